This design comes from an exercise in tuning for small area and few clock cycles on the open sky130 flow, not from production work.
Where RTL was checked, it was by simulation tests only, not by an equivalence proof against the original.
The runs stand in the order in which they began. Some may have run side by side, so a run need not build on the results above it, and the first need not be the original design.
Some runs may be left out. An edit can pass the tests and still lose a function that they never use.
Only the layout flow was run in runs 9 to 11, 22, 28, 29 and 33; the RTL was not checked for function there.
No driver is modelled on the clock port, so clocking that relies on it looks cheaper here than on a real chip.
Power figures rest on the tool's default switching activity, not on a simulated workload.

File: design.v
package video_pkg;
  localparam int LINE_CNT_W = 16;   
  typedef struct packed {
    logic [7:0] red;     
    logic [7:0] green;
    logic [7:0] blue;
  } pixel_t;
  typedef struct packed {
    pixel_t pixel;
    logic   sof;         
    logic   eol;         
  } video_beat_t;
  localparam int PIXELS_PER_WORD = 4;
  localparam int SLOT_W          = $clog2(PIXELS_PER_WORD);   
  localparam logic [7:0] FILL_BYTE = 8'hff;                    
  typedef struct packed {
    pixel_t     pixel;
    logic [7:0] fill;
  } word_slot_t;
  localparam int SLOT_BITS = 32;   
endpackage
package mem_pkg;
  localparam int MEM_ADDR_W = 29;    
  localparam int MEM_DATA_W = 128;   
  typedef logic [MEM_DATA_W-1:0] mem_word_t;
  typedef logic [MEM_ADDR_W-1:0] mem_addr_t;
  localparam mem_addr_t ADDR_STEP = 8;
  typedef struct packed {
    mem_addr_t addr;   
    mem_word_t data;
  } mem_wr_cmd_t;
  localparam int FIFO_DEPTH = 16;   
endpackage
`timescale 1ns/1ps
import video_pkg::*;
module frame_capture (
  input  logic                             clk,
  input  logic                             mem_reset,
  input  logic                             trigger,
  input  logic [video_pkg::LINE_CNT_W-1:0] height,
  input  video_pkg::video_beat_t           s_beat,
  input  logic                             s_valid,
  output logic                             s_ready,
  output video_pkg::video_beat_t           pix_beat,
  output logic                             pix_valid,
  input  logic                             pix_ready,
  input  logic                             writer_idle,
  output logic                             frame_active,
  output logic                             frame_done,
  output logic                             skipped
);
  typedef enum logic [1:0] {
    ST_IDLE,
    ST_WAIT,
    ST_STORE
  } cap_state_t;
  cap_state_t            state;
  logic                  armed;       
  logic [LINE_CNT_W-1:0] line_cnt;    
  logic                  fwd;         
  logic                  pix_fire;
  logic                  line_last;
  assign fwd = (state == ST_STORE) || ((state == ST_WAIT) && s_beat.sof);
  assign s_ready   = fwd ? pix_ready : 1'b1;   
  assign pix_valid = s_valid && fwd;
  assign pix_beat  = s_beat;
  assign pix_fire  = pix_valid && pix_ready;
  assign line_last = (line_cnt >= height - 1'b1);   
  always_ff @(posedge clk or posedge mem_reset) begin
    if (mem_reset) begin
      state        <= ST_IDLE;
      armed        <= 1'b0;
      line_cnt     <= '0;
      frame_active <= 1'b0;
      frame_done   <= 1'b0;
      skipped      <= 1'b0;
    end else begin
      frame_done <= 1'b0;   
      skipped    <= 1'b0;
      if (trigger) begin
        armed <= 1'b1;
      end
      case (state)
        ST_IDLE: begin
          if (armed && writer_idle) begin
            state    <= ST_WAIT;
            armed    <= trigger;   
            line_cnt <= '0;
          end
          if (s_valid && s_beat.sof) begin
            skipped <= 1'b1;
          end
        end
        default: begin   
          if (pix_fire) begin
            state        <= ST_STORE;
            frame_active <= 1'b1;
            if (pix_beat.eol) begin
              if (line_last) begin
                state        <= ST_IDLE;
                frame_active <= 1'b0;
                frame_done   <= 1'b1;
              end else begin
                line_cnt <= line_cnt + 1'b1;
              end
            end
          end
        end
      endcase
    end
  end
endmodule
`timescale 1ns/1ps
import video_pkg::*;
import mem_pkg::*;
module pixel_packer (
  input  logic                   clk,
  input  logic                   mem_reset,
  input  video_pkg::video_beat_t pix_beat,
  input  logic                   pix_valid,
  output logic                   pix_ready,
  output mem_pkg::mem_word_t     push_word,
  output logic                   push_valid,
  input  logic                   push_ready,
  output logic                   packer_empty
);
  logic [SLOT_W-1:0] slot;        
  logic [SLOT_W-1:0] slot_idx;    
  video_pkg::word_slot_t        new_slot;
  mem_pkg::mem_word_t         acc;         
  mem_pkg::mem_word_t         next_acc;
  mem_pkg::mem_word_t         out_word;    
  logic              out_valid;
  logic              pix_fire;
  logic              word_done;   
  assign pix_ready = !out_valid || push_ready;   
  assign pix_fire  = pix_valid && pix_ready;
  assign slot_idx  = pix_beat.sof ? '0 : slot;   
  assign word_done = pix_fire && (slot_idx == PIXELS_PER_WORD - 1);
  assign new_slot = {pix_beat.pixel, FILL_BYTE};   
  assign next_acc = {acc[MEM_DATA_W-SLOT_BITS-1:0], new_slot};
  always_ff @(posedge clk or posedge mem_reset) begin
    if (mem_reset) begin
      slot      <= '0;
      out_valid <= 1'b0;
    end else begin
      if (pix_fire) begin
        slot <= slot_idx + 1'b1;   
      end
      if (word_done) begin
        out_valid <= 1'b1;
      end else if (push_ready) begin
        out_valid <= 1'b0;
      end
    end
  end
  always_ff @(posedge clk) begin
    if (pix_fire) begin
      acc <= next_acc;
    end
    if (word_done) begin
      out_word <= next_acc;
    end
  end
  assign push_word    = out_word;
  assign push_valid   = out_valid;
  assign packer_empty = (slot == '0) && !out_valid;   
endmodule
`timescale 1ns/1ps
import mem_pkg::*;
module word_fifo #(
  parameter int DEPTH = mem_pkg::FIFO_DEPTH   
) (
  input  logic               clk,
  input  logic               mem_reset,
  input  mem_pkg::mem_word_t push_word,
  input  logic               push_valid,
  output logic               push_ready,
  output mem_pkg::mem_word_t pop_word,
  output logic               pop_valid,
  input  logic               pop_ready
);
  localparam int          AW       = $clog2(DEPTH);
  localparam logic [AW:0] FULL_CNT = DEPTH;
  mem_pkg::mem_word_t     ram [DEPTH];
  logic [AW-1:0] wr_ptr;
  logic [AW-1:0] rd_ptr;
  logic [AW:0]   count;       
  logic          push_fire;
  logic          pop_fire;
  assign push_ready = (count != FULL_CNT);
  assign pop_valid  = (count != '0);
  assign pop_word   = ram[rd_ptr];   
  assign push_fire  = push_valid && push_ready;
  assign pop_fire   = pop_valid && pop_ready;
  always_ff @(posedge clk or posedge mem_reset) begin
    if (mem_reset) begin
      wr_ptr <= '0;
      rd_ptr <= '0;
      count  <= '0;
    end else begin
      if (push_fire) begin
        wr_ptr <= wr_ptr + 1'b1;   
      end
      if (pop_fire) begin
        rd_ptr <= rd_ptr + 1'b1;
      end
      case ({push_fire, pop_fire})
        2'b10:   count <= count + 1'b1;
        2'b01:   count <= count - 1'b1;
        default: count <= count;   
      endcase
    end
  end
  always_ff @(posedge clk) begin
    if (push_fire) begin
      ram[wr_ptr] <= push_word;
    end
  end
endmodule
`timescale 1ns/1ps
import mem_pkg::*;
module burst_writer (
  input  logic                 clk,
  input  logic                 mem_reset,
  input  mem_pkg::mem_addr_t   start_addr,
  input  logic                 frame_active,
  input  logic                 packer_empty,
  input  mem_pkg::mem_word_t   pop_word,
  input  logic                 pop_valid,
  output logic                 pop_ready,
  output logic                 writer_idle,
  output logic                 mem_wr_req,
  output mem_pkg::mem_wr_cmd_t mem_wr_cmd,
  input  logic                 mem_wr_ack,
  output logic                 frame_written
);
  typedef enum logic [1:0] {
    ST_IDLE,
    ST_REQ,        
    ST_WAIT_ACK    
  } wr_state_t;
  wr_state_t state;
  logic      active_q;      
  logic      frame_start;
  logic      drained;
  mem_pkg::mem_addr_t wr_addr;       
  assign frame_start = frame_active && !active_q;
  assign drained     = !frame_active && !pop_valid && packer_empty;
  assign writer_idle = (state == ST_IDLE);
  assign pop_ready   = (state == ST_WAIT_ACK) && mem_wr_ack;   
  always_ff @(posedge clk or posedge mem_reset) begin
    if (mem_reset) begin
      state         <= ST_IDLE;
      active_q      <= 1'b0;
      mem_wr_req    <= 1'b0;
      frame_written <= 1'b0;
    end else begin
      active_q      <= frame_active;
      frame_written <= 1'b0;
      case (state)
        ST_IDLE: begin
          if (frame_start) begin
            state <= ST_REQ;
          end
        end
        ST_REQ: begin
          if (pop_valid) begin
            mem_wr_req <= 1'b1;
            state      <= ST_WAIT_ACK;
          end else if (drained) begin
            frame_written <= 1'b1;   
            state         <= ST_IDLE;
          end
        end
        ST_WAIT_ACK: begin
          if (mem_wr_ack) begin
            mem_wr_req <= 1'b0;
            state      <= ST_REQ;
          end
        end
        default: state <= ST_IDLE;
      endcase
    end
  end
  always_ff @(posedge clk) begin
    if ((state == ST_IDLE) && frame_start) begin
      wr_addr <= start_addr;
    end else if (pop_ready) begin
      wr_addr <= wr_addr + ADDR_STEP;
    end
    if ((state == ST_REQ) && pop_valid) begin
      mem_wr_cmd <= {wr_addr, pop_word};   
    end
  end
endmodule
`timescale 1ns/1ps
import video_pkg::*;
import mem_pkg::*;
module image_capture_top (
  input  logic                             clk,
  input  logic                             mem_reset,
  input  logic                             trigger,
  input  logic [15:0]                      height,       
  input  logic [28:0]                      start_addr,   
  input  logic [25:0]                      s_beat,       
  input  logic                             s_valid,
  output logic                             s_ready,
  output logic                             frame_done,
  output logic                             skipped,
  output logic                             mem_wr_req,
  output logic [156:0]                     mem_wr_cmd,   
  input  logic                             mem_wr_ack,
  output logic                             frame_written
);
  video_pkg::video_beat_t pix_beat;
  logic        pix_valid;
  logic        pix_ready;
  mem_pkg::mem_word_t   push_word;
  logic        push_valid;
  logic        push_ready;
  mem_pkg::mem_word_t   pop_word;
  logic        pop_valid;
  logic        pop_ready;
  logic        frame_active;
  logic        writer_idle;
  logic        packer_empty;
  frame_capture u_capture (
    .clk          (clk),
    .mem_reset    (mem_reset),
    .trigger      (trigger),
    .height       (height),
    .s_beat       (s_beat),
    .s_valid      (s_valid),
    .s_ready      (s_ready),
    .pix_beat     (pix_beat),
    .pix_valid    (pix_valid),
    .pix_ready    (pix_ready),
    .writer_idle  (writer_idle),
    .frame_active (frame_active),
    .frame_done   (frame_done),
    .skipped      (skipped)
  );
  pixel_packer u_packer (
    .clk          (clk),
    .mem_reset    (mem_reset),
    .pix_beat     (pix_beat),
    .pix_valid    (pix_valid),
    .pix_ready    (pix_ready),
    .push_word    (push_word),
    .push_valid   (push_valid),
    .push_ready   (push_ready),
    .packer_empty (packer_empty)
  );
  word_fifo #(
    .DEPTH (FIFO_DEPTH)
  ) u_fifo (
    .clk        (clk),
    .mem_reset  (mem_reset),
    .push_word  (push_word),
    .push_valid (push_valid),
    .push_ready (push_ready),
    .pop_word   (pop_word),
    .pop_valid  (pop_valid),
    .pop_ready  (pop_ready)
  );
  burst_writer u_writer (
    .clk           (clk),
    .mem_reset     (mem_reset),
    .start_addr    (start_addr),
    .frame_active  (frame_active),
    .packer_empty  (packer_empty),
    .pop_word      (pop_word),
    .pop_valid     (pop_valid),
    .pop_ready     (pop_ready),
    .writer_idle   (writer_idle),
    .mem_wr_req    (mem_wr_req),
    .mem_wr_cmd    (mem_wr_cmd),
    .mem_wr_ack    (mem_wr_ack),
    .frame_written (frame_written)
  );
endmodule
File: run.sh
#!/bin/bash
# synth_recipe.tcl (not shown) runs the flow's synth.tcl, then flattens the netlist and writes it again
# the make line also repeats each setting of config.mk as NAME=value (left out here)
make -C /OpenROAD-flow-scripts/flow DESIGN_CONFIG=/design/flow/config.mk WORK_HOME=/design/flow/orfs CLKGATE_MAP_FILE= SYNTH_SCRIPT=/design/flow/synth_recipe.tcl finish
File: config.mk
export PLATFORM = sky130hd
export DESIGN_NAME = image_capture_top
export DESIGN_NICKNAME = image_capture_top
export VERILOG_FILES = /design/flow/design.v
export SDC_FILE = /design/flow/constraint.sdc
export NUM_CORES = 4
export LEC_CHECK = 0
export CAP_MARGIN = 20
export CORE_MARGIN = 2
export CORE_UTILIZATION = 40
export SLEW_MARGIN = 20
File: constraint.sdc
create_clock -name core_clock -period 4.5 [get_ports {clk}]
set_input_delay 0.9000 -clock core_clock [delete_from_list [all_inputs] [get_ports {clk}]]
set_output_delay 0.9000 -clock core_clock [all_outputs]
set_load 0.01 [all_outputs]
==> flow_metrics.tcl, run 1 <==
set metrics [dict create \
    wl_per_cell_um 27.7 \
    grt_pass1_vias 32370 \
    timing.hold.ws_ns 0.414 \
    area_delta_synth_final_pct 16.6 \
    routed_wl_um 160000 \
    cp_cell_sequence "clkdlybuf4s50_1, or3_1, or2_2, nor4_1, xnor2_1, ha_1, nand4_1, nor3_1, nor4_2, nand4b_4, buf_4, nor4_1, a211o_1" \
    slowest_stage "clkdlybuf4s50_1" \
    cts_tree "done" \
    die_area_um2 181000 \
    ys_types 58 \
    clock-skew-final_ns 0.102 \
    synthArstFlopShare_pct 2.26 \
    nFillCells 14276 \
    holdPathStages 0 \
    synth_top_area_cell "edfxtp_1" \
    setup_tns_ns 0 \
    grt_first_pass_wirelength_um 231000 \
    die_w_um 425 \
    worstPathRequired_ns 5.25 \
    status "timing/DRC/antenna clean" \
    nets 3396 \
    fmax_mhz 272 \
    r2r_cells 13 \
    crit_family "simple AND/OR/NAND/NOR gates" \
    cts.sinks 1901 \
    yosysMostFrequentCell "edfxtp_1" \
    worst_slack_ns 0.821 \
    synth_edf_count 1858 \
    gp_congestion 0.728 \
    setup_violations 0 \
    ys_top_cells_by_count "1858 x edfxtp_1, 480 x mux4_2, 70 x clkbuf_1" \
    cts-root-buf "clkbuf_16" \
    criticalPathCategory "in2reg" \
    worstHoldPathType "reg2reg" \
    syn_area_per_cell_um2 24.2 \
    cpMostUsedCell "nor4_1" \
    ios 238 \
    preCtsSetupSlack_ns 0.0218 \
    startpoint "height[6]" \
    start_util_pct 40.3 \
    start_kind "primary input" \
    finalCriticalPeriod_ns 3.68 \
    rows 154 \
    port_buffers 205 \
    worst-path-buf-inv 2 \
    slew_headroom_pct 28.7 \
    syn_area_um2 71000 \
    grt_max_degree 97 \
    cp.depth 13 \
    clk_latency_ns 0.86 \
    dp_hpwl_um 83500 \
    synth_top_area_share_pct 78.6 \
    cts_resized 0 \
    hold_violations 0 \
    numCtsBuffers 186 \
    cts_hold_buffers 0 \
    powerDensity_nw_per_um2 521 \
    maxSlewViolCount 0 \
    cp_slowest_stage_delay_ns 0.45 \
    cp.arrival_ns 4.42 \
    vias 31352 \
    layout-drive-gt1-share_pct 25.4 \
    antenna_found_initial 7 \
    drc_errors 0 \
    min_to "u_writer.mem_wr_cmd[130]" \
    p_leak_nw 25.5 \
    first_iter_violations 3171 \
    htreeDepth 4 \
    grt_usage_pct 17.8 \
    cts_setup_buffers 0 \
    maxCapViolCount 0 \
    reg2reg_from "u_fifo.count[1]" \
    ir_worst_vdd_mv 0.365 \
    crit_fanout 9 \
    hp-start "u_writer.wr_addr[2]" \
    clockBufferDepth 3 \
    drtAntennaViolNets 0 \
    worstMarginPinSlew_ns 1.07 \
    core-area_um2 176000 \
    grt_setup_unrepaired "no" \
    ys_seq_area_share_pct 80.1 \
    ys_ff_latch 1901 \
    synthTopCellsByArea "edfxtp_1 79%, mux4_2 15%, dfrtp_1 1.5%, ha_1 0.51%, clkbuf_1 0.37%" \
    dr.pass1.iters 5 \
    endpoint_kind "register" \
    overflow 0 \
    synthFlopType "edfxtp_1" \
    r2r_end "u_fifo.count[4]" \
    fin_crit_sh_pct 81.7 \
    die_h_um 425 \
    cts.reportedPaths.clkPinSlew_ns 0.06 \
    ff2ff_setup_slack_ns 1.55 \
    syn_inst 2937 \
    synth_warnings 4 \
    via_per_inst 5.41 \
]
## flip-flops by register name (all words and copies together) (netlist names), 4 cells and up
register / flops
u_capture.line_cnt: 16
u_fifo.count: 5
u_fifo.ram: 1536
u_fifo.rd_ptr: 4
u_fifo.wr_ptr: 4
u_packer.acc: 72
u_packer.out_word: 96
u_writer.mem_wr_cmd: 125
u_writer.wr_addr: 29
## metal layers
| layer | vias up | GRT usage [%] | share of wire, % |
|---|---|---|---|
| li1 | 13104 | - | - |
| met1 | 17157 | 24.1 | 42 |
| met2 | 887 | 29.8 | 51 |
| met3 | 204 | 3.03 | 5.1 |
| met4 | 0 | 4.75 | 2.1 |
| met5 | - | 0 | 0 |
## report_power, final
part / total, mW / switching [mW] / leakage [nW] / internal, mW
Clock: 15.4 / 6.80 / 2.97 / 8.64
Combinational: 7.77 / 3.41 / 5.28 / 4.37
Sequential: 19.9 / 0.357 / 17.3 / 19.5
Total: 43.1 / 10.6 / 25.5 / 32.5
## final cells by class
cell class	count	area [um^2]	share of cell area (%)
clock buffer	216	4790	5.78
clock inverter	128	1350	1.63
tap	2340	2930	3.54
multi-input combinational	894	13500	16.3
inverter	18	70.1	0.0847
sequential	1901	56900	68.7
antenna	5	12.5	0.0151
timing repair buffer	289	3210	3.88
## per-stage QoR
stage          cells  power (mW)  instance area (um^2)  util (%)
6_report        5791        43.1                 82800      47.0
5_1_grt         5787        44.7                 82800      47.0
3_3_place_gp    5442        28.2                 76600      43.5
4_1_cts         5786        43.7                 82800      47.0
3_5_place_dp    5442        28.2                 76600      43.5
2_1_floorplan   2968        26.0                 71100         -
## worst max-delay path by stage
stage                                  to  slack, ns
floorplan             u_fifo.ram[15][104]      -1.23
global placement    u_capture.line_cnt[6]       0.15
detailed placement  u_capture.line_cnt[6]       0.02
CTS                 u_capture.line_cnt[6]       0.89
global route        u_capture.line_cnt[6]       0.64
finish              u_capture.line_cnt[6]       0.82
## placed cells by master, fill, tap and decap left out, drive strengths merged, types with 8 or more instances in the layout
| cell type | count |
|---|---|
| ha | 29 |
| o21ai | 45 |
| clkbuf | 216 |
| and3 | 13 |
| clkdlybuf4s50 | 205 |
| nor3 | 19 |
| a21oi | 24 |
| mux4 | 480 |
| nand3 | 25 |
| inv | 21 |
| buf | 84 |
| nor2 | 45 |
| xnor2 | 28 |
| xor2 | 21 |
| conb | 32 |
| nand2 | 65 |
| nand4 | 8 |
| dfrtp | 43 |
| bufinv | 16 |
| clkinv | 102 |
| edfxtp | 1858 |
## cell families (layout without fill, tap and decap cells)
| group | count (synthesis) | count (layout) | synth area share, % |
|---|---|---|---|
| compound gates | 88 | 88 | 0.741 |
| xor+xnor | 49 | 49 | 0.605 |
| fa+ha+maj | 30 | 30 | 0.540 |
| buf+inv | 173 | 651 | 1.18 |
| flops | 1901 | 1901 | 80.1 |
| mux | 483 | 483 | 15.3 |
| other cells | 1 | 37 | 0.00528 |
| simple gates | 212 | 212 | 1.51 |
Testbench counts, summed over its fixed seeds: cycles 13,248.
==> inputs of run 2 (changes only) <==
==> design.v (replaced) <==
`timescale 1ns/1ps
module image_capture_top (
  input  logic         clk,
  input  logic         mem_reset,
  input  logic         trigger,
  input  logic [15:0]  height,       
  input  logic [28:0]  start_addr,   
  input  logic [25:0]  s_beat,       
  input  logic         s_valid,
  output logic         s_ready,
  output logic         frame_done,
  output logic         skipped,
  output logic         mem_wr_req,
  output logic [156:0] mem_wr_cmd,   
  input  logic         mem_wr_ack,
  output logic         frame_written
);
  localparam logic [1:0] ST_IDLE  = 2'd0;   
  localparam logic [1:0] ST_WAIT  = 2'd1;   
  localparam logic [1:0] ST_STORE = 2'd2;   
  logic [1:0]  state;
  logic [15:0] line_cnt;    
  logic [1:0]  slot;        
  logic        last_word;   
  logic [95:0] pix;         
  logic [28:0] wr_addr;     
  logic sof, eol;
  logic fwd;                
  logic word_free;          
  logic fire;               
  logic ack;                
  logic [15:0] line_nxt;
  logic line_last;
  assign sof = s_beat[1];
  assign eol = s_beat[0];
  assign ack       = mem_wr_req && mem_wr_ack;
  assign word_free = !mem_wr_req || mem_wr_ack;
  assign fwd       = (state == ST_STORE) || ((state == ST_WAIT) && sof);
  assign s_ready   = fwd ? word_free : 1'b1;
  assign fire      = s_valid && fwd && word_free;
  assign line_nxt  = line_cnt + 1'b1;
  assign line_last = (line_nxt == height);
  always_ff @(posedge clk or posedge mem_reset) begin
    if (mem_reset) begin
      state         <= ST_IDLE;
      slot          <= 2'd0;
      last_word     <= 1'b0;
      mem_wr_req    <= 1'b0;
      frame_done    <= 1'b0;
      frame_written <= 1'b0;
      skipped       <= 1'b0;
    end else begin
      frame_done    <= 1'b0;
      skipped       <= 1'b0;
      frame_written <= ack && last_word;
      if (ack) begin
        mem_wr_req <= 1'b0;
        last_word  <= 1'b0;
      end
      if (fire) begin
        slot <= slot + 1'b1;
        if (slot == 2'd3) mem_wr_req <= 1'b1;
      end
      case (state)
        ST_IDLE: begin
          if (trigger) state <= ST_WAIT;
          if (s_valid && sof) skipped <= 1'b1;
        end
        default: begin
          if (fire) begin
            state <= ST_STORE;
            if (eol && line_last) begin
              state      <= ST_IDLE;
              frame_done <= 1'b1;
              last_word  <= 1'b1;
            end
          end
        end
      endcase
    end
  end
  always_ff @(posedge clk) begin
    if (state == ST_IDLE) begin
      line_cnt <= 16'd0;
    end else if (fire && eol) begin
      line_cnt <= line_nxt;
    end
    if (fire) begin
      pix <= {pix[71:0], s_beat[25:2]};
    end
    if (fire && (state == ST_WAIT)) begin
      wr_addr <= start_addr;
    end else if (ack) begin
      wr_addr <= wr_addr + 29'd8;
    end
  end
  assign mem_wr_cmd = {wr_addr,
                       pix[95:72], 8'hff, pix[71:48], 8'hff,
                       pix[47:24], 8'hff, pix[23:0],  8'hff};
endmodule
==> run 2 against run 1 <==
  * Non-clock buffer count fell by 81
  * Clock power fell by 91%
  * Sequential share of layout area fell by 21 points
  * Hold slack improved by 0.031 ns
  * Highest routed layer unchanged
==> flow_metrics.tcl, run 2 <==
set metrics [dict create \
    status "timing/DRC/antenna clean" \
    cp_slowest_stage_delay_ns 0.50 \
    numCtsBuffers 17 \
    synthArstFlopShare_pct 6.00 \
    synth_edf_count 125 \
    clk_latency_ns 0.41 \
    r2r_cells 5 \
    worstHoldPathType "reg2reg" \
    yosysMostFrequentCell "edfxtp_1" \
    grt_pass1_vias 4012 \
    worstMarginPinSlew_ns 0.784 \
    nFillCells 1256 \
    fin_area_um2 8930 \
    ys_seq_area_share_pct 69.1 \
    hold_violations 0 \
    slew_headroom_pct 47.3 \
    clockBufferDepth 2 \
    syn_inst 464 \
    ir_worst_vdd_mv 0.249 \
    cts-root-buf "clkbuf_16" \
    rows 45 \
    vias 4211 \
    cts_hold_buffers 0 \
    cp.arrival_ns 2.39 \
    dp_hpwl_um 10400 \
    mostFrequentLayoutCells "205 x clkdlybuf4s50_1, 125 x edfxtp_1, 56 x nand2_1" \
    grt_max_degree 62 \
    preCtsSetupSlack_ns 0.891 \
    powerDensity_nw_per_um2 455 \
    diodes 0 \
    cts_tree "done" \
    ios 238 \
    layoutNonFillerInstCount 881 \
    p_leak_nw 3.15 \
    die_area_um2 16600 \
    fin_crit_sh_pct 73.1 \
    area_delta_synth_final_pct 43.4 \
    drtAntennaViolNets 0 \
    ff2ff_setup_slack_ns 1.81 \
    cts.reportedPaths.clkPinSlew_ns 0.07 \
    grt_setup_unrepaired "no" \
    antenna_found_initial 0 \
    cts.sinks 150 \
    synth_warnings 1 \
    hp-start "pix[40]" \
    cp_cell_sequence "clkdlybuf4s50_1, nor2b_1, nand2_1, clkdlybuf4s50_1" \
    overflow 0 \
    syn_area_um2 6220 \
    top_register "pix" \
    setup_violations 0 \
    core-area_um2 15200 \
    htreeDepth 4 \
    final_common_cell "clkdlybuf4s50_1" \
    routed_wl_um 14100 \
    criticalPathCategory "in2out" \
    cts_setup_buffers 0 \
    drc_errors 0 \
    min_to "pix[64]" \
    crit_fanout 4 \
    synth_top_area_cell "edfxtp_1" \
    syn_area_per_cell_um2 13.4 \
    via_per_inst 4.78 \
    finish.utilization_pct 58.7 \
    slowest_stage "clkdlybuf4s50_1" \
    maxCapViolCount 0 \
    placed_cells 849 \
    nets 759 \
    layout-drive-gt1-share_pct 6.49 \
    dr.pass1.iters 4 \
    endpoint_kind "output port" \
    fmax_mhz 304 \
    synth_top_area_share_pct 60.3 \
    synthTopCellsByArea "edfxtp_1 60%, dfxtp_1 5.1%, xor2_1 4.4%, buf_4 3.9%, dfrtp_1 3.6%" \
    top_regs "pix (96), wr_addr (29), line_cnt (16)" \
    ys_types 49 \
    finalCriticalPeriod_ns 3.29 \
    worst-path-buf-inv 2 \
    ys_ff_latch 150 \
    grt_first_pass_wirelength_um 21200 \
    reg2reg_from "state[1]" \
    wl_per_cell_um 16.1 \
    cpMostUsedCell "clkdlybuf4s50_1" \
    synthFlopType "edfxtp_1" \
    grt_usage_pct 16.8 \
    clock-skew-final_ns 0.00752 \
    dpl_cell_area_um2 8380 \
    worst_slack_ns 1.21 \
    port_buffers 205 \
    worstPathRequired_ns 3.60 \
    die_w_um 129 \
    ys_top_cells_by_count "125 x edfxtp_1, 57 x nand2_1, 39 x o21ai_0" \
    maxSlewViolCount 0 \
    die_h_um 129 \
    holdPathStages 0 \
    largest_reg_flops 96 \
    start_kind "primary input" \
    start_util_pct 40.9 \
    cts_resized 0 \
    gp_congestion 0.819 \
    crit_family "buffers and inverters" \
    r2r_end "slot[1]" \
    first_iter_violations 255 \
]
## run 2: cell types whose count changed in the layout (fill, tap and decap cells not counted), moves of 30 or more
cell	previous run	this run
edfxtp_1	1858	125
mux4_2	480	0
clkbuf_16	186	17
clkinv_1	48	0
buf_12	42	0
buf_4	42	3
clkinv_2	40	3
dfrtp_1	39	9
o21ai_0	44	14
## run 2: report_power, final
| part | total, mW | internal, mW | switching (mW) |
|---|---|---|---|
| Sequential | 1.94 | 1.78 | 0.154 |
| Clock | 1.31 | 0.721 | 0.590 |
| Combinational | 0.811 | 0.441 | 0.370 |
| Total | 4.06 | 2.94 | 1.11 |
## run 2: layout make-up
| cell class | instances | area (um^2) | area share [%] |
|---|---|---|---|
| timing repair buffer | 208 | 2070 | 23.2 |
| inverter | 9 | 35.0 | 0.392 |
| multi-input combinational | 294 | 1740 | 19.5 |
| clock buffer | 18 | 429 | 4.81 |
| sequential | 150 | 4300 | 48.2 |
| tap | 188 | 235 | 2.63 |
| clock inverter | 14 | 118 | 1.32 |
## run 2: worst max path at each step
stage	startpoint	to	cells past startpoint
after floorplan	s_beat[1]	state[1]	6
after global placement	s_beat[1]	slot[1]	6
after detailed placement	s_beat[1]	slot[1]	6
after CTS	mem_wr_ack	s_ready	4
after global routing	mem_wr_ack	s_ready	4
final	mem_wr_ack	s_ready	4
## run 2: worst reg2reg max path, cell delays in order, from the launching register on
cell,delay [ns]
dfrtp_1,0.46
nand3b_4,0.23
a211oi_4,0.28
buf_4,0.47
buf_4,0.72
mux2_2,0.41
## run 2: stage by stage
stage / hold WS [ns] / power [mW] / TNS [ns]
2_1_floorplan: 0.448 / 2.32 / -23.20
3_3_place_gp: 0.429 / 2.76 / 0
3_5_place_dp: 0.432 / 2.78 / 0
4_1_cts: 0.446 / 4.10 / 0
5_1_grt: 0.453 / 4.24 / 0
6_report: 0.445 / 4.06 / 0
## run 2: metal layers
metal	vias to the layer above	track usage, %	wire (um)	share of wire, %
met4	0	5.37	116	0.82
met2	139	28.8	7330	52
met3	9	4.16	756	5.3
met5	-	0	0	0
met1	2013	21.0	5940	42
li1	2050	-	-	-
## run 2: cells by family after synthesis
| logic type | count (synthesis) | synth area share [%] |
|---|---|---|
| adder cells (fa/ha/maj) | 3 | 0.603 |
| XOR/XNOR | 52 | 7.32 |
| AND/OR/NAND/NOR | 145 | 11.7 |
| multiplexers | 3 | 0.503 |
| buffers and inverters | 51 | 5.07 |
| other | 1 | 0.0602 |
| AO/OA/AOI/OAI | 59 | 5.71 |
| flip-flops | 150 | 69.1 |
Testbench counts for the RTL of run 2, summed over its fixed seeds: cycles 15,331.
==> inputs of run 3 (changes only) <==
--- a/config.mk
+++ b/config.mk
@@ -6,4 +6,5 @@
 export NUM_CORES = 4
 export LEC_CHECK = 0
+export ABC_AREA = 1
 export CAP_MARGIN = 20
 export CORE_MARGIN = 2
==> run 3 against run 2 <==
  * Count of clock-buffer cells in the layout unchanged
  * Sequential share of layout area decreased by 2.2 points
  * Hold slack improved by 0.00076 ns
  * Critical endpoint unchanged
  * Clock power increased by 9%
  * Power is 29% higher
  * Final cell count up 17%
  * Area after synthesis up 5.4%
  * Critical path depth increased by 1
  * Die area up 5.3%
  * Combinational power grew 96%
  * Global-route usage is 1.6 points higher
==> flow_metrics.tcl, run 3 <==
set metrics [dict create \
    seqPwrFrac_pct 42.2 \
    crit_fanout 4 \
    criticalPathCategory "in2out" \
    htreeDepth 4 \
    first_iter_violations 276 \
    multi_input_area_um2 1910 \
    cts_hold_buffers 0 \
    p_sw_share_pct 32.8 \
    grt_max_degree 58 \
    gp_congestion 0.879 \
    ys_top_cells_by_count "135 x nand2_1, 125 x edfxtp_1, 45 x inv_1" \
    p_leak_nw 3.69 \
    cts_resized 0 \
    synth_top_area_share_pct 57.2 \
    cts-root-buf "clkbuf_16" \
    wl_per_cell_um 15.4 \
    via_per_inst 4.65 \
    worstMarginPinSlew_ns 0.707 \
    final_common_cell "clkdlybuf4s50_1" \
    syn_area_um2 6560 \
    seq_area_um2 4300 \
    grt_usage_pct 18.3 \
    cts.sinks 150 \
    worst-path-buf-inv 3 \
    die_h_um 132 \
    cts_tree "done" \
    synth_edf_count 125 \
    routed_wl_um 15900 \
    ys_seq_area_share_pct 65.5 \
    ios 238 \
    maxSlewViolCount 0 \
    clock-skew-final_ns 0.00781 \
    ir_worst_vdd_mv 0.282 \
    maxCapViolCount 0 \
    grt_pass1_vias 4648 \
    syn_inst 584 \
    nFillCells 1373 \
    slowest_stage "clkdlybuf4s50_1" \
    fin_crit_sh_pct 69.8 \
    grt_setup_unrepaired "no" \
    clkPwrFrac_pct 27.3 \
    r2r_end "pix[91]" \
    nets 881 \
    pwr-share-comb_pct 30.5 \
    crit_family "buffers and inverters" \
    reg2reg_from "state[1]" \
    die_area_um2 17500 \
    hp-start "pix[17]" \
    die_w_um 132 \
    antenna_found_initial 0 \
    synthTopCellsByArea "edfxtp_1 57%, nand2_1 7.7%, dfxtp_1 4.9%, buf_4 3.7%, dfrtp_1 3.4%" \
    slew_headroom_pct 52.8 \
    drtAntennaViolNets 0 \
    endpoint_kind "output port" \
    yosysMostFrequentCell "nand2_1" \
    numCtsBuffers 17 \
    cpMostUsedCell "clkdlybuf4s50_1" \
    top_register "pix" \
    cp_slowest_stage_delay_ns 0.47 \
    cts.reportedPaths.clkPinSlew_ns 0.06 \
    worstPathRequired_ns 3.60 \
    cts_setup_buffers 0 \
    finalCriticalPeriod_ns 3.14 \
    core-area_um2 15900 \
    setup_tns_ns 0 \
    syn_area_per_cell_um2 11.2 \
    holdPathStages 0 \
    diodes 0 \
    clockBufferDepth 2 \
    synth_top_area_cell "edfxtp_1" \
    setup_violations 0 \
    fmax_mhz 318 \
    synthArstFlopShare_pct 6.00 \
    p_total_mw 5.22 \
    area_delta_synth_final_pct 42.5 \
    dr.pass1.iters 4 \
    port_buffers 205 \
    vias 4797 \
    start_util_pct 41.2 \
    top_regs "pix (96), wr_addr (29), line_cnt (16)" \
    layout-drive-gt1-share_pct 8.34 \
    start_kind "primary input" \
    dp_hpwl_um 12000 \
    clk_latency_ns 0.42 \
    drc_errors 0 \
    min_to "pix[41]" \
    ff2ff_setup_slack_ns 2.38 \
    hold_violations 0 \
    overflow 0 \
    powerDensity_nw_per_um2 558 \
    intPower_mw 3.50 \
    ys_types 36 \
    worstHoldPathType "reg2reg" \
    cp.arrival_ns 2.24 \
    synthFlopType "edfxtp_1" \
    switching_power_mw 1.71 \
    largest_reg_flops 96 \
    rows 46 \
    r2r_cells 6 \
    cp_cell_sequence "clkdlybuf4s50_1, or2_2, inv_1, nand2_1, clkdlybuf4s50_1" \
    grt_first_pass_wirelength_um 25000 \
    status "timing/DRC/antenna clean" \
    synth_warnings 1 \
    mostFrequentLayoutCells "205 x clkdlybuf4s50_1, 135 x nand2_1, 125 x edfxtp_1" \
    ys_ff_latch 150 \
]
-- run 3: metrics by stage --
stage	util, %	area [um^2]	worst slack [ns]	hold slack [ns]	cells
after floorplan	-	6680	0.905	0.453	615
final	58.7	9360	1.36	0.446	1031
after global routing	58.7	9360	1.30	0.446	1031
after CTS	58.7	9360	1.36	0.446	1031
after global placement	55.0	8760	1.37	0.429	999
after detailed placement	55.0	8760	1.36	0.432	999
-- run 3: worst max path at each step --
stage / startpoint / endpoint / slack, ns / depth (start not counted)
floorplan: s_beat[1] / pix[0] / 0.90 / 4
global placement: mem_wr_ack / s_ready / 1.37 / 5
detailed placement: mem_wr_ack / s_ready / 1.36 / 5
CTS: mem_wr_ack / s_ready / 1.36 / 5
global route: mem_wr_ack / s_ready / 1.30 / 5
finish: mem_wr_ack / s_ready / 1.36 / 5
-- run 3: power groups by stage --
stage          combinational, mW  sequential, mW  clock, mW
2_1_floorplan              0.778            2.31          0
3_3_place_gp                1.57            2.21          0
3_5_place_dp                1.60            2.23          0
4_1_cts                     1.61            2.20       1.46
5_1_grt                     1.76            2.24       1.52
6_report                    1.59            2.20       1.43
-- run 3: worst register-to-register path, cell delays in order, from the launching register on --
cell and delay, ns:
dfrtp_1 0.42, inv_1 0.09, nand3_1 0.06, nand2_1 0.11, nand3_1 0.24, inv_4 0.47
buf_12 0.35
-- run 3: cells by family (layout without fill, tap and decap cells) --
family	after synthesis	in the layout	synth area share (%)
AO/OA/AOI/OAI	60	60	4.71
XOR/XNOR	25	25	3.34
adder cells (fa/ha/maj)	3	3	0.572
buffers and inverters	90	290	7.11
flip-flops	150	150	65.5
other	1	32	0.0571
AND/OR/NAND/NOR	255	255	18.7
-- run 3: final cells by class --
| cell class | instances | area share (%) |
|---|---|---|
| Sequential cell | 150 | 46.0 |
| Inverter | 50 | 2.03 |
| Clock buffer | 18 | 4.59 |
| Tap cell | 216 | 2.89 |
| Multi-Input combinational cell | 375 | 20.5 |
| Timing Repair Buffer | 208 | 22.3 |
| Clock inverter | 14 | 1.77 |
-- run 3: routing by layer --
metal	global-route usage, %	vias to the layer above	wire length, um
met5	0	-	0
met4	5.31	0	149
met3	5.27	12	889
met2	32.1	142	8250
li1	-	2372	-
met1	22.0	2271	6640
==> inputs of run 4 (changes only) <==
==> flow/run.sh (new file) <==
#!/bin/bash
# Standard ORFS layout, with the smallest buffer on each port and a clock tree of small buffers.
set -euo pipefail
export BUFFER_PORTS_ARGS="-buffer_cell sky130_fd_sc_hd__buf_1"
export CTS_ARGS="-sink_clustering_enable -repair_clock_nets -buf_list {sky130_fd_sc_hd__clkbuf_4 sky130_fd_sc_hd__clkbuf_8} -dont_use_dummy_load"
bash standard.sh > flow_standard.log 2>&1
==> standard.sh (new file) <==
#!/bin/bash
# synth_recipe.tcl (not shown) runs the flow's synth.tcl, then flattens the netlist and writes it again
# the make line also repeats each setting of config.mk as NAME=value (left out here)
make -C /OpenROAD-flow-scripts/flow DESIGN_CONFIG=/design/flow/config.mk WORK_HOME=/design/flow/orfs CLKGATE_MAP_FILE= SYNTH_SCRIPT=/design/flow/synth_recipe.tcl "${@:-finish}"
removed: run.sh
==> run 4 against run 3 <==
  * Via count fell by 0.25%
  * Combinational power fell by 21%
  * Clock power fell by 47%
  * Register-to-register slack got worse by 0.27 ns
  * Non-clock buffer count fell by 1
  * Critical endpoint is now wr_addr[23]
==> flow_metrics.tcl, run 4 <==
set metrics [dict create \
    largest_reg_flops 96 \
    reg2reg_from "state[0]" \
    clock-skew-final_ns 0.0195 \
    port_buffers 205 \
    cts_tree "done" \
    numCtsBuffers 17 \
    cts-root-buf "clkbuf_8" \
    setup_violations 0 \
    clk_latency_ns 0.44 \
    finalCriticalPeriod_ns 2.45 \
    core-area_um2 15900 \
    worstHoldPathType "in2async" \
    grt_max_degree 99 \
    synth_warnings 1 \
    ys_seq_area_share_pct 65.5 \
    die_h_um 132 \
    diodes 0 \
    ys_ff_latch 150 \
    final_common_cell "buf_1" \
    ff2ff_setup_slack_ns 2.11 \
    yosysMostFrequentCell "nand2_1" \
    die_w_um 132 \
    synthTopCellsByArea "edfxtp_1 57%, nand2_1 7.7%, dfxtp_1 4.9%, buf_4 3.7%, dfrtp_1 3.4%" \
    p_total_mw 4.20 \
    die_area_um2 17500 \
    p_leak_nw 2.95 \
    hold_violations 0 \
    ir_worst_vdd_mv 0.247 \
    ys_types 36 \
    top_register "pix" \
    ios 238 \
    cts.reportedPaths.clkPinSlew_ns 0.07 \
    slew_headroom_pct 42.6 \
    status "timing/DRC/antenna clean" \
    nets 880 \
    syn_area_um2 6560 \
    r2r_cells 8 \
    synth_top_area_share_pct 57.2 \
    rows 46 \
    wl_per_cell_um 14.6 \
    criticalPathCategory "in2reg" \
    syn_inst 584 \
    antenna_found_initial 0 \
    grt_setup_unrepaired "no" \
    r2r_end "wr_addr[23]" \
    mostFrequentLayoutCells "205 x buf_1, 135 x nand2_1, 125 x edfxtp_1" \
    start_util_pct 41.2 \
    fin_crit_sh_pct 54.4 \
    cts_setup_buffers 0 \
    dr.pass1.iters 5 \
    nFillCells 1540 \
    startpoint "s_beat[1]" \
    maxSlewViolCount 0 \
    start_kind "primary input" \
    powerDensity_nw_per_um2 546 \
    area_delta_synth_final_pct 17.2 \
    synthFlopType "edfxtp_1" \
    drc_errors 0 \
    grt_pass1_vias 4810 \
    worstPathRequired_ns 4.61 \
    overflow 0 \
    synth_edf_count 125 \
    cp.arrival_ns 2.56 \
    setup_tns_ns 0 \
    clockBufferDepth 2 \
    first_iter_violations 277 \
    crit_fanout 14 \
    via_per_inst 4.71 \
    synth_top_area_cell "edfxtp_1" \
    finish.utilization_pct 48.3 \
    cts.sinks 150 \
    vias 4785 \
    synthArstFlopShare_pct 6.00 \
    cts_resized 0 \
    cts_hold_buffers 0 \
    routed_wl_um 14800 \
    grt_first_pass_wirelength_um 23100 \
    endpoint_kind "register" \
    fmax_mhz 409 \
    top_regs "pix (96), wr_addr (29), line_cnt (16)" \
    syn_area_per_cell_um2 11.2 \
    seq_area_um2 4300 \
    placed_cells 998 \
    ys_top_cells_by_count "135 x nand2_1, 125 x edfxtp_1, 45 x inv_1" \
    drtAntennaViolNets 0 \
    dp_hpwl_um 11100 \
    htreeDepth 4 \
    layoutNonFillerInstCount 1015 \
    multi_input_area_um2 1910 \
    gp_congestion 0.832 \
    maxCapViolCount 0 \
    worstMarginPinSlew_ns 0.862 \
    grt_usage_pct 16.8 \
    layout-drive-gt1-share_pct 6.63 \
]
==> run 4: kinds of logic (layout without fill, tap and decap cells) <==
group,after synthesis,in the layout,synth area share [%]
DFF,150,150,65.5
other,1,32,0.0571
and+or+nand+nor,255,255,18.7
xor gates and xnor gates,25,25,3.34
AOI/OAI and AO/OA,60,60,4.71
adders and majority gates,3,3,0.572
buffers and inverters,90,274,7.11
==> run 4: layout make-up <==
type	instances	share of cell area, %
timing repair buffer	207	10.2
tap	216	3.51
inverter	50	2.50
clock buffer	17	3.04
multi-input combinational	375	24.9
sequential	150	55.9
==> run 4: power breakdown <==
group          total [mW]  leakage, nW  switching [mW]  internal, mW
clock network       0.753        0.122           0.420         0.333
logic                1.25         1.39           0.858         0.389
registers            2.20         1.44           0.247          1.95
==> run 4: worst max-delay path, cell delays in order <==
cell and delay, ns:
buf_1 0.09, nand3_1 0.08, nand2_1 0.12, nand3_1 0.25, nor2_2 0.20, inv_2 0.14, nand2_1 0.44, buf_4 0.33
==> run 4: per-layer routing <==
metal / global-route usage, % / share of wire, %
met5: 0 / 0
met4: 8.39 / 3.3
met3: 5.73 / 6.5
met2: 28.6 / 51
met1: 18.9 / 40
==> run 4: worst max-delay path by stage <==
stage                              to  slack (ns)
after floorplan                pix[0]        0.90
after CTS                     s_ready        2.06
final                     wr_addr[23]        2.05
after global placement    wr_addr[12]        1.68
after global routing      wr_addr[23]        1.87
after detailed placement  wr_addr[12]        1.64
==> run 4: metrics by stage <==
step	area (um^2)	hold WS [ns]	setup WS [ns]
2_1_floorplan	6680	0.453	0.905
3_3_place_gp	7460	0.429	1.68
3_5_place_dp	7460	0.432	1.64
4_1_cts	7690	0.402	2.06
5_1_grt	7690	0.417	1.87
6_report	7690	0.413	2.05
==> inputs of run 5 (changes only) <==
==> flow/run.sh (replaced) <==
#!/bin/bash
# Standard ORFS layout, with the smallest buffer on each port and a clock tree of small buffers.
set -euo pipefail
export BUFFER_PORTS_ARGS="-buffer_cell sky130_fd_sc_hd__buf_1"
export CTS_ARGS="-sink_clustering_enable -repair_clock_nets -buf_list {sky130_fd_sc_hd__clkbuf_4 sky130_fd_sc_hd__clkbuf_8} -dont_use_dummy_load -sink_clustering_size 30 -sink_clustering_max_diameter 100"
bash standard.sh > flow_standard.log 2>&1
--- a/config.mk
+++ b/config.mk
@@ -6,5 +6,4 @@
 export NUM_CORES = 4
 export LEC_CHECK = 0
-export ABC_AREA = 1
 export CAP_MARGIN = 20
 export CORE_MARGIN = 2
==> run 5 against run 4 <==
  * Clock power shrank 2%
  * Power down 23%
  * Hold slack got worse by 0.0078 ns
  * Synthesized cell count decreased by 21%
  * Routed wire length down 13%
  * Core utilization about the same
  * Count of clock-buffer cells in the layout unchanged
  * Combinational power is 54% lower
  * Critical endpoint is now s_ready
  * Largest cell class unchanged
==> flow_metrics.tcl, run 5 <==
set metrics [dict create \
    status "timing/DRC/antenna clean" \
    synth_top_area_share_pct 60.3 \
    grt_max_degree 76 \
    maxCapViolCount 0 \
    synth_edf_count 125 \
    pwr-share-comb_pct 17.6 \
    grt_pass1_vias 3848 \
    endpoint_kind "output port" \
    ios 238 \
    ys_seq_area_share_pct 69.1 \
    core-area_um2 15200 \
    mostFrequentLayoutCells "205 x buf_1, 125 x edfxtp_1, 56 x nand2_1" \
    clkPwrFrac_pct 22.8 \
    nets 759 \
    cts.sinks 150 \
    syn_area_per_cell_um2 13.4 \
    first_iter_violations 203 \
    die_h_um 129 \
    ys_ff_latch 150 \
    fmax_mhz 386 \
    cts_tree "done" \
    criticalPathCategory "in2out" \
    cts_hold_buffers 0 \
    die_area_um2 16600 \
    synth_top_area_cell "edfxtp_1" \
    grt_usage_pct 15.2 \
    worstHoldPathType "in2async" \
    worstMarginPinSlew_ns 0.909 \
    hold_violations 0 \
    gp_congestion 0.801 \
    powerDensity_nw_per_um2 442 \
    seq_area_um2 4300 \
    cts.reportedPaths.clkPinSlew_ns 0.08 \
    multi_input_area_um2 1740 \
    syn_area_um2 6220 \
    synthTopCellsByArea "edfxtp_1 60%, dfxtp_1 5.1%, xor2_1 4.4%, buf_4 3.9%, dfrtp_1 3.6%" \
    grt_setup_unrepaired "no" \
    overflow 0 \
    slew_headroom_pct 39.4 \
    top_regs "pix (96), wr_addr (29), line_cnt (16)" \
    die_w_um 129 \
    wl_per_cell_um 14.9 \
    dr.pass1.iters 4 \
    cts_resized 0 \
    dp_hpwl_um 9440 \
    fin_crit_sh_pct 57.6 \
    start_util_pct 40.9 \
    layoutNonFillerInstCount 866 \
    finalCriticalPeriod_ns 2.59 \
    nFillCells 1437 \
    crit_fanout 4 \
    vias 4128 \
    routed_wl_um 12900 \
    port_buffers 205 \
    seqPwrFrac_pct 59.6 \
    cts-root-buf "clkbuf_8" \
    setup_tns_ns 0 \
    layout-drive-gt1-share_pct 4.57 \
    area_delta_synth_final_pct 17.8 \
    p_leak_nw 2.45 \
    drtAntennaViolNets 0 \
    setup_violations 0 \
    grt_first_pass_wirelength_um 19200 \
    ir_worst_vdd_mv 0.210 \
    placed_cells 849 \
    htreeDepth 4 \
    worstPathRequired_ns 3.60 \
    diodes 0 \
    cts_setup_buffers 0 \
    rows 45 \
    largest_reg_flops 96 \
    numCtsBuffers 17 \
    ys_top_cells_by_count "125 x edfxtp_1, 57 x nand2_1, 39 x o21ai_0" \
    fin_area_um2 7330 \
    ys_types 49 \
    cp.arrival_ns 1.69 \
    clock-skew-final_ns 0.0240 \
    dpl_cell_area_um2 7100 \
    yosysMostFrequentCell "edfxtp_1" \
    drc_errors 0 \
    intPower_mw 2.32 \
    clockBufferDepth 2 \
    switching_power_mw 0.918 \
    final_common_cell "buf_1" \
    p_total_mw 3.24 \
    via_per_inst 4.77 \
    clk_latency_ns 0.43 \
    synthFlopType "edfxtp_1" \
    syn_inst 464 \
    maxSlewViolCount 0 \
    start_kind "primary input" \
    top_register "pix" \
    p_sw_share_pct 28.3 \
    antenna_found_initial 0 \
    synth_warnings 1 \
    synthArstFlopShare_pct 6.00 \
]
==> run 5: critical path: stages <==
cell	delay (ns)
buf_1	0.10
nor2b_1	0.43
nand2_1	0.11
buf_1	0.15
==> run 5: power groups by stage <==
stage                     combinational, mW  sequential (mW)  clock, mW
after floorplan                       0.312             2.01          0
after global routing                  0.637             1.96      0.818
after detailed placement              0.577             1.96          0
after CTS                             0.579             1.93      0.776
after global placement                0.568             1.95          0
final                                 0.569             1.93      0.739
==> run 5: area by class of cell <==
type | instances | area share, %
Clock buffer | 17 | 3.19
Timing Repair Buffer | 208 | 10.8
Multi-Input combinational cell | 294 | 23.7
Inverter | 9 | 0.478
Tap cell | 188 | 3.21
Sequential cell | 150 | 58.6
==> run 5: worst paths after layout <==
path | slack (ns) | cells past startpoint | to | from
min in group core_clock | 0.44 | 0 | pix[95] | pix[71]
setup reg to reg | 2.01 | 4 | pix[58] | state[1]
hold reg to reg | 0.44 | 0 | pix[95] | pix[71]
hold / removal | 0.41 | 2 | slot[0] | mem_reset
max in group asynchronous | 3.79 | 2 | frame_written | mem_reset
setup / recovery | 1.91 | 4 | s_ready | mem_wr_ack
==> run 5: stage by stage <==
stage / hold slack, ns / setup slack, ns / utilization [%]
floorplan: 0.448 / -0.519 / -
global placement: 0.429 / 1.57 / 46.7
detailed placement: 0.430 / 1.47 / 46.7
CTS: 0.384 / 1.91 / 48.2
global route: 0.403 / 1.79 / 48.2
finish: 0.405 / 1.91 / 48.2
==> run 5: cells by family (layout without fill, tap and decap cells) <==
group / after synthesis / in the layout / synth area share [%]
flip-flops: 150 / 150 / 69.1
AND/OR/NAND/NOR: 145 / 145 / 11.7
AO/OA/AOI/OAI: 59 / 59 / 5.71
XOR/XNOR: 52 / 52 / 7.32
buffers and inverters: 51 / 234 / 5.07
adder cells (fa/ha/maj): 3 / 3 / 0.603
multiplexers: 3 / 3 / 0.503
other: 1 / 32 / 0.0602
==> run 5: per-layer routing <==
metal	vias up	track usage, %	part of all wire, %
li1	2028	-	-
met1	1943	19.0	43
met2	136	24.9	49
met3	21	4.57	6.0
met4	0	6.27	2.2
met5	-	0	0
==> inputs of run 6 (changes only) <==
==> flow/run.sh (replaced) <==
#!/bin/bash
# Standard ORFS layout, with the smallest buffer on each port and a clock tree of small buffers.
set -euo pipefail
export BUFFER_PORTS_ARGS="-buffer_cell sky130_fd_sc_hd__buf_1"
export CTS_ARGS="-sink_clustering_enable -repair_clock_nets -buf_list {sky130_fd_sc_hd__clkbuf_4 sky130_fd_sc_hd__clkbuf_8} -dont_use_dummy_load -root_buf sky130_fd_sc_hd__clkbuf_8 -sink_clustering_buffer sky130_fd_sc_hd__clkbuf_4"
bash standard.sh > flow_standard.log 2>&1
--- a/config.mk
+++ b/config.mk
@@ -8,4 +8,4 @@
 export CAP_MARGIN = 20
 export CORE_MARGIN = 2
-export CORE_UTILIZATION = 40
+export CORE_UTILIZATION = 65
 export SLEW_MARGIN = 20
==> run 6 against run 5 <==
  * Critical path type unchanged
  * Critical path depth unchanged
  * Final cell count down 7.0%
  * Sequential share of layout area up 0.67 points
  * Hold slack better by 0.011 ns
  * Final area down 1.1%
  * Register-to-register slack better by 0.10 ns
  * Still clean on timing, DRC and antenna
  * Routed wire length down 4.6%
  * Clock skew up 0.0066 ns
  * Sequential cell count unchanged
  * Power down 0.45%
==> flow_metrics.tcl, run 6 <==
set metrics [dict create \
    setup_violations 0 \
    synthArstFlopShare_pct 6.00 \
    grt_first_pass_wirelength_um 18200 \
    cts_hold_buffers 0 \
    fin_crit_sh_pct 58.4 \
    reg2reg_from "line_cnt[0]" \
    syn_area_per_cell_um2 13.4 \
    dr.pass1.iters 4 \
    mostFrequentLayoutCells "205 x buf_1, 125 x edfxtp_1, 56 x nand2_1" \
    worstSetupEndpoint "s_ready" \
    cts.reportedPaths.clkPinSlew_ns 0.06 \
    diodes 0 \
    top_register "pix" \
    powerDensity_nw_per_um2 445 \
    cts_setup_buffers 0 \
    maxSlewViolCount 0 \
    cts.sinks 150 \
    crit_fanout 4 \
    status "timing/DRC/antenna clean" \
    fmax_mhz 381 \
    cts_tree "done" \
    first_iter_violations 141 \
    worstHoldPathType "in2async" \
    criticalPathCategory "in2out" \
    gp_congestion 0.851 \
    die_h_um 102 \
    clk_latency_ns 0.42 \
    htreeDepth 4 \
    r2r_cells 7 \
    ys_ff_latch 150 \
    synthTopCellsByArea "edfxtp_1 60%, dfxtp_1 5.1%, xor2_1 4.4%, buf_4 3.9%, dfrtp_1 3.6%" \
    layout-drive-gt1-share_pct 4.44 \
    numCtsBuffers 17 \
    port_buffers 205 \
    cts-root-buf "clkbuf_8" \
    endpoint_kind "output port" \
    setup_tns_ns 0 \
    area_delta_synth_final_pct 16.5 \
    slew_headroom_pct 42.8 \
    timing.hold.ws_ns 0.416 \
    maxCapViolCount 0 \
    synth_top_area_cell "edfxtp_1" \
    hold_violations 0 \
    ys_top_cells_by_count "125 x edfxtp_1, 57 x nand2_1, 39 x o21ai_0" \
    via_per_inst 5.19 \
    drtAntennaViolNets 0 \
    synthFlopType "edfxtp_1" \
    start_kind "primary input" \
    rows 35 \
    overflow 0 \
    vias 4179 \
    synth_top_area_share_pct 60.3 \
    r2r_end "state[1]" \
    core-area_um2 9280 \
    top_regs "pix (96), wr_addr (29), line_cnt (16)" \
    die_area_um2 10400 \
    drc_errors 0 \
    clockBufferDepth 2 \
    finalCriticalPeriod_ns 2.63 \
    nFillCells 633 \
    ff2ff_setup_slack_ns 2.11 \
    routed_wl_um 12300 \
    grt_pass1_vias 3916 \
    start_util_pct 67.0 \
    final_common_cell "buf_1" \
    clock-skew-final_ns 0.0306 \
    worstMarginPinSlew_ns 0.857 \
    ios 238 \
    nets 757 \
    grt_usage_pct 23.0 \
    die_w_um 102 \
    ir_worst_vdd_mv 0.264 \
    yosysMostFrequentCell "edfxtp_1" \
    p_leak_nw 2.44 \
    ys_types 49 \
    syn_area_um2 6220 \
    dp_hpwl_um 9120 \
    cts_resized 0 \
    syn_inst 464 \
    ys_seq_area_share_pct 69.1 \
    largest_reg_flops 96 \
    wl_per_cell_um 15.2 \
    synth_warnings 1 \
    grt_setup_unrepaired "no" \
    cp.arrival_ns 1.73 \
    worstPathRequired_ns 3.60 \
    synth_edf_count 125 \
    startpoint "mem_wr_ack" \
    antenna_found_initial 0 \
    grt_max_degree 101 \
]
-- run 6: cell counts after synthesis --
No cell type changed its count.
-- run 6: worst min path at each step --
| stage | endpoint | cells past startpoint |
|---|---|---|
| 2_1_floorplan | slot[0] | 1 |
| 3_3_place_gp | pix[59] | 0 |
| 6_report | slot[0] | 2 |
| 5_1_grt | slot[1] | 2 |
| 3_5_place_dp | pix[44] | 0 |
| 4_1_cts | slot[0] | 2 |
-- run 6: cell type report --
class	count	area (um^2)	share of cell area, %
timing repair buffer	206	781	10.8
multi-input combinational	294	1740	24.0
inverter	9	35.0	0.483
clock buffer	17	234	3.23
sequential	150	4300	59.3
tap	129	161	2.23
-- run 6: cell families (layout without fill, tap and decap cells) --
| logic type | after synthesis | count (layout) | share of synthesized area (%) |
|---|---|---|---|
| xor+xnor | 52 | 52 | 7.32 |
| fa+ha+maj | 3 | 3 | 0.603 |
| buf+inv | 51 | 232 | 5.07 |
| flops | 150 | 150 | 69.1 |
| other cells | 1 | 32 | 0.0602 |
| simple gates | 145 | 145 | 11.7 |
| compound gates | 59 | 59 | 5.71 |
| mux | 3 | 3 | 0.503 |
-- run 6: layer usage --
layer / global-route usage (%) / wire length (um) / vias up
met5: 0 / 0 / -
met4: 8.00 / 238 / 0
met3: 7.39 / 999 / 20
met2: 39.6 / 6240 / 174
met1: 27.6 / 4800 / 1961
li1: - / - / 2024
-- run 6: worst max-delay path: stages --
cell and delay (ns):
buf_1 0.11, nor2b_1 0.44, nand2_1 0.10, buf_1 0.17
-- run 6: power breakdown --
part           internal [mW]  switching [mW]
registers               1.78           0.152
clock network          0.333           0.390
logic                  0.205           0.363
-- run 6: through the flow --
stage / area, um^2 / setup WS [ns] / utilization (%) / std cells / power (mW)
6_report: 7250 / 1.87 / 78.1 / 805 / 3.23
5_1_grt: 7250 / 1.81 / 78.1 / 805 / 3.39
4_1_cts: 7250 / 1.88 / 78.0 / 805 / 3.26
3_5_place_dp: 7010 / 1.49 / 75.5 / 788 / 2.53
3_3_place_gp: 7010 / 1.54 / 75.5 / 788 / 2.51
2_1_floorplan: 6390 / -0.519 / - / 495 / 2.32
==> inputs of run 7 (changes only) <==
--- a/config.mk
+++ b/config.mk
@@ -8,4 +8,4 @@
 export CAP_MARGIN = 20
 export CORE_MARGIN = 2
-export CORE_UTILIZATION = 65
+export CORE_UTILIZATION = 40
 export SLEW_MARGIN = 20
==> run 7 against run 6 <==
  * Still clean
  * Synthesized cell count is the same
  * Final cell count grew 7.6%
  * Final area grew 1.1%
  * Largest power group unchanged
==> flow_metrics.tcl, run 7 <==
set metrics [dict create \
    criticalPathCategory "in2out" \
    dpl_cell_area_um2 7100 \
    drtAntennaViolNets 0 \
    yosysMostFrequentCell "edfxtp_1" \
    cts_resized 0 \
    die_area_um2 16600 \
    timing.hold.ws_ns 0.405 \
    wl_per_cell_um 14.9 \
    nFillCells 1437 \
    clock-skew-final_ns 0.0240 \
    cts_tree "done" \
    vias 4128 \
    start_util_pct 40.9 \
    die_w_um 129 \
    die_h_um 129 \
    antenna_found_initial 0 \
    routed_wl_um 12900 \
    syn_area_per_cell_um2 13.4 \
    clockBufferDepth 2 \
    largest_reg_flops 96 \
    area_delta_synth_final_pct 17.8 \
    clk_latency_ns 0.43 \
    setup_tns_ns 0 \
    via_per_inst 4.77 \
    ys_seq_area_share_pct 69.1 \
    grt_usage_pct 15.2 \
    powerDensity_nw_per_um2 442 \
    layout-drive-gt1-share_pct 4.57 \
    nets 759 \
    ys_top_cells_by_count "125 x edfxtp_1, 57 x nand2_1, 39 x o21ai_0" \
    cts.reportedPaths.clkPinSlew_ns 0.08 \
    top_regs "pix (96), wr_addr (29), line_cnt (16)" \
    cts_setup_buffers 0 \
    synth_top_area_share_pct 60.3 \
    worstMarginPinSlew_ns 0.909 \
    first_iter_violations 203 \
    finish.utilization_pct 48.2 \
    cts_hold_buffers 0 \
    synthFlopType "edfxtp_1" \
    status "timing/DRC/antenna clean" \
    synth_edf_count 125 \
    fin_crit_sh_pct 57.6 \
    endpoint_kind "output port" \
    core-area_um2 15200 \
    p_total_mw 3.24 \
    worst_slack_ns 1.91 \
    maxCapViolCount 0 \
    grt_max_degree 76 \
    synth_warnings 1 \
    diodes 0 \
    p_leak_nw 2.45 \
    worstPathRequired_ns 3.60 \
    port_buffers 205 \
    grt_pass1_vias 3848 \
    numCtsBuffers 17 \
    placed_cells 849 \
    syn_area_um2 6220 \
    grt_setup_unrepaired "no" \
    setup_violations 0 \
    synthTopCellsByArea "edfxtp_1 60%, dfxtp_1 5.1%, xor2_1 4.4%, buf_4 3.9%, dfrtp_1 3.6%" \
    drc_errors 0 \
    top_register "pix" \
    layoutNonFillerInstCount 866 \
    htreeDepth 4 \
    crit_fanout 4 \
    preCtsSetupSlack_ns 1.47 \
    ios 238 \
    worstHoldPathType "in2async" \
    syn_inst 464 \
    finalCriticalPeriod_ns 2.59 \
    synth_top_area_cell "edfxtp_1" \
    overflow 0 \
    final_common_cell "buf_1" \
    cts.sinks 150 \
    cts-root-buf "clkbuf_8" \
    ys_types 49 \
    cp.arrival_ns 1.69 \
    fin_area_um2 7330 \
    mostFrequentLayoutCells "205 x buf_1, 125 x edfxtp_1, 56 x nand2_1" \
    synthArstFlopShare_pct 6.00 \
    dp_hpwl_um 9440 \
    ys_ff_latch 150 \
    hold_violations 0 \
    dr.pass1.iters 4 \
    slew_headroom_pct 39.4 \
    rows 45 \
    fmax_mhz 386 \
    maxSlewViolCount 0 \
    grt_first_pass_wirelength_um 19200 \
    start_kind "primary input" \
    gp_congestion 0.801 \
    ir_worst_vdd_mv 0.210 \
]
-- run 7: path summary, 6_finish.rpt --
kind | from | to | slack, ns | cells past startpoint
min in group core_clock | pix[71] | pix[95] | 0.44 | 0
worst min-delay path | mem_reset | slot[0] | 0.41 | 2
max in group asynchronous | mem_reset | frame_written | 3.79 | 2
worst max-delay path | mem_wr_ack | s_ready | 1.91 | 4
worst max register to register | state[1] | pix[58] | 2.01 | 4
worst min register to register | pix[71] | pix[95] | 0.44 | 0
-- run 7: cell type report --
cell class / instances / area [um^2] / share of cell area, %
inverters: 9 / 35.0 / 0.478
well taps: 188 / 235 / 3.21
flip-flops and latches: 150 / 4300 / 58.6
repair buffers: 208 / 792 / 10.8
clock buffers: 17 / 234 / 3.19
multi-input cells: 294 / 1740 / 23.7
-- run 7: power by group --
part | leakage (nW) | internal (mW) | total, mW | switching (mW)
Combinational | 0.888 | 0.207 | 0.569 | 0.362
Clock | 0.122 | 0.333 | 0.739 | 0.406
Sequential | 1.44 | 1.78 | 1.93 | 0.150
-- run 7: kinds of logic after synthesis --
group / after synthesis / share of synthesized area, %
adder cells (fa/ha/maj): 3 / 0.603
XOR/XNOR: 52 / 7.32
multiplexers: 3 / 0.503
AO/OA/AOI/OAI: 59 / 5.71
buffers and inverters: 51 / 5.07
AND/OR/NAND/NOR: 145 / 11.7
other: 1 / 0.0602
flip-flops: 150 / 69.1
-- run 7: critical path, stage by stage --
cell and delay (ns):
buf_1 0.10, nor2b_1 0.43, nand2_1 0.11, buf_1 0.15
-- run 7: per-layer routing --
| metal | part of all wire, % | up-vias | track usage [%] |
|---|---|---|---|
| met1 | 43 | 1943 | 19.0 |
| met2 | 49 | 136 | 24.9 |
| met4 | 2.2 | 0 | 6.27 |
| li1 | - | 2028 | - |
| met3 | 6.0 | 21 | 4.57 |
| met5 | 0 | - | 0 |
==> inputs of run 8 (changes only) <==
==> flow/run.sh (replaced) <==
#!/bin/bash
# Standard ORFS layout, with the smallest buffer on each port and a clock tree of small buffers.
set -euo pipefail
export BUFFER_PORTS_ARGS="-buffer_cell sky130_fd_sc_hd__buf_1"
export CTS_ARGS="-sink_clustering_enable -repair_clock_nets -buf_list {sky130_fd_sc_hd__clkbuf_4} -dont_use_dummy_load -sink_clustering_size 10 -sink_clustering_max_diameter 40"
bash standard.sh > flow_standard.log 2>&1
--- a/config.mk
+++ b/config.mk
@@ -8,4 +8,4 @@
 export CAP_MARGIN = 20
 export CORE_MARGIN = 2
-export CORE_UTILIZATION = 40
+export CORE_UTILIZATION = 50
 export SLEW_MARGIN = 20
==> run 8 against run 7 <==
  * Count of clock-buffer cells in the layout stayed put
  * Global-route usage rose by 3.7 points
  * Still clean on timing, DRC and antenna
  * Core utilization rose by 11 points
  * Critical path type is now in2reg
==> flow_metrics.tcl, run 8 <==
set metrics [dict create \
    status "timing/DRC/antenna clean" \
    cts_hold_buffers 0 \
    cts.reportedPaths.clkPinSlew_ns 0.12 \
    ios 238 \
    ys_types 49 \
    grt_max_degree 62 \
    dp_hpwl_um 9420 \
    wl_per_cell_um 15.1 \
    cts_setup_buffers 0 \
    cts-root-buf "clkbuf_4" \
    ys_seq_area_share_pct 69.1 \
    maxCapViolCount 0 \
    htreeDepth 4 \
    ir_worst_vdd_mv 0.251 \
    port_buffers 205 \
    grt_setup_unrepaired "no" \
    die_area_um2 13400 \
    r2r_cells 5 \
    synth_warnings 1 \
    rows 40 \
    syn_area_per_cell_um2 13.4 \
    routed_wl_um 12800 \
    setup_violations 0 \
    cts_tree "done" \
    overflow 0 \
    yosysMostFrequentCell "edfxtp_1" \
    drtAntennaViolNets 0 \
    mostFrequentLayoutCells "205 x buf_1, 125 x edfxtp_1, 56 x nand2_1" \
    top_regs "pix (96), wr_addr (29), line_cnt (16)" \
    start_util_pct 51.6 \
    synthFlopType "edfxtp_1" \
    worst-path-buf-inv 3 \
    criticalPathCategory "in2reg" \
    synth_edf_count 125 \
    fin_crit_sh_pct 57.7 \
    seq_area_um2 4300 \
    die_w_um 116 \
    first_iter_violations 338 \
    antenna_found_initial 1 \
    syn_inst 464 \
    synth_top_area_share_pct 60.3 \
    r2r_end "slot[1]" \
    crit_family "buffers and inverters" \
    dr.pass1.iters 4 \
    endpoint_kind "register" \
    synthArstFlopShare_pct 6.00 \
    cp_cell_sequence "buf_1, nand3b_4, a211oi_4, buf_4, buf_4, mux2_2" \
    slew_headroom_pct 49.0 \
    largest_reg_flops 96 \
    nFillCells 1037 \
    reg2reg_from "state[1]" \
    clock-skew-final_ns 0.0353 \
    ys_ff_latch 150 \
    gp_congestion 0.804 \
    finish.utilization_pct 59.7 \
    hold_violations 0 \
    p_leak_nw 2.41 \
    synth_top_area_cell "edfxtp_1" \
    start_kind "primary input" \
    cpMostUsedCell "buf_4" \
    syn_area_um2 6220 \
    top_register "pix" \
    crit_fanout 61 \
    grt_pass1_vias 3857 \
    ff2ff_setup_slack_ns 1.90 \
    synthTopCellsByArea "edfxtp_1 60%, dfxtp_1 5.1%, xor2_1 4.4%, buf_4 3.9%, dfrtp_1 3.6%" \
    multi_input_area_um2 1740 \
    worstMarginPinSlew_ns 0.759 \
    die_h_um 116 \
    setup_tns_ns 0 \
    grt_first_pass_wirelength_um 19200 \
    ys_top_cells_by_count "125 x edfxtp_1, 57 x nand2_1, 39 x o21ai_0" \
    core-area_um2 12100 \
    worst_slack_ns 1.90 \
    p_total_mw 3.05 \
    preCtsSetupSlack_ns 1.33 \
    cp.arrival_ns 3.01 \
    nets 759 \
    worstPathRequired_ns 4.91 \
    fmax_mhz 385 \
    cts.sinks 150 \
    grt_usage_pct 19.0 \
    slowest_stage "buf_4" \
    vias 4166 \
    layout-drive-gt1-share_pct 4.57 \
    maxSlewViolCount 0 \
    clk_latency_ns 0.52 \
    area_delta_synth_final_pct 15.7 \
    powerDensity_nw_per_um2 424 \
    numCtsBuffers 17 \
    cp_slowest_stage_delay_ns 0.68 \
    cts_resized 0 \
    final_common_cell "buf_1" \
    clockBufferDepth 2 \
    finalCriticalPeriod_ns 2.60 \
    via_per_inst 4.92 \
    worstHoldPathType "in2async" \
    drc_errors 0 \
]
==> run 8: kinds of logic (layout without fill, tap and decap cells) <==
family | Yosys count | in the layout | share of synthesized area, %
AND/OR/NAND/NOR | 145 | 145 | 11.7
XOR/XNOR | 52 | 52 | 7.32
other | 1 | 33 | 0.0602
adder cells (fa/ha/maj) | 3 | 3 | 0.603
buffers and inverters | 51 | 234 | 5.07
multiplexers | 3 | 3 | 0.503
flip-flops | 150 | 150 | 69.1
AO/OA/AOI/OAI | 59 | 59 | 5.71
==> run 8: power breakdown <==
group / total [mW] / internal [mW] / switching (mW)
logic: 0.571 / 0.206 / 0.365
clock network: 0.554 / 0.173 / 0.381
registers: 1.93 / 1.78 / 0.150
==> run 8: metal layers <==
| layer | GRT usage [%] | vias to the layer above | wire length (um) |
|---|---|---|---|
| met3 | 5.81 | 27 | 1040 |
| met4 | 9.48 | 0 | 338 |
| li1 | - | 2034 | - |
| met5 | 0 | - | 0 |
| met1 | 23.3 | 1945 | 5100 |
| met2 | 30.6 | 160 | 6310 |
==> run 8: per-stage QoR <==
step | hold slack (ns) | cell area, um^2 | instances
global route | 0.264 | 7200 | 847
finish | 0.282 | 7200 | 847
detailed placement | 0.432 | 7070 | 829
CTS | 0.243 | 7200 | 846
floorplan | 0.448 | 6390 | 495
global placement | 0.429 | 7070 | 829
==> run 8: worst max path at each step <==
stage	start	endpoint	slack (ns)	cells after the start
final	s_beat[1]	slot[1]	1.90	6
after CTS	state[1]	slot[1]	1.87	5
after detailed placement	s_beat[1]	slot[1]	1.33	6
after global placement	s_beat[1]	slot[1]	1.39	6
after floorplan	s_beat[1]	state[1]	-0.52	6
after global routing	state[1]	slot[1]	1.71	5
==> run 8: final cells by class <==
cell class / count / share of cell area, %
Antenna cell: 1 / 0.0347
Clock buffer: 17 / 1.77
Inverter: 9 / 0.486
Multi-Input combinational cell: 294 / 24.1
Sequential cell: 150 / 59.7
Tap cell: 168 / 2.92
Timing Repair Buffer: 208 / 11.0
==> inputs of run 9 (changes only) <==
--- a/design.v
+++ b/design.v
@@ -20,9 +20,10 @@
   localparam logic [1:0] ST_STORE = 2'd2;   
   logic [1:0]  state;
-  logic [15:0] line_cnt;    
+  logic [15:0] lines_left;  
   logic [1:0]  slot;        
   logic        last_word;   
   logic [95:0] pix;         
-  logic [28:0] wr_addr;     
+  logic [28:3] wr_addr;     
+  logic [2:0]  addr_lo;     
   logic sof, eol;
   logic fwd;                
@@ -30,5 +31,4 @@
   logic fire;               
   logic ack;                
-  logic [15:0] line_nxt;
   logic line_last;
   assign sof = s_beat[1];
@@ -39,6 +39,5 @@
   assign s_ready   = fwd ? word_free : 1'b1;
   assign fire      = s_valid && fwd && word_free;
-  assign line_nxt  = line_cnt + 1'b1;
-  assign line_last = (line_nxt == height);
+  assign line_last = (lines_left == 16'd1);
   always_ff @(posedge clk or posedge mem_reset) begin
     if (mem_reset) begin
@@ -82,18 +81,19 @@
   always_ff @(posedge clk) begin
     if (state == ST_IDLE) begin
-      line_cnt <= 16'd0;
+      lines_left <= height;   
     end else if (fire && eol) begin
-      line_cnt <= line_nxt;
+      lines_left <= lines_left - 1'b1;
     end
     if (fire) begin
       pix <= {pix[71:0], s_beat[25:2]};
     end
-    if (fire && (state == ST_WAIT)) begin
-      wr_addr <= start_addr;
+    addr_lo <= start_addr[2:0];   
+    if (trigger) begin
+      wr_addr <= start_addr[28:3];
     end else if (ack) begin
-      wr_addr <= wr_addr + 29'd8;
+      wr_addr <= wr_addr + 1'b1;
     end
   end
-  assign mem_wr_cmd = {wr_addr,
+  assign mem_wr_cmd = {wr_addr, addr_lo,
                        pix[95:72], 8'hff, pix[71:48], 8'hff,
                        pix[47:24], 8'hff, pix[23:0],  8'hff};
==> flow/run.sh (replaced) <==
#!/bin/bash
# Standard ORFS layout, with the smallest buffer on each port and a clock tree of small buffers.
set -euo pipefail
export BUFFER_PORTS_ARGS="-buffer_cell sky130_fd_sc_hd__buf_1"
export CTS_ARGS="-sink_clustering_enable -repair_clock_nets -buf_list sky130_fd_sc_hd__clkbuf_4 -dont_use_dummy_load -sink_clustering_size 10 -sink_clustering_max_diameter 40"

bash standard.sh > flow_standard.log 2>&1
==> run 9 against run 8 <==
  * Die area fell by 1.5%
  * Critical path depth is 2 lower
  * Still clean on timing, DRC and antenna
  * Core utilization fell by 0.66 points
  * Largest power group unchanged
  * Non-clock buffer count rose by 1
  * Register-to-register slack gained 0.25 ns
  * Final area shrank 1.9%
  * Clock power is 1% lower
  * Sequential share of layout area up 3.0 points
  * Clock skew shrank 0.013 ns
  * First-iteration DRC count decreased by 17%
==> flow_metrics.tcl, run 9 <==
set metrics [dict create \
    status "timing/DRC/antenna clean" \
    synthFlopType "edfxtp_1" \
    start_kind "register" \
    clk_latency_ns 0.52 \
    synth_edf_count 138 \
    grt_setup_unrepaired "no" \
    cts_setup_buffers 0 \
    die_h_um 115 \
    syn_area_um2 6130 \
    ios 238 \
    drtAntennaViolNets 0 \
    syn_inst 433 \
    setup_tns_ns 0 \
    drc_errors 0 \
    grt_max_degree 68 \
    core-area_um2 12000 \
    cts.sinks 150 \
    grt_usage_pct 19.0 \
    reg2reg_from "state[0]" \
    start_util_pct 51.2 \
    numCtsBuffers 17 \
    ff2ff_setup_slack_ns 2.15 \
    startpoint "state[0]" \
    fin_crit_sh_pct 52.2 \
    top_register "pix" \
    area_delta_synth_final_pct 15.3 \
    synth_top_area_cell "edfxtp_1" \
    endpoint_kind "register" \
    clockBufferDepth 2 \
    dr_wl_met3_um 922 \
    grt_pass1_vias 3723 \
    gp_congestion 0.806 \
    synthArstFlopShare_pct 6.00 \
    fmax_mhz 425 \
    p_leak_nw 2.37 \
    ys_top_cells_by_count "138 x edfxtp_1, 51 x nand2_1, 32 x buf_4" \
    nFillCells 1038 \
    worstHoldPathType "in2async" \
    wl_met1_um 5160 \
    final_common_cell "buf_1" \
    routed_wl_um 12600 \
    clock-skew-final_ns 0.0225 \
    layout-drive-gt1-share_pct 4.96 \
    nets 727 \
    cts_resized 0 \
    cp.arrival_ns 2.56 \
    synth_warnings 1 \
    cts-root-buf "clkbuf_4" \
    rows 40 \
    ys_seq_area_share_pct 72.3 \
    slew_headroom_pct 46.6 \
    die_area_um2 13200 \
    crit_fanout 67 \
    setup_violations 0 \
    die_w_um 115 \
    highest_layer "met4" \
    dr.pass1.iters 4 \
    cts.reportedPaths.clkPinSlew_ns 0.10 \
    first_iter_violations 281 \
    top_regs "pix (96), wr_addr (26), lines_left (16)" \
    ys_ff_latch 150 \
    yosysMostFrequentCell "edfxtp_1" \
    criticalPathCategory "reg2reg" \
    vias 4098 \
    fin_area_um2 7060 \
    synth_top_area_share_pct 67.6 \
    wl_met2_um 6400 \
    r2r_cells 4 \
    maxCapViolCount 0 \
    syn_area_per_cell_um2 14.1 \
    via_per_inst 5.17 \
    dpl_cell_area_um2 6930 \
    hold_violations 0 \
    worstSetupEndpoint "pix[89]" \
    maxSlewViolCount 0 \
    ys_types 41 \
    cts_tree "done" \
    powerDensity_nw_per_um2 593 \
    grt_first_pass_wirelength_um 18700 \
    dp_hpwl_um 9260 \
    overflow 0 \
    worstPathRequired_ns 4.71 \
    mostFrequentLayoutCells "205 x buf_1, 138 x edfxtp_1, 50 x nand2_1" \
    cts_hold_buffers 0 \
    worstMarginPinSlew_ns 0.801 \
    port_buffers 205 \
    synthTopCellsByArea "edfxtp_1 68%, buf_4 3.9%, dfrtp_1 3.7%, nand2_1 3.1%, o21ai_0 2.2%" \
    htreeDepth 4 \
    ir_worst_vdd_mv 0.298 \
    r2r_end "pix[89]" \
    largest_reg_flops 96 \
    wl_per_cell_um 16.0 \
    finalCriticalPeriod_ns 2.35 \
    diodes 0 \
    antenna_found_initial 0 \
]
==> run 9: changes by cell type in the layout (fill, tap and decap cells not counted), moves of 10 or more <==
| cell | delta |
|---|---|
| o21ai_1 | -25 |
| xor2_1 | -18 |
| dfxtp_1 | -13 |
| edfxtp_1 | +13 |
| o21ai_0 | +12 |
| a31oi_1 | +10 |
| xnor2_1 | -10 |
==> run 9: final cells by class <==
| class | instances | area [um^2] | share of cell area [%] |
|---|---|---|---|
| sequential | 150 | 4430 | 62.7 |
| multi-input combinational | 260 | 1490 | 21.1 |
| timing repair buffer | 209 | 800 | 11.3 |
| tap | 147 | 184 | 2.60 |
| clock buffer | 17 | 128 | 1.81 |
| inverter | 9 | 36.3 | 0.514 |
==> run 9: worst max-delay path, cell delays in order, from the launching register on <==
cell	delay, ns
dfrtp_1	0.45
nand2b_1	0.19
a211o_1	0.41
inv_4	0.61
buf_4	0.37
==> run 9: worst min-delay path by stage <==
| stage | start | endpoint | slack [ns] | cells after the start |
|---|---|---|---|---|
| 2_1_floorplan | last_word | last_word | 0.44 | 1 |
| 3_3_place_gp | pix[13] | pix[37] | 0.43 | 0 |
| 3_5_place_dp | pix[39] | pix[63] | 0.43 | 0 |
| 4_1_cts | mem_reset | frame_written | 0.27 | 2 |
| 5_1_grt | mem_reset | frame_written | 0.28 | 2 |
| 6_report | mem_reset | state[1] | 0.31 | 2 |
==> run 9: through the flow <==
| step | setup slack, ns | instances | power [mW] | hold WS, ns | utilization [%] |
|---|---|---|---|---|---|
| 6_report | 2.15 | 792 | 4.19 | 0.314 | 59.1 |
| 5_1_grt | 1.96 | 792 | 4.46 | 0.283 | 59.1 |
| 4_1_cts | 1.97 | 792 | 4.25 | 0.268 | 59.0 |
| 3_5_place_dp | 1.41 | 775 | 3.71 | 0.431 | 58.0 |
| 3_3_place_gp | 1.52 | 775 | 3.66 | 0.428 | 57.9 |
| 2_1_floorplan | 0.832 | 464 | 3.23 | 0.443 | - |
==> run 9: routing by layer <==
| metal | global-route usage, % | vias up |
|---|---|---|
| met3 | 6.51 | 14 |
| met1 | 23.1 | 1932 |
| met2 | 31.1 | 177 |
| met4 | 7.80 | 0 |
| met5 | 0 | - |
| li1 | - | 1975 |
==> run 9: cells by family after synthesis <==
family	after synthesis	share of synthesized area, %
xor+xnor	24	3.43
compound gates	57	5.70
fa+ha+maj	4	0.817
flops	150	72.3
mux	1	0.184
buf+inv	54	5.39
simple gates	142	12.1
other cells	1	0.0612
==> run 9: report_power, final <==
part | internal (mW) | leakage, nW | switching (mW) | total (mW)
Sequential | 2.24 | 1.47 | 0.292 | 2.53
Clock | 0.173 | 0.0782 | 0.375 | 0.548
Combinational | 0.341 | 0.817 | 0.775 | 1.12
==> inputs of run 10 (changes only) <==
--- a/flow/run.sh
+++ b/flow/run.sh
@@ -4,4 +4,4 @@
 export BUFFER_PORTS_ARGS="-buffer_cell sky130_fd_sc_hd__buf_1"
 export CTS_ARGS="-sink_clustering_enable -repair_clock_nets -buf_list sky130_fd_sc_hd__clkbuf_4 -dont_use_dummy_load -sink_clustering_size 10 -sink_clustering_max_diameter 40"
-
+export SKIP_REPAIR_TIE_FANOUT=1
 bash standard.sh > flow_standard.log 2>&1
==> run 10 against run 9 <==
  * Still clean
  * Clock skew rose by 0.010 ns
  * Power rose by 0.27%
  * Sequential cell count did not move
==> flow_metrics.tcl, run 10 <==
set metrics [dict create \
    final_common_cell "buf_1" \
    start_kind "primary input" \
    clk_latency_ns 0.52 \
    dr.pass1.iters 4 \
    die_area_um2 13200 \
    rows 40 \
    syn_area_per_cell_um2 14.1 \
    numCtsBuffers 17 \
    clock-skew-final_ns 0.0330 \
    cpMostUsedCell "buf_1" \
    diodes 0 \
    synth_top_area_share_pct 67.6 \
    fin_area_um2 6950 \
    dpl_cell_area_um2 6820 \
    synthFlopType "edfxtp_1" \
    cts.sinks 150 \
    slew_headroom_pct 52.3 \
    ys_seq_area_share_pct 72.3 \
    powerDensity_nw_per_um2 605 \
    hold_violations 0 \
    area_delta_synth_final_pct 13.5 \
    worstPathRequired_ns 3.60 \
    top_regs "pix (96), wr_addr (26), lines_left (16)" \
    cts.reportedPaths.clkPinSlew_ns 0.09 \
    htreeDepth 4 \
    overflow 0 \
    via_per_inst 5.34 \
    finalCriticalPeriod_ns 2.39 \
    cts-root-buf "clkbuf_4" \
    cts_tree "done" \
    dp_hpwl_um 8780 \
    cp.arrival_ns 1.49 \
    synthTopCellsByArea "edfxtp_1 68%, buf_4 3.9%, dfrtp_1 3.7%, nand2_1 3.1%, o21ai_0 2.2%" \
    top_register "pix" \
    routed_wl_um 12500 \
    maxSlewViolCount 0 \
    layout-drive-gt1-share_pct 5.06 \
    worstHoldPathType "in2async" \
    cts_hold_buffers 0 \
    gp_congestion 0.828 \
    nFillCells 1058 \
    ios 238 \
    setup_violations 0 \
    grt_setup_unrepaired "no" \
    crit_fanout 3 \
    ir_worst_vdd_mv 0.361 \
    ys_top_cells_by_count "138 x edfxtp_1, 51 x nand2_1, 32 x buf_4" \
    syn_area_um2 6130 \
    wl_per_cell_um 16.5 \
    yosysMostFrequentCell "edfxtp_1" \
    port_buffers 205 \
    syn_inst 433 \
    endpoint_kind "output port" \
    first_iter_violations 303 \
    maxCapViolCount 0 \
    mostFrequentLayoutCells "205 x buf_1, 138 x edfxtp_1, 50 x nand2_1" \
    multi_input_area_um2 1370 \
    ys_ff_latch 150 \
    status "timing/DRC/antenna clean" \
    nets 695 \
    p_leak_nw 2.26 \
    grt_usage_pct 19.2 \
    drtAntennaViolNets 0 \
    setup_tns_ns 0 \
    largest_reg_flops 96 \
    core-area_um2 12000 \
    antenna_found_initial 0 \
    seq_area_um2 4430 \
    die_h_um 115 \
    synthArstFlopShare_pct 6.00 \
    worst-path-buf-inv 2 \
    ys_types 41 \
    die_w_um 115 \
    worstMarginPinSlew_ns 0.714 \
    criticalPathCategory "in2out" \
    cts_setup_buffers 0 \
    slowest_stage "nor2b_1" \
    cts_resized 0 \
    cp_slowest_stage_delay_ns 0.24 \
    fmax_mhz 419 \
    grt_first_pass_wirelength_um 19000 \
    synth_top_area_cell "edfxtp_1" \
    cp_cell_sequence "buf_1, nor2b_1, nand2_1, buf_1" \
    synth_edf_count 138 \
    drc_errors 0 \
    vias 4057 \
    grt_pass1_vias 3852 \
    synth_warnings 1 \
    start_util_pct 51.2 \
    crit_family "simple AND/OR/NAND/NOR gates" \
    grt_max_degree 99 \
    fin_crit_sh_pct 53.0 \
    clockBufferDepth 2 \
]
## run 10: layer usage
layer | track usage, % | wire (um) | vias to the layer above | share of wire, %
met3 | 7.04 | 963 | 13 | 7.7
met2 | 29.0 | 6010 | 150 | 48
met1 | 25.2 | 5380 | 1956 | 43
li1 | - | - | 1938 | -
met5 | 0 | 0 | - | 0
met4 | 7.80 | 169 | 0 | 1.3
## run 10: cell type report
| class | instances | area share [%] |
|---|---|---|
| repair buffers | 208 | 11.6 |
| well taps | 147 | 2.65 |
| flip-flops and latches | 150 | 63.7 |
| multi-input cells | 229 | 19.7 |
| clock buffers | 17 | 1.84 |
| inverters | 9 | 0.504 |
## run 10: stage by stage
stage,util (%),hold slack (ns),worst slack (ns),total power [mW],std cells
2_1_floorplan,-,0.443,0.832,3.23,433
3_3_place_gp,57.0,0.427,1.48,3.65,743
3_5_place_dp,57.0,0.431,1.44,3.69,743
4_1_cts,58.1,0.288,2.01,4.25,760
5_1_grt,58.1,0.311,2.02,4.48,760
6_report,58.1,0.336,2.11,4.20,760
## run 10: logic make-up after synthesis
family / synth area share [%]
multiplexers: 0.184
flip-flops: 72.3
AO/OA/AOI/OAI: 5.70
buffers and inverters: 5.39
XOR/XNOR: 3.43
adder cells (fa/ha/maj): 0.817
other: 0.0612
AND/OR/NAND/NOR: 12.1
## run 10: where the power goes
| part | internal [mW] | leakage, nW | switching (mW) |
|---|---|---|---|
| logic | 0.348 | 0.716 | 0.783 |
| registers | 2.23 | 1.47 | 0.283 |
| clock network | 0.173 | 0.0782 | 0.384 |
## run 10: path summary, 6_finish.rpt
check	from	to	slack (ns)	cells past startpoint
hold / removal	mem_reset	frame_done	0.34	2
setup / recovery	mem_wr_ack	s_ready	2.11	4
setup reg to reg	wr_addr[11]	wr_addr[25]	2.21	4
hold reg to reg	pix[40]	pix[64]	0.44	0
min in group core_clock	pix[40]	pix[64]	0.44	0
max in group asynchronous	mem_reset	frame_written	3.89	2
==> inputs of run 11 (changes only) <==
==> flow/run.sh (replaced) <==
#!/bin/bash
# Standard ORFS layout, with the smallest buffer on each port, a clock tree of small buffers
# and one tie cell for the constant outputs.
set -euo pipefail
export BUFFER_PORTS_ARGS="-buffer_cell sky130_fd_sc_hd__buf_1"
export CTS_ARGS="-repair_clock_nets -buf_list sky130_fd_sc_hd__clkbuf_4 -dont_use_dummy_load"
export SKIP_REPAIR_TIE_FANOUT=1
bash standard.sh > flow_standard.log 2>&1
==> run 11 against run 10 <==
  * Final area unchanged
  * Largest power group unchanged
  * Final cell count unchanged
  * Die area unchanged
  * Clock skew unchanged
  * Critical endpoint unchanged
  * Still clean
==> flow_metrics.tcl, run 11 <==
set metrics [dict create \
    top_regs "pix (96), wr_addr (26), lines_left (16)" \
    port_buffers 205 \
    drc_errors 0 \
    numCtsBuffers 17 \
    finalCriticalPeriod_ns 2.39 \
    cts_resized 0 \
    die_h_um 115 \
    yosysMostFrequentCell "edfxtp_1" \
    grt_max_degree 99 \
    status "timing/DRC/antenna clean" \
    synth_top_area_cell "edfxtp_1" \
    cts-root-buf "clkbuf_4" \
    clk_latency_ns 0.52 \
    antenna_found_initial 0 \
    start_util_pct 51.2 \
    dr.pass1.iters 4 \
    setup_tns_ns 0 \
    syn_area_per_cell_um2 14.1 \
    worstHoldPathType "in2async" \
    layoutNonFillerInstCount 760 \
    clock-skew-final_ns 0.0330 \
    hold_violations 0 \
    rows 40 \
    dp_hpwl_um 8780 \
    fin_crit_sh_pct 53.0 \
    grt_first_pass_wirelength_um 19000 \
    first_iter_violations 303 \
    synth_warnings 1 \
    layout-drive-gt1-share_pct 5.06 \
    slew_headroom_pct 52.3 \
    drtAntennaViolNets 0 \
    slowest_stage "nor2b_1" \
    cp_slowest_stage_delay_ns 0.24 \
    ys_top_cells_by_count "138 x edfxtp_1, 51 x nand2_1, 32 x buf_4" \
    cts_setup_buffers 0 \
    die_area_um2 13200 \
    maxSlewViolCount 0 \
    grt_usage_pct 19.2 \
    setup_violations 0 \
    nets 695 \
    ir_worst_vdd_mv 0.361 \
    grt_pass1_vias 3852 \
    synthFlopType "edfxtp_1" \
    vias 4057 \
    wl_per_cell_um 16.5 \
    fmax_mhz 419 \
    worstMarginPinSlew_ns 0.714 \
    core-area_um2 12000 \
    grt_setup_unrepaired "no" \
    powerDensity_nw_per_um2 605 \
    syn_area_um2 6130 \
    ios 238 \
    placed_cells 743 \
    start_kind "primary input" \
    mostFrequentLayoutCells "205 x buf_1, 138 x edfxtp_1, 50 x nand2_1" \
    die_w_um 115 \
    ys_ff_latch 150 \
    cpMostUsedCell "buf_1" \
    final_common_cell "buf_1" \
    syn_inst 433 \
    cp_cell_sequence "buf_1, nor2b_1, nand2_1, buf_1" \
    synthTopCellsByArea "edfxtp_1 68%, buf_4 3.9%, dfrtp_1 3.7%, nand2_1 3.1%, o21ai_0 2.2%" \
    cts_hold_buffers 0 \
    largest_reg_flops 96 \
    maxCapViolCount 0 \
    clockBufferDepth 2 \
    via_per_inst 5.34 \
    ys_seq_area_share_pct 72.3 \
    p_leak_nw 2.26 \
    worstPathRequired_ns 3.60 \
    routed_wl_um 12500 \
    cp.arrival_ns 1.49 \
    overflow 0 \
    nFillCells 1058 \
    crit_fanout 3 \
    synth_edf_count 138 \
    worst-path-buf-inv 2 \
    htreeDepth 4 \
    gp_congestion 0.828 \
    synthArstFlopShare_pct 6.00 \
    crit_family "simple AND/OR/NAND/NOR gates" \
    cts_tree "done" \
    ys_types 41 \
    cts.reportedPaths.clkPinSlew_ns 0.09 \
    cts.sinks 150 \
    diodes 0 \
    endpoint_kind "output port" \
    synth_top_area_share_pct 67.6 \
    criticalPathCategory "in2out" \
    area_delta_synth_final_pct 13.5 \
    top_register "pix" \
]
-- run 11: cell counts after synthesis --
No cell type changed its count.
-- run 11: power by group --
part           switching (mW)  internal (mW)
Sequential              0.283           2.23
Clock                   0.384          0.173
Combinational           0.783          0.348
-- run 11: cell type report --
| cell class | instances | area, um^2 | area share [%] |
|---|---|---|---|
| sequential | 150 | 4430 | 63.7 |
| tap | 147 | 184 | 2.65 |
| timing repair buffer | 208 | 805 | 11.6 |
| clock buffer | 17 | 128 | 1.84 |
| inverter | 9 | 35.0 | 0.504 |
| multi-input combinational | 229 | 1370 | 19.7 |
-- run 11: final timing paths --
path / startpoint / end / slack [ns] / cells after the start
hold / removal: mem_reset / frame_done / 0.34 / 2
max in group asynchronous: mem_reset / frame_written / 3.89 / 2
min in group core_clock: pix[40] / pix[64] / 0.44 / 0
hold reg to reg: pix[40] / pix[64] / 0.44 / 0
setup reg to reg: wr_addr[11] / wr_addr[25] / 2.21 / 4
setup / recovery: mem_wr_ack / s_ready / 2.11 / 4
-- run 11: per-layer routing --
metal	part of all wire [%]	GRT usage [%]	wire, um
met1	43	25.2	5380
met5	0	0	0
met2	48	29.0	6010
met3	7.7	7.04	963
met4	1.3	7.80	169
-- run 11: cell families after synthesis --
| logic type | share of synthesized area, % |
|---|---|
| muxes | 0.184 |
| AOI/OAI and AO/OA | 5.70 |
| DFF | 72.3 |
| adders and majority gates | 0.817 |
| and+or+nand+nor | 12.1 |
| xor gates and xnor gates | 3.43 |
| buffers and inverters | 5.39 |
| other | 0.0612 |
-- run 11: per-stage QoR --
stage                     total power [mW]  setup slack, ns  instance area (um^2)  utilization, %  hold slack, ns
after detailed placement              3.69             1.44                  6820            57.0           0.431
after global placement                3.65             1.48                  6820            57.0           0.427
after floorplan                       3.23            0.832                  6130               -           0.443
final                                 4.20             2.11                  6950            58.1           0.336
after global routing                  4.48             2.02                  6950            58.1           0.311
after CTS                             4.25             2.01                  6950            58.1           0.288
==> inputs of run 12 (changes only) <==
--- a/design.v
+++ b/design.v
@@ -22,5 +22,4 @@
   logic [15:0] lines_left;  
   logic [1:0]  slot;        
-  logic        last_word;   
   logic [95:0] pix;         
   logic [28:3] wr_addr;     
@@ -44,16 +43,12 @@
       state         <= ST_IDLE;
       slot          <= 2'd0;
-      last_word     <= 1'b0;
       mem_wr_req    <= 1'b0;
-      frame_done    <= 1'b0;
       frame_written <= 1'b0;
       skipped       <= 1'b0;
     end else begin
-      frame_done    <= 1'b0;
       skipped       <= 1'b0;
-      frame_written <= ack && last_word;
+      frame_written <= ack && (state == ST_IDLE);
       if (ack) begin
         mem_wr_req <= 1'b0;
-        last_word  <= 1'b0;
       end
       if (fire) begin
@@ -70,7 +65,5 @@
             state <= ST_STORE;
             if (eol && line_last) begin
-              state      <= ST_IDLE;
-              frame_done <= 1'b1;
-              last_word  <= 1'b1;
+              state <= ST_IDLE;
             end
           end
@@ -79,4 +72,5 @@
     end
   end
+  assign frame_done = frame_written;
   always_ff @(posedge clk) begin
     if (state == ST_IDLE) begin
==> flow/run.sh (replaced) <==
#!/bin/bash
# Standard ORFS layout, with the smallest buffer on each port, a clock tree of small buffers
# (upsized after CTS where their slew is high) and one tie cell for the constant outputs.
set -euo pipefail
export BUFFER_PORTS_ARGS="-buffer_cell sky130_fd_sc_hd__buf_1"
export CTS_ARGS="-repair_clock_nets -buf_list sky130_fd_sc_hd__clkbuf_4 -dont_use_dummy_load"
export SKIP_REPAIR_TIE_FANOUT=1
export POST_CTS_TCL="$(pwd)/flow/post_cts.tcl"
bash standard.sh > flow_standard.log 2>&1
==> flow/post_cts.tcl (new file) <==
estimate_parasitics -placement
set upsized 0
foreach inst [get_cells *] {
  set ref [get_property $inst ref_name]
  if {$ref != "sky130_fd_sc_hd__clkbuf_4"} { continue }
  set name [get_property $inst full_name]
  set net [get_nets -of_objects [get_pins $name/X]]
  set mx 0
  foreach p [get_pins -of_objects $net -filter "direction==input"] {
    set s [get_property $p slew_max]
    if {$s > $mx} { set mx $s }
  }
  if {$mx > 0.200} {
    replace_cell $inst sky130_fd_sc_hd__clkbuf_16
    incr upsized
  } elseif {$mx > 0.095} {
    replace_cell $inst sky130_fd_sc_hd__clkbuf_8
    incr upsized
  }
}
puts "post_cts: upsized $upsized clock buffers"
detailed_placement
check_placement -verbose
estimate_parasitics -placement
==> run 12 against run 11 <==
  * Power shrank 28%
  * Critical path depth increased by 2
  * Maximum frequency shrank 1.0%
  * Die area is 1.9% lower
  * Global-route usage is 0.15 points lower
  * Combinational power is 58% lower
  * Hold slack improved by 0.012 ns
  * Area after synthesis is 2.0% lower
  * Still clean
  * Routed wire length shrank 2.3%
  * Final area down 0.74%
  * Clock skew fell by 0.0032 ns
==> flow_metrics.tcl, run 12 <==
set metrics [dict create \
    status "timing/DRC/antenna clean" \
    yosys-mux-area-fraction_pct 0.917 \
    worstMarginPinSlew_ns 0.765 \
    dp_hpwl_um 8860 \
    powerDensity_nw_per_um2 440 \
    first_iter_violations 379 \
    cts.reportedPaths.clkPinSlew_ns 0.09 \
    mostFrequentLayoutCells "205 x buf_1, 138 x edfxtp_1, 39 x nand2_1" \
    preCtsSetupSlack_ns 1.25 \
    hold_violations 0 \
    r2r_cells 4 \
    synth_top_area_share_pct 69.0 \
    synthArstFlopShare_pct 4.73 \
    synth-xor-area-share_pct 3.65 \
    area_delta_synth_final_pct 14.9 \
    core-area_um2 11900 \
    ys_types 41 \
    startpoint "s_beat[1]" \
    cp.arrival_ns 2.50 \
    port_buffers 205 \
    endpoint_kind "register" \
    p_leak_nw 2.22 \
    largest_reg_flops 96 \
    timing.hold.ws_ns 0.347 \
    fin_crit_sh_pct 53.6 \
    via_per_inst 5.18 \
    synth_top_area_cell "edfxtp_1" \
    worstHoldPathType "in2async" \
    layout-drive-gt1-share_pct 5.82 \
    start_util_pct 50.6 \
    cts_tree "done" \
    finalCriticalPeriod_ns 2.41 \
    grt_max_degree 57 \
    synthAdderAreaFrac_pct 0.834 \
    vias 3878 \
    grt_usage_pct 19.0 \
    ys_ff_latch 148 \
    reg2reg_from "state[1]" \
    final_common_cell "buf_1" \
    dr.pass1.iters 4 \
    maxCapViolCount 0 \
    top_register "pix" \
    nets 683 \
    top_regs "pix (96), wr_addr (26), lines_left (16)" \
    start_kind "primary input" \
    criticalPathCategory "in2reg" \
    die_area_um2 12900 \
    diodes 0 \
    gp_congestion 0.811 \
    setup_violations 0 \
    synth_compound_area_share_pct 5.34 \
    synth_comb_area_leader "simple AND/OR/NAND/NOR gates" \
    ir_worst_vdd_mv 0.269 \
    syn_area_per_cell_um2 14.3 \
    synth_warnings 1 \
    synth_edf_count 138 \
    ys_seq_area_share_pct 72.9 \
    cts.sinks 148 \
    die_w_um 114 \
    die_h_um 114 \
    maxSlewViolCount 0 \
    routed_wl_um 12200 \
    synth-simple-area-share_pct 10.7 \
    crit_fanout 56 \
    synthFlopType "edfxtp_1" \
    antenna_found_initial 0 \
    worst_slack_ns 2.09 \
    grt_pass1_vias 3577 \
    rows 40 \
    p_total_mw 3.04 \
    worstPathRequired_ns 4.59 \
    ys_top_cells_by_count "138 x edfxtp_1, 40 x nand2_1, 34 x o21ai_0" \
    clock-skew-final_ns 0.0298 \
    yosysMostFrequentCell "edfxtp_1" \
    setup_tns_ns 0 \
    fmax_mhz 415 \
    grt_setup_unrepaired "no" \
    syn_inst 421 \
    slew_headroom_pct 48.9 \
    syn_area_um2 6000 \
    drc_errors 0 \
    overflow 0 \
    clk_latency_ns 0.44 \
    drtAntennaViolNets 0 \
    grt_first_pass_wirelength_um 18400 \
    synthTopCellsByArea "edfxtp_1 69%, buf_4 4.1%, dfrtp_1 2.9%, o21ai_0 2.8%, nand2_1 2.5%" \
    wl_per_cell_um 16.4 \
    ios 238 \
]
[run 12: worst paths after layout]
kind	slack (ns)	to
min	0.35	state[1]
max reg2reg	2.20	pix[3]
max in group asynchronous	3.91	slot[1]
min reg2reg	0.44	pix[67]
max	2.09	pix[3]
min in group core_clock	0.44	pix[67]
[run 12: final cells by class]
class / count / area [um^2]
multi-input combinational: 218 / 1300
clock buffer: 17 / 196
tap: 147 / 184
inverter: 10 / 38.8
timing repair buffer: 208 / 805
fill: 1009 / 4960
sequential: 148 / 4380
[run 12: per-stage QoR]
step | instances | instance area [um^2] | util (%)
finish | 748 | 6900 | 58.2
global route | 748 | 6900 | 58.2
detailed placement | 731 | 6700 | 56.5
global placement | 731 | 6700 | 56.5
floorplan | 421 | 6000 | -
[run 12: cells by family after synthesis]
family	after synthesis
buffers and inverters	55
XOR/XNOR	25
AND/OR/NAND/NOR	127
other	1
multiplexers	5
AO/OA/AOI/OAI	56
flip-flops	148
adder cells (fa/ha/maj)	4
[run 12: power breakdown]
part	switching (mW)	internal [mW]
Combinational	0.316	0.156
Clock	0.395	0.278
Sequential	0.129	1.77
Total	0.840	2.20
[run 12: critical path, stage by stage]
cell	delay [ns]
buf_1	0.09
nand2_1	0.05
mux2i_1	0.20
nand3b_1	0.29
clkinv_2	0.57
buf_12	0.36
[run 12: routing by layer]
layer / global-route usage (%) / part of all wire, % / vias up
li1: - / - / 1881
met1: 24.4 / 42 / 1822
met2: 30.1 / 48 / 158
met3: 7.01 / 8.7 / 17
met4: 6.59 / 1.3 / 0
met5: 0 / 0 / -
Testbench counts for the RTL of run 12, summed over its fixed seeds: cycles 15,331.
==> inputs of run 13 (changes only) <==
==> flow/run.sh (replaced) <==
#!/bin/bash
# Standard ORFS layout, with the smallest buffer on each port, a clock tree of clkbuf_8 buffers
# and one tie cell for the constant outputs.
set -euo pipefail
export BUFFER_PORTS_ARGS="-buffer_cell sky130_fd_sc_hd__buf_1"
export CTS_ARGS="-repair_clock_nets -buf_list sky130_fd_sc_hd__clkbuf_8 -dont_use_dummy_load"
export SKIP_REPAIR_TIE_FANOUT=1
bash standard.sh > flow_standard.log 2>&1
removed: flow/post_cts.tcl
==> run 13 against run 12 <==
  * Still clean on timing, DRC and antenna
  * Count of clock-buffer cells in the layout unchanged
  * Final area increased by 0.54%
  * Routed wire length decreased by 0.38%
  * Register-to-register slack improved by 0.04 ns
  * Maximum frequency decreased by 0.90%
  * Sequential cell count unchanged
  * Combinational power about the same
  * Critical path depth decreased by 2
  * Hold slack improved by 0.018 ns
  * Critical path type unchanged
  * Critical endpoint is now wr_addr[4]
  * Largest power group unchanged
==> flow_metrics.tcl, run 13 <==
set metrics [dict create \
    worstSetupEndpoint "wr_addr[4]" \
    gp_congestion 0.811 \
    setup_violations 0 \
    cp.arrival_ns 2.49 \
    syn_area_um2 6000 \
    synthFlopType "edfxtp_1" \
    synthTopCellsByArea "edfxtp_1 69%, buf_4 4.1%, dfrtp_1 2.9%, o21ai_0 2.8%, nand2_1 2.5%" \
    p_total_mw 3.10 \
    worst-path-buf-inv 3 \
    syn_inst 421 \
    cp_slowest_stage_delay_ns 0.69 \
    die_area_um2 12900 \
    numCtsBuffers 17 \
    cts_setup_buffers 0 \
    crit_family "buffers and inverters" \
    mostFrequentLayoutCells "205 x buf_1, 138 x edfxtp_1, 39 x nand2_1" \
    port_buffers 205 \
    startpoint "trigger" \
    ys_top_cells_by_count "138 x edfxtp_1, 40 x nand2_1, 34 x o21ai_0" \
    overflow 0 \
    r2r_end "pix[8]" \
    p_leak_nw 2.24 \
    cts.sinks 148 \
    vias 3847 \
    ios 238 \
    synthArstFlopShare_pct 4.73 \
    die_h_um 114 \
    ys_seq_area_share_pct 72.9 \
    first_iter_violations 352 \
    clk_latency_ns 0.44 \
    slowest_stage "nand2_2" \
    cp.depth 4 \
    cts_resized 0 \
    cts.reportedPaths.clkPinSlew_ns 0.06 \
    worstPathRequired_ns 4.55 \
    setup_tns_ns 0 \
    final_common_cell "buf_1" \
    fin_crit_sh_pct 54.1 \
    area_delta_synth_final_pct 15.6 \
    cts-root-buf "clkbuf_8" \
    crit_fanout 36 \
    r2r_cells 4 \
    drc_errors 0 \
    clock-skew-final_ns 0.0266 \
    hold_violations 0 \
    endpoint_kind "register" \
    ir_worst_vdd_mv 0.274 \
    placed_cells 731 \
    finish.utilization_pct 58.5 \
    criticalPathCategory "in2reg" \
    drtAntennaViolNets 0 \
    core-area_um2 11900 \
    dp_hpwl_um 8860 \
    synth_edf_count 138 \
    routed_wl_um 12200 \
    diodes 0 \
    top_register "pix" \
    powerDensity_nw_per_um2 447 \
    layout-drive-gt1-share_pct 5.82 \
    preCtsSetupSlack_ns 1.25 \
    grt_first_pass_wirelength_um 18400 \
    cp_cell_sequence "buf_1, buf_4, clkinv_1, nand2_2" \
    dr.pass1.iters 4 \
    largest_reg_flops 96 \
    via_per_inst 5.14 \
    ys_ff_latch 148 \
    grt_pass1_vias 3588 \
    synth_top_area_share_pct 69.0 \
    wl_per_cell_um 16.3 \
    worst_slack_ns 2.07 \
    status "timing/DRC/antenna clean" \
    timing.hold.ws_ns 0.366 \
    syn_area_per_cell_um2 14.3 \
    grt_max_degree 57 \
    ff2ff_setup_slack_ns 2.24 \
    ys_types 41 \
    grt_setup_unrepaired "no" \
    synth_top_area_cell "edfxtp_1" \
    worstHoldPathType "in2async" \
    antenna_found_initial 0 \
    synth_warnings 1 \
    dpl_cell_area_um2 6700 \
    layoutNonFillerInstCount 748 \
    rows 40 \
    yosysMostFrequentCell "edfxtp_1" \
    top_regs "pix (96), wr_addr (26), lines_left (16)" \
    fin_area_um2 6940 \
    finalCriticalPeriod_ns 2.43 \
    htreeDepth 4 \
    cts_hold_buffers 0 \
    grt_usage_pct 18.9 \
    maxSlewViolCount 0 \
    cts_tree "done" \
    nets 683 \
    clockBufferDepth 2 \
    slew_headroom_pct 49.1 \
    start_util_pct 50.6 \
    fmax_mhz 411 \
    reg2reg_from "state[1]" \
    start_kind "primary input" \
    worstMarginPinSlew_ns 0.762 \
    die_w_um 114 \
    maxCapViolCount 0 \
]
## run 13: cell counts after synthesis
Identical to the previous run, type by type.
## run 13: how the worst min path moves through the flow
stage | start | endpoint | slack, ns | depth (start not counted)
floorplan | slot[0] | slot[0] | 0.45 | 1
global placement | pix[49] | pix[73] | 0.43 | 0
detailed placement | pix[37] | pix[61] | 0.43 | 0
CTS | mem_reset | slot[1] | 0.33 | 2
global route | mem_reset | mem_wr_req | 0.36 | 2
finish | mem_reset | slot[1] | 0.37 | 2
## run 13: logic make-up (layout without fill, tap and decap cells)
family | Yosys count | in the layout | share of synthesized area [%]
adders and majority gates | 4 | 4 | 0.834
xor gates and xnor gates | 25 | 25 | 3.65
buffers and inverters | 55 | 235 | 5.52
AOI/OAI and AO/OA | 56 | 56 | 5.34
DFF | 148 | 148 | 72.9
and+or+nand+nor | 127 | 127 | 10.7
other | 1 | 1 | 0.0625
muxes | 5 | 5 | 0.917
## run 13: metal layers
metal  vias up  routed length [um]  global-route usage, %
met5         -                   0                      0
met4         0                 120                   6.59
met3        14                1010                   6.54
met2       152                5860                   30.1
met1      1803                5190                   24.5
li1       1878                   -                      -
## run 13: cell type report
cell class / count / area, um^2
Multi-Input combinational cell: 218 / 1300
Fill cell: 1009 / 4920
Tap cell: 147 / 184
Inverter: 10 / 38.8
Sequential cell: 148 / 4380
Timing Repair Buffer: 208 / 805
Clock buffer: 17 / 234
## run 13: power breakdown
group | leakage (nW) | internal (mW) | switching [mW] | total (mW)
clock | 0.122 | 0.332 | 0.401 | 0.734
combinational | 0.665 | 0.156 | 0.316 | 0.471
sequential | 1.45 | 1.77 | 0.129 | 1.90
==> inputs of run 14 (changes only) <==
==> flow/run.sh (replaced) <==
#!/bin/bash
# Standard ORFS layout, with the smallest buffer on each port, a clock tree of small buffers
# (upsized after CTS where their slew is high) and one tie cell for the constant outputs.
set -euo pipefail
export BUFFER_PORTS_ARGS="-buffer_cell sky130_fd_sc_hd__buf_1"
export CTS_ARGS="-repair_clock_nets -buf_list sky130_fd_sc_hd__clkbuf_4 -dont_use_dummy_load"
export SKIP_REPAIR_TIE_FANOUT=1
export REMOVE_ABC_BUFFERS=1
export POST_CTS_TCL="$(pwd)/flow/post_cts.tcl"
bash standard.sh > flow_standard.log 2>&1
==> flow/post_cts.tcl (new file) <==
estimate_parasitics -placement
set upsized 0
foreach inst [get_cells *] {
  set ref [get_property $inst ref_name]
  if {$ref != "sky130_fd_sc_hd__clkbuf_4"} { continue }
  set name [get_property $inst full_name]
  set net [get_nets -of_objects [get_pins $name/X]]
  set mx 0
  foreach p [get_pins -of_objects $net -filter "direction==input"] {
    set s [get_property $p slew_max]
    if {$s > $mx} { set mx $s }
  }
  if {$mx > 0.200} {
    replace_cell $inst sky130_fd_sc_hd__clkbuf_16
    incr upsized
  } elseif {$mx > 0.095} {
    replace_cell $inst sky130_fd_sc_hd__clkbuf_8
    incr upsized
  }
}
puts "post_cts: upsized $upsized clock buffers"
detailed_placement
check_placement -verbose
estimate_parasitics -placement
==> run 14 against run 13 <==
  * Worst setup slack got worse by 0.13 ns
  * Core utilization is 0.34 points lower
  * Largest power group unchanged
  * Hold slack gained 0.072 ns
  * Critical path depth increased by 2
  * Maximum frequency is 5.2% lower
  * Sequential share of layout area increased by 0.37 points
  * Global-route usage fell by 0.12 points
  * Sequential power barely moved
  * Highest routed layer unchanged
  * Synthesized cell count is the same
  * Final cell count up 0.27%
  * Largest cell class unchanged
  * Routed wire length shrank 1.2%
==> flow_metrics.tcl, run 14 <==
set metrics [dict create \
    syn_area_um2 6000 \
    worst_slack_ns 1.93 \
    overflow 0 \
    ys_seq_area_share_pct 72.9 \
    synth_top_area_share_pct 69.0 \
    antenna_found_initial 1 \
    top_regs "pix (96), wr_addr (26), lines_left (16)" \
    setup_violations 0 \
    timing.hold.ws_ns 0.438 \
    via_per_inst 5.21 \
    dp_hpwl_um 8870 \
    syn_inst 421 \
    wl_per_cell_um 16.1 \
    crit_fanout 53 \
    setup_tns_ns 0 \
    ys_types 41 \
    placed_cells 732 \
    ff2ff_setup_slack_ns 2.16 \
    gp_congestion 0.799 \
    ir_worst_vdd_mv 0.193 \
    vias 3910 \
    cts_tree "done" \
    cts.sinks 148 \
    drc_errors 0 \
    clock-skew-final_ns 0.0255 \
    nets 684 \
    finalCriticalPeriod_ns 2.57 \
    p_leak_nw 2.22 \
    grt_pass1_vias 3518 \
    layoutNonFillerInstCount 750 \
    port_buffers 205 \
    synth_top_area_cell "edfxtp_1" \
    ios 238 \
    worstMarginPinSlew_ns 1.01 \
    die_w_um 114 \
    r2r_end "pix[28]" \
    drtAntennaViolNets 0 \
    layout-drive-gt1-share_pct 5.65 \
    reg2reg_from "state[1]" \
    final_common_cell "buf_1" \
    die_area_um2 12900 \
    die_h_um 114 \
    grt_max_degree 54 \
    grt_first_pass_wirelength_um 18200 \
    synthFlopType "edfxtp_1" \
    synthArstFlopShare_pct 4.73 \
    yosysMostFrequentCell "edfxtp_1" \
    area_delta_synth_final_pct 14.9 \
    slew_headroom_pct 32.4 \
    top_register "pix" \
    start_kind "primary input" \
    worstHoldPathType "in2async" \
    fin_crit_sh_pct 57.0 \
    nFillCells 1007 \
    cts.reportedPaths.clkPinSlew_ns 0.09 \
    maxCapViolCount 0 \
    worstPathRequired_ns 4.52 \
    syn_area_per_cell_um2 14.3 \
    r2r_cells 4 \
    synth_warnings 1 \
    multi_input_area_um2 1290 \
    core-area_um2 11900 \
    endpoint_kind "register" \
    rows 40 \
    mostFrequentLayoutCells "205 x buf_1, 138 x edfxtp_1, 40 x nand2_1" \
    start_util_pct 50.6 \
    grt_usage_pct 18.8 \
    largest_reg_flops 96 \
    hold_violations 0 \
    synthTopCellsByArea "edfxtp_1 69%, buf_4 4.1%, dfrtp_1 2.9%, o21ai_0 2.8%, nand2_1 2.5%" \
    seq_area_um2 4380 \
    synth_edf_count 138 \
    powerDensity_nw_per_um2 440 \
    grt_setup_unrepaired "no" \
    maxSlewViolCount 0 \
    ys_top_cells_by_count "138 x edfxtp_1, 40 x nand2_1, 34 x o21ai_0" \
    criticalPathCategory "in2reg" \
    cp.arrival_ns 2.59 \
    status "timing/DRC/antenna clean" \
    dr.pass1.iters 4 \
    first_iter_violations 279 \
    routed_wl_um 12000 \
    preCtsSetupSlack_ns 1.54 \
    clk_latency_ns 0.36 \
    fmax_mhz 390 \
    ys_ff_latch 148 \
]
==> run 14: cell counts after synthesis <==
Identical to the previous run, type by type.
==> run 14: worst max-delay path by stage <==
stage,startpoint,endpoint,slack (ns),cells after the start
finish,s_beat[1],pix[28],1.93,6
global route,s_beat[1],pix[4],1.73,6
detailed placement,s_beat[1],pix[34],1.54,6
global placement,mem_wr_ack,pix[76],1.63,5
floorplan,s_beat[1],pix[0],0.79,4
==> run 14: layer usage <==
metal,share of wire [%],vias to the layer above,track usage [%]
li1,-,1881,-
met1,42,1834,24.2
met2,48,173,30.0
met3,7.6,22,5.58
met4,2.2,0,7.89
met5,0,-,0
==> run 14: kinds of logic after synthesis <==
group,synth area share [%]
xor gates and xnor gates,3.65
DFF,72.9
muxes,0.917
adders and majority gates,0.834
buffers and inverters,5.52
other,0.0625
AOI/OAI and AO/OA,5.34
and+or+nand+nor,10.7
==> run 14: final cells by class <==
type	instances	share of cell area (%)
sequential	148	63.5
timing repair buffer	209	11.8
inverter	10	0.562
clock buffer	17	2.74
tap	147	2.67
antenna	1	0.0363
multi-input combinational	218	18.7
==> run 14: worst max-delay path, cell delays in order <==
cell and delay [ns]:
buf_1 0.10, nand2_1 0.06, mux2i_1 0.22, nand3b_1 0.31, clkinv_2 0.60, buf_12 0.34
==> run 14: per-stage QoR <==
| stage | power [mW] | instance area, um^2 | utilization [%] |
|---|---|---|---|
| floorplan | 2.18 | 5710 | - |
| global placement | 2.39 | 6710 | 56.5 |
| detailed placement | 2.41 | 6710 | 56.5 |
| global route | 3.19 | 6900 | 58.1 |
| finish | 3.03 | 6900 | 58.2 |
==> run 14: power by group <==
part | internal [mW] | switching, mW | total (mW)
sequential | 1.76 | 0.127 | 1.89
combinational | 0.159 | 0.321 | 0.479
clock | 0.273 | 0.389 | 0.661
total | 2.20 | 0.837 | 3.03
==> inputs of run 15 (changes only) <==
--- a/flow/run.sh
+++ b/flow/run.sh
@@ -6,5 +6,4 @@
 export CTS_ARGS="-repair_clock_nets -buf_list sky130_fd_sc_hd__clkbuf_4 -dont_use_dummy_load"
 export SKIP_REPAIR_TIE_FANOUT=1
-export REMOVE_ABC_BUFFERS=1
 export POST_CTS_TCL="$(pwd)/flow/post_cts.tcl"
 bash standard.sh > flow_standard.log 2>&1
--- a/flow/post_cts.tcl
+++ b/flow/post_cts.tcl
@@ -14,5 +14,5 @@
     replace_cell $inst sky130_fd_sc_hd__clkbuf_16
     incr upsized
-  } elseif {$mx > 0.095} {
+  } elseif {$mx > 0.105} {
     replace_cell $inst sky130_fd_sc_hd__clkbuf_8
     incr upsized
==> run 15 against run 14 <==
  * Count of clock-buffer cells in the layout is the same
  * Sequential share of layout area grew 0.28 points
  * Sequential cell count is the same
  * Routed wire length grew 1.3%
  * Hold slack lost 0.012 ns
  * Critical path type unchanged
  * Largest power group unchanged
  * Highest routed layer unchanged
==> flow_metrics.tcl, run 15 <==
set metrics [dict create \
    top_regs "pix (96), wr_addr (26), lines_left (16)" \
    wl_per_cell_um 16.3 \
    synthArstFlopShare_pct 4.73 \
    p_sw_share_pct 27.7 \
    cp_slowest_stage_delay_ns 0.57 \
    clkPwrFrac_pct 20.7 \
    crit_family "buffers and inverters" \
    area_delta_synth_final_pct 14.4 \
    worstHoldPathType "in2async" \
    endpoint_kind "register" \
    synthTopCellsByArea "edfxtp_1 69%, buf_4 4.1%, dfrtp_1 2.9%, o21ai_0 2.8%, nand2_1 2.5%" \
    via_per_inst 5.20 \
    p_leak_nw 2.21 \
    ir_worst_vdd_mv 0.247 \
    die_w_um 114 \
    port_buffers 205 \
    drtAntennaViolNets 0 \
    yosysMostFrequentCell "edfxtp_1" \
    slowest_stage "clkinv_2" \
    intPower_mw 2.16 \
    gp_congestion 0.811 \
    final_common_cell "buf_1" \
    grt_first_pass_wirelength_um 18400 \
    syn_area_per_cell_um2 14.3 \
    slew_headroom_pct 48.7 \
    synthFlopType "edfxtp_1" \
    clock-skew-final_ns 0.0315 \
    grt_max_degree 57 \
    layoutNonFillerInstCount 748 \
    worst-path-buf-inv 3 \
    start_util_pct 50.6 \
    first_iter_violations 333 \
    dr.pass1.iters 4 \
    diodes 0 \
    cp.arrival_ns 2.52 \
    hold_violations 0 \
    routed_wl_um 12200 \
    syn_area_um2 6000 \
    fin_crit_sh_pct 55.7 \
    maxSlewViolCount 0 \
    layout-drive-gt1-share_pct 5.82 \
    cts.reportedPaths.clkPinSlew_ns 0.09 \
    status "timing/DRC/antenna clean" \
    nFillCells 1017 \
    ys_ff_latch 148 \
    grt_usage_pct 19.0 \
    criticalPathCategory "in2reg" \
    ys_top_cells_by_count "138 x edfxtp_1, 40 x nand2_1, 34 x o21ai_0" \
    ys_seq_area_share_pct 72.9 \
    maxCapViolCount 0 \
    vias 3889 \
    cts_tree "done" \
    fmax_mhz 399 \
    setup_tns_ns 0 \
    setup_violations 0 \
    worstPathRequired_ns 4.52 \
    syn_inst 421 \
    clk_latency_ns 0.37 \
    die_area_um2 12900 \
    die_h_um 114 \
    drc_errors 0 \
    synth_warnings 1 \
    pwr-share-comb_pct 15.8 \
    antenna_found_initial 0 \
    overflow 0 \
    seqPwrFrac_pct 63.5 \
    crit_fanout 56 \
    nets 683 \
    start_kind "primary input" \
    worstMarginPinSlew_ns 0.768 \
    synth_top_area_share_pct 69.0 \
    core-area_um2 11900 \
    cts.sinks 148 \
    cp_cell_sequence "buf_1, nand2_1, mux2i_1, nand3b_1, clkinv_2, buf_12" \
    switching_power_mw 0.827 \
    grt_pass1_vias 3584 \
    powerDensity_nw_per_um2 434 \
    synth_top_area_cell "edfxtp_1" \
    ios 238 \
    dp_hpwl_um 8860 \
    rows 40 \
    synth_edf_count 138 \
    largest_reg_flops 96 \
    finalCriticalPeriod_ns 2.51 \
    grt_setup_unrepaired "no" \
    placed_cells 731 \
    finish.utilization_pct 57.9 \
    ys_types 41 \
    top_register "pix" \
    mostFrequentLayoutCells "205 x buf_1, 138 x edfxtp_1, 39 x nand2_1" \
]
## run 15: cell families (layout without fill, tap and decap cells)
group	after synthesis	after routing	share of synthesized area, %
multiplexers	5	5	0.917
AO/OA/AOI/OAI	56	56	5.34
buffers and inverters	55	235	5.52
adder cells (fa/ha/maj)	4	4	0.834
other	1	1	0.0625
flip-flops	148	148	72.9
AND/OR/NAND/NOR	127	127	10.7
XOR/XNOR	25	25	3.65
## run 15: worst paths after layout
kind	from	to	slack [ns]	cells after the start
max in group asynchronous	mem_reset	state[0]	3.86	2
min in group core_clock	pix[61]	pix[85]	0.43	0
worst max register to register	state[1]	pix[9]	2.19	4
worst min-delay path	mem_reset	state[1]	0.43	2
worst min register to register	pix[61]	pix[85]	0.43	0
worst max-delay path	s_beat[1]	pix[9]	1.99	6
## run 15: routing by layer
metal	vias up	part of all wire, %	track usage [%]
met2	151	48	30.1
met4	0	1.3	6.83
li1	1884	-	-
met1	1837	42	24.5
met3	17	8.1	6.54
met5	-	0	0
## run 15: cell type report
type | count | area [um^2] | area share (%)
Timing Repair Buffer | 208 | 805 | 11.7
Tap cell | 147 | 184 | 2.68
Multi-Input combinational cell | 218 | 1300 | 18.9
Inverter | 10 | 38.8 | 0.565
Clock buffer | 17 | 164 | 2.39
Sequential cell | 148 | 4380 | 63.8
## run 15: per-stage QoR
stage | hold slack, ns | instance area, um^2 | setup slack, ns | power, mW
after floorplan | 0.453 | 6000 | 0.794 | 2.20
after global placement | 0.425 | 6700 | 1.34 | 2.39
after detailed placement | 0.431 | 6700 | 1.25 | 2.41
after global routing | 0.427 | 6870 | 1.86 | 3.14
final | 0.426 | 6870 | 1.99 | 2.98
## run 15: power by group through the flow
stage | Combinational (mW) | Sequential, mW | Clock (mW)
finish | 0.472 | 1.89 | 0.618
global route | 0.527 | 1.92 | 0.695
detailed placement | 0.480 | 1.93 | 0
global placement | 0.473 | 1.91 | 0
floorplan | 0.212 | 1.99 | 0
==> inputs of run 16 (changes only) <==
--- a/design.v
+++ b/design.v
@@ -31,4 +31,6 @@
   logic ack;                
   logic line_last;
+  logic [15:0] lborrow;     
+  logic [25:0] acarry;      
   assign sof = s_beat[1];
   assign eol = s_beat[0];
@@ -39,4 +41,10 @@
   assign fire      = s_valid && fwd && word_free;
   assign line_last = (lines_left == 16'd1);
+  always_comb begin
+    lborrow[0] = 1'b1;
+    acarry[0]  = 1'b1;
+    for (int i = 1; i < 16; i++) lborrow[i] = lborrow[i-1] && !lines_left[i-1];
+    for (int i = 1; i < 26; i++) acarry[i]  = acarry[i-1] && wr_addr[i+2];
+  end
   always_ff @(posedge clk or posedge mem_reset) begin
     if (mem_reset) begin
@@ -74,8 +82,10 @@
   assign frame_done = frame_written;
   always_ff @(posedge clk) begin
-    if (state == ST_IDLE) begin
-      lines_left <= height;   
-    end else if (fire && eol) begin
-      lines_left <= lines_left - 1'b1;
+    for (int i = 0; i < 16; i++) begin
+      if (state == ST_IDLE) begin
+        lines_left[i] <= height[i];   
+      end else if (fire && eol && lborrow[i]) begin
+        lines_left[i] <= !lines_left[i];
+      end
     end
     if (fire) begin
@@ -83,8 +93,10 @@
     end
     addr_lo <= start_addr[2:0];   
-    if (trigger) begin
-      wr_addr <= start_addr[28:3];
-    end else if (ack) begin
-      wr_addr <= wr_addr + 1'b1;
+    for (int i = 0; i < 26; i++) begin
+      if (trigger) begin
+        wr_addr[i+3] <= start_addr[i+3];
+      end else if (ack && acarry[i]) begin
+        wr_addr[i+3] <= !wr_addr[i+3];
+      end
     end
   end
--- a/flow/post_cts.tcl
+++ b/flow/post_cts.tcl
@@ -14,5 +14,5 @@
     replace_cell $inst sky130_fd_sc_hd__clkbuf_16
     incr upsized
-  } elseif {$mx > 0.105} {
+  } elseif {$mx > 0.095} {
     replace_cell $inst sky130_fd_sc_hd__clkbuf_8
     incr upsized
==> run 16 against run 15 <==
  * Critical path depth decreased by 2
  * Critical endpoint is now s_ready
  * Still clean
  * Sequential cell count unchanged
  * Largest cell class unchanged
  * First-iteration DRC count decreased by 18%
==> flow_metrics.tcl, run 16 <==
set metrics [dict create \
    ys_types 45 \
    vias 3627 \
    nets 629 \
    endpoint_kind "output port" \
    dpl_cell_area_um2 6410 \
    maxSlewViolCount 0 \
    ys_ff_latch 148 \
    fin_crit_sh_pct 56.9 \
    layoutNonFillerInstCount 693 \
    finalCriticalPeriod_ns 2.56 \
    die_w_um 111 \
    met3_usage_pct 6.56 \
    core-area_um2 11300 \
    routed_wl_um 11000 \
    cts.reportedPaths.clkPinSlew_ns 0.09 \
    grt_first_pass_wirelength_um 17200 \
    synthArstFlopShare_pct 4.73 \
    worstMarginPinSlew_ns 0.797 \
    ios 238 \
    worstPathRequired_ns 3.60 \
    final_common_cell "buf_1" \
    wl_per_cell_um 15.9 \
    synth_top_area_share_pct 72.1 \
    first_iter_violations 273 \
    start_util_pct 50.8 \
    gp_congestion 0.838 \
    grt_usage_pct 18.0 \
    synth_edf_count 138 \
    diodes 0 \
    ys_top_cells_by_count "138 x edfxtp_1, 33 x buf_4, 31 x o21ai_0" \
    dp_hpwl_um 7850 \
    setup_tns_ns 0 \
    ir_worst_vdd_mv 0.428 \
    dr.pass1.iters 4 \
    grt_pass1_vias 3395 \
    die_h_um 111 \
    grt_busiest_layer "met2" \
    preCtsSetupSlack_ns 1.71 \
    p_leak_nw 2.29 \
    grt_setup_unrepaired "no" \
    largest_reg_flops 96 \
    hold_violations 0 \
    fmax_mhz 391 \
    top_regs "pix (96), wr_addr (26), lines_left (16)" \
    fin_area_um2 6600 \
    yosysMostFrequentCell "edfxtp_1" \
    grt_util_met2_pct 27.9 \
    via_per_inst 5.23 \
    synthFlopType "edfxtp_1" \
    top_register "pix" \
    start_kind "primary input" \
    cts_tree "done" \
    syn_area_per_cell_um2 15.2 \
    syn_inst 377 \
    syn_area_um2 5750 \
    die_area_um2 12400 \
    powerDensity_nw_per_um2 431 \
    worst_slack_ns 1.94 \
    synthTopCellsByArea "edfxtp_1 72%, buf_4 4.3%, dfrtp_1 3.0%, o21ai_0 2.7%, nand2_1 1.9%" \
    grt_max_degree 55 \
    area_delta_synth_final_pct 14.8 \
    use_met1_pct 23.4 \
    slew_headroom_pct 46.8 \
    drc_errors 0 \
    mostFrequentLayoutCells "204 x buf_1, 138 x edfxtp_1, 31 x o21ai_0" \
    drtAntennaViolNets 0 \
    ys_seq_area_share_pct 76.2 \
    clk_latency_ns 0.36 \
    cp.arrival_ns 1.66 \
    rows 39 \
    crit_fanout 5 \
    setup_violations 0 \
    port_buffers 205 \
    overflow 0 \
    criticalPathCategory "in2out" \
    maxCapViolCount 0 \
    cts.sinks 148 \
    worstHoldPathType "reg2reg" \
    finish.utilization_pct 58.3 \
    synth_warnings 1 \
    placed_cells 676 \
    layout-drive-gt1-share_pct 6.91 \
    synth_top_area_cell "edfxtp_1" \
    status "timing/DRC/antenna clean" \
    clock-skew-final_ns 0.0283 \
    antenna_found_initial 0 \
]
[run 16: cell families after synthesis]
family	count (synthesis)	share of synthesized area [%]
flip-flops	148	76.2
AO/OA/AOI/OAI	86	9.69
AND/OR/NAND/NOR	85	7.66
buffers and inverters	53	5.66
multiplexers	2	0.370
adder cells (fa/ha/maj)	1	0.218
other	1	0.0652
XOR/XNOR	1	0.152
[run 16: worst max-delay path: stages]
cell      delay, ns
buf_1          0.18
nand2b_1       0.25
o21bai_1       0.16
buf_1          0.18
[run 16: power by group]
group / switching, mW / internal [mW] / total (mW)
Combinational: 0.255 / 0.113 / 0.369
Sequential: 0.0825 / 1.73 / 1.81
Clock: 0.385 / 0.282 / 0.667
Total: 0.723 / 2.12 / 2.84
[run 16: layer usage]
metal | up-vias | part of all wire (%)
met3 | 7 | 8.2
li1 | 1740 | -
met4 | 0 | 1.3
met5 | - | 0
met1 | 1728 | 42
met2 | 152 | 49
[run 16: area by class of cell]
| type | count | area [um^2] |
|---|---|---|
| Fill cell | 995 | 4720 |
| Inverter | 1 | 3.75 |
| Clock buffer | 17 | 195 |
| Multi-Input combinational cell | 176 | 1050 |
| Timing Repair Buffer | 208 | 793 |
| Sequential cell | 148 | 4380 |
| Tap cell | 143 | 179 |
[run 16: through the flow]
stage	power [mW]	hold slack, ns
after floorplan	2.06	0.448
after global routing	2.98	0.421
final	2.84	0.420
after global placement	2.21	0.429
after detailed placement	2.22	0.431
[run 16: worst paths after layout]
path / startpoint / slack (ns) / end / cells after the start
max in group asynchronous: mem_reset / 3.82 / state[1] / 2
setup reg to reg: state[1] / 2.32 / pix[59] / 3
setup / recovery: mem_wr_ack / 1.94 / s_ready / 4
min in group asynchronous: mem_reset / 0.44 / slot[0] / 2
hold / removal: pix[16] / 0.42 / pix[40] / 0
hold reg to reg: pix[16] / 0.42 / pix[40] / 0
Testbench counts for the RTL of run 16, summed over its fixed seeds: cycles 15,331.
==> inputs of run 17 (changes only) <==
--- a/flow/post_cts.tcl
+++ b/flow/post_cts.tcl
@@ -14,5 +14,5 @@
     replace_cell $inst sky130_fd_sc_hd__clkbuf_16
     incr upsized
-  } elseif {$mx > 0.095} {
+  } elseif {$mx > 0.105} {
     replace_cell $inst sky130_fd_sc_hd__clkbuf_8
     incr upsized
==> run 17 against run 16 <==
  * Final area shrank 0.47%
  * Routed wire length shrank 0.23%
  * Critical path type unchanged
  * Global-route usage fell by 0.060 points
  * Core utilization down 0.28 points
  * Non-clock buffer count is the same
  * Sequential cell count stayed put
  * Hold slack lost 0.0065 ns
  * Final cell count did not move
  * Combinational power about the same
  * Largest cell class unchanged
  * Sequential share of layout area grew 0.32 points
  * Clock skew is 0.0010 ns higher
==> flow_metrics.tcl, run 17 <==
set metrics [dict create \
    status "timing/DRC/antenna clean" \
    startpoint "mem_wr_ack" \
    synthArstFlopShare_pct 4.73 \
    diodes 0 \
    powerDensity_nw_per_um2 424 \
    hold_violations 0 \
    cts.sinks 148 \
    seqPwrFrac_pct 64.9 \
    cpMostUsedCell "buf_1" \
    wl_per_cell_um 15.8 \
    worst_slack_ns 1.94 \
    port_buffers 205 \
    p_sw_share_pct 25.5 \
    syn_area_per_cell_um2 15.2 \
    syn_area_um2 5750 \
    synth_top_area_share_pct 72.1 \
    r2r_end "pix[68]" \
    grt_setup_unrepaired "no" \
    slew_headroom_pct 45.3 \
    cts.reportedPaths.clkPinSlew_ns 0.10 \
    clk_latency_ns 0.35 \
    largest_reg_flops 96 \
    ys_top_cells_by_count "138 x edfxtp_1, 33 x buf_4, 31 x o21ai_0" \
    gp_congestion 0.838 \
    preCtsSetupSlack_ns 1.71 \
    slowest_stage "nand2b_1" \
    fmax_mhz 390 \
    ys_ff_latch 148 \
    dpl_cell_area_um2 6410 \
    drc_errors 0 \
    endpoint_kind "output port" \
    crit_fanout 5 \
    worstHoldPathType "reg2reg" \
    p_total_mw 2.78 \
    mostFrequentLayoutCells "204 x buf_1, 138 x edfxtp_1, 31 x o21ai_0" \
    synthTopCellsByArea "edfxtp_1 72%, buf_4 4.3%, dfrtp_1 3.0%, o21ai_0 2.7%, nand2_1 1.9%" \
    layout-drive-gt1-share_pct 6.91 \
    ys_types 45 \
    worstMarginPinSlew_ns 0.819 \
    criticalPathCategory "in2out" \
    start_kind "primary input" \
    fin_area_um2 6570 \
    pwr-share-comb_pct 13.2 \
    vias 3623 \
    syn_inst 377 \
    p_leak_nw 2.28 \
    yosysMostFrequentCell "edfxtp_1" \
    cp.arrival_ns 1.66 \
    cp_cell_sequence "buf_1, nand2b_1, o21bai_1, buf_1" \
    drtAntennaViolNets 0 \
    routed_wl_um 11000 \
    dp_hpwl_um 7850 \
    die_h_um 111 \
    clock-skew-final_ns 0.0293 \
    start_util_pct 50.8 \
    maxCapViolCount 0 \
    worst-path-buf-inv 2 \
    finalCriticalPeriod_ns 2.56 \
    synth_warnings 1 \
    grt_max_degree 55 \
    rows 39 \
    cp_slowest_stage_delay_ns 0.25 \
    synth_top_area_cell "edfxtp_1" \
    nets 629 \
    ff2ff_setup_slack_ns 2.30 \
    final_common_cell "buf_1" \
    cp.depth 4 \
    top_register "pix" \
    crit_family "buffers and inverters" \
    grt_first_pass_wirelength_um 17200 \
    top_regs "pix (96), wr_addr (26), lines_left (16)" \
    grt_usage_pct 17.9 \
    clkPwrFrac_pct 21.8 \
    setup_tns_ns 0 \
    switching_power_mw 0.711 \
    r2r_cells 3 \
    maxSlewViolCount 0 \
    area_delta_synth_final_pct 14.3 \
    die_area_um2 12400 \
    worstSetupEndpoint "s_ready" \
    die_w_um 111 \
    intPower_mw 2.07 \
    dr.pass1.iters 4 \
    core-area_um2 11300 \
    via_per_inst 5.23 \
    first_iter_violations 256 \
    grt_pass1_vias 3392 \
    setup_violations 0 \
    synth_edf_count 138 \
    ios 238 \
    reg2reg_from "state[1]" \
    worstPathRequired_ns 3.60 \
    synthFlopType "edfxtp_1" \
    cts_tree "done" \
    fin_crit_sh_pct 56.9 \
    overflow 0 \
    antenna_found_initial 0 \
    ys_seq_area_share_pct 76.2 \
    ir_worst_vdd_mv 0.444 \
]
[run 17: cell count changes in the layout (fill, tap and decap cells not counted)]
cell / delta
clkbuf_8: -5
clkbuf_4: +5
[run 17: power groups by stage]
stage / Combinational, mW / Sequential [mW] / Clock, mW
finish: 0.369 / 1.81 / 0.608
global route: 0.407 / 1.83 / 0.687
detailed placement: 0.378 / 1.84 / 0
global placement: 0.374 / 1.83 / 0
floorplan: 0.141 / 1.92 / 0
[run 17: layout make-up]
type | count | area (um^2)
Multi-Input combinational cell | 176 | 1050
Clock buffer | 17 | 164
Sequential cell | 148 | 4380
Fill cell | 1000 | 4750
Timing Repair Buffer | 208 | 793
Tap cell | 143 | 179
Inverter | 1 | 3.75
[run 17: how the worst min path moves through the flow]
stage	start	end	slack, ns	cells past startpoint
floorplan	slot[0]	slot[0]	0.45	1
global placement	pix[62]	pix[86]	0.43	0
detailed placement	pix[40]	pix[64]	0.43	0
global route	pix[67]	pix[91]	0.42	0
finish	pix[67]	pix[91]	0.41	0
[run 17: stage by stage]
step | std cells | hold slack [ns] | util, %
2_1_floorplan | 377 | 0.448 | -
3_3_place_gp | 676 | 0.429 | 56.6
3_5_place_dp | 676 | 0.431 | 56.6
5_1_grt | 693 | 0.418 | 58.0
6_report | 693 | 0.414 | 58.0
[run 17: cells by family (layout without fill, tap and decap cells)]
family / Yosys count / count (layout) / synth area share, %
compound gates: 86 / 86 / 9.69
xor+xnor: 1 / 1 / 0.152
fa+ha+maj: 1 / 1 / 0.218
buf+inv: 53 / 226 / 5.66
flops: 148 / 148 / 76.2
mux: 2 / 2 / 0.370
other cells: 1 / 1 / 0.0652
simple gates: 85 / 85 / 7.66
[run 17: routing by layer]
metal  global-route usage [%]  part of all wire, %  vias to the layer above
met4                     6.26                  1.6                        0
li1                         -                    -                     1741
met2                     27.8                   48                      141
met1                     23.4                   42                     1730
met3                     6.56                  7.9                       11
met5                        0                    0                        -
==> inputs of run 18 (changes only) <==
--- a/design.v
+++ b/design.v
@@ -85,6 +85,6 @@
       if (state == ST_IDLE) begin
         lines_left[i] <= height[i];   
-      end else if (fire && eol && lborrow[i]) begin
-        lines_left[i] <= !lines_left[i];
+      end else begin
+        lines_left[i] <= lines_left[i] ^ (fire && eol && lborrow[i]);
       end
     end
@@ -96,6 +96,6 @@
       if (trigger) begin
         wr_addr[i+3] <= start_addr[i+3];
-      end else if (ack && acarry[i]) begin
-        wr_addr[i+3] <= !wr_addr[i+3];
+      end else begin
+        wr_addr[i+3] <= wr_addr[i+3] ^ (ack && acarry[i]);
       end
     end
==> run 18 against run 17 <==
  * Synthesized cell count is 17% higher
  * Area after synthesis is 0.20% lower
  * Maximum frequency is 4.8% lower
  * Highest routed layer unchanged
  * Largest power group unchanged
  * Global-route usage is 1.3 points higher
  * Clock skew is 0.0020 ns higher
==> flow_metrics.tcl, run 18 <==
set metrics [dict create \
    status "timing/DRC/antenna clean" \
    powerDensity_nw_per_um2 454 \
    fin_area_um2 6570 \
    synth_comb_area_leader "simple AND/OR/NAND/NOR gates" \
    synth-xor-area-share_pct 1.98 \
    cpMostUsedCell "or4_1" \
    synthAdderAreaFrac_pct 0.654 \
    ys_seq_area_share_pct 69.0 \
    routed_wl_um 11700 \
    vias 3998 \
    top_regs "pix (96), wr_addr (26), lines_left (16)" \
    switching_power_mw 0.846 \
    maxSlewViolCount 0 \
    syn_area_per_cell_um2 13.0 \
    diodes 0 \
    ios 238 \
    grt_usage_pct 19.2 \
    r2r_end "wr_addr[19]" \
    crit_family "simple AND/OR/NAND/NOR gates" \
    final_common_cell "buf_1" \
    synth_top_area_cell "edfxtp_1" \
    grt_first_pass_wirelength_um 18600 \
    finalCriticalPeriod_ns 2.69 \
    mostFrequentLayoutCells "205 x buf_1, 96 x edfxtp_1, 45 x dfxtp_1" \
    pwr-share-comb_pct 16.9 \
    rows 39 \
    nFillCells 1030 \
    grt_max_degree 97 \
    setup_violations 0 \
    port_buffers 205 \
    syn_area_um2 5740 \
    clk_latency_ns 0.37 \
    startpoint "mem_wr_ack" \
    worstHoldPathType "in2async" \
    nets 696 \
    clkPwrFrac_pct 21.3 \
    top_register "pix" \
    p_leak_nw 2.21 \
    grt_setup_unrepaired "no" \
    p_sw_share_pct 28.4 \
    maxCapViolCount 0 \
    cts_tree "done" \
    ir_worst_vdd_mv 0.305 \
    synth-simple-area-share_pct 13.5 \
    drc_errors 0 \
    slew_headroom_pct 46.1 \
    r2r_cells 4 \
    gp_congestion 0.810 \
    criticalPathCategory "in2reg" \
    synth_compound_area_share_pct 8.09 \
    clock-skew-final_ns 0.0313 \
    ff2ff_setup_slack_ns 2.06 \
    area_delta_synth_final_pct 14.4 \
    dpl_cell_area_um2 6390 \
    fin_crit_sh_pct 59.8 \
    core-area_um2 11300 \
    syn_inst 440 \
    endpoint_kind "register" \
    worstMarginPinSlew_ns 0.809 \
    grt_busiest_layer "met2" \
    ys_types 46 \
    die_h_um 111 \
    met3_usage_pct 8.37 \
    ys_ff_latch 148 \
    fmax_mhz 372 \
    synth_top_area_share_pct 50.3 \
    synth_edf_count 96 \
    first_iter_violations 214 \
    hold_violations 0 \
    overflow 0 \
    finish.utilization_pct 58.0 \
    synthTopCellsByArea "edfxtp_1 50%, dfxtp_1 16%, buf_4 4.3%, dfrtp_1 3.1%, a31oi_1 2.5%" \
    start_kind "primary input" \
    crit_fanout 20 \
    cp_cell_sequence "buf_1, nand4_1, or4_1, or4_1, a31oi_1" \
    cts.sinks 148 \
    intPower_mw 2.14 \
    synthFlopType "edfxtp_1" \
    ys_top_cells_by_count "96 x edfxtp_1, 45 x dfxtp_1, 34 x nor2_1" \
    cp.depth 5 \
    wl_per_cell_um 15.5 \
    antenna_found_initial 0 \
    cp_slowest_stage_delay_ns 0.86 \
    layout-drive-gt1-share_pct 4.88 \
    die_area_um2 12300 \
    synth_warnings 1 \
    worst-path-buf-inv 1 \
    use_met1_pct 23.4 \
    synthArstFlopShare_pct 4.73 \
    cts.reportedPaths.clkPinSlew_ns 0.10 \
    largest_reg_flops 96 \
    seqPwrFrac_pct 61.8 \
    yosys-mux-area-fraction_pct 0.567 \
    cp.arrival_ns 2.96 \
    setup_tns_ns 0 \
    grt_util_met2_pct 30.1 \
    die_w_um 111 \
    slowest_stage "or4_1" \
    yosysMostFrequentCell "edfxtp_1" \
    drtAntennaViolNets 0 \
    worstPathRequired_ns 4.77 \
    via_per_inst 5.27 \
    dp_hpwl_um 8470 \
    reg2reg_from "mem_wr_req" \
    start_util_pct 50.7 \
    dr.pass1.iters 4 \
    grt_pass1_vias 3719 \
    worstSetupEndpoint "wr_addr[19]" \
]
==> run 18: logic make-up after synthesis <==
group | count (synthesis)
AOI/OAI and AO/OA | 71
xor gates and xnor gates | 13
adders and majority gates | 3
buffers and inverters | 59
DFF | 148
muxes | 3
other | 1
and+or+nand+nor | 142
==> run 18: stage by stage <==
stage | worst slack (ns) | hold slack, ns | cells | power [mW]
2_1_floorplan | 0.731 | 0.451 | 440 | 2.19
3_3_place_gp | 1.55 | 0.428 | 741 | 2.37
3_5_place_dp | 1.48 | 0.433 | 741 | 2.39
5_1_grt | 1.65 | 0.428 | 758 | 3.17
6_report | 1.81 | 0.425 | 758 | 2.98
==> run 18: power by group through the flow <==
stage	sequential, mW	clock, mW	combinational, mW
after floorplan	1.93	0	0.269
after global placement	1.86	0	0.504
after detailed placement	1.88	0	0.512
after global routing	1.87	0.726	0.569
final	1.84	0.635	0.504
==> run 18: worst reg2reg max path: cells and delay by family (launching register included) <==
kind,cells,cell delay [ns]
flops,1,0.43
simple gates,3,1.75
compound gates,1,0.17
==> run 18: cell type report <==
cell class	instances	area (um^2)	share of cell area, %
clock buffer	17	176	2.69
inverter	10	42.5	0.648
multi-input combinational	233	1420	21.7
sequential	148	3960	60.3
tap	143	179	2.73
timing repair buffer	207	785	11.9
==> run 18: how the worst min path moves through the flow <==
| stage | start | to | slack, ns | cells after the start |
|---|---|---|---|---|
| 2_1_floorplan | lines_left[3] | lines_left[3] | 0.45 | 2 |
| 3_3_place_gp | pix[42] | pix[66] | 0.43 | 0 |
| 3_5_place_dp | pix[62] | pix[86] | 0.43 | 0 |
| 5_1_grt | mem_reset | frame_written | 0.43 | 2 |
| 6_report | mem_reset | frame_written | 0.43 | 2 |
==> run 18: per-layer routing <==
metal / part of all wire [%] / vias up
met5: 0 / -
met1: 42 / 1866
met3: 8.9 / 19
li1: - / 1958
met2: 47 / 155
met4: 2.2 / 0
Testbench counts for the RTL of run 18, summed over its fixed seeds: cycles 15,331.
==> inputs of run 19 (changes only) <==
--- a/config.mk
+++ b/config.mk
@@ -6,4 +6,5 @@
 export NUM_CORES = 4
 export LEC_CHECK = 0
+export ABC_AREA = 1
 export CAP_MARGIN = 20
 export CORE_MARGIN = 2
==> run 19 against run 18 <==
  * Power shrank 3.0%
  * Maximum frequency shrank 5.0%
  * Die area shrank 3.5%
  * Worst setup slack lost 0.14 ns
  * Routed wire length shrank 8.3%
==> flow_metrics.tcl, run 19 <==
set metrics [dict create \
    status "timing/DRC/antenna clean" \
    cp.arrival_ns 3.09 \
    grt_util_met2_pct 28.4 \
    ir_worst_vdd_mv 0.170 \
    synth_top_area_share_pct 52.1 \
    die_w_um 109 \
    synth_warnings 1 \
    gp_congestion 0.823 \
    startpoint "mem_wr_ack" \
    diodes 0 \
    drtAntennaViolNets 0 \
    grt_setup_unrepaired "no" \
    fin_area_um2 6400 \
    finish.utilization_pct 59.0 \
    p_total_mw 2.89 \
    nFillCells 949 \
    dr.pass1.iters 6 \
    fin_crit_sh_pct 63.0 \
    crit_fanout 6 \
    r2r_cells 19 \
    met3_usage_pct 7.65 \
    dp_hpwl_um 7990 \
    synth_top_area_cell "edfxtp_1" \
    fmax_mhz 353 \
    r2r_end "lines_left[15]" \
    ys_ff_latch 148 \
    routed_wl_um 10700 \
    ios 238 \
    grt_pass1_vias 3325 \
    criticalPathCategory "in2reg" \
    ys_types 36 \
    start_kind "primary input" \
    top_register "pix" \
    synthFlopType "edfxtp_1" \
    antenna_found_initial 0 \
    start_util_pct 51.0 \
    clk_latency_ns 0.36 \
    cp_slowest_stage_delay_ns 0.22 \
    grt_usage_pct 18.1 \
    die_h_um 109 \
    drc_errors 0 \
    worstSetupEndpoint "wr_addr[28]" \
    clock-skew-final_ns 0.0330 \
    largest_reg_flops 96 \
    nets 697 \
    grt_first_pass_wirelength_um 16100 \
    core-area_um2 10800 \
    maxCapViolCount 0 \
    ys_seq_area_share_pct 71.6 \
    dpl_cell_area_um2 6220 \
    ys_top_cells_by_count "96 x edfxtp_1, 82 x nand2_1, 45 x dfxtp_1" \
    grt_max_degree 84 \
    cts.sinks 148 \
    via_per_inst 4.82 \
    cts_tree "done" \
    top_regs "pix (96), wr_addr (26), lines_left (16)" \
    hold_violations 0 \
    port_buffers 205 \
    layout-drive-gt1-share_pct 7.31 \
    syn_inst 432 \
    worstHoldPathType "reg2reg" \
    setup_tns_ns 0 \
    syn_area_um2 5530 \
    area_delta_synth_final_pct 15.7 \
    endpoint_kind "register" \
    slew_headroom_pct 34.5 \
    worstMarginPinSlew_ns 0.983 \
    slowest_stage "nor2_4" \
    reg2reg_from "state[1]" \
    mostFrequentLayoutCells "205 x buf_1, 96 x edfxtp_1, 82 x nand2_1" \
    finalCriticalPeriod_ns 2.83 \
    setup_violations 0 \
    vias 3644 \
    use_met1_pct 21.8 \
    synthTopCellsByArea "edfxtp_1 52%, dfxtp_1 16%, nand2_1 5.6%, buf_4 4.6%, dfrtp_1 3.2%" \
    die_area_um2 11900 \
    syn_area_per_cell_um2 12.8 \
    worstPathRequired_ns 4.76 \
    rows 38 \
    final_common_cell "buf_1" \
    maxSlewViolCount 0 \
    wl_per_cell_um 14.2 \
    first_iter_violations 200 \
    grt_busiest_layer "met2" \
    cpMostUsedCell "nand4_4" \
    ff2ff_setup_slack_ns 1.87 \
    synthArstFlopShare_pct 4.73 \
    powerDensity_nw_per_um2 452 \
    synth_edf_count 96 \
    yosysMostFrequentCell "edfxtp_1" \
    p_leak_nw 2.43 \
    hp-start "pix[9]" \
    cp_cell_sequence "buf_1, nand2_1, nor2_4, nand4_4, nor2_4, nand4_4, nor2_4, nand4_4, nor2_8, nand4_4, nor2_8, nand4_4, nor2_4, nand4_1, nand3_1, nand2_1" \
    cts.reportedPaths.clkPinSlew_ns 0.10 \
    overflow 0 \
]
[run 19: changes by cell type after synthesis, moves of 10 or more]
| cell | before | now |
|---|---|---|
| inv_1 | 10 | 24 |
| a31oi_1 | 23 | 12 |
| nand2_1 | 26 | 82 |
| o31ai_1 | 17 | 1 |
| or4_1 | 18 | 0 |
| clkbuf_1 | 14 | 4 |
[run 19: per-layer routing]
layer | part of all wire [%] | vias to the layer above | wire (um)
met4 | 1.7 | 0 | 179
li1 | - | 1816 | -
met2 | 47 | 149 | 5050
met1 | 41 | 1664 | 4400
met3 | 10 | 15 | 1120
met5 | 0 | - | 0
[run 19: worst min-delay path by stage]
stage / to / cells past startpoint / slack, ns
2_1_floorplan: lines_left[12] / 2 / 0.44
5_1_grt: pix[46] / 0 / 0.43
3_3_place_gp: pix[37] / 0 / 0.43
6_report: pix[33] / 0 / 0.42
3_5_place_dp: pix[33] / 0 / 0.43
[run 19: cell type report]
cell class	instances	area (um^2)	share of cell area (%)
sequential	148	3960	61.9
inverter	33	129	2.01
clock buffer	17	183	2.85
tap	140	175	2.74
multi-input combinational	211	1170	18.3
timing repair buffer	207	785	12.3
[run 19: kinds of logic (layout without fill, tap and decap cells)]
kind of cell,count (synthesis),in the layout,synth area share [%]
simple gates,151,151,14.3
other cells,1,1,0.0678
xor+xnor,5,5,0.792
flops,148,148,71.6
compound gates,50,50,5.13
fa+ha+maj,3,3,0.679
buf+inv,73,257,7.31
mux,1,1,0.181
[run 19: where the power goes]
group	switching [mW]	leakage (nW)	internal, mW
Clock	0.384	0.101	0.263
Sequential	0.128	1.40	1.69
Combinational	0.283	0.924	0.146
[run 19: per-stage QoR]
stage               std cells  hold slack, ns  worst slack (ns)
finish                    756           0.419              1.67
global route              756           0.431              1.42
detailed placement        739           0.430              1.26
global placement          739           0.429              1.34
floorplan                 432           0.442             0.624
[run 19: critical path: cells and delay by family]
family,cells,cell delay (ns)
buffers and inverters,1,0.10
AND/OR/NAND/NOR,15,2.08
==> inputs of run 20 (changes only) <==
--- a/flow/run.sh
+++ b/flow/run.sh
@@ -1,5 +1,6 @@
 #!/bin/bash
 # Standard ORFS layout, with the smallest buffer on each port, a clock tree of small buffers
-# (upsized after CTS where their slew is high) and one tie cell for the constant outputs.
+# (upsized after CTS where their slew is high), logic cells downsized after CTS where slack
+# allows, and one tie cell for the constant outputs.
 set -euo pipefail
 export BUFFER_PORTS_ARGS="-buffer_cell sky130_fd_sc_hd__buf_1"
--- a/flow/post_cts.tcl
+++ b/flow/post_cts.tcl
@@ -20,5 +20,38 @@
 }
 puts "post_cts: upsized $upsized clock buffers"
+estimate_parasitics -placement
+
+set slack_margin 0.6e-9
+set slew_floor [expr {min(0.2, [sta::max_slew_check_slack_limit])}]
+set cap_floor [expr {min(0.2, [sta::max_capacitance_check_slack_limit])}]
+set lib_cells {}
+foreach lc [get_lib_cells sky130_fd_sc_hd__*] { lappend lib_cells [get_name $lc] }
+proc margins_ok {} {
+  global slack_margin slew_floor cap_floor
+  return [expr {[sta::worst_slack_cmd max] >= $slack_margin
+                && [sta::max_slew_check_slack_limit] >= $slew_floor
+                && [sta::max_capacitance_check_slack_limit] >= $cap_floor}]
+}
+set downsized 0
+foreach inst [get_cells *] {
+  set name [get_property $inst full_name]
+  set ref [get_property $inst ref_name]
+  if {![regexp {^(sky130_fd_sc_hd__[a-z0-9]+)_(\d+)$} $ref -> base drive]} { continue }
+  set kind [string range $base 16 end]
+  if {[regexp {^(df|edf|sdf|dl|conb|tap|fill|decap|clkbuf|clkinv)} $kind]} { continue }
+  foreach d {0 1 2 4} {
+    if {$d >= $drive} { break }
+    if {[lsearch -exact $lib_cells ${base}_$d] < 0} { continue }
+    replace_cell $inst ${base}_$d
+    if {[margins_ok]} {
+      incr downsized
+      break
+    }
+    replace_cell $inst $ref
+  }
+}
+puts "post_cts: downsized $downsized logic cells"
 detailed_placement
 check_placement -verbose
 estimate_parasitics -placement
+report_worst_slack
==> run 20 against run 19 <==
  * Synthesized cell count did not move
  * The run now fails in clock tree synthesis (4_1_cts)
  * Area after synthesis did not move
==> flow_metrics.tcl, run 20 <==
set metrics [dict create \
    synthFlopType "edfxtp_1" \
    syn_area_per_cell_um2 12.8 \
    ys_types 36 \
    ios 238 \
    die_w_um 109 \
    yosysMostFrequentCell "edfxtp_1" \
    synth_top_area_share_pct 52.1 \
    die_h_um 109 \
    syn_area_um2 5530 \
    ys_seq_area_share_pct 71.6 \
    rows 38 \
    gp_congestion 0.823 \
    ys_ff_latch 148 \
    cts.sinks 148 \
    dp_hpwl_um 7990 \
    status "aborted with a tool error" \
    synthTopCellsByArea "edfxtp_1 52%, dfxtp_1 16%, nand2_1 5.6%, buf_4 4.6%, dfrtp_1 3.2%" \
    synth_edf_count 96 \
    stop_stage "clock tree synthesis (4_1_cts)" \
    synthArstFlopShare_pct 4.73 \
    error "Error: cts.tcl, 90 can't read \"slack_margin\": no such variable" \
    synth_top_area_cell "edfxtp_1" \
    syn_inst 432 \
    synth_warnings 1 \
    start_util_pct 51.0 \
    dpl_cell_area_um2 6220 \
    port_buffers 205 \
    ys_top_cells_by_count "96 x edfxtp_1, 82 x nand2_1, 45 x dfxtp_1" \
]
==> run 20: cell counts after synthesis <==
Identical to the previous run, type by type.
==> run 20: worst min-delay path by stage <==
stage	slack, ns	start	endpoint
after floorplan	0.44	lines_left[12]	lines_left[12]
after global placement	0.43	pix[13]	pix[37]
after detailed placement	0.43	pix[9]	pix[33]
==> run 20: stage by stage <==
| step | total power [mW] | std cells | setup slack (ns) |
|---|---|---|---|
| 2_1_floorplan | 2.11 | 432 | 0.624 |
| 3_5_place_dp | 2.29 | 739 | 1.26 |
| 3_3_place_gp | 2.27 | 739 | 1.34 |
==> run 20: kinds of logic after synthesis <==
family	count (synthesis)	share of synthesized area, %
adders and majority gates	3	0.679
xor gates and xnor gates	5	0.792
other	1	0.0678
and+or+nand+nor	151	14.3
muxes	1	0.181
buffers and inverters	73	7.31
DFF	148	71.6
AOI/OAI and AO/OA	50	5.13
==> run 20: power by group through the flow <==
stage	sequential (mW)	combinational, mW	clock [mW]
3_3_place_gp	1.84	0.434	0
2_1_floorplan	1.90	0.211	0
3_5_place_dp	1.85	0.438	0
==> inputs of run 21 (changes only) <==
--- a/flow/post_cts.tcl
+++ b/flow/post_cts.tcl
@@ -22,14 +22,13 @@
 estimate_parasitics -placement
 
-set slack_margin 0.6e-9
-set slew_floor [expr {min(0.2, [sta::max_slew_check_slack_limit])}]
-set cap_floor [expr {min(0.2, [sta::max_capacitance_check_slack_limit])}]
+set ::slack_margin 0.6e-9
+set ::slew_floor [expr {min(0.2, [sta::max_slew_check_slack_limit])}]
+set ::cap_floor [expr {min(0.2, [sta::max_capacitance_check_slack_limit])}]
 set lib_cells {}
 foreach lc [get_lib_cells sky130_fd_sc_hd__*] { lappend lib_cells [get_name $lc] }
 proc margins_ok {} {
-  global slack_margin slew_floor cap_floor
-  return [expr {[sta::worst_slack_cmd max] >= $slack_margin
-                && [sta::max_slew_check_slack_limit] >= $slew_floor
-                && [sta::max_capacitance_check_slack_limit] >= $cap_floor}]
+  return [expr {[sta::worst_slack_cmd max] >= $::slack_margin
+                && [sta::max_slew_check_slack_limit] >= $::slew_floor
+                && [sta::max_capacitance_check_slack_limit] >= $::cap_floor}]
 }
 set downsized 0
@@ -38,5 +37,5 @@
   set ref [get_property $inst ref_name]
   if {![regexp {^(sky130_fd_sc_hd__[a-z0-9]+)_(\d+)$} $ref -> base drive]} { continue }
-  set kind [string range $base 16 end]
+  set kind [string range $base 17 end]
   if {[regexp {^(df|edf|sdf|dl|conb|tap|fill|decap|clkbuf|clkinv)} $kind]} { continue }
   foreach d {0 1 2 4} {
==> run 21 against run 20 <==
  * The run now finishes clean
  * Synthesized cell count is the same
  * Area after synthesis unchanged
==> flow_metrics.tcl, run 21 <==
set metrics [dict create \
    status "timing/DRC/antenna clean" \
    drc_errors 0 \
    p_leak_nw 2.35 \
    drtAntennaViolNets 0 \
    dp_hpwl_um 7990 \
    worst-path-buf-inv 1 \
    timing.hold.ws_ns 0.419 \
    hp-start "pix[9]" \
    cts_tree "done" \
    gp_congestion 0.823 \
    fin_area_um2 6230 \
    synth_top_area_share_pct 52.1 \
    ys_ff_latch 148 \
    cts.reportedPaths.clkPinSlew_ns 0.10 \
    diodes 0 \
    rows 38 \
    port_buffers 205 \
    overflow 0 \
    multi_input_area_um2 1000 \
    grt_setup_unrepaired "no" \
    vias 3660 \
    cp_slowest_stage_delay_ns 0.31 \
    grt_usage_pct 18.1 \
    powerDensity_nw_per_um2 462 \
    cts.sinks 148 \
    synthArstFlopShare_pct 4.73 \
    top_register "pix" \
    r2r_end "wr_addr[28]" \
    syn_area_per_cell_um2 12.8 \
    min_to "pix[33]" \
    clock-skew-final_ns 0.0347 \
    worstPathRequired_ns 4.80 \
    slew_headroom_pct 33.9 \
    r2r_cells 16 \
    ys_seq_area_share_pct 71.6 \
    ir_worst_vdd_mv 0.168 \
    wl_per_cell_um 14.3 \
    dr.pass1.iters 4 \
    via_per_inst 4.84 \
    finalCriticalPeriod_ns 3.97 \
    worstMarginPinSlew_ns 0.992 \
    p_total_mw 2.87 \
    synth_top_area_cell "edfxtp_1" \
    maxCapViolCount 0 \
    grt_first_pass_wirelength_um 16100 \
    synth_edf_count 96 \
    holdPathStages 0 \
    syn_inst 432 \
    finish.utilization_pct 57.4 \
    fmax_mhz 252 \
    die_h_um 109 \
    synthTopCellsByArea "edfxtp_1 52%, dfxtp_1 16%, nand2_1 5.6%, buf_4 4.6%, dfrtp_1 3.2%" \
    largest_reg_flops 96 \
    syn_area_um2 5530 \
    antenna_found_initial 0 \
    worstHoldPathType "reg2reg" \
    mostFrequentLayoutCells "205 x buf_1, 96 x edfxtp_1, 83 x nand2_1" \
    final_common_cell "buf_1" \
    start_kind "primary input" \
    criticalPathCategory "in2reg" \
    ys_top_cells_by_count "96 x edfxtp_1, 82 x nand2_1, 45 x dfxtp_1" \
    area_delta_synth_final_pct 12.6 \
    grt_max_degree 84 \
    maxSlewViolCount 0 \
    nets 697 \
    synth_warnings 1 \
    die_area_um2 11900 \
    core-area_um2 10800 \
    ys_types 36 \
    placed_cells 739 \
    layoutNonFillerInstCount 756 \
    routed_wl_um 10800 \
    crit_fanout 6 \
    crit_family "simple AND/OR/NAND/NOR gates" \
    cp_cell_sequence "buf_1, nand2_1, nor2_1, nand4_1, nor2_1, nand4_1, nor2_1, nand4_1, nor2_1, nand4_1, nor2_2, nand4_1, nor2_1, nand3_1, nand2_1, nand3_1, nand2_1" \
    hold_violations 0 \
    start_util_pct 51.0 \
    synthFlopType "edfxtp_1" \
    first_iter_violations 198 \
    endpoint_kind "register" \
    cp.arrival_ns 4.27 \
    dpl_cell_area_um2 6220 \
    nFillCells 976 \
    clk_latency_ns 0.36 \
    yosysMostFrequentCell "edfxtp_1" \
    grt_pass1_vias 3330 \
    layout-drive-gt1-share_pct 3.25 \
    die_w_um 109 \
    fin_crit_sh_pct 88.1 \
    ios 238 \
    slowest_stage "nor2_1" \
    preCtsSetupSlack_ns 1.26 \
    setup_violations 0 \
    reg2reg_from "wr_addr[4]" \
    setup_tns_ns 0 \
    ff2ff_setup_slack_ns 0.81 \
    cp.depth 17 \
    worst_slack_ns 0.534 \
    top_regs "pix (96), wr_addr (26), lines_left (16)" \
    seq_area_um2 3960 \
]
## run 21: cell type report
type	instances	area share [%]
clock buffers	17	2.93
inverters	33	1.99
multi-input cells	211	16.1
flip-flops and latches	148	63.6
well taps	140	2.81
repair buffers	207	12.6
## run 21: cell families after synthesis
logic type      after synthesis  synth area share, %
compound gates               50                 5.13
fa+ha+maj                     3                0.679
buf+inv                      73                 7.31
other cells                   1               0.0678
xor+xnor                      5                0.792
simple gates                151                 14.3
mux                           1                0.181
flops                       148                 71.6
## run 21: power breakdown
| group | switching, mW | internal, mW | total, mW |
|---|---|---|---|
| sequential | 0.119 | 1.69 | 1.81 |
| combinational | 0.276 | 0.143 | 0.419 |
| clock | 0.384 | 0.263 | 0.647 |
## run 21: per-layer routing
metal / share of wire (%) / global-route usage, % / vias up
met2: 47 / 28.5 / 162
met1: 41 / 21.7 / 1674
met4: 1.5 / 7.96 / 0
li1: - / - / 1809
met3: 11 / 7.65 / 15
met5: 0 / 0 / -
## run 21: worst max path at each step
stage / to / from / slack [ns]
6_report: wr_addr[28] / mem_wr_ack / 0.53
5_1_grt: wr_addr[27] / mem_wr_ack / 0.008
3_5_place_dp: wr_addr[28] / mem_wr_ack / 1.26
3_3_place_gp: wr_addr[28] / mem_wr_ack / 1.34
2_1_floorplan: lines_left[15] / s_beat[1] / 0.62
==> inputs of run 22 (changes only) <==
--- a/design.v
+++ b/design.v
@@ -31,6 +31,4 @@
   logic ack;                
   logic line_last;
-  logic [15:0] lborrow;     
-  logic [25:0] acarry;      
   assign sof = s_beat[1];
   assign eol = s_beat[0];
@@ -41,10 +39,4 @@
   assign fire      = s_valid && fwd && word_free;
   assign line_last = (lines_left == 16'd1);
-  always_comb begin
-    lborrow[0] = 1'b1;
-    acarry[0]  = 1'b1;
-    for (int i = 1; i < 16; i++) lborrow[i] = lborrow[i-1] && !lines_left[i-1];
-    for (int i = 1; i < 26; i++) acarry[i]  = acarry[i-1] && wr_addr[i+2];
-  end
   always_ff @(posedge clk or posedge mem_reset) begin
     if (mem_reset) begin
@@ -82,10 +74,8 @@
   assign frame_done = frame_written;
   always_ff @(posedge clk) begin
-    for (int i = 0; i < 16; i++) begin
-      if (state == ST_IDLE) begin
-        lines_left[i] <= height[i];   
-      end else begin
-        lines_left[i] <= lines_left[i] ^ (fire && eol && lborrow[i]);
-      end
+    if (state == ST_IDLE) begin
+      lines_left <= height;   
+    end else begin
+      lines_left <= lines_left - {15'd0, fire && eol};
     end
     if (fire) begin
@@ -93,10 +83,8 @@
     end
     addr_lo <= start_addr[2:0];   
-    for (int i = 0; i < 26; i++) begin
-      if (trigger) begin
-        wr_addr[i+3] <= start_addr[i+3];
-      end else begin
-        wr_addr[i+3] <= wr_addr[i+3] ^ (ack && acarry[i]);
-      end
+    if (trigger) begin
+      wr_addr <= start_addr[28:3];
+    end else begin
+      wr_addr <= wr_addr + {25'd0, ack};
     end
   end
==> run 22 against run 21 <==
  * Count of clock-buffer cells in the layout did not move
  * Global-route usage is 2.6 points higher
  * Clock skew fell by 0.0068 ns
  * Final area is 7.9% higher
  * Worst setup slack improved by 0.94 ns
  * Area after synthesis up 8.0%
  * Critical path depth decreased by 11
  * Hold slack improved by 0.014 ns
  * Critical path type unchanged
==> flow_metrics.tcl, run 22 <==
set metrics [dict create \
    grt_busiest_layer "met2" \
    port_buffers 205 \
    diodes 0 \
    clk_latency_ns 0.37 \
    cts.reportedPaths.clkPinSlew_ns 0.10 \
    ys_seq_area_share_pct 66.2 \
    crit_fanout 63 \
    fin_area_um2 6720 \
    maxCapViolCount 0 \
    synth_top_area_cell "edfxtp_1" \
    drtAntennaViolNets 0 \
    hold_violations 0 \
    cts.sinks 148 \
    vias 4331 \
    core-area_um2 11600 \
    wl_per_cell_um 14.6 \
    gp_congestion 0.870 \
    clock-skew-final_ns 0.0279 \
    reg2reg_from "state[0]" \
    ys_top_cells_by_count "159 x nand2_1, 96 x edfxtp_1, 57 x nor2_1" \
    start_kind "primary input" \
    ys_ff_latch 148 \
    ys_types 34 \
    grt_pass1_vias 4178 \
    synth_warnings 1 \
    die_area_um2 12800 \
    area_delta_synth_final_pct 12.4 \
    yosysMostFrequentCell "nand2_1" \
    status "timing/DRC/antenna clean" \
    via_per_inst 4.87 \
    mostFrequentLayoutCells "208 x buf_1, 167 x nand2_1, 96 x edfxtp_1" \
    synthArstFlopShare_pct 4.73 \
    drc_errors 0 \
    powerDensity_nw_per_um2 552 \
    finalCriticalPeriod_ns 3.03 \
    synthFlopType "edfxtp_1" \
    criticalPathCategory "in2reg" \
    cpMostUsedCell "buf_1" \
    first_iter_violations 325 \
    ff2ff_setup_slack_ns 1.56 \
    p_leak_nw 2.55 \
    syn_area_per_cell_um2 10.7 \
    grt_max_degree 64 \
    top_regs "pix (96), wr_addr (26), lines_left (16)" \
    worstMarginPinSlew_ns 1.03 \
    layoutNonFillerInstCount 889 \
    setup_violations 0 \
    final_common_cell "buf_1" \
    holdPathStages 0 \
    slew_headroom_pct 31.1 \
    placed_cells 872 \
    grt_setup_unrepaired "no" \
    worstPathRequired_ns 4.46 \
    fin_crit_sh_pct 67.4 \
    ir_worst_vdd_mv 0.362 \
    dp_hpwl_um 9820 \
    die_w_um 113 \
    die_h_um 113 \
    maxSlewViolCount 0 \
    largest_reg_flops 96 \
    r2r_end "pix[9]" \
    routed_wl_um 13000 \
    timing.hold.ws_ns 0.434 \
    dpl_cell_area_um2 6670 \
    min_to "pix[54]" \
    preCtsSetupSlack_ns 1.70 \
    dr.pass1.iters 5 \
    antenna_found_initial 0 \
    synthTopCellsByArea "edfxtp_1 48%, dfxtp_1 15%, nand2_1 10%, buf_4 4.1%, nor2_1 3.6%" \
    top_register "pix" \
    layout-drive-gt1-share_pct 2.55 \
    fmax_mhz 330 \
    nets 829 \
    p_total_mw 3.71 \
    overflow 0 \
    grt_usage_pct 20.7 \
    setup_tns_ns 0 \
    hp-start "pix[30]" \
    syn_inst 561 \
    rows 39 \
    grt_first_pass_wirelength_um 20400 \
    slowest_stage "buf_1" \
    finish.utilization_pct 58.1 \
    start_util_pct 51.7 \
    cp_cell_sequence "buf_1, nand2_1, a21oi_1, nand3_1, inv_4, buf_1" \
    grt_util_met2_pct 33.4 \
    synth_edf_count 96 \
    cp.arrival_ns 2.99 \
    synth_top_area_share_pct 48.2 \
    syn_area_um2 5980 \
    endpoint_kind "register" \
    ios 238 \
    worst_slack_ns 1.47 \
    met3_usage_pct 5.52 \
    cp_slowest_stage_delay_ns 0.84 \
    use_met1_pct 25.9 \
    worstHoldPathType "reg2reg" \
    r2r_cells 5 \
    cts_tree "done" \
]
run 22: cell type report:
type,instances,area (um^2)
clock buffers,17,183
fillers,1064,4850
inverters,43,164
multi-input cells,329,1450
flip-flops and latches,148,3960
well taps,143,179
repair buffers,209,786
run 22: report_power, final:
group          total [mW]  switching [mW]  internal (mW)
registers            2.15           0.212           1.93
logic               0.907           0.648          0.259
clock network       0.656           0.392          0.263
run 22: routing by layer:
metal	wire, um	vias to the layer above
met5	0	-
met4	334	0
met3	846	26
met2	6280	171
met1	5500	1965
li1	-	2169
run 22: kinds of logic after synthesis:
group / synth area share, %
and+or+nand+nor: 20.4
DFF: 66.2
buffers and inverters: 7.47
AOI/OAI and AO/OA: 2.99
xor gates and xnor gates: 1.76
adders and majority gates: 1.05
other: 0.0628
run 22: how the worst max path moves through the flow:
stage | start | endpoint | slack (ns) | cells past startpoint
5_1_grt | s_beat[1] | pix[94] | 1.25 | 6
6_report | s_beat[1] | pix[9] | 1.47 | 6
3_3_place_gp | s_beat[1] | lines_left[12] | 1.76 | 12
3_5_place_dp | s_beat[1] | lines_left[12] | 1.70 | 12
2_1_floorplan | s_beat[1] | pix[0] | 1.76 | 4
run 22: worst max-delay path, delay by kind of cell:
kind / cells / cell delay [ns]
AO/OA/AOI/OAI: 1 / 0.20
buffers and inverters: 3 / 1.54
AND/OR/NAND/NOR: 2 / 0.32
==> inputs of run 23 (changes only) <==
--- a/design.v
+++ b/design.v
@@ -31,4 +31,6 @@
   logic ack;                
   logic line_last;
+  logic [15:0] lborrow;     
+  logic [25:0] acarry;      
   assign sof = s_beat[1];
   assign eol = s_beat[0];
@@ -39,4 +41,10 @@
   assign fire      = s_valid && fwd && word_free;
   assign line_last = (lines_left == 16'd1);
+  always_comb begin
+    lborrow[0] = 1'b1;
+    acarry[0]  = 1'b1;
+    for (int i = 1; i < 16; i++) lborrow[i] = lborrow[i-1] && !lines_left[i-1];
+    for (int i = 1; i < 26; i++) acarry[i]  = acarry[i-1] && wr_addr[i+2];
+  end
   always_ff @(posedge clk or posedge mem_reset) begin
     if (mem_reset) begin
@@ -74,8 +82,10 @@
   assign frame_done = frame_written;
   always_ff @(posedge clk) begin
-    if (state == ST_IDLE) begin
-      lines_left <= height;   
-    end else begin
-      lines_left <= lines_left - {15'd0, fire && eol};
+    for (int i = 0; i < 16; i++) begin
+      if (state == ST_IDLE) begin
+        lines_left[i] <= height[i];   
+      end else if (fire && eol && lborrow[i]) begin
+        lines_left[i] <= !lines_left[i];
+      end
     end
     if (fire) begin
@@ -83,8 +93,10 @@
     end
     addr_lo <= start_addr[2:0];   
-    if (trigger) begin
-      wr_addr <= start_addr[28:3];
-    end else begin
-      wr_addr <= wr_addr + {25'd0, ack};
+    for (int i = 0; i < 26; i++) begin
+      if (trigger) begin
+        wr_addr[i+3] <= start_addr[i+3];
+      end else if (ack && acarry[i]) begin
+        wr_addr[i+3] <= !wr_addr[i+3];
+      end
     end
   end
==> run 23 against run 22 <==
  * Still clean on timing, DRC and antenna
  * Clock power decreased by 3.2%
  * Critical path depth increased by 8
  * Clock skew increased by 0.012 ns
  * Final area decreased by 2.3%
  * Count of clock-buffer cells in the layout unchanged
  * Worst setup slack improved by 0.096 ns
  * Non-clock buffer count unchanged
  * Critical path type is now reg2reg
  * Critical endpoint is now wr_addr[28]
  * Highest routed layer unchanged
==> flow_metrics.tcl, run 23 <==
set metrics [dict create \
    status "timing/DRC/antenna clean" \
    gp_congestion 0.849 \
    nFillCells 996 \
    ys_seq_area_share_pct 75.4 \
    worst-path-buf-inv 0 \
    switching_power_mw 0.711 \
    setup_violations 0 \
    dr.pass1.iters 7 \
    clock-skew-final_ns 0.0402 \
    diodes 0 \
    worstMarginPinSlew_ns 0.794 \
    first_iter_violations 221 \
    overflow 0 \
    dp_hpwl_um 8200 \
    clkPwrFrac_pct 23.0 \
    fin_area_um2 6560 \
    antenna_found_initial 0 \
    ios 238 \
    syn_inst 434 \
    grt_pass1_vias 3489 \
    slowest_stage "edfxtp_1" \
    ys_top_cells_by_count "138 x edfxtp_1, 87 x nand2_1, 56 x o21ai_0" \
    wl_per_cell_um 15.1 \
    crit_fanout 4 \
    multi_input_area_um2 916 \
    p_sw_share_pct 25.7 \
    mostFrequentLayoutCells "204 x buf_1, 138 x edfxtp_1, 90 x nand2_1" \
    nets 692 \
    vias 3732 \
    port_buffers 205 \
    top_register "pix" \
    core-area_um2 11400 \
    hold_violations 0 \
    final_common_cell "buf_1" \
    cp_cell_sequence "nand2_1, nor2_1, nand4_1, nor2_1, nand4_1, nor2_1, nand4_1, nor2_1, nand4_1, nor2_1, nand4_1, nand2_1, nand2_1, nor2_1" \
    grt_usage_pct 18.4 \
    start_kind "register" \
    grt_first_pass_wirelength_um 17500 \
    endpoint_kind "register" \
    criticalPathCategory "reg2reg" \
    largest_reg_flops 96 \
    ir_worst_vdd_mv 0.278 \
    syn_area_um2 5810 \
    fmax_mhz 341 \
    p_leak_nw 2.33 \
    top_regs "pix (96), wr_addr (26), lines_left (16)" \
    yosysMostFrequentCell "edfxtp_1" \
    cp_slowest_stage_delay_ns 0.40 \
    start_util_pct 51.1 \
    routed_wl_um 11400 \
    worstHoldPathType "reg2reg" \
    synthArstFlopShare_pct 4.73 \
    synth_top_area_cell "edfxtp_1" \
    clk_latency_ns 0.37 \
    intPower_mw 2.05 \
    placed_cells 739 \
    drc_errors 0 \
    grt_setup_unrepaired "no" \
    syn_area_per_cell_um2 13.4 \
    synth_warnings 1 \
    layout-drive-gt1-share_pct 3.75 \
    finish.utilization_pct 57.7 \
    layoutNonFillerInstCount 756 \
    maxSlewViolCount 0 \
    via_per_inst 4.94 \
    worstPathRequired_ns 4.57 \
    fin_crit_sh_pct 65.2 \
    synth_edf_count 138 \
    ys_types 28 \
    rows 39 \
    synthTopCellsByArea "edfxtp_1 71%, nand2_1 5.6%, o21ai_0 4.8%, buf_4 4.3%, dfrtp_1 3.0%" \
    drtAntennaViolNets 0 \
    die_area_um2 12500 \
    cts.sinks 148 \
    dpl_cell_area_um2 6490 \
    grt_max_degree 64 \
    area_delta_synth_final_pct 13.1 \
    cp.arrival_ns 3.00 \
    synthFlopType "edfxtp_1" \
    die_h_um 112 \
    cts.reportedPaths.clkPinSlew_ns 0.09 \
    setup_tns_ns 0 \
    powerDensity_nw_per_um2 421 \
    seq_area_um2 4380 \
    cts_tree "done" \
    crit_family "simple AND/OR/NAND/NOR gates" \
    die_w_um 112 \
    finalCriticalPeriod_ns 2.93 \
    pwr-share-comb_pct 12.8 \
    seqPwrFrac_pct 64.2 \
    synth_top_area_share_pct 71.4 \
    ys_ff_latch 148 \
    timing.hold.ws_ns 0.420 \
    slew_headroom_pct 47.1 \
    cpMostUsedCell "nor2_1" \
    maxCapViolCount 0 \
]
==> run 23: changes by cell type in the layout (fill, tap and decap cells not counted), sizes merged, moves of 7 or more <==
cell | before | now
nor2 | 75 | 31
inv | 42 | 29
nand2 | 167 | 90
nand3 | 28 | 12
a31oi | 10 | 0
xor2 | 7 | 0
dfxtp | 45 | 3
o21ai | 17 | 56
edfxtp | 96 | 138
==> run 23: cell type report <==
cell class | instances | area share [%]
clock buffers | 17 | 2.69
flip-flops and latches | 148 | 66.7
well taps | 143 | 2.73
repair buffers | 209 | 12.1
inverters | 31 | 1.83
multi-input cells | 208 | 14.0
==> run 23: worst register-to-register path, stage by stage, from the launching register on <==
cell	delay [ns]
edfxtp_1	0.40
nand2_1	0.08
nor2_1	0.23
nand4_1	0.16
nor2_1	0.25
nand4_1	0.15
nor2_1	0.25
nand4_1	0.16
nor2_1	0.22
nand4_1	0.16
nor2_1	0.17
nand4_1	0.13
nand2_1	0.10
nand2_1	0.09
nor2_1	0.10
==> run 23: logic make-up after synthesis <==
logic type | count (synthesis) | share of synthesized area [%]
buffers and inverters | 78 | 7.22
other | 1 | 0.0646
adder cells (fa/ha/maj) | 1 | 0.215
AND/OR/NAND/NOR | 145 | 11.7
XOR/XNOR | 1 | 0.151
flip-flops | 148 | 75.4
AO/OA/AOI/OAI | 60 | 5.24
==> run 23: path summary, 6_finish.rpt <==
| check | start | to | slack (ns) | depth (start not counted) |
|---|---|---|---|---|
| hold reg to reg | pix[6] | pix[30] | 0.42 | 0 |
| min in group asynchronous | mem_reset | skipped | 0.44 | 2 |
| setup / recovery | wr_addr[3] | wr_addr[28] | 1.57 | 14 |
| hold / removal | pix[6] | pix[30] | 0.42 | 0 |
| setup reg to reg | wr_addr[3] | wr_addr[28] | 1.57 | 14 |
| max in group asynchronous | mem_reset | state[0] | 3.83 | 2 |
==> run 23: routing by layer <==
layer,up-vias,track usage [%],part of all wire [%]
li1,1821,-,-
met1,1746,23.8,42
met2,149,28.8,49
met3,16,6.10,7.1
met4,0,8.23,1.8
met5,-,0,0
==> run 23: per-stage QoR <==
step	total power, mW	setup WS [ns]
2_1_floorplan	2.02	0.772
3_3_place_gp	2.16	1.76
3_5_place_dp	2.17	1.70
5_1_grt	2.89	1.23
6_report	2.76	1.57
==> run 23: power by group through the flow <==
stage                     sequential [mW]  combinational (mW)  clock (mW)
after global routing                 1.79               0.395       0.704
after detailed placement             1.81               0.364           0
after floorplan                      1.87               0.148           0
after global placement               1.80               0.361           0
final                                1.77               0.354       0.635
Testbench counts for the RTL of run 23, summed over its fixed seeds: cycles 15,331.
==> inputs of run 24 (changes only) <==
--- a/design.v
+++ b/design.v
@@ -85,6 +85,6 @@
       if (state == ST_IDLE) begin
         lines_left[i] <= height[i];   
-      end else if (fire && eol && lborrow[i]) begin
-        lines_left[i] <= !lines_left[i];
+      end else begin
+        lines_left[i] <= lines_left[i] ^ (fire && eol && lborrow[i]);
       end
     end
@@ -96,6 +96,6 @@
       if (trigger) begin
         wr_addr[i+3] <= start_addr[i+3];
-      end else if (ack && acarry[i]) begin
-        wr_addr[i+3] <= !wr_addr[i+3];
+      end else begin
+        wr_addr[i+3] <= wr_addr[i+3] ^ (ack && acarry[i]);
       end
     end
==> flow/run.sh (replaced) <==
#!/bin/bash
# Standard ORFS layout, with: the logic re-mapped for area after floorplan; the smallest buffer on
# each port; a clock tree of small buffers (upsized after CTS where their slew is high); logic
# cells downsized after CTS where slack allows; and one tie cell for the constant outputs.
set -euo pipefail
export BUFFER_PORTS_ARGS="-buffer_cell sky130_fd_sc_hd__buf_1"
export CTS_ARGS="-repair_clock_nets -buf_list sky130_fd_sc_hd__clkbuf_4 -dont_use_dummy_load"
export SKIP_REPAIR_TIE_FANOUT=1
export RESTRUCTURE_DIR="$(pwd)/restructure"
export POST_FLOORPLAN_TCL="$(pwd)/flow/post_floorplan.tcl"
export POST_CTS_TCL="$(pwd)/flow/post_cts.tcl"
bash standard.sh > flow_standard.log 2>&1
==> flow/post_floorplan.tcl (new file) <==
# After floorplan: re-map the logic between the registers for area with OpenROAD's restructure
# (ABC on the combinational logic only; registers and ports are left as synthesis made them).
file mkdir $::env(RESTRUCTURE_DIR)
set lib [lindex $::env(LIB_FILES) 0]
report_design_area
restructure -target area -liberty_file $lib \
  -tielo_port sky130_fd_sc_hd__conb_1/LO -tiehi_port sky130_fd_sc_hd__conb_1/HI \
  -work_dir $::env(RESTRUCTURE_DIR) -abc_logfile $::env(RESTRUCTURE_DIR)/abc.log
report_design_area
==> run 24 against run 23 <==
  * Core utilization rose by 0.48 points
  * Register-to-register slack worse by 0.64 ns
  * Count of clock-buffer cells in the layout is the same
  * Non-clock buffer count is 1 higher
  * Die area fell by 4.6%
  * Area after synthesis is 4.7% lower
  * Critical path type is now in2reg
  * Largest cell class unchanged
  * Largest power group unchanged
==> flow_metrics.tcl, run 24 <==
set metrics [dict create \
    crit_family "simple AND/OR/NAND/NOR gates" \
    die_h_um 109 \
    criticalPathCategory "in2reg" \
    routed_wl_um 10700 \
    dpl_cell_area_um2 6120 \
    layout-drive-gt1-share_pct 3.29 \
    worst_slack_ns 0.642 \
    port_buffers 205 \
    dp_hpwl_um 7890 \
    grt_setup_unrepaired "no" \
    powerDensity_nw_per_um2 474 \
    grt_first_pass_wirelength_um 15600 \
    top_regs "pix (96), wr_addr (26), lines_left (16)" \
    wl_per_cell_um 14.4 \
    maxSlewViolCount 0 \
    ys_ff_latch 148 \
    largest_reg_flops 96 \
    preCtsSetupSlack_ns 0.352 \
    worstMarginPinSlew_ns 0.775 \
    ios 238 \
    synth_edf_count 96 \
    hold_violations 0 \
    grt_usage_pct 17.8 \
    maxCapViolCount 0 \
    clk_latency_ns 0.36 \
    gp_congestion 0.734 \
    core-area_um2 10800 \
    grt_util_met2_pct 28.0 \
    cts_tree "done" \
    start_kind "primary input" \
    cts.sinks 148 \
    grt_busiest_layer "met2" \
    ys_seq_area_share_pct 71.6 \
    die_area_um2 11900 \
    antenna_found_initial 0 \
    fin_area_um2 6310 \
    ys_top_cells_by_count "96 x edfxtp_1, 82 x nand2_1, 45 x dfxtp_1" \
    dr.pass1.iters 5 \
    ys_types 36 \
    setup_tns_ns 0 \
    fin_crit_sh_pct 85.7 \
    syn_area_per_cell_um2 12.8 \
    start_util_pct 51.0 \
    yosysMostFrequentCell "edfxtp_1" \
    die_w_um 109 \
    worstPathRequired_ns 4.73 \
    cp.arrival_ns 4.09 \
    finalCriticalPeriod_ns 3.86 \
    synthArstFlopShare_pct 4.73 \
    cp_cell_sequence "buf_1, clkinv_1, nor2_1, o21ai_0, nor2_1, o21ai_0, nor3_1, nand2_1, nor2_1, nand2_1, nor2_1, nand2_1, nor2_1, nand2_1, nor2_1, nand2_1, clkinv_1, nand2_1, nor3_1, a21oi_1, o21ai_0, o21ai_0" \
    synth_warnings 1 \
    setup_violations 0 \
    synth_top_area_cell "edfxtp_1" \
    first_iter_violations 187 \
    syn_area_um2 5530 \
    layoutNonFillerInstCount 747 \
    worst-path-buf-inv 3 \
    placed_cells 729 \
    worstHoldPathType "in2async" \
    mostFrequentLayoutCells "208 x buf_1, 96 x edfxtp_1, 45 x dfxtp_1" \
    final_common_cell "buf_1" \
    rows 38 \
    p_leak_nw 2.28 \
    fmax_mhz 259 \
    top_register "pix" \
    clock-skew-final_ns 0.0260 \
    drc_errors 0 \
    endpoint_kind "register" \
    area_delta_synth_final_pct 14.1 \
    met3_usage_pct 8.61 \
    nets 685 \
    syn_inst 432 \
    grt_max_degree 91 \
    ir_worst_vdd_mv 0.233 \
    vias 3655 \
    synthFlopType "edfxtp_1" \
    crit_fanout 4 \
    via_per_inst 4.89 \
    synth_top_area_share_pct 52.1 \
    diodes 0 \
    synthTopCellsByArea "edfxtp_1 52%, dfxtp_1 16%, nand2_1 5.6%, buf_4 4.6%, dfrtp_1 3.2%" \
    overflow 0 \
    use_met1_pct 20.4 \
    drtAntennaViolNets 0 \
    slew_headroom_pct 48.3 \
    cts.reportedPaths.clkPinSlew_ns 0.09 \
    slowest_stage "nor3_1" \
    status "timing/DRC/antenna clean" \
    cp_slowest_stage_delay_ns 0.37 \
    grt_pass1_vias 3240 \
    timing.hold.ws_ns 0.411 \
]
run 24: cell families after synthesis:
group / Yosys count / synth area share [%]
adders and majority gates: 3 / 0.679
xor gates and xnor gates: 5 / 0.792
and+or+nand+nor: 151 / 14.3
other: 1 / 0.0678
buffers and inverters: 73 / 7.31
DFF: 148 / 71.6
muxes: 1 / 0.181
AOI/OAI and AO/OA: 50 / 5.13
run 24: worst reg2reg max path, cell delays in order, from the launching register on:
cell and delay (ns):
dfrtp_1 0.44, nand3_1 0.14, clkinv_1 0.12, and3_1 0.23
and2_0 0.19, and3_1 0.20, and3_1 0.20, and3_1 0.20
and3_1 0.19, and3_1 0.19, and3_1 0.19, and3_1 0.19
and3_1 0.18, and3_1 0.19, and3_1 0.19, nand2_1 0.09
clkinv_1 0.07, o221ai_1 0.16, o21ai_0 0.12
run 24: power breakdown:
part / total [mW] / switching [mW] / internal, mW
registers: 1.87 / 0.134 / 1.73
clock network: 0.627 / 0.373 / 0.254
logic: 0.500 / 0.306 / 0.194
total: 2.99 / 0.814 / 2.18
run 24: area by class of cell:
type / instances / area (um^2)
Tap cell: 140 / 175
Multi-Input combinational cell: 195 / 1040
Fill cell: 947 / 4530
Clock buffer: 17 / 176
Timing Repair Buffer: 210 / 813
Sequential cell: 148 / 3960
Inverter: 37 / 141
run 24: path summary, 6_finish.rpt:
check | start | endpoint | slack, ns | depth (start not counted)
max | s_beat[1] | lines_left[15] | 0.64 | 22
min | mem_reset | state[0] | 0.41 | 2
max reg2reg | mem_wr_req | wr_addr[28] | 0.93 | 18
min reg2reg | pix[36] | pix[60] | 0.44 | 0
max in group asynchronous | mem_reset | state[1] | 3.92 | 2
min in group core_clock | pix[36] | pix[60] | 0.44 | 0
run 24: per-layer routing:
layer  routed length (um)  vias to the layer above
met2                 5030                      192
li1                     -                     1763
met1                 4230                     1682
met4                  193                        0
met5                    0                        -
met3                 1270                       18
run 24: per-stage QoR:
step	util, %	power [mW]
after detailed placement	56.5	2.40
final	58.2	2.99
after global placement	56.5	2.38
after floorplan	-	2.11
after global routing	58.2	3.17
Testbench counts for the RTL of run 24, summed over its fixed seeds: cycles 15,331.
==> inputs of run 25 (changes only) <==
==> flow/merge_ties.tcl (new file) <==
# Drive every constant net from one tie cell per polarity, as the flow does without restructure:
# move the loads and ports of each other tie cell's nets to the first, then remove the rest.
set block [ord::get_db_block]
set ties {}
foreach inst [$block getInsts] {
  if {[[$inst getMaster] getName] == "sky130_fd_sc_hd__conb_1"} { lappend ties $inst }
}
array unset keepnet
foreach t $ties {
  foreach pin {HI LO} {
    set it [$t findITerm $pin]
    set n [$it getNet]
    if {$n == "NULL"} { continue }
    if {![info exists keepnet($pin)]} { set keepnet($pin) $n; continue }
    foreach bt [$n getBTerms] { $bt disconnect; $bt connect $keepnet($pin) }
    foreach lit [$n getITerms] {
      if {[$lit getInst] != $t} { $lit disconnect; $lit connect $keepnet($pin) }
    }
    $it disconnect
    odb::dbNet_destroy $n
  }
}
set removed 0
foreach t $ties {
  set used 0
  foreach pin {HI LO} { if {[[$t findITerm $pin] getNet] != "NULL"} { set used 1 } }
  if {!$used} { odb::dbInst_destroy $t; incr removed }
}
puts "merge_ties: [llength $ties] tie cells, removed $removed"
--- a/flow/post_floorplan.tcl
+++ b/flow/post_floorplan.tcl
@@ -8,2 +8,4 @@
   -work_dir $::env(RESTRUCTURE_DIR) -abc_logfile $::env(RESTRUCTURE_DIR)/abc.log
 report_design_area
+source [file join [file dirname [info script]] merge_ties.tcl]
+report_design_area
==> run 25 against run 24 <==
  * Hold slack worse by 0.038 ns
  * Final cell count fell by 4.3%
  * Area after synthesis unchanged
  * Clock power fell by 3.8%
  * Register-to-register slack got worse by 0.03 ns
  * Sequential power hardly changed
  * Routed wire length up 3.9%
  * First-iteration DRC count rose by 2.7%
  * Worst setup slack improved by 0.078 ns
  * Sequential cell count is the same
  * Combinational power about the same
  * Critical endpoint is now wr_addr[28]
==> flow_metrics.tcl, run 25 <==
set metrics [dict create \
    cts.sinks 148 \
    cts.reportedPaths.clkPinSlew_ns 0.09 \
    vias 3568 \
    first_iter_violations 192 \
    synth_edf_count 96 \
    cp.arrival_ns 4.05 \
    multi_input_area_um2 925 \
    yosysMostFrequentCell "edfxtp_1" \
    setup_violations 0 \
    ios 238 \
    core-area_um2 10800 \
    ir_worst_vdd_mv 0.235 \
    seq_area_um2 3960 \
    nets 652 \
    clock-skew-final_ns 0.0301 \
    ys_ff_latch 148 \
    drc_errors 0 \
    maxCapViolCount 0 \
    layout-drive-gt1-share_pct 3.31 \
    nFillCells 960 \
    drtAntennaViolNets 0 \
    die_w_um 109 \
    status "timing/DRC/antenna clean" \
    r2r_end "wr_addr[28]" \
    synth_top_area_cell "edfxtp_1" \
    synthArstFlopShare_pct 4.73 \
    start_kind "primary input" \
    synthTopCellsByArea "edfxtp_1 52%, dfxtp_1 16%, nand2_1 5.6%, buf_4 4.6%, dfrtp_1 3.2%" \
    r2r_cells 18 \
    synth_warnings 1 \
    dr.pass1.iters 5 \
    powerDensity_nw_per_um2 482 \
    dpl_cell_area_um2 5990 \
    grt_setup_unrepaired "no" \
    reg2reg_from "mem_wr_req" \
    top_regs "pix (96), wr_addr (26), lines_left (16)" \
    syn_area_um2 5530 \
    hold_violations 0 \
    worstPathRequired_ns 4.77 \
    ff2ff_setup_slack_ns 0.90 \
    cts_tree "done" \
    grt_max_degree 89 \
    syn_inst 432 \
    port_buffers 205 \
    clk_latency_ns 0.40 \
    die_area_um2 11900 \
    setup_tns_ns 0 \
    crit_fanout 6 \
    start_util_pct 51.0 \
    criticalPathCategory "in2reg" \
    largest_reg_flops 96 \
    p_leak_nw 2.17 \
    fin_crit_sh_pct 84.0 \
    mostFrequentLayoutCells "208 x buf_1, 96 x edfxtp_1, 45 x dfxtp_1" \
    ys_types 36 \
    fmax_mhz 264 \
    final_common_cell "buf_1" \
    via_per_inst 4.99 \
    endpoint_kind "register" \
    ys_top_cells_by_count "96 x edfxtp_1, 82 x nand2_1, 45 x dfxtp_1" \
    fin_area_um2 6180 \
    slew_headroom_pct 30.2 \
    maxSlewViolCount 0 \
    grt_first_pass_wirelength_um 16400 \
    dp_hpwl_um 8280 \
    wl_per_cell_um 15.6 \
    syn_area_per_cell_um2 12.8 \
    grt_usage_pct 18.5 \
    rows 38 \
    gp_congestion 0.803 \
    worstHoldPathType "in2async" \
    die_h_um 109 \
    overflow 0 \
    area_delta_synth_final_pct 11.6 \
    synth_top_area_share_pct 52.1 \
    routed_wl_um 11100 \
    antenna_found_initial 0 \
    grt_pass1_vias 3331 \
    worstMarginPinSlew_ns 1.05 \
    finalCriticalPeriod_ns 3.78 \
    synthFlopType "edfxtp_1" \
    top_register "pix" \
    ys_seq_area_share_pct 71.6 \
]
run 25: cell counts after synthesis:
Identical to the previous run, type by type.
run 25: final cells by class:
class                      instances  share of cell area [%]
sequential                       148                    64.1
inverter                          37                    2.29
multi-input combinational        163                    15.0
tap                              140                    2.84
antenna                            1                  0.0405
clock buffer                      17                    2.67
timing repair buffer             209                    13.1
run 25: power by group:
| group | internal [mW] | switching [mW] | total [mW] |
|---|---|---|---|
| Sequential | 1.73 | 0.140 | 1.87 |
| Combinational | 0.194 | 0.306 | 0.499 |
| Clock | 0.233 | 0.370 | 0.603 |
| Total | 2.16 | 0.816 | 2.97 |
run 25: through the flow:
step	hold slack, ns	util (%)	setup slack (ns)	power, mW	instances
2_1_floorplan	0.442	-	0.624	2.11	432
3_3_place_gp	0.427	55.3	0.455	2.38	696
3_5_place_dp	0.431	55.3	0.339	2.40	696
5_1_grt	0.345	56.9	0.356	3.15	714
6_report	0.373	57.0	0.719	2.97	715
run 25: routing by layer:
layer  global-route usage [%]  vias to the layer above  wire length, um  share of wire [%]
met3                     7.47                       11              886                8.0
met1                     21.2                     1664             4330                 39
li1                         -                     1738                -                  -
met5                        0                        -                0                  0
met4                     6.51                        0              148                1.3
met2                     31.5                      155             5770                 52
run 25: worst max path at each step:
stage | from | end | depth (start not counted)
after detailed placement | mem_wr_ack | wr_addr[28] | 18
after floorplan | s_beat[1] | lines_left[15] | 18
final | mem_wr_ack | wr_addr[28] | 18
after global placement | mem_wr_ack | wr_addr[28] | 19
after global routing | mem_wr_ack | wr_addr[28] | 18
run 25: cell families after synthesis:
group	Yosys count	synth area share (%)
AND/OR/NAND/NOR	151	14.3
flip-flops	148	71.6
buffers and inverters	73	7.31
AO/OA/AOI/OAI	50	5.13
XOR/XNOR	5	0.792
adder cells (fa/ha/maj)	3	0.679
other	1	0.0678
multiplexers	1	0.181
run 25: worst max-delay path, cell delays in order:
cell and delay (ns):
buf_1 0.20, nand3_1 0.13, clkinv_1 0.10, and3_1 0.21, and2_0 0.19, and3_1 0.21
and3_1 0.21, and3_1 0.20, and3_1 0.20, and3_1 0.19, and3_1 0.18, and3_1 0.18
and3_1 0.19, and3_1 0.20, and3_1 0.20, nand2_1 0.09, o221ai_1 0.14, o21ai_0 0.12
==> inputs of run 26 (changes only) <==
--- a/design.v
+++ b/design.v
@@ -16,7 +16,8 @@
   output logic         frame_written
 );
-  localparam logic [1:0] ST_IDLE  = 2'd0;   
-  localparam logic [1:0] ST_WAIT  = 2'd1;   
-  localparam logic [1:0] ST_STORE = 2'd2;   
+  localparam logic [1:0] ST_IDLE  = 2'd0;
+  localparam logic [1:0] ST_FLUSH = 2'd1;   
+  localparam logic [1:0] ST_WAIT  = 2'd2;   
+  localparam logic [1:0] ST_STORE = 2'd3;   
   logic [1:0]  state;
   logic [15:0] lines_left;  
@@ -26,4 +27,5 @@
   logic [2:0]  addr_lo;     
   logic sof, eol;
+  logic idle;               
   logic fwd;                
   logic word_free;          
@@ -37,4 +39,5 @@
   assign ack       = mem_wr_req && mem_wr_ack;
   assign word_free = !mem_wr_req || mem_wr_ack;
+  assign idle      = !state[1];
   assign fwd       = (state == ST_STORE) || ((state == ST_WAIT) && sof);
   assign s_ready   = fwd ? word_free : 1'b1;
@@ -52,9 +55,7 @@
       slot          <= 2'd0;
       mem_wr_req    <= 1'b0;
-      frame_written <= 1'b0;
       skipped       <= 1'b0;
     end else begin
       skipped       <= 1'b0;
-      frame_written <= ack && (state == ST_IDLE);
       if (ack) begin
         mem_wr_req <= 1'b0;
@@ -64,24 +65,21 @@
         if (slot == 2'd3) mem_wr_req <= 1'b1;
       end
-      case (state)
-        ST_IDLE: begin
-          if (trigger) state <= ST_WAIT;
-          if (s_valid && sof) skipped <= 1'b1;
+      if (idle) begin
+        if (frame_written) state <= ST_IDLE;
+        if (trigger) state <= ST_WAIT;
+        if (s_valid && sof) skipped <= 1'b1;
+      end else if (fire) begin
+        state <= ST_STORE;
+        if (eol && line_last) begin
+          state <= ST_FLUSH;   
         end
-        default: begin
-          if (fire) begin
-            state <= ST_STORE;
-            if (eol && line_last) begin
-              state <= ST_IDLE;
-            end
-          end
-        end
-      endcase
+      end
     end
   end
-  assign frame_done = frame_written;
+  assign frame_written = (state == ST_FLUSH) && !mem_wr_req;
+  assign frame_done    = frame_written;
   always_ff @(posedge clk) begin
     for (int i = 0; i < 16; i++) begin
-      if (state == ST_IDLE) begin
+      if (idle) begin
         lines_left[i] <= height[i];   
       end else begin
==> run 26 against run 25 <==
  * Still clean on timing, DRC and antenna
  * Count of clock-buffer cells in the layout unchanged
  * Core utilization is 0.097 points lower
  * First-iteration DRC count fell by 5.2%
  * Clock skew decreased by 0.0045 ns
  * Non-clock buffer count grew 1
  * Critical path type unchanged
  * Highest routed layer is now met5
==> flow_metrics.tcl, run 26 <==
set metrics [dict create \
    crit_fanout 5 \
    cts.reportedPaths.clkPinSlew_ns 0.10 \
    cts.sinks 147 \
    drtAntennaViolNets 0 \
    antenna_found_initial 1 \
    ys_top_cells_by_count "96 x edfxtp_1, 82 x nand2_1, 45 x dfxtp_1" \
    synth_compound_area_share_pct 5.38 \
    cts_tree "done" \
    area_delta_synth_final_pct 11.3 \
    synthFlopType "edfxtp_1" \
    p_leak_nw 2.13 \
    reg2reg_from "state[1]" \
    r2r_cells 22 \
    start_kind "primary input" \
    fmax_mhz 252 \
    cp.arrival_ns 4.24 \
    synthArstFlopShare_pct 4.08 \
    r2r_end "lines_left[15]" \
    nets 655 \
    syn_area_per_cell_um2 12.9 \
    slew_headroom_pct 52.7 \
    p_total_mw 3.03 \
    status "timing/DRC/antenna clean" \
    grt_pass1_vias 3228 \
    start_util_pct 51.1 \
    worstPathRequired_ns 4.77 \
    clk_latency_ns 0.39 \
    die_area_um2 11900 \
    grt_usage_pct 18.0 \
    synth_comb_area_leader "simple AND/OR/NAND/NOR gates" \
    synth_top_area_share_pct 52.3 \
    synth_top_area_cell "edfxtp_1" \
    diodes 0 \
    top_regs "pix (96), wr_addr (26), lines_left (16)" \
    maxSlewViolCount 0 \
    via_per_inst 4.95 \
    synth_warnings 1 \
    ys_seq_area_share_pct 71.4 \
    worst_slack_ns 0.535 \
    startpoint "s_beat[1]" \
    ios 238 \
    gp_congestion 0.789 \
    worstMarginPinSlew_ns 0.705 \
    rows 38 \
    die_h_um 109 \
    endpoint_kind "register" \
    grt_max_degree 52 \
    dr_wl_met3_um 1090 \
    finish.utilization_pct 56.9 \
    synth-xor-area-share_pct 0.794 \
    synthTopCellsByArea "edfxtp_1 52%, dfxtp_1 16%, nand2_1 5.6%, buf_4 4.5%, dfrtp_1 2.7%" \
    fin_area_um2 6140 \
    core-area_um2 10800 \
    final_common_cell "buf_1" \
    finalCriticalPeriod_ns 3.97 \
    wl_met1_um 4200 \
    first_iter_violations 182 \
    grt_setup_unrepaired "no" \
    dpl_cell_area_um2 5960 \
    synthAdderAreaFrac_pct 0.681 \
    overflow 0 \
    ys_types 33 \
    fin_crit_sh_pct 88.1 \
    yosys-mux-area-fraction_pct 0 \
    clock-skew-final_ns 0.0256 \
    mostFrequentLayoutCells "205 x buf_1, 96 x edfxtp_1, 55 x o21ai_0" \
    routed_wl_um 10900 \
    maxCapViolCount 0 \
    yosysMostFrequentCell "edfxtp_1" \
    synth_edf_count 96 \
    vias 3549 \
    syn_inst 429 \
    worstHoldPathType "in2async" \
    ff2ff_setup_slack_ns 0.74 \
    preCtsSetupSlack_ns -0.107 \
    layout-drive-gt1-share_pct 4.51 \
    ys_ff_latch 147 \
    port_buffers 205 \
    highest_layer "met5" \
    wl_met2_um 5470 \
    syn_area_um2 5510 \
    hold_violations 0 \
    synth-simple-area-share_pct 14.6 \
    top_register "pix" \
    ir_worst_vdd_mv 0.173 \
    dr.pass1.iters 4 \
    setup_violations 0 \
    wl_per_cell_um 15.3 \
    grt_first_pass_wirelength_um 15800 \
    largest_reg_flops 96 \
    drc_errors 0 \
    criticalPathCategory "in2reg" \
    dp_hpwl_um 8140 \
    powerDensity_nw_per_um2 493 \
    die_w_um 109 \
]
[run 26: final cells by class]
type                            instances  area, um^2
Sequential cell                       147        3930
Multi-Input combinational cell        173         942
Tap cell                              140         175
Fill cell                             960        4650
Clock buffer                           17         165
Timing Repair Buffer                  210         807
Inverter                               30         115
[run 26: worst max-delay path, cell delays in order]
cell      delay (ns)
buf_1           0.08
o21ai_0         0.10
nor2b_1         0.18
o21ai_1         0.15
inv_4           0.08
nand2_1         0.09
nor2_2          0.14
nand2_1         0.13
nor3_2          0.21
clkinv_1        0.16
nor3_1          0.22
nand2_1         0.12
nor2_1          0.14
clkinv_1        0.10
nor2_1          0.14
clkinv_1        0.11
or3_1           0.44
nor3_2          0.20
nand2_1         0.12
nor2_1          0.16
a21oi_1         0.08
o21ai_0         0.09
o21ai_0         0.09
[run 26: worst max-delay path by stage]
stage	slack, ns	cells past startpoint	end
2_1_floorplan	0.61	16	lines_left[15]
3_3_place_gp	0.08	23	lines_left[15]
3_5_place_dp	-0.11	23	lines_left[15]
5_1_grt	0.03	23	lines_left[15]
6_report	0.53	23	lines_left[15]
[run 26: where the power goes]
| group | switching (mW) | internal, mW |
|---|---|---|
| Sequential | 0.142 | 1.76 |
| Clock | 0.371 | 0.233 |
| Combinational | 0.348 | 0.175 |
| Total | 0.860 | 2.17 |
[run 26: kinds of logic (layout without fill, tap and decap cells)]
kind of cell	after synthesis	after routing
flops	147	147
compound gates	52	88
simple gates	153	84
fa+ha+maj	3	0
xor+xnor	5	0
other cells	1	1
buf+inv	68	257
[run 26: metrics by stage]
| stage | hold WS, ns | instances | setup TNS [ns] |
|---|---|---|---|
| final | 0.348 | 717 | 0 |
| after detailed placement | 0.431 | 700 | -0.109 |
| after global routing | 0.312 | 717 | 0 |
| after floorplan | 0.437 | 429 | 0 |
| after global placement | 0.426 | 700 | 0 |
[run 26: layer usage]
layer / track usage, % / vias up
met1: 19.6 / 1624
met2: 30.8 / 162
met3: 7.95 / 13
li1: - / 1748
met4: 6.68 / 2
met5: 0 / -
Testbench counts for the RTL of run 26, summed over its fixed seeds: cycles 15,331.
==> inputs of run 27 (changes only) <==
==> flow/run.sh (replaced) <==
#!/bin/bash
# Standard ORFS layout, with: the logic re-mapped for area after floorplan (restructure), and one
# tie cell for the constant outputs; the smallest buffer on each port; a clock tree of small
# buffers (upsized after CTS where their slew is high); logic cells downsized after CTS where
# slack allows. Each tool's output is in flow_standard.log and the ORFS logs under orfs/logs.
set -euo pipefail
export BUFFER_PORTS_ARGS="-buffer_cell sky130_fd_sc_hd__buf_1"
export CTS_ARGS="-repair_clock_nets -buf_list sky130_fd_sc_hd__clkbuf_4 -dont_use_dummy_load"
export SKIP_REPAIR_TIE_FANOUT=1
export RESTRUCTURE_DIR="$(pwd)/restructure"
export POST_FLOORPLAN_TCL="$(pwd)/flow/post_floorplan.tcl"
export POST_CTS_TCL="$(pwd)/flow/post_cts.tcl"
bash standard.sh > flow_standard.log 2>&1
==> run 27 against run 26 <==
  * Clock power about the same
  * Synthesized cell count unchanged
  * Area after synthesis unchanged
  * Register-to-register slack about the same
  * Count of clock-buffer cells in the layout unchanged
  * Routed wire length unchanged
  * Final cell count unchanged
  * Non-clock buffer count unchanged
  * Die area unchanged
  * Maximum frequency unchanged
==> flow_metrics.tcl, run 27 <==
set metrics [dict create \
    cp_slowest_stage_delay_ns 0.44 \
    worst-path-buf-inv 5 \
    grt_max_degree 52 \
    worstMarginPinSlew_ns 0.705 \
    wl_per_cell_um 15.3 \
    nFillCells 960 \
    top_register "pix" \
    final_common_cell "buf_1" \
    hold_violations 0 \
    diodes 0 \
    die_area_um2 11900 \
    nets 655 \
    ys_ff_latch 147 \
    finalCriticalPeriod_ns 3.97 \
    grt_pass1_vias 3228 \
    yosysMostFrequentCell "edfxtp_1" \
    synthTopCellsByArea "edfxtp_1 52%, dfxtp_1 16%, nand2_1 5.6%, buf_4 4.5%, dfrtp_1 2.7%" \
    start_util_pct 51.1 \
    seqPwrFrac_pct 62.8 \
    antenna_found_initial 1 \
    routed_wl_um 10900 \
    ios 238 \
    layout-drive-gt1-share_pct 4.51 \
    clock-skew-final_ns 0.0256 \
    mostFrequentLayoutCells "205 x buf_1, 96 x edfxtp_1, 55 x o21ai_0" \
    area_delta_synth_final_pct 11.3 \
    crit_family "simple AND/OR/NAND/NOR gates" \
    grt_first_pass_wirelength_um 15800 \
    maxSlewViolCount 0 \
    die_h_um 109 \
    gp_congestion 0.789 \
    synth_top_area_cell "edfxtp_1" \
    port_buffers 205 \
    cts.reportedPaths.clkPinSlew_ns 0.10 \
    drc_errors 0 \
    start_kind "primary input" \
    synth_warnings 1 \
    via_per_inst 4.95 \
    status "timing/DRC/antenna clean" \
    switching_power_mw 0.860 \
    die_w_um 109 \
    ir_worst_vdd_mv 0.173 \
    worstHoldPathType "in2async" \
    grt_usage_pct 18.0 \
    overflow 0 \
    ff2ff_setup_slack_ns 0.74 \
    r2r_end "lines_left[15]" \
    fin_area_um2 6140 \
    seq_area_um2 3930 \
    cp.arrival_ns 4.24 \
    drtAntennaViolNets 0 \
    synthFlopType "edfxtp_1" \
    reg2reg_from "state[1]" \
    syn_area_um2 5510 \
    largest_reg_flops 96 \
    rows 38 \
    ys_types 33 \
    clk_latency_ns 0.39 \
    syn_area_per_cell_um2 12.9 \
    ys_top_cells_by_count "96 x edfxtp_1, 82 x nand2_1, 45 x dfxtp_1" \
    slowest_stage "or3_1" \
    core-area_um2 10800 \
    dr.pass1.iters 4 \
    multi_input_area_um2 942 \
    top_regs "pix (96), wr_addr (26), lines_left (16)" \
    clkPwrFrac_pct 19.9 \
    dpl_cell_area_um2 5960 \
    r2r_cells 22 \
    grt_setup_unrepaired "no" \
    crit_fanout 5 \
    synthArstFlopShare_pct 4.08 \
    setup_violations 0 \
    cpMostUsedCell "nand2_1" \
    cp_cell_sequence "buf_1, o21ai_0, nor2b_1, o21ai_1, inv_4, nand2_1, nor2_2, nand2_1, nor3_2, clkinv_1, nor3_1, nand2_1, nor2_1, clkinv_1, nor2_1, clkinv_1, or3_1, nor3_2, nand2_1, nor2_1, a21oi_1, o21ai_0, o21ai_0" \
    cts.sinks 147 \
    fmax_mhz 252 \
    timing.hold.ws_ns 0.348 \
    ys_seq_area_share_pct 71.4 \
    cts_tree "done" \
    criticalPathCategory "in2reg" \
    maxCapViolCount 0 \
    powerDensity_nw_per_um2 493 \
    synth_top_area_share_pct 52.3 \
    first_iter_violations 182 \
    p_sw_share_pct 28.4 \
    pwr-share-comb_pct 17.3 \
    slew_headroom_pct 52.7 \
    syn_inst 429 \
    endpoint_kind "register" \
    vias 3549 \
    fin_crit_sh_pct 88.1 \
    worstPathRequired_ns 4.77 \
    synth_edf_count 96 \
    intPower_mw 2.17 \
    p_leak_nw 2.13 \
    dp_hpwl_um 8140 \
]
-- run 27: cell counts in the layout (fill, tap and decap cells not counted) --
Identical to the previous run, type by type.
-- run 27: how the worst max path moves through the flow --
stage | end | slack, ns | from | cells after the start
2_1_floorplan | lines_left[15] | 0.61 | s_beat[1] | 16
3_3_place_gp | lines_left[15] | 0.08 | s_beat[1] | 23
3_5_place_dp | lines_left[15] | -0.11 | s_beat[1] | 23
6_report | lines_left[15] | 0.53 | s_beat[1] | 23
5_1_grt | lines_left[15] | 0.03 | s_beat[1] | 23
-- run 27: cell type report --
| type | instances | share of cell area (%) |
|---|---|---|
| clock buffers | 17 | 2.69 |
| flip-flops and latches | 147 | 64.1 |
| well taps | 140 | 2.85 |
| multi-input cells | 173 | 15.3 |
| repair buffers | 210 | 13.1 |
| inverters | 30 | 1.88 |
-- run 27: per-stage QoR --
stage / std cells / power [mW] / setup TNS [ns] / util (%) / setup slack [ns]
after global routing: 717 / 3.20 / 0 / 56.9 / 0.0345
after global placement: 700 / 2.44 / 0 / 55.2 / 0.0788
final: 717 / 3.03 / 0 / 56.9 / 0.535
after floorplan: 429 / 2.24 / 0 / - / 0.614
after detailed placement: 700 / 2.46 / -0.109 / 55.2 / -0.107
-- run 27: kinds of logic (layout without fill, tap and decap cells) --
| logic type | count (synthesis) | in the layout | synth area share, % |
|---|---|---|---|
| flops | 147 | 147 | 71.4 |
| simple gates | 153 | 84 | 14.6 |
| fa+ha+maj | 3 | 0 | 0.681 |
| compound gates | 52 | 88 | 5.38 |
| other cells | 1 | 1 | 0.0680 |
| xor+xnor | 5 | 0 | 0.795 |
| buf+inv | 68 | 257 | 7.10 |
-- run 27: layer usage --
metal | part of all wire [%] | vias to the layer above | wire length, um | global-route usage, %
li1 | - | 1748 | - | -
met3 | 10 | 13 | 1090 | 7.95
met1 | 38 | 1624 | 4200 | 19.6
met4 | 1.5 | 2 | 167 | 6.68
met5 | 0.10 | - | 11 | 0
met2 | 50 | 162 | 5470 | 30.8
-- run 27: power by group through the flow --
stage	sequential [mW]	combinational, mW	clock (mW)
finish	1.90	0.522	0.603
global route	1.94	0.584	0.683
floorplan	1.98	0.257	0
detailed placement	1.93	0.530	0
global placement	1.92	0.520	0
==> inputs of run 28 (changes only) <==
--- a/design.v
+++ b/design.v
@@ -53,5 +53,4 @@
     if (mem_reset) begin
       state         <= ST_IDLE;
-      slot          <= 2'd0;
       mem_wr_req    <= 1'b0;
       skipped       <= 1'b0;
@@ -61,8 +60,5 @@
         mem_wr_req <= 1'b0;
       end
-      if (fire) begin
-        slot <= slot + 1'b1;
-        if (slot == 2'd3) mem_wr_req <= 1'b1;
-      end
+      if (fire && (slot == 2'd3)) mem_wr_req <= 1'b1;
       if (idle) begin
         if (frame_written) state <= ST_IDLE;
@@ -80,4 +76,9 @@
   assign frame_done    = frame_written;
   always_ff @(posedge clk) begin
+    if (idle) begin
+      slot <= 2'd0;
+    end else begin
+      slot <= slot + {1'b0, fire};
+    end
     for (int i = 0; i < 16; i++) begin
       if (idle) begin
==> run 28 against run 27 <==
  * Power rose by 1.3%
  * Sequential share of layout area decreased by 0.22 points
  * Die area down 0.19%
  * Critical path type unchanged
  * Critical endpoint unchanged
==> flow_metrics.tcl, run 28 <==
set metrics [dict create \
    nets 657 \
    cts.sinks 147 \
    synthFlopType "edfxtp_1" \
    fmax_mhz 253 \
    die_w_um 109 \
    setup_violations 0 \
    setup_tns_ns 0 \
    worst-path-buf-inv 4 \
    reg2reg_from "mem_wr_req" \
    start_kind "primary input" \
    p_leak_nw 2.13 \
    slew_headroom_pct 33.7 \
    first_iter_violations 226 \
    mostFrequentLayoutCells "206 x buf_1, 96 x edfxtp_1, 56 x o21ai_0" \
    port_buffers 205 \
    ios 238 \
    r2r_cells 21 \
    maxCapViolCount 0 \
    synth_edf_count 96 \
    dp_hpwl_um 7730 \
    ys_seq_area_share_pct 71.3 \
    maxSlewViolCount 0 \
    synthAdderAreaFrac_pct 0.682 \
    dr.pass1.iters 4 \
    grt_pass1_vias 3288 \
    synth_top_area_share_pct 52.4 \
    grt_setup_unrepaired "no" \
    hold_violations 0 \
    cp_slowest_stage_delay_ns 0.44 \
    layout-drive-gt1-share_pct 4.15 \
    endpoint_kind "register" \
    core-area_um2 10800 \
    clock-skew-final_ns 0.0311 \
    worstSetupEndpoint "lines_left[15]" \
    r2r_end "lines_left[15]" \
    synth_compound_area_share_pct 5.41 \
    antenna_found_initial 0 \
    finalCriticalPeriod_ns 3.95 \
    grt_usage_pct 17.6 \
    ff2ff_setup_slack_ns 0.78 \
    crit_fanout 5 \
    overflow 0 \
    ys_top_cells_by_count "96 x edfxtp_1, 81 x nand2_1, 47 x dfxtp_1" \
    fin_area_um2 6140 \
    drc_errors 0 \
    synth_top_area_cell "edfxtp_1" \
    cp.depth 21 \
    yosys-mux-area-fraction_pct 0 \
    final_common_cell "buf_1" \
    synthTopCellsByArea "edfxtp_1 52%, dfxtp_1 17%, nand2_1 5.5%, buf_4 4.5%, nor2_1 2.2%" \
    synth-simple-area-share_pct 14.4 \
    largest_reg_flops 96 \
    drtAntennaViolNets 0 \
    status "timing/DRC/antenna clean" \
    nFillCells 940 \
    dpl_cell_area_um2 5960 \
    grt_first_pass_wirelength_um 15500 \
    vias 3567 \
    powerDensity_nw_per_um2 499 \
    worstPathRequired_ns 4.73 \
    cts.reportedPaths.clkPinSlew_ns 0.10 \
    die_area_um2 11900 \
    start_util_pct 51.0 \
    seq_area_um2 3920 \
    cp_cell_sequence "buf_1, o21ai_0, nor2_4, nand2_1, nor2_1, nand2_1, nor3_2, clkinv_1, nor3_1, nand2_1, nor2_1, clkinv_1, nor2_1, clkinv_1, or3_1, nor3_1, nand2_1, nor2_1, a21oi_1, o21ai_0, o21ai_0" \
    fin_crit_sh_pct 87.8 \
    top_regs "pix (96), wr_addr (26), lines_left (16)" \
    cts_tree "done" \
    startpoint "mem_wr_ack" \
    diodes 0 \
    slowest_stage "or3_1" \
    gp_congestion 0.773 \
    die_h_um 109 \
    synth-xor-area-share_pct 0.796 \
    synth_warnings 1 \
    ir_worst_vdd_mv 0.214 \
    area_delta_synth_final_pct 11.7 \
    via_per_inst 4.96 \
    wl_per_cell_um 14.6 \
    crit_family "simple AND/OR/NAND/NOR gates" \
    clk_latency_ns 0.37 \
    routed_wl_um 10500 \
    synthArstFlopShare_pct 2.72 \
    syn_inst 429 \
    ys_types 34 \
    top_register "pix" \
    worstHoldPathType "in2async" \
    ys_ff_latch 147 \
    worstMarginPinSlew_ns 0.994 \
    synth_comb_area_leader "simple AND/OR/NAND/NOR gates" \
    yosysMostFrequentCell "edfxtp_1" \
    multi_input_area_um2 945 \
    cp.arrival_ns 4.18 \
    grt_max_degree 54 \
    rows 38 \
    criticalPathCategory "in2reg" \
    syn_area_um2 5500 \
    syn_area_per_cell_um2 12.8 \
]
==> run 28: cell types whose count changed after synthesis, moves of 2 or more <==
cell | before | now
or2_1 | 2 | 4
clkinv_2 | 4 | 2
o21ai_0 | 7 | 9
inv_1 | 15 | 17
dfxtp_1 | 45 | 47
dfrtp_1 | 6 | 4
inv_4 | 0 | 2
o21ai_1 | 14 | 12
==> run 28: per-layer routing <==
metal	vias to the layer above	wire length [um]	GRT usage [%]	part of all wire, %
met5	-	0	0	0
met4	0	230	8.61	2.2
met3	18	1150	8.73	11
met2	172	4890	27.3	47
met1	1629	4200	20.3	40
li1	1748	-	-	-
==> run 28: worst min-delay path by stage <==
stage,start,end,slack [ns]
final,mem_reset,skipped,0.34
after global placement,pix[68],pix[92],0.43
after global routing,mem_reset,skipped,0.32
after detailed placement,pix[0],pix[24],0.43
after floorplan,lines_left[13],lines_left[13],0.45
==> run 28: final cells by class <==
class | instances | area share [%]
repair buffers | 211 | 13.2
flip-flops and latches | 147 | 63.9
well taps | 140 | 2.85
clock buffers | 17 | 2.97
inverters | 29 | 1.77
multi-input cells | 175 | 15.4
==> run 28: cell families (layout without fill, tap and decap cells) <==
group           count (synthesis)  in the layout
simple gates                  151             86
other cells                     1              1
xor+xnor                        5              0
flops                         147            147
compound gates                 52             88
buf+inv                        70            257
fa+ha+maj                       3              0
==> run 28: per-stage QoR <==
step | worst slack [ns] | hold slack [ns] | instances | utilization [%] | power, mW
floorplan | 0.689 | 0.447 | 429 | - | 2.22
global placement | 0.254 | 0.429 | 702 | 55.2 | 2.44
detailed placement | 0.160 | 0.433 | 702 | 55.2 | 2.47
global route | 0.0640 | 0.324 | 719 | 56.9 | 3.24
finish | 0.548 | 0.343 | 719 | 56.9 | 3.07
==> run 28: power breakdown <==
part / switching, mW / total (mW) / internal, mW / leakage, nW
logic: 0.348 / 0.521 / 0.173 / 0.669
clock network: 0.377 / 0.640 / 0.263 / 0.101
registers: 0.141 / 1.91 / 1.76 / 1.36
total: 0.866 / 3.07 / 2.20 / 2.13
==> inputs of run 29 (changes only) <==
--- a/design.v
+++ b/design.v
@@ -21,5 +21,5 @@
   localparam logic [1:0] ST_STORE = 2'd3;   
   logic [1:0]  state;
-  logic [15:0] lines_left;  
+  logic [15:0] line_cnt;    
   logic [1:0]  slot;        
   logic [95:0] pix;         
@@ -33,5 +33,5 @@
   logic ack;                
   logic line_last;
-  logic [15:0] lborrow;     
+  logic [15:0] lcarry;      
   logic [25:0] acarry;      
   assign sof = s_beat[1];
@@ -43,9 +43,9 @@
   assign s_ready   = fwd ? word_free : 1'b1;
   assign fire      = s_valid && fwd && word_free;
-  assign line_last = (lines_left == 16'd1);
+  assign line_last = ((line_cnt + 16'd1) == height);   
   always_comb begin
-    lborrow[0] = 1'b1;
+    lcarry[0]  = 1'b1;
     acarry[0]  = 1'b1;
-    for (int i = 1; i < 16; i++) lborrow[i] = lborrow[i-1] && !lines_left[i-1];
+    for (int i = 1; i < 16; i++) lcarry[i]  = lcarry[i-1] && line_cnt[i-1];
     for (int i = 1; i < 26; i++) acarry[i]  = acarry[i-1] && wr_addr[i+2];
   end
@@ -53,4 +53,5 @@
     if (mem_reset) begin
       state         <= ST_IDLE;
+      slot          <= 2'd0;
       mem_wr_req    <= 1'b0;
       skipped       <= 1'b0;
@@ -60,5 +61,8 @@
         mem_wr_req <= 1'b0;
       end
-      if (fire && (slot == 2'd3)) mem_wr_req <= 1'b1;
+      if (fire) begin
+        slot <= slot + 1'b1;
+        if (slot == 2'd3) mem_wr_req <= 1'b1;
+      end
       if (idle) begin
         if (frame_written) state <= ST_IDLE;
@@ -76,14 +80,9 @@
   assign frame_done    = frame_written;
   always_ff @(posedge clk) begin
-    if (idle) begin
-      slot <= 2'd0;
-    end else begin
-      slot <= slot + {1'b0, fire};
-    end
     for (int i = 0; i < 16; i++) begin
       if (idle) begin
-        lines_left[i] <= height[i];   
+        line_cnt[i] <= 1'b0;
       end else begin
-        lines_left[i] <= lines_left[i] ^ (fire && eol && lborrow[i]);
+        line_cnt[i] <= line_cnt[i] ^ (fire && eol && lcarry[i]);
       end
     end
==> run 29 against run 28 <==
  * Sequential power decreased by 7%
  * Synthesized cell count up 11%
  * Clock power fell by 4.4%
  * First-iteration DRC count fell by 8.8%
  * Largest power group unchanged
==> flow_metrics.tcl, run 29 <==
set metrics [dict create \
    slowest_stage "nor2b_1" \
    start_kind "primary input" \
    startpoint "s_beat[1]" \
    ys_types 38 \
    r2r_cells 28 \
    mostFrequentLayoutCells "205 x buf_1, 96 x edfxtp_1, 55 x o21ai_0" \
    synthFlopType "edfxtp_1" \
    cts.reportedPaths.clkPinSlew_ns 0.09 \
    synthTopCellsByArea "edfxtp_1 49%, dfxtp_1 15%, nand2_1 5.1%, buf_4 4.4%, dfrtp_1 2.6%" \
    synth_top_area_share_pct 49.4 \
    worstHoldPathType "in2async" \
    diodes 0 \
    fin_crit_sh_pct 87.8 \
    crit_fanout 3 \
    grt_util_met2_pct 26.0 \
    core-area_um2 11400 \
    synth_warnings 1 \
    cp_slowest_stage_delay_ns 0.16 \
    maxSlewViolCount 0 \
    syn_inst 475 \
    status "timing/DRC/antenna clean" \
    clock-skew-final_ns 0.0327 \
    drc_errors 0 \
    routed_wl_um 10700 \
    ir_worst_vdd_mv 0.239 \
    synth_edf_count 96 \
    syn_area_per_cell_um2 12.3 \
    fmax_mhz 253 \
    ios 238 \
    layoutNonFillerInstCount 764 \
    port_buffers 205 \
    r2r_end "line_cnt[15]" \
    ys_top_cells_by_count "96 x edfxtp_1, 80 x nand2_1, 45 x dfxtp_1" \
    maxCapViolCount 0 \
    nets 699 \
    synthArstFlopShare_pct 4.08 \
    use_met1_pct 22.3 \
    grt_pass1_vias 3502 \
    cts.sinks 147 \
    vias 3818 \
    dr.pass1.iters 5 \
    via_per_inst 5.00 \
    cts_tree "done" \
    criticalPathCategory "in2reg" \
    met3_usage_pct 7.24 \
    setup_violations 0 \
    area_delta_synth_final_pct 9.33 \
    die_area_um2 12600 \
    yosysMostFrequentCell "edfxtp_1" \
    placed_cells 747 \
    drtAntennaViolNets 0 \
    final_common_cell "buf_1" \
    first_iter_violations 206 \
    hold_violations 0 \
    start_util_pct 51.1 \
    clk_latency_ns 0.36 \
    overflow 0 \
    grt_usage_pct 17.2 \
    grt_max_degree 64 \
    worstPathRequired_ns 4.79 \
    grt_busiest_layer "met2" \
    die_h_um 112 \
    powerDensity_nw_per_um2 449 \
    wl_per_cell_um 14.0 \
    layout-drive-gt1-share_pct 4.67 \
    antenna_found_initial 0 \
    rows 39 \
    syn_area_um2 5840 \
    ys_seq_area_share_pct 67.4 \
    grt_first_pass_wirelength_um 16700 \
    reg2reg_from "state[0]" \
    cp.arrival_ns 4.24 \
    ff2ff_setup_slack_ns 0.86 \
    top_register "pix" \
    top_regs "pix (96), wr_addr (26), line_cnt (16)" \
    endpoint_kind "register" \
    timing.hold.ws_ns 0.401 \
    dp_hpwl_um 7920 \
    setup_tns_ns 0 \
    die_w_um 112 \
    slew_headroom_pct 49.3 \
    gp_congestion 0.758 \
    worstMarginPinSlew_ns 0.760 \
    finalCriticalPeriod_ns 3.95 \
    ys_ff_latch 147 \
    synth_top_area_cell "edfxtp_1" \
    p_leak_nw 2.28 \
    largest_reg_flops 96 \
]
run 29: area by class of cell:
type | count | area, um^2
Multi-Input combinational cell | 199 | 1100
Inverter | 47 | 179
Tap cell | 143 | 179
Clock buffer | 17 | 170
Sequential cell | 147 | 3930
Fill cell | 1023 | 5040
Timing Repair Buffer | 211 | 815
run 29: how the worst max path moves through the flow:
stage / to
after floorplan: line_cnt[15]
after global placement: line_cnt[15]
after detailed placement: line_cnt[15]
after global routing: line_cnt[15]
final: line_cnt[15]
run 29: through the flow:
step / utilization (%) / power (mW) / cell area (um^2) / setup WS [ns]
after detailed placement: 54.3 / 2.29 / 6200 / -0.0308
after global routing: 55.9 / 3.04 / 6380 / -0.00945
final: 55.9 / 2.86 / 6380 / 0.549
after floorplan: - / 2.16 / 5840 / 0.657
after global placement: 54.3 / 2.28 / 6200 / 0.131
run 29: critical path: cells and delay by family:
family / cells / cell delay [ns]
AOI/OAI and AO/OA: 4 / 0.46
buffers and inverters: 8 / 0.78
and+or+nand+nor: 17 / 2.12
run 29: logic make-up (layout without fill, tap and decap cells):
kind of cell / Yosys count / after routing / share of synthesized area [%]
and+or+nand+nor: 162 / 88 / 14.7
DFF: 147 / 147 / 67.4
AOI/OAI and AO/OA: 58 / 108 / 5.49
buffers and inverters: 77 / 275 / 7.50
adders and majority gates: 5 / 0 / 1.07
xor gates and xnor gates: 25 / 2 / 3.75
other: 1 / 1 / 0.0643
run 29: power by group:
group | internal (mW) | leakage (nW) | switching (mW)
Clock | 0.244 | 0.0963 | 0.367
Sequential | 1.67 | 1.38 | 0.100
Combinational | 0.169 | 0.808 | 0.315
run 29: metal layers:
| layer | vias to the layer above | wire, um |
|---|---|---|
| met4 | 0 | 123 |
| met2 | 166 | 4870 |
| met5 | - | 0 |
| li1 | 1892 | - |
| met3 | 13 | 950 |
| met1 | 1747 | 4730 |
==> inputs of run 30 (changes only) <==
==> design.v: back to that of run 16 <==
==> run 30 against run 29 <==
  * Still clean on timing, DRC and antenna
  * Non-clock buffer count shrank 2
  * Global-route usage grew 0.78 points
  * Die area shrank 0.50%
  * Clock power grew 3%
  * Worst setup slack lost 0.073 ns
  * Sequential power is essentially flat
  * Hold slack lost 0.046 ns
  * Maximum frequency shrank 1.8%
  * Critical path depth shrank 7
  * Count of clock-buffer cells in the layout is the same
  * Power shrank 2.7%
  * Area after synthesis shrank 0.51%
  * Critical endpoint is now wr_addr[28]
==> flow_metrics.tcl, run 30 <==
set metrics [dict create \
    p_leak_nw 2.05 \
    die_h_um 112 \
    drc_errors 0 \
    finish.utilization_pct 57.1 \
    rows 39 \
    syn_area_um2 5810 \
    final_common_cell "buf_1" \
    yosysMostFrequentCell "edfxtp_1" \
    synth_edf_count 138 \
    first_iter_violations 215 \
    cts_tree "done" \
    synthArstFlopShare_pct 4.73 \
    ys_top_cells_by_count "138 x edfxtp_1, 87 x nand2_1, 56 x o21ai_0" \
    setup_tns_ns 0 \
    ys_types 28 \
    crit_fanout 5 \
    timing.hold.ws_ns 0.355 \
    drtAntennaViolNets 0 \
    worstPathRequired_ns 4.64 \
    fin_area_um2 6490 \
    ys_seq_area_share_pct 75.4 \
    synthTopCellsByArea "edfxtp_1 71%, nand2_1 5.6%, o21ai_0 4.8%, buf_4 4.3%, dfrtp_1 3.0%" \
    cts.reportedPaths.clkPinSlew_ns 0.09 \
    slew_headroom_pct 41.2 \
    grt_util_met2_pct 28.9 \
    preCtsSetupSlack_ns 0.491 \
    area_delta_synth_final_pct 11.8 \
    routed_wl_um 11000 \
    ir_worst_vdd_mv 0.232 \
    synth_warnings 1 \
    grt_usage_pct 17.9 \
    synth_top_area_share_pct 71.4 \
    criticalPathCategory "reg2reg" \
    die_area_um2 12500 \
    dpl_cell_area_um2 6310 \
    cp.arrival_ns 4.17 \
    die_w_um 112 \
    grt_busiest_layer "met2" \
    placed_cells 652 \
    maxCapViolCount 0 \
    endpoint_kind "register" \
    overflow 0 \
    via_per_inst 5.12 \
    worstMarginPinSlew_ns 0.882 \
    grt_setup_unrepaired "no" \
    synth_top_area_cell "edfxtp_1" \
    wl_per_cell_um 16.5 \
    clock-skew-final_ns 0.0279 \
    vias 3423 \
    cts.sinks 148 \
    largest_reg_flops 96 \
    nets 604 \
    diodes 0 \
    clk_latency_ns 0.41 \
    grt_max_degree 99 \
    worst_slack_ns 0.476 \
    setup_violations 0 \
    p_total_mw 2.79 \
    syn_inst 434 \
    cpMostUsedCell "nand2b_1" \
    powerDensity_nw_per_um2 429 \
    antenna_found_initial 0 \
    core-area_um2 11400 \
    crit_family "simple AND/OR/NAND/NOR gates" \
    grt_first_pass_wirelength_um 17300 \
    hold_violations 0 \
    top_register "pix" \
    ys_ff_latch 148 \
    cp_slowest_stage_delay_ns 0.44 \
    finalCriticalPeriod_ns 4.02 \
    ios 238 \
    gp_congestion 0.785 \
    slowest_stage "edfxtp_1" \
    layoutNonFillerInstCount 669 \
    layout-drive-gt1-share_pct 4.75 \
    start_util_pct 51.1 \
    worst-path-buf-inv 0 \
    cp_cell_sequence "nand4_1, nand2b_1, nand2b_1, nand2b_1, nand2b_1, nand2b_1, nand2b_1, nand2b_1, nand2b_1, nand2b_1, nand2b_1, nand2b_1, nand2b_1, nand2b_1, nand2b_1, nand2b_1, nand2b_1, nand2b_1, nor2b_1, nor2_1, nor3_2, o21a_1" \
    mostFrequentLayoutCells "204 x buf_1, 138 x edfxtp_1, 37 x o2bb2ai_1" \
    maxSlewViolCount 0 \
    fmax_mhz 249 \
    port_buffers 205 \
    top_regs "pix (96), wr_addr (26), lines_left (16)" \
    status "timing/DRC/antenna clean" \
    grt_pass1_vias 3311 \
    syn_area_per_cell_um2 13.4 \
    dp_hpwl_um 7980 \
    met3_usage_pct 6.04 \
    synthFlopType "edfxtp_1" \
    use_met1_pct 22.7 \
    fin_crit_sh_pct 89.4 \
    worstHoldPathType "in2async" \
    dr.pass1.iters 4 \
    start_kind "register" \
]
-- run 30: final cells by class --
| class | instances | area (um^2) |
|---|---|---|
| Tap cell | 143 | 179 |
| Sequential cell | 148 | 4380 |
| Timing Repair Buffer | 209 | 805 |
| Inverter | 15 | 58.8 |
| Multi-Input combinational cell | 137 | 900 |
| Clock buffer | 17 | 171 |
| Fill cell | 1014 | 4880 |
-- run 30: worst paths after layout --
path / cells past startpoint / slack [ns] / startpoint / to
setup / recovery: 22 / 0.48 / wr_addr[4] / wr_addr[28]
hold / removal: 2 / 0.36 / mem_reset / skipped
setup reg to reg: 22 / 0.48 / wr_addr[4] / wr_addr[28]
hold reg to reg: 0 / 0.44 / pix[15] / pix[39]
max in group asynchronous: 2 / 3.95 / mem_reset / slot[0]
min in group core_clock: 0 / 0.44 / pix[15] / pix[39]
-- run 30: layer usage --
| metal | share of wire (%) | wire [um] |
|---|---|---|
| met1 | 42 | 4590 |
| met2 | 50 | 5460 |
| met3 | 7.1 | 784 |
| met4 | 1.7 | 187 |
| met5 | 0 | 0 |
-- run 30: kinds of logic after synthesis --
group,count (synthesis),synth area share [%]
and+or+nand+nor,145,11.7
other,1,0.0646
buffers and inverters,78,7.22
DFF,148,75.4
adders and majority gates,1,0.215
xor gates and xnor gates,1,0.151
AOI/OAI and AO/OA,60,5.24
-- run 30: worst register-to-register path, stage by stage (launching register included) --
cell and delay (ns):
edfxtp_1 0.44, nand4_1 0.15, nand2b_1 0.19, nand2b_1 0.16, nand2b_1 0.16, nand2b_1 0.15, nand2b_1 0.16, nand2b_1 0.17
nand2b_1 0.16, nand2b_1 0.15, nand2b_1 0.15, nand2b_1 0.15, nand2b_1 0.14, nand2b_1 0.15, nand2b_1 0.15, nand2b_1 0.14
nand2b_1 0.14, nand2b_1 0.15, nand2b_1 0.15, nor2b_1 0.14, nor2_1 0.08, nor3_2 0.17, o21a_1 0.16
-- run 30: power breakdown --
group	leakage, nW	internal (mW)	switching [mW]
Combinational	0.506	0.100	0.267
Clock	0.0963	0.242	0.388
Sequential	1.44	1.72	0.0739
Total	2.05	2.06	0.728
Testbench counts for the RTL of run 30, summed over its fixed seeds: cycles 15,331.
==> inputs of run 31 (changes only) <==
==> design.v: back to that of run 26 <==
--- a/flow/run.sh
+++ b/flow/run.sh
@@ -9,5 +9,10 @@
 export SKIP_REPAIR_TIE_FANOUT=1
 export RESTRUCTURE_DIR="$(pwd)/restructure"
+export RESTRUCTURE_LIB="$RESTRUCTURE_DIR/restructure.lib"
+mkdir -p "$RESTRUCTURE_DIR"
+python3 flow/filter_lib.py "$FLOW_HOME/platforms/sky130hd/lib/sky130_fd_sc_hd__tt_025C_1v80.lib" \
+  "$RESTRUCTURE_LIB" > filter_lib.log 2>&1
 export POST_FLOORPLAN_TCL="$(pwd)/flow/post_floorplan.tcl"
 export POST_CTS_TCL="$(pwd)/flow/post_cts.tcl"
 bash standard.sh > flow_standard.log 2>&1
+rm -f "$RESTRUCTURE_LIB"
==> flow/filter_lib.py (new file) <==
#!/usr/bin/env python3
"""Copy a Liberty file without the cells the platform marks don't-use (its lpflow and probe
cells), so that restructure's ABC run cannot map logic onto them.
usage: filter_lib.py SRC DST"""
import re
import sys

DROP = re.compile(r"lpflow|probe")

src, dst = sys.argv[1], sys.argv[2]
text = open(src).read()
cell = re.compile(r'\n[ \t]*cell[ \t]*\([ \t]*"?([A-Za-z0-9_]+)"?[ \t]*\)[ \t]*\{')
out = []
pos = 0
dropped = 0
while True:
    m = cell.search(text, pos)
    if not m:
        out.append(text[pos:])
        break
    depth, i = 1, m.end()
    while depth:
        j = text.find("{", i)
        k = text.find("}", i)
        if j != -1 and j < k:
            depth, i = depth + 1, j + 1
        else:
            depth, i = depth - 1, k + 1
    out.append(text[pos:m.start()])
    if DROP.search(m.group(1)):
        dropped += 1
    else:
        out.append(text[m.start():i])
    pos = i
open(dst, "w").write("".join(out))
print(f"filter_lib: dropped {dropped} cells")
==> flow/post_floorplan.tcl (replaced) <==
# After floorplan: re-map the logic between the registers for area with OpenROAD's restructure
# (ABC on the combinational logic only; registers and ports are left as synthesis made them).
# ABC reads a copy of the library without the platform's don't-use cells (run.sh makes it).
report_design_area
restructure -target area -liberty_file $::env(RESTRUCTURE_LIB) \
  -tielo_port sky130_fd_sc_hd__conb_1/LO -tiehi_port sky130_fd_sc_hd__conb_1/HI \
  -work_dir $::env(RESTRUCTURE_DIR) -abc_logfile $::env(RESTRUCTURE_DIR)/abc.log
report_design_area
foreach inst [[ord::get_db_block] getInsts] {
  if {[regexp {lpflow|probe} [[$inst getMaster] getName]]} {
    error "restructure used the don't-use cell [[$inst getMaster] getName]"
  }
}
source [file join [file dirname [info script]] merge_ties.tcl]
report_design_area
==> run 31 against run 30 <==
  * Clock power decreased by 4.1%
  * Count of clock-buffer cells in the layout did not move
  * Hold slack worse by 0.0069 ns
  * Critical path depth up 1
  * Final area down 5.5%
  * Final cell count grew 7.2%
  * Critical path type is now in2reg
  * Core utilization decreased by 0.23 points
  * Area after synthesis fell by 5.0%
  * Die area is 4.9% lower
  * Sequential power rose by 6%
  * Combinational power grew 42%
==> flow_metrics.tcl, run 31 <==
set metrics [dict create \
    synthFlopType "edfxtp_1" \
    ys_types 33 \
    p_total_mw 3.03 \
    area_delta_synth_final_pct 11.3 \
    dr.pass1.iters 4 \
    largest_reg_flops 96 \
    worstHoldPathType "in2async" \
    r2r_cells 22 \
    synth_edf_count 96 \
    core-area_um2 10800 \
    clock-skew-final_ns 0.0256 \
    diodes 0 \
    clk_latency_ns 0.39 \
    top_register "pix" \
    finalCriticalPeriod_ns 3.97 \
    ys_seq_area_share_pct 71.4 \
    ir_worst_vdd_mv 0.173 \
    worstPathRequired_ns 4.77 \
    syn_inst 429 \
    drc_errors 0 \
    syn_area_um2 5510 \
    powerDensity_nw_per_um2 493 \
    endpoint_kind "register" \
    synth_top_area_share_pct 52.3 \
    status "timing/DRC/antenna clean" \
    wl_per_cell_um 15.3 \
    worstMarginPinSlew_ns 0.705 \
    synth_warnings 1 \
    start_kind "primary input" \
    ys_ff_latch 147 \
    die_w_um 109 \
    routed_wl_um 10900 \
    layout-drive-gt1-share_pct 4.51 \
    ios 238 \
    cts.reportedPaths.clkPinSlew_ns 0.10 \
    p_leak_nw 2.13 \
    worst-path-buf-inv 5 \
    die_h_um 109 \
    port_buffers 205 \
    top_regs "pix (96), wr_addr (26), lines_left (16)" \
    vias 3549 \
    overflow 0 \
    cp.arrival_ns 4.24 \
    layoutNonFillerInstCount 717 \
    maxSlewViolCount 0 \
    r2r_end "lines_left[15]" \
    fin_area_um2 6140 \
    cts_tree "done" \
    maxCapViolCount 0 \
    synthTopCellsByArea "edfxtp_1 52%, dfxtp_1 16%, nand2_1 5.6%, buf_4 4.5%, dfrtp_1 2.7%" \
    syn_area_per_cell_um2 12.9 \
    finish.utilization_pct 56.9 \
    reg2reg_from "state[1]" \
    cp_slowest_stage_delay_ns 0.44 \
    mostFrequentLayoutCells "205 x buf_1, 96 x edfxtp_1, 55 x o21ai_0" \
    crit_fanout 5 \
    cp_cell_sequence "buf_1, o21ai_0, nor2b_1, o21ai_1, inv_4, nand2_1, nor2_2, nand2_1, nor3_2, clkinv_1, nor3_1, nand2_1, nor2_1, clkinv_1, nor2_1, clkinv_1, or3_1, nor3_2, nand2_1, nor2_1, a21oi_1, o21ai_0, o21ai_0" \
    setup_tns_ns 0 \
    grt_usage_pct 18.0 \
    yosysMostFrequentCell "edfxtp_1" \
    antenna_found_initial 1 \
    rows 38 \
    nFillCells 960 \
    fmax_mhz 252 \
    slew_headroom_pct 52.7 \
    criticalPathCategory "in2reg" \
    dpl_cell_area_um2 5960 \
    via_per_inst 4.95 \
    worst_slack_ns 0.535 \
    cts.sinks 147 \
    die_area_um2 11900 \
    ff2ff_setup_slack_ns 0.74 \
    hold_violations 0 \
    preCtsSetupSlack_ns -0.107 \
    start_util_pct 51.1 \
    startpoint "s_beat[1]" \
    gp_congestion 0.789 \
    placed_cells 700 \
    dp_hpwl_um 8140 \
    fin_crit_sh_pct 88.1 \
    ys_top_cells_by_count "96 x edfxtp_1, 82 x nand2_1, 45 x dfxtp_1" \
    grt_pass1_vias 3228 \
    grt_first_pass_wirelength_um 15800 \
    cpMostUsedCell "nand2_1" \
    final_common_cell "buf_1" \
    grt_max_degree 52 \
    timing.hold.ws_ns 0.348 \
    nets 655 \
    synth_top_area_cell "edfxtp_1" \
    slowest_stage "or3_1" \
    synthArstFlopShare_pct 4.08 \
    crit_family "simple AND/OR/NAND/NOR gates" \
    drtAntennaViolNets 0 \
    setup_violations 0 \
    grt_setup_unrepaired "no" \
    first_iter_violations 182 \
]
## run 31: cell types whose count changed in the layout (fill, tap and decap cells not counted), sizes merged, moves of 21 or more
cell     previous run  this run
and3                0        23
dfxtp               3        45
edfxtp            138        96
nand2              11        32
o21ai              26        56
o2bb2ai            37         1
## run 31: layout make-up
type	instances	area, um^2	area share (%)
clock buffer	17	165	2.69
inverter	30	115	1.88
multi-input combinational	173	942	15.3
sequential	147	3930	64.1
tap	140	175	2.85
timing repair buffer	210	807	13.1
## run 31: cells by family (layout without fill, tap and decap cells)
logic type	Yosys count	after routing	synth area share, %
compound gates	52	88	5.38
xor+xnor	5	0	0.795
fa+ha+maj	3	0	0.681
buf+inv	68	257	7.10
flops	147	147	71.4
other cells	1	1	0.0680
simple gates	153	84	14.6
## run 31: worst max path at each step
stage / to / slack (ns) / cells after the start
final: lines_left[15] / 0.53 / 23
after global routing: lines_left[15] / 0.03 / 23
after detailed placement: lines_left[15] / -0.11 / 23
after global placement: lines_left[15] / 0.08 / 23
after floorplan: lines_left[15] / 0.61 / 16
## run 31: where the power goes
part | total (mW) | internal [mW] | switching, mW
Clock | 0.603 | 0.233 | 0.371
Sequential | 1.90 | 1.76 | 0.142
Combinational | 0.522 | 0.175 | 0.348
Total | 3.03 | 2.17 | 0.860
## run 31: worst reg2reg max path: cells and delay by family (launching register included)
kind / cells / cell delay, ns
flops: 1 / 0.38
buf+inv: 4 / 0.46
compound gates: 5 / 0.52
simple gates: 13 / 2.29
## run 31: layer usage
metal | vias to the layer above | track usage (%) | part of all wire [%]
met4 | 2 | 6.68 | 1.5
li1 | 1748 | - | -
met1 | 1624 | 19.6 | 38
met3 | 13 | 7.95 | 10
met5 | - | 0 | 0.10
met2 | 162 | 30.8 | 50
Testbench counts for the RTL of run 31, summed over its fixed seeds: cycles 15,331.
==> inputs of run 32 (changes only) <==
--- a/config.mk
+++ b/config.mk
@@ -6,5 +6,4 @@
 export NUM_CORES = 4
 export LEC_CHECK = 0
-export ABC_AREA = 1
 export CAP_MARGIN = 20
 export CORE_MARGIN = 2
==> run 32 against run 31 <==
  * Worst setup slack worse by 0.073 ns
  * Clock skew up 0.0034 ns
  * Clock power is 4.0% lower
  * Maximum frequency decreased by 1.8%
  * Sequential cell count unchanged
  * Sequential share of layout area up 0.55 points
  * Count of clock-buffer cells in the layout is the same
  * Critical path depth fell by 1
  * Combinational power fell by about 20%
  * Highest routed layer is now met4
==> flow_metrics.tcl, run 32 <==
set metrics [dict create \
    rows 38 \
    synth_top_area_cell "edfxtp_1" \
    top_register "pix" \
    syn_area_um2 5660 \
    mostFrequentLayoutCells "205 x buf_1, 96 x edfxtp_1, 50 x o21ai_0" \
    synth_warnings 1 \
    synth_compound_area_share_pct 7.65 \
    area_delta_synth_final_pct 7.56 \
    start_kind "primary input" \
    setup_violations 0 \
    cts_tree "done" \
    ys_ff_latch 147 \
    synthAdderAreaFrac_pct 0.663 \
    p_leak_nw 2.10 \
    port_buffers 205 \
    wl_per_cell_um 15.2 \
    drtAntennaViolNets 0 \
    gp_congestion 0.766 \
    yosysMostFrequentCell "edfxtp_1" \
    maxSlewViolCount 0 \
    grt_usage_pct 18.3 \
    ir_worst_vdd_mv 0.224 \
    synthTopCellsByArea "edfxtp_1 51%, dfxtp_1 16%, buf_4 4.8%, dfrtp_1 2.7%, xnor2_1 2.6%" \
    grt_pass1_vias 3226 \
    grt_max_degree 61 \
    dpl_cell_area_um2 5930 \
    powerDensity_nw_per_um2 461 \
    die_area_um2 12200 \
    synth-xor-area-share_pct 2.79 \
    syn_area_per_cell_um2 13.1 \
    antenna_found_initial 0 \
    overflow 0 \
    synth_comb_area_leader "simple AND/OR/NAND/NOR gates" \
    first_iter_violations 149 \
    start_util_pct 51.7 \
    syn_inst 431 \
    via_per_inst 4.82 \
    synth_top_area_share_pct 51.0 \
    grt_first_pass_wirelength_um 16100 \
    diodes 0 \
    core-area_um2 10900 \
    synthArstFlopShare_pct 4.08 \
    synthFlopType "edfxtp_1" \
    clock-skew-final_ns 0.0290 \
    status "timing/DRC/antenna clean" \
    cts.sinks 147 \
    largest_reg_flops 96 \
    hold_violations 0 \
    fin_area_um2 6090 \
    ios 238 \
    worstMarginPinSlew_ns 0.733 \
    yosys-mux-area-fraction_pct 0.398 \
    dr.pass1.iters 4 \
    endpoint_kind "register" \
    nets 656 \
    vias 3461 \
    ys_seq_area_share_pct 69.5 \
    maxCapViolCount 0 \
    setup_tns_ns 0 \
    routed_wl_um 10900 \
    ys_top_cells_by_count "96 x edfxtp_1, 45 x dfxtp_1, 36 x buf_4" \
    cp.arrival_ns 4.31 \
    layout-drive-gt1-share_pct 3.81 \
    finalCriticalPeriod_ns 4.04 \
    criticalPathCategory "in2reg" \
    clk_latency_ns 0.40 \
    final_common_cell "buf_1" \
    drc_errors 0 \
    dp_hpwl_um 8200 \
    worstHoldPathType "in2async" \
    slew_headroom_pct 51.2 \
    top_regs "pix (96), wr_addr (26), lines_left (16)" \
    synth_edf_count 96 \
    worstPathRequired_ns 4.78 \
    cts.reportedPaths.clkPinSlew_ns 0.10 \
    ys_types 44 \
    synth-simple-area-share_pct 12.1 \
    die_w_um 110 \
    die_h_um 110 \
    fin_crit_sh_pct 89.7 \
    fmax_mhz 248 \
    grt_setup_unrepaired "no" \
    crit_fanout 4 \
]
-- run 32: worst paths after layout --
| kind | slack, ns | cells after the start | startpoint | endpoint |
|---|---|---|---|---|
| worst max-delay path | 0.46 | 22 | s_beat[1] | lines_left[13] |
| worst min-delay path | 0.34 | 2 | mem_reset | slot[1] |
| worst max register to register | 0.71 | 21 | state[1] | lines_left[13] |
| worst min register to register | 0.42 | 0 | pix[38] | pix[62] |
| max in group asynchronous | 4.00 | 2 | mem_reset | slot[0] |
| min in group core_clock | 0.42 | 0 | pix[38] | pix[62] |
-- run 32: cells by family (layout without fill, tap and decap cells) --
family                   Yosys count  count (layout)
other                              1               1
AO/OA/AOI/OAI                     70              83
adder cells (fa/ha/maj)            3               0
buffers and inverters             62             252
multiplexers                       2               0
AND/OR/NAND/NOR                  128              94
flip-flops                       147             147
XOR/XNOR                          18               1
-- run 32: metal layers --
layer	global-route usage (%)	wire, um
met3	9.58	1100
met1	20.8	4310
met5	0	0
met4	6.61	116
met2	29.4	5400
-- run 32: final cells by class --
cell class / count / area (um^2)
clock buffer: 17 / 153
multi-input combinational: 179 / 925
inverter: 26 / 100
sequential: 147 / 3930
timing repair buffer: 209 / 800
tap: 140 / 175
fill: 1018 / 4850
-- run 32: where the power goes --
part,internal (mW),switching (mW),leakage [nW]
Clock,0.214,0.366,0.0886
Combinational,0.146,0.274,0.632
Sequential,1.69,0.118,1.38
Total,2.05,0.757,2.10
-- run 32: worst max-delay path: stages --
cell,delay [ns]
buf_1,0.09
o21ai_0,0.11
nor2b_1,0.18
o21ai_1,0.15
inv_4,0.07
nand2_1,0.07
nor2_1,0.16
nand2_1,0.10
or2_0,0.26
or3_1,0.36
nor2_1,0.15
clkinv_1,0.12
nor2_1,0.15
clkinv_1,0.13
or3_1,0.40
nor2_1,0.15
clkinv_1,0.11
nor2_1,0.18
nand2_1,0.12
nor2_1,0.13
nor2b_1,0.06
o22a_1,0.15
-- run 32: metrics by stage --
| stage | utilization, % | hold WS, ns | cells | total power [mW] | setup WS, ns |
|---|---|---|---|---|---|
| after floorplan | - | 0.448 | 431 | 2.16 | 0.0253 |
| after detailed placement | 54.3 | 0.431 | 701 | 2.26 | 0.0351 |
| after global placement | 54.3 | 0.429 | 701 | 2.24 | 0.200 |
| after global routing | 55.7 | 0.326 | 718 | 2.97 | 0.0374 |
| final | 55.7 | 0.340 | 718 | 2.80 | 0.461 |
==> inputs of run 33 (changes only) <==
--- a/design.v
+++ b/design.v
@@ -53,5 +53,4 @@
     if (mem_reset) begin
       state         <= ST_IDLE;
-      slot          <= 2'd0;
       mem_wr_req    <= 1'b0;
       skipped       <= 1'b0;
@@ -61,8 +60,5 @@
         mem_wr_req <= 1'b0;
       end
-      if (fire) begin
-        slot <= slot + 1'b1;
-        if (slot == 2'd3) mem_wr_req <= 1'b1;
-      end
+      if (fire && (slot == 2'd3)) mem_wr_req <= 1'b1;
       if (idle) begin
         if (frame_written) state <= ST_IDLE;
@@ -80,4 +76,9 @@
   assign frame_done    = frame_written;
   always_ff @(posedge clk) begin
+    if (idle) begin
+      slot <= 2'd0;
+    end else begin
+      slot <= slot + {1'b0, fire};
+    end
     for (int i = 0; i < 16; i++) begin
       if (idle) begin
==> run 33 against run 32 <==
  * Still clean on timing, DRC and antenna
  * Area after synthesis decreased by 1.4%
  * Final cell count decreased by 0.28%
  * Clock skew decreased by 0.0061 ns
  * Final area about the same
  * Sequential cell count unchanged
  * Routed wire length decreased by 2.1%
  * Power increased by 2.8%
==> flow_metrics.tcl, run 33 <==
set metrics [dict create \
    status "timing/DRC/antenna clean" \
    largest_reg_flops 96 \
    synth-simple-area-share_pct 11.9 \
    seqPwrFrac_pct 63.7 \
    intPower_mw 2.09 \
    ys_ff_latch 147 \
    routed_wl_um 10700 \
    worstHoldPathType "in2async" \
    pwr-share-comb_pct 16.1 \
    start_kind "register" \
    synth_top_area_share_pct 51.7 \
    synth-xor-area-share_pct 2.20 \
    die_area_um2 12000 \
    maxSlewViolCount 0 \
    ys_types 40 \
    top_regs "pix (96), wr_addr (26), lines_left (16)" \
    gp_congestion 0.777 \
    crit_fanout 17 \
    rows 38 \
    synthFlopType "edfxtp_1" \
    syn_inst 425 \
    dr.pass1.iters 4 \
    powerDensity_nw_per_um2 473 \
    synthArstFlopShare_pct 2.72 \
    endpoint_kind "register" \
    nets 654 \
    diodes 0 \
    top_register "pix" \
    mostFrequentLayoutCells "205 x buf_1, 96 x edfxtp_1, 50 x o21ai_0" \
    ys_top_cells_by_count "96 x edfxtp_1, 47 x dfxtp_1, 35 x nor2_1" \
    ys_seq_area_share_pct 70.4 \
    clock-skew-final_ns 0.0230 \
    ios 238 \
    criticalPathCategory "reg2reg" \
    vias 3507 \
    overflow 0 \
    syn_area_um2 5580 \
    slew_headroom_pct 44.8 \
    die_w_um 110 \
    synth_compound_area_share_pct 8.12 \
    startpoint "state[1]" \
    synthTopCellsByArea "edfxtp_1 52%, dfxtp_1 17%, buf_4 4.4%, a31oi_1 2.8%, nor2_1 2.4%" \
    timing.hold.ws_ns 0.323 \
    setup_violations 0 \
    yosys-mux-area-fraction_pct 0.202 \
    clk_latency_ns 0.40 \
    worstMarginPinSlew_ns 0.828 \
    finalCriticalPeriod_ns 3.75 \
    grt_first_pass_wirelength_um 15300 \
    antenna_found_initial 0 \
    reg2reg_from "state[1]" \
    start_util_pct 51.4 \
    grt_pass1_vias 3085 \
    grt_setup_unrepaired "no" \
    drc_errors 0 \
    ir_worst_vdd_mv 0.287 \
    cts.reportedPaths.clkPinSlew_ns 0.09 \
    p_leak_nw 2.08 \
    synth_warnings 1 \
    drtAntennaViolNets 0 \
    area_delta_synth_final_pct 9.18 \
    first_iter_violations 240 \
    layout-drive-gt1-share_pct 3.30 \
    die_h_um 110 \
    port_buffers 205 \
    r2r_end "lines_left[14]" \
    synth_edf_count 96 \
    dp_hpwl_um 7990 \
    cts.sinks 147 \
    yosysMostFrequentCell "edfxtp_1" \
    synth_top_area_cell "edfxtp_1" \
    final_common_cell "buf_1" \
    hold_violations 0 \
    switching_power_mw 0.790 \
    via_per_inst 4.90 \
    core-area_um2 10800 \
    p_sw_share_pct 27.4 \
    wl_per_cell_um 14.9 \
    worstPathRequired_ns 4.79 \
    r2r_cells 16 \
    worstSetupEndpoint "lines_left[14]" \
    cp.arrival_ns 4.04 \
    syn_area_per_cell_um2 13.1 \
    setup_tns_ns 0 \
    synth_comb_area_leader "simple AND/OR/NAND/NOR gates" \
    clkPwrFrac_pct 20.2 \
    maxCapViolCount 0 \
    fmax_mhz 267 \
    synthAdderAreaFrac_pct 0.673 \
    fin_crit_sh_pct 83.2 \
    ff2ff_setup_slack_ns 0.75 \
    cts_tree "done" \
    grt_usage_pct 17.5 \
    grt_max_degree 97 \
]
## run 33: final cells by class
cell class              instances  area [um^2]
fillers                       973         4750
flip-flops and latches        147         3920
multi-input cells             181          961
repair buffers                207          786
well taps                     140          175
clock buffers                  17          153
inverters                      24         90.1
## run 33: stage by stage
stage / utilization, % / cell area [um^2] / cells / setup WS, ns / power, mW
after floorplan: - / 5580 / 425 / 1.12 / 2.16
after global placement: 54.8 / 5940 / 699 / 0.735 / 2.33
after detailed placement: 54.8 / 5940 / 699 / 0.548 / 2.34
after global routing: 56.2 / 6090 / 716 / 0.306 / 3.04
final: 56.2 / 6090 / 716 / 0.754 / 2.88
## run 33: routing by layer
metal	track usage, %	vias to the layer above	part of all wire, %
met5	0	-	0
met4	5.97	0	0.75
met3	7.94	6	8.5
met2	30.6	138	53
met1	18.7	1615	38
li1	-	1748	-
## run 33: cells by family after synthesis
| logic type | count (synthesis) |
|---|---|
| AO/OA/AOI/OAI | 72 |
| multiplexers | 1 |
| other | 1 |
| adder cells (fa/ha/maj) | 3 |
| flip-flops | 147 |
| XOR/XNOR | 14 |
| buffers and inverters | 62 |
| AND/OR/NAND/NOR | 125 |
## run 33: power groups by stage
stage / combinational, mW / sequential (mW) / clock (mW)
3_3_place_gp: 0.467 / 1.86 / 0
6_report: 0.464 / 1.84 / 0.583
5_1_grt: 0.518 / 1.87 / 0.659
2_1_floorplan: 0.239 / 1.92 / 0
3_5_place_dp: 0.474 / 1.87 / 0
## run 33: worst max-delay path, cell delays in order, from the launching register on
cell and delay (ns):
dfrtp_1 0.69, o21ai_0 0.23, nor2b_1 0.19, o21ai_0 0.19, inv_1 0.14, nand2_1 0.09, nor2_1 0.17, nand2_1 0.16
nor2_1 0.21, nand2_1 0.11, nor2_1 0.18, nand2_1 0.11, or2_0 0.31, or2_0 0.33, nor2_1 0.18, nor2b_1 0.08
o32a_1 0.29
## run 33: how the worst min path moves through the flow
stage / from / end / slack, ns / cells after the start
2_1_floorplan: slot[0] / mem_wr_req / 0.44 / 2
3_3_place_gp: pix[20] / pix[44] / 0.43 / 0
3_5_place_dp: pix[25] / pix[49] / 0.43 / 0
5_1_grt: mem_reset / skipped / 0.28 / 2
6_report: mem_reset / skipped / 0.32 / 2
==> inputs of run 34 (changes only) <==
--- a/design.v
+++ b/design.v
@@ -53,4 +53,5 @@
     if (mem_reset) begin
       state         <= ST_IDLE;
+      slot          <= 2'd0;
       mem_wr_req    <= 1'b0;
       skipped       <= 1'b0;
@@ -60,5 +61,8 @@
         mem_wr_req <= 1'b0;
       end
-      if (fire && (slot == 2'd3)) mem_wr_req <= 1'b1;
+      if (fire) begin
+        slot <= slot + 1'b1;
+        if (slot == 2'd3) mem_wr_req <= 1'b1;
+      end
       if (idle) begin
         if (frame_written) state <= ST_IDLE;
@@ -76,9 +80,4 @@
   assign frame_done    = frame_written;
   always_ff @(posedge clk) begin
-    if (idle) begin
-      slot <= 2'd0;
-    end else begin
-      slot <= slot + {1'b0, fire};
-    end
     for (int i = 0; i < 16; i++) begin
       if (idle) begin
--- a/config.mk
+++ b/config.mk
@@ -6,6 +6,6 @@
 export NUM_CORES = 4
 export LEC_CHECK = 0
-export CAP_MARGIN = 20
+export CAP_MARGIN = 5
 export CORE_MARGIN = 2
 export CORE_UTILIZATION = 50
-export SLEW_MARGIN = 20
+export SLEW_MARGIN = 5
==> run 34 against run 33 <==
  * Still clean
  * First-iteration DRC count fell by 38%
  * Synthesized cell count rose by 1.4%
  * Count of clock-buffer cells in the layout did not move
  * Maximum frequency fell by 7.3%
  * Critical path depth rose by 6
  * Critical endpoint is now lines_left[13]
  * Largest cell class unchanged
==> flow_metrics.tcl, run 34 <==
set metrics [dict create \
    status "timing/DRC/antenna clean" \
    first_iter_violations 149 \
    ys_ff_latch 147 \
    mostFrequentLayoutCells "205 x buf_1, 96 x edfxtp_1, 50 x o21ai_0" \
    die_area_um2 12200 \
    largest_reg_flops 96 \
    grt_max_degree 61 \
    antenna_found_initial 0 \
    area_delta_synth_final_pct 7.56 \
    syn_area_um2 5660 \
    ys_seq_area_share_pct 69.5 \
    setup_tns_ns 0 \
    worstMarginPinSlew_ns 0.733 \
    synth_edf_count 96 \
    grt_setup_unrepaired "no" \
    r2r_end "lines_left[13]" \
    nFillCells 1018 \
    grt_usage_pct 18.3 \
    fin_crit_sh_pct 89.7 \
    via_per_inst 4.82 \
    maxCapViolCount 0 \
    maxSlewViolCount 0 \
    timing.hold.ws_ns 0.340 \
    top_regs "pix (96), wr_addr (26), lines_left (16)" \
    nets 656 \
    synth_top_area_share_pct 51.0 \
    powerDensity_nw_per_um2 461 \
    criticalPathCategory "in2reg" \
    finalCriticalPeriod_ns 4.04 \
    ff2ff_setup_slack_ns 0.71 \
    cts_tree "done" \
    worst-path-buf-inv 5 \
    cp_cell_sequence "buf_1, o21ai_0, nor2b_1, o21ai_1, inv_4, nand2_1, nor2_1, nand2_1, or2_0, or3_1, nor2_1, clkinv_1, nor2_1, clkinv_1, or3_1, nor2_1, clkinv_1, nor2_1, nand2_1, nor2_1, nor2b_1, o22a_1" \
    grt_pass1_vias 3226 \
    core-area_um2 10900 \
    ys_types 44 \
    synthFlopType "edfxtp_1" \
    cts.reportedPaths.clkPinSlew_ns 0.10 \
    die_w_um 110 \
    slowest_stage "or3_1" \
    layout-drive-gt1-share_pct 3.81 \
    vias 3461 \
    worstPathRequired_ns 4.78 \
    clock-skew-final_ns 0.0290 \
    ir_worst_vdd_mv 0.224 \
    dr.pass1.iters 4 \
    drtAntennaViolNets 0 \
    synthTopCellsByArea "edfxtp_1 51%, dfxtp_1 16%, buf_4 4.8%, dfrtp_1 2.7%, xnor2_1 2.6%" \
    rows 38 \
    ys_top_cells_by_count "96 x edfxtp_1, 45 x dfxtp_1, 36 x buf_4" \
    worstHoldPathType "in2async" \
    wl_per_cell_um 15.2 \
    hold_violations 0 \
    multi_input_area_um2 925 \
    p_leak_nw 2.10 \
    final_common_cell "buf_1" \
    dp_hpwl_um 8200 \
    cts.sinks 147 \
    setup_violations 0 \
    clk_latency_ns 0.40 \
    synth_top_area_cell "edfxtp_1" \
    gp_congestion 0.766 \
    slew_headroom_pct 51.2 \
    grt_first_pass_wirelength_um 16100 \
    crit_family "simple AND/OR/NAND/NOR gates" \
    port_buffers 205 \
    cpMostUsedCell "nor2_1" \
    fmax_mhz 248 \
    yosysMostFrequentCell "edfxtp_1" \
    synth_warnings 1 \
    synthArstFlopShare_pct 4.08 \
    routed_wl_um 10900 \
    ios 238 \
    overflow 0 \
    top_register "pix" \
    diodes 0 \
    drc_errors 0 \
    start_kind "primary input" \
    start_util_pct 51.7 \
    r2r_cells 21 \
    cp.arrival_ns 4.31 \
    seq_area_um2 3930 \
    reg2reg_from "state[1]" \
    endpoint_kind "register" \
    crit_fanout 4 \
    syn_inst 431 \
    syn_area_per_cell_um2 13.1 \
    die_h_um 110 \
    cp_slowest_stage_delay_ns 0.40 \
]
==> run 34: cell count changes in the layout (fill, tap and decap cells not counted), moves of 3 or more <==
cell and delta:
a31oi_1 +3, buf_4 +4, nor4_1 +3, o32a_1 -3, and3_1 +3
==> run 34: worst register-to-register path: stages (launching register included) <==
cell and delay [ns]:
dfrtp_1 0.36, o21ai_0 0.11, nor2b_1 0.18, o21ai_1 0.15, inv_4 0.07, nand2_1 0.07
nor2_1 0.16, nand2_1 0.10, or2_0 0.26, or3_1 0.36, nor2_1 0.15, clkinv_1 0.12
nor2_1 0.15, clkinv_1 0.13, or3_1 0.40, nor2_1 0.15, clkinv_1 0.11, nor2_1 0.18
nand2_1 0.12, nor2_1 0.13, nor2b_1 0.06, o22a_1 0.15
==> run 34: cells by family after synthesis <==
| family | share of synthesized area [%] |
|---|---|
| AOI/OAI and AO/OA | 7.65 |
| xor gates and xnor gates | 2.79 |
| adders and majority gates | 0.663 |
| buffers and inverters | 6.79 |
| DFF | 69.5 |
| muxes | 0.398 |
| other | 0.0663 |
| and+or+nand+nor | 12.1 |
==> run 34: worst max-delay path by stage <==
stage               startpoint             end  slack, ns  depth (start not counted)
finish               s_beat[1]  lines_left[13]       0.46                         22
detailed placement   s_beat[1]  lines_left[13]       0.04                         22
floorplan           mem_wr_ack   lines_left[1]       0.03                          7
global placement     s_beat[1]  lines_left[13]       0.20                         22
global route         s_beat[1]  lines_left[13]       0.04                         22
==> run 34: layout make-up <==
| cell class | instances | area share, % |
|---|---|---|
| clock buffers | 17 | 2.51 |
| inverters | 26 | 1.64 |
| multi-input cells | 179 | 15.2 |
| flip-flops and latches | 147 | 64.6 |
| well taps | 140 | 2.88 |
| repair buffers | 209 | 13.1 |
==> run 34: metrics by stage <==
stage	setup WS, ns	utilization (%)	power (mW)	instances	cell area [um^2]
final	0.461	55.7	2.80	718	6090
after global routing	0.0374	55.7	2.97	718	6090
after detailed placement	0.0351	54.3	2.26	701	5930
after global placement	0.200	54.3	2.24	701	5930
after floorplan	0.0253	-	2.16	431	5660
==> run 34: power by group <==
group / leakage [nW] / total [mW] / switching, mW / internal, mW
Clock: 0.0886 / 0.579 / 0.366 / 0.214
Sequential: 1.38 / 1.80 / 0.118 / 1.69
Combinational: 0.632 / 0.420 / 0.274 / 0.146
==> run 34: routing by layer <==
metal  track usage, %  share of wire, %  routed length (um)
met3             9.58                10                1100
met4             6.61               1.1                 116
met2             29.4                49                5400
met1             20.8                39                4310
met5                0                 0                   0
Testbench counts for the RTL of run 34, summed over its fixed seeds: cycles 15,331.
==> inputs of run 35 (changes only) <==
--- a/config.mk
+++ b/config.mk
@@ -6,6 +6,6 @@
 export NUM_CORES = 4
 export LEC_CHECK = 0
-export CAP_MARGIN = 5
+export CAP_MARGIN = 20
 export CORE_MARGIN = 2
-export CORE_UTILIZATION = 50
-export SLEW_MARGIN = 5
+export CORE_UTILIZATION = 65
+export SLEW_MARGIN = 20
==> run 35 against run 34 <==
  * Die area decreased by 22%
  * Area after synthesis unchanged
  * Routed wire length decreased by 4.1%
  * Non-clock buffer count decreased by 1
  * Critical endpoint unchanged
  * First-iteration DRC count decreased by 15%
  * Clock power increased by 3%
  * Highest routed layer unchanged
  * Worst setup slack got worse by 0.031 ns
  * Global-route usage increased by 4.0 points
==> flow_metrics.tcl, run 35 <==
set metrics [dict create \
    status "timing/DRC/antenna clean" \
    cp_cell_sequence "buf_1, o21ai_0, nor2b_1, o21ai_0, clkinv_2, nand2_1, nor2_1, nand2_1, or2_0, or3_1, nor2_1, clkinv_1, nor2_1, clkinv_1, or3_1, nor2_1, clkinv_1, nor2_2, nand2_1, nor2_1, nor2b_1, o22a_1" \
    die_h_um 97.3 \
    synthArstFlopShare_pct 4.08 \
    ios 238 \
    start_util_pct 65.8 \
    p_leak_nw 2.10 \
    drc_errors 0 \
    die_area_um2 9470 \
    ys_top_cells_by_count "96 x edfxtp_1, 45 x dfxtp_1, 36 x buf_4" \
    syn_area_per_cell_um2 13.1 \
    core-area_um2 8590 \
    maxCapViolCount 0 \
    reg2reg_from "state[1]" \
    rows 34 \
    criticalPathCategory "in2reg" \
    vias 3592 \
    p_total_mw 2.83 \
    dr.pass1.iters 4 \
    grt_pass1_vias 3413 \
    clock-skew-final_ns 0.0370 \
    largest_reg_flops 96 \
    cp.arrival_ns 4.37 \
    worstPathRequired_ns 4.80 \
    r2r_end "lines_left[13]" \
    dr_wl_met3_um 1060 \
    port_buffers 205 \
    wl_per_cell_um 15.3 \
    fin_crit_sh_pct 90.4 \
    ir_worst_vdd_mv 0.305 \
    powerDensity_nw_per_um2 467 \
    antenna_found_initial 0 \
    slowest_stage "or3_1" \
    via_per_inst 5.24 \
    ys_seq_area_share_pct 69.5 \
    hold_violations 0 \
    worstHoldPathType "in2async" \
    grt_max_degree 99 \
    routed_wl_um 10500 \
    cts.sinks 147 \
    syn_inst 431 \
    synthFlopType "edfxtp_1" \
    grt_setup_unrepaired "no" \
    synth_edf_count 96 \
    cp_slowest_stage_delay_ns 0.40 \
    grt_usage_pct 22.3 \
    setup_tns_ns 0 \
    ff2ff_setup_slack_ns 0.76 \
    top_register "pix" \
    diodes 0 \
    overflow 0 \
    start_kind "primary input" \
    slew_headroom_pct 43.8 \
    nFillCells 653 \
    ys_ff_latch 147 \
    area_delta_synth_final_pct 7.03 \
    first_iter_violations 127 \
    cpMostUsedCell "nor2_1" \
    dp_hpwl_um 7580 \
    wl_met2_um 5200 \
    ys_types 44 \
    endpoint_kind "register" \
    final_common_cell "buf_1" \
    finalCriticalPeriod_ns 4.07 \
    setup_violations 0 \
    highest_layer "met4" \
    top_regs "pix (96), wr_addr (26), lines_left (16)" \
    worstMarginPinSlew_ns 0.843 \
    worst-path-buf-inv 5 \
    synth_warnings 1 \
    synth_top_area_cell "edfxtp_1" \
    die_w_um 97.3 \
    cts.reportedPaths.clkPinSlew_ns 0.10 \
    mostFrequentLayoutCells "205 x buf_1, 96 x edfxtp_1, 51 x o21ai_0" \
    synth_top_area_share_pct 51.0 \
    crit_fanout 4 \
    clk_latency_ns 0.40 \
    wl_met1_um 4040 \
    gp_congestion 0.878 \
    yosysMostFrequentCell "edfxtp_1" \
    maxSlewViolCount 0 \
    crit_family "simple AND/OR/NAND/NOR gates" \
    r2r_cells 21 \
    grt_first_pass_wirelength_um 16300 \
    syn_area_um2 5660 \
    layout-drive-gt1-share_pct 3.81 \
    nets 655 \
    synthTopCellsByArea "edfxtp_1 51%, dfxtp_1 16%, buf_4 4.8%, dfrtp_1 2.7%, xnor2_1 2.6%" \
    cts_tree "done" \
    fmax_mhz 246 \
    drtAntennaViolNets 0 \
]
==> run 35: cell types whose count changed in the layout (fill, tap and decap cells not counted) <==
| cell | delta |
|---|---|
| o21ai_0 | +1 |
| clkbuf_8 | +2 |
| buf_6 | +1 |
| inv_4 | -1 |
| nor2_1 | -1 |
| nor2_2 | +1 |
| clkinv_2 | +1 |
| buf_4 | -2 |
| clkbuf_4 | -2 |
| o21ai_1 | -1 |
==> run 35: cell type report <==
type | count | area, um^2 | area share, %
Timing Repair Buffer | 208 | 796 | 13.1
Inverter | 26 | 98.8 | 1.63
Clock buffer | 17 | 165 | 2.73
Sequential cell | 147 | 3930 | 65.0
Multi-Input combinational cell | 179 | 927 | 15.3
Tap cell | 108 | 135 | 2.23
==> run 35: through the flow <==
step                utilization, %  std cells  cell area (um^2)  hold WS [ns]  setup slack, ns
floorplan                        -        431              5660         0.448           0.0253
global placement              68.5        668              5880         0.427            0.241
finish                        70.5        685              6060         0.375            0.430
global route                  70.5        685              6060         0.346           0.0195
detailed placement            68.5        668              5880         0.430           0.0542
==> run 35: how the worst max path moves through the flow <==
| stage | from | end | slack, ns | cells past startpoint |
|---|---|---|---|---|
| 5_1_grt | s_beat[1] | lines_left[13] | 0.02 | 22 |
| 3_3_place_gp | s_beat[1] | lines_left[13] | 0.24 | 22 |
| 3_5_place_dp | s_beat[1] | lines_left[13] | 0.05 | 22 |
| 6_report | s_beat[1] | lines_left[13] | 0.43 | 22 |
| 2_1_floorplan | mem_wr_ack | lines_left[1] | 0.03 | 7 |
==> run 35: logic make-up after synthesis <==
| group | count (synthesis) | share of synthesized area (%) |
|---|---|---|
| AOI/OAI and AO/OA | 70 | 7.65 |
| xor gates and xnor gates | 18 | 2.79 |
| adders and majority gates | 3 | 0.663 |
| buffers and inverters | 62 | 6.79 |
| DFF | 147 | 69.5 |
| muxes | 2 | 0.398 |
| other | 1 | 0.0663 |
| and+or+nand+nor | 128 | 12.1 |
==> run 35: power by group <==
group / internal (mW) / switching [mW] / total (mW)
clock: 0.233 / 0.365 / 0.597
sequential: 1.69 / 0.122 / 1.81
combinational: 0.144 / 0.274 / 0.418
==> run 35: metal layers <==
| metal | up-vias | global-route usage, % |
|---|---|---|
| met5 | - | 0 |
| met4 | 0 | 8.01 |
| met3 | 13 | 10.2 |
| met2 | 165 | 36.4 |
| met1 | 1677 | 26.3 |
| li1 | 1737 | - |
==> inputs of run 36 (changes only) <==
--- a/config.mk
+++ b/config.mk
@@ -8,4 +8,4 @@
 export CAP_MARGIN = 20
 export CORE_MARGIN = 2
-export CORE_UTILIZATION = 65
+export CORE_UTILIZATION = 35
 export SLEW_MARGIN = 20
==> run 36 against run 35 <==
  * Hold slack worse by 0.049 ns
  * Global-route usage down 9.0 points
  * Core utilization down 31 points
  * Maximum frequency shrank 1.2%
  * Worst setup slack worse by 0.051 ns
  * First-iteration DRC count up 24%
  * Clock power up 7.4%
  * Area after synthesis did not move
  * Largest power group unchanged
  * Highest routed layer is now met5
  * Critical path type unchanged
  * Combinational power about the same
  * Power is 1.6% higher
  * Register-to-register slack got worse by 0.16 ns
==> flow_metrics.tcl, run 36 <==
set metrics [dict create \
    status "timing/DRC/antenna clean" \
    r2r_cells 21 \
    port_buffers 205 \
    slew_headroom_pct 30.4 \
    timing.hold.ws_ns 0.327 \
    synth_top_area_share_pct 51.0 \
    nets 656 \
    cp.arrival_ns 4.41 \
    core-area_um2 15800 \
    yosysMostFrequentCell "edfxtp_1" \
    die_h_um 131 \
    largest_reg_flops 96 \
    first_iter_violations 157 \
    ios 238 \
    final_common_cell "buf_1" \
    fmax_mhz 243 \
    drc_errors 0 \
    overflow 0 \
    synth_warnings 1 \
    clkPwrFrac_pct 22.3 \
    setup_violations 0 \
    clk_latency_ns 0.41 \
    worstHoldPathType "in2async" \
    top_regs "pix (96), wr_addr (26), lines_left (16)" \
    synthArstFlopShare_pct 4.08 \
    cts.sinks 147 \
    layout-drive-gt1-share_pct 3.81 \
    hold_violations 0 \
    top_register "pix" \
    antenna_found_initial 1 \
    ys_types 44 \
    syn_area_um2 5660 \
    diodes 0 \
    mostFrequentLayoutCells "205 x buf_1, 96 x edfxtp_1, 51 x o21ai_0" \
    via_per_inst 4.46 \
    grt_setup_unrepaired "no" \
    reg2reg_from "state[1]" \
    die_area_um2 17200 \
    criticalPathCategory "in2reg" \
    ys_top_cells_by_count "96 x edfxtp_1, 45 x dfxtp_1, 36 x buf_4" \
    ys_seq_area_share_pct 69.5 \
    syn_inst 431 \
    grt_max_degree 84 \
    worstMarginPinSlew_ns 1.04 \
    synthFlopType "edfxtp_1" \
    grt_usage_pct 13.3 \
    cts_tree "done" \
    fin_crit_sh_pct 91.6 \
    grt_pass1_vias 3567 \
    synthTopCellsByArea "edfxtp_1 51%, dfxtp_1 16%, buf_4 4.8%, dfrtp_1 2.7%, xnor2_1 2.6%" \
    crit_fanout 4 \
    p_total_mw 2.87 \
    worstPathRequired_ns 4.79 \
    syn_area_per_cell_um2 13.1 \
    maxCapViolCount 0 \
    finish.utilization_pct 39.2 \
    start_kind "primary input" \
    gp_congestion 0.787 \
    switching_power_mw 0.786 \
    die_w_um 131 \
    ff2ff_setup_slack_ns 0.60 \
    maxSlewViolCount 0 \
    dp_hpwl_um 8210 \
    r2r_end "lines_left[13]" \
    grt_first_pass_wirelength_um 18000 \
    vias 3544 \
    area_delta_synth_final_pct 9.69 \
    dr.pass1.iters 4 \
    ir_worst_vdd_mv 0.167 \
    wl_per_cell_um 14.2 \
    setup_tns_ns 0 \
    synth_top_area_cell "edfxtp_1" \
    powerDensity_nw_per_um2 463 \
    synth_edf_count 96 \
    seqPwrFrac_pct 63.1 \
    p_leak_nw 2.11 \
    finalCriticalPeriod_ns 4.12 \
    ys_ff_latch 147 \
    pwr-share-comb_pct 14.5 \
    cts.reportedPaths.clkPinSlew_ns 0.09 \
    start_util_pct 35.7 \
    p_sw_share_pct 27.4 \
    endpoint_kind "register" \
    clock-skew-final_ns 0.0278 \
    rows 46 \
    intPower_mw 2.08 \
    routed_wl_um 11300 \
    drtAntennaViolNets 0 \
]
-- run 36: through the flow --
stage,worst slack [ns],std cells,cell area [um^2]
floorplan,0.0253,431,5660
global placement,0.217,777,6030
detailed placement,0.0160,777,6030
global route,0.0505,794,6210
finish,0.379,794,6210
-- run 36: worst max path at each step --
stage                     startpoint  depth (start not counted)             end  slack [ns]
after global placement     s_beat[1]                         22  lines_left[13]        0.22
after floorplan           mem_wr_ack                          7   lines_left[1]        0.03
after global routing       s_beat[1]                         22  lines_left[13]        0.05
final                      s_beat[1]                         22  lines_left[13]        0.38
after detailed placement   s_beat[1]                         22  lines_left[13]        0.02
-- run 36: worst max-delay path, stage by stage --
cell and delay [ns]:
buf_1 0.08, o21ai_0 0.10, nor2b_1 0.14, o21ai_0 0.19
inv_4 0.09, nand2_1 0.09, nor2_1 0.16, nand2_1 0.10
or2_0 0.28, or3_1 0.38, nor2_1 0.16, clkinv_1 0.12
nor2_1 0.14, clkinv_1 0.13, or3_1 0.40, nor2_1 0.15
clkinv_1 0.12, nor2_1 0.17, nand2_1 0.12, nor2_1 0.15
nor2b_1 0.07, o22a_1 0.15
-- run 36: final cells by class --
type                       count  area (um^2)
clock buffer                  17          178
fill                        1587         9620
inverter                      26          100
multi-input combinational    179          925
sequential                   147         3930
tap                          216          270
timing repair buffer         209          800
-- run 36: power groups by stage --
stage               Sequential, mW  Clock, mW  Combinational (mW)
floorplan                     1.91          0               0.251
global placement              1.83          0               0.414
detailed placement            1.85          0               0.422
global route                  1.84      0.741               0.463
finish                        1.81      0.641               0.417
-- run 36: per-layer routing --
metal / routed length (um) / global-route usage [%] / vias to the layer above
li1: - / - / 1732
met1: 4690 / 15.9 / 1646
met2: 5350 / 21.2 / 155
met3: 1070 / 5.71 / 9
met4: 142 / 5.01 / 2
met5: 12 / 0 / -
-- run 36: cells by family (layout without fill, tap and decap cells) --
kind of cell	after synthesis	after routing	synth area share [%]
xor gates and xnor gates	18	1	2.79
other	1	1	0.0663
muxes	2	0	0.398
and+or+nand+nor	128	94	12.1
adders and majority gates	3	0	0.663
AOI/OAI and AO/OA	70	83	7.65
DFF	147	147	69.5
buffers and inverters	62	252	6.79

## port drivers added, routing unchanged
The flow's constraints put no driver on any port. The routed layouts listed below were extracted and timed again, unchanged, in two steps.
Step 1 sets driving cells, clkbuf_16 on the clock port and buf_2 on the other inputs (assumed; they add their load-dependent delay and slew).
Step 2, shift: input delay + t, output delay - t, t = (earliest + latest rising clock arrival at the registers) / 2. This alone moves slack from input paths to output paths.
a / b / c = ideal ports / drivers / drivers and shift; a / b = the first two.
run | t, ns | setup slack, ns | worst register clock-pin slew, ns
run 1 | 0.895 | 0.821 / 0.877 / -0.018 | 0.07 / 0.07
run 2 | 0.447 | 1.212 / 1.187 / 0.922 | 0.07 / 0.07
run 3 | 0.455 | 1.358 / 1.336 / 1.336 | 0.07 / 0.07
run 4 | 0.466 | 2.054 / 2.044 / 1.599 | 0.08 / 0.08
run 5 | 0.457 | 1.906 / 1.886 / 1.482 | 0.08 / 0.08
run 6 | 0.433 | 1.872 / 1.837 / 1.535 | 0.09 / 0.09
run 7 | 0.457 | 1.906 / 1.886 / 1.482 | 0.08 / 0.08
run 8 | 0.540 | 1.902 / 1.882 / 1.342 | 0.12 / 0.12
run 9 | 0.536 | 2.149 / 2.139 / 1.690 | 0.11 / 0.11
run 10 | 0.538 | 2.114 / 2.061 / 1.807 | 0.12 / 0.12
run 11 | 0.538 | 2.114 / 2.061 / 1.807 | 0.12 / 0.12
run 12 | 0.457 | 2.090 / 2.102 / 1.646 | 0.09 / 0.09
run 13 | 0.465 | 2.068 / 2.079 / 1.615 | 0.09 / 0.09
run 14 | 0.389 | 1.933 / 1.950 / 1.561 | 0.09 / 0.09
run 15 | 0.391 | 1.994 / 2.011 / 1.620 | 0.11 / 0.11
run 16 | 0.385 | 1.940 / 1.911 / 1.729 | 0.09 / 0.09
run 17 | 0.381 | 1.938 / 1.909 / 1.734 | 0.10 / 0.10
run 18 | 0.389 | 1.808 / 1.824 / 1.435 | 0.10 / 0.10
run 19 | 0.382 | 1.666 / 1.681 / 1.299 | 0.10 / 0.10
run 21 | 0.382 | 0.534 / 0.549 / 0.167 | 0.11 / 0.11
run 22 | 0.392 | 1.469 / 1.486 / 1.094 | 0.10 / 0.10
run 23 | 0.386 | 1.565 / 1.565 / 1.565 | 0.10 / 0.10
run 24 | 0.392 | 0.642 / 0.657 / 0.265 | 0.10 / 0.10
run 25 | 0.416 | 0.719 / 0.729 / 0.313 | 0.10 / 0.10
run 26 | 0.413 | 0.535 / 0.544 / 0.130 | 0.10 / 0.10
run 27 | 0.413 | 0.535 / 0.544 / 0.130 | 0.10 / 0.10
run 28 | 0.389 | 0.548 / 0.563 / 0.175 | 0.10 / 0.10
run 29 | 0.381 | 0.549 / 0.561 / 0.181 | 0.10 / 0.10
run 30 | 0.430 | 0.476 / 0.476 / 0.476 | 0.10 / 0.10
run 31 | 0.413 | 0.535 / 0.544 / 0.130 | 0.10 / 0.10
run 32 | 0.418 | 0.461 / 0.471 / 0.052 | 0.10 / 0.10
run 33 | 0.431 | 0.754 / 0.754 / 0.513 | 0.11 / 0.11
run 34 | 0.418 | 0.461 / 0.471 / 0.052 | 0.10 / 0.10
run 35 | 0.413 | 0.430 / 0.434 / 0.020 | 0.10 / 0.10
run 36 | 0.440 | 0.379 / 0.389 / -0.051 | 0.10 / 0.10
With both steps, setup timing fails in run 1 and run 36, where it was met with ideal ports. The setup slack of run 1, which loses most, moves by +0.056 ns with the drivers and by -0.839 ns with both steps.
